From an optimization exercise on the open Yosys and OpenROAD flow, aimed at small area, a short achievable clock period and few clock cycles; shortcuts taken in it are not production practice. At most, simulation tests tie the RTL to the original design; equivalence was not proved. Order is by start time. A run may have started before the one above it ended, and the first run may already hold edits. Some runs may be left out. An edit can pass the tests and still lose a function that they never use. No functional check of the RTL was part of runs 1 to 5, 10, 21 and 22. The clock cells of runs 24 to 29 come from the design's own scripts or RTL, not from TritonCTS. No driver is modelled on the clock port, so clock power and skew are understated where the tree is cut down; a real chip needs a root buffer or a tree. Power and IR drop assume default switching activity.

## run.sh

```bash
#!/bin/bash
# synth_recipe.tcl (not shown) runs the flow's synth.tcl, then flattens the netlist and writes it again
# the make line also repeats each setting of config.mk as NAME=value (left out here)
make -C /OpenROAD-flow-scripts/flow DESIGN_CONFIG=/design/flow/config.mk WORK_HOME=/design/flow/orfs CLKGATE_MAP_FILE= SYNTH_SCRIPT=/design/flow/synth_recipe.tcl finish
```

## config.mk

```make
export PLATFORM = sky130hd
export DESIGN_NAME = cave_cellular_automaton_step
export DESIGN_NICKNAME = cave_cellular_automaton_step
export VERILOG_FILES = /design/flow/design.v
export SDC_FILE = /design/flow/constraint.sdc
export NUM_CORES = 8
export LEC_CHECK = 0
export CAP_MARGIN = 20
export CORE_MARGIN = 2
export CORE_UTILIZATION = 45
export PLACE_DENSITY = 0.6
export SLEW_MARGIN = 20
```

## constraint.sdc

```tcl
create_clock -name core_clock -period 7.0 [get_ports {clk}]
set_input_delay 1.4000 -clock core_clock [delete_from_list [all_inputs] [get_ports {clk}]]
set_output_delay 1.4000 -clock core_clock [all_outputs]
set_load 0.01 [all_outputs]
```

## design.v

```verilog
`timescale 1ns / 1ps
package cca_pkg;
	localparam int CCA_MAX_COLS = 64;
	localparam int CCA_MAX_ROWS = 16;
	localparam int CCA_CFG_IDX_W  = 2;
	localparam int CCA_CFG_DATA_W = 8;
	localparam logic [7:0] CCA_WIDTH_RST   = 8'd80;
	localparam logic [5:0] CCA_HEIGHT_RST  = 6'd25;
	localparam logic [3:0] CCA_SURVIVE_RST = 4'd4;
	localparam logic [3:0] CCA_BIRTH_RST   = 4'd3;
	typedef enum logic [CCA_CFG_IDX_W-1:0] {
		REG_GRID_WIDTH  = 2'd0,
		REG_GRID_HEIGHT = 2'd1,
		REG_SURVIVE_MIN = 2'd2,
		REG_BIRTH_MIN   = 2'd3
	} reg_idx_t;
	typedef enum logic [1:0] {
		CMD_WRITE = 2'd0,
		CMD_GEN   = 2'd1,
		CMD_READ  = 2'd2
	} cmd_t;
	typedef enum logic [1:0] {
		ST_IDLE = 2'd0,
		ST_READ = 2'd1,
		ST_GEN  = 2'd2
	} state_t;
	typedef struct packed {
		logic [1:0] cmd;
		logic [6:0] col;
		logic [4:0] row;
		logic       wall_in;
	} in_word_t;
	typedef struct packed {
		logic wall_out;
		logic coord_error;
	} out_word_t;
	typedef struct packed {
		logic in_use;
		logic up;
		logic down;
		logic left;
		logic right;
	} nb_mask_t;
endpackage
`timescale 1ns / 1ps
module cca_ram #(
	parameter int NG = 32,
	parameter int GW = 32
) (
	input  logic                  clk,
	input  logic                  we,
	input  logic [$clog2(NG)-1:0] wgrp,
	input  logic [GW-1:0]         wdata,
	input  logic [NG-1:0]         rsel,
	output logic [GW-1:0]         rdata
);
	logic [GW-1:0] mem_q [NG];
	for (genvar g = 0; g < NG; g++) begin : g_word
		always_ff @(posedge clk) begin
			if (we && (wgrp == g)) begin
				mem_q[g] <= wdata;
			end
		end
	end
	always_comb begin
		rdata = '0;
		for (int g = 0; g < NG; g++) begin
			rdata = rdata | (mem_q[g] & {GW{rsel[g]}});
		end
	end
endmodule
`timescale 1ns / 1ps
module cca_window #(
	parameter int ROWS = 16
) (
	input  logic [ROWS-1:0]   prev,
	input  logic [2*ROWS-1:0] cur,
	input  logic [ROWS-1:0]   next,
	input  logic [ROWS-1:0]   row_ok,
	input  logic              c1_ok,
	input  logic [3:0]        survive_min,
	input  logic [3:0]        birth_min,
	output logic [2*ROWS-1:0] new_cells
);
	logic [4:0] ks, kb;
	assign ks = cca_kvec(survive_min);
	assign kb = cca_kvec(birth_min);
	logic [ROWS+1:0] vp, v0, v1, vn;
	assign vp = {1'b0, prev & row_ok, 1'b0};
	assign v0 = {1'b0, cur[ROWS-1:0] & row_ok, 1'b0};
	assign v1 = {1'b0, cur[2*ROWS-1:ROWS] & row_ok & {ROWS{c1_ok}}, 1'b0};
	assign vn = {1'b0, next & row_ok, 1'b0};
	logic [ROWS+1:0] hs0, hc0, hs1, hc1;
	assign hs0 = vp ^ v0 ^ v1;
	assign hc0 = (vp & v0) | (vp & v1) | (v0 & v1);
	assign hs1 = v0 ^ v1 ^ vn;
	assign hc1 = (v0 & v1) | (v0 & vn) | (v1 & vn);
	for (genvar r = 0; r < ROWS; r++) begin : g_row
		assign new_cells[r] = !row_ok[r] ? cur[r] :
			cca_rule(hs0[r], hc0[r], hs0[r+2], hc0[r+2], vp[r+1], v1[r+1], cur[r], ks, kb);
		assign new_cells[ROWS+r] = !(row_ok[r] && c1_ok) ? cur[ROWS+r] :
			cca_rule(hs1[r], hc1[r], hs1[r+2], hc1[r+2], v0[r+1], vn[r+1], cur[ROWS+r], ks, kb);
	end
	function automatic logic [4:0] cca_kvec(input logic [3:0] t);
		logic [3:0] tc;
		tc = (t > 4'd9) ? 4'd9 : t;
		cca_kvec = (tc == 4'd0) ? 5'b11000 : {1'b0, 4'(5'd16 - 5'(tc))};
	endfunction
	function automatic logic cca_maj(input logic a, input logic b, input logic c);
		cca_maj = (a & b) | (a & c) | (b & c);
	endfunction
	function automatic logic cca_rule(
		input logic us, input logic uc, input logic ds, input logic dc,
		input logic l, input logic r, input logic ctr,
		input logic [4:0] ks, input logic [4:0] kb
	);
		logic s1, c1, s2, c2, gs, gb;
		s1 = us ^ ds ^ l;
		c1 = cca_maj(us, ds, l);
		s2 = uc ^ dc ^ c1;
		c2 = cca_maj(uc, dc, c1);
		gs = cca_maj(cca_maj(c2, cca_maj(s2, cca_maj(s1, r, ks[0]), ks[1]), ks[2]), ks[3], ks[4]);
		gb = cca_maj(cca_maj(c2, cca_maj(s2, cca_maj(s1, r, kb[0]), kb[1]), kb[2]), kb[3], kb[4]);
		cca_rule = ctr ? gs : gb;
	endfunction
endmodule
`timescale 1ns / 1ps
module cave_cellular_automaton_step #(
	parameter int MAX_COLS = cca_pkg::CCA_MAX_COLS,
	parameter int MAX_ROWS = cca_pkg::CCA_MAX_ROWS
) (
	input  logic                      clk,
	input  logic                      arst_n,
	input  logic                      start,
	output logic                      busy,
	input  logic [14:0]                     req,
	output logic                      done,
	output logic [1:0]                      rsp,
	input  logic                      cfg_valid,
	output logic                      cfg_ready,
	input  logic [cca_pkg::CCA_CFG_IDX_W-1:0]  cfg_index,
	input  logic [cca_pkg::CCA_CFG_DATA_W-1:0] cfg_data
);
	localparam int NG  = MAX_COLS / 2;    
	localparam int GW  = 2 * MAX_ROWS;    
	localparam int GAW = $clog2(NG);
	localparam int BW  = $clog2(GW);
	logic [1:0] req_cmd;
	logic [6:0] req_col;
	logic [4:0] req_row;
	logic       req_wall;
	assign req_cmd  = req[14:13];
	assign req_col  = req[12:6];
	assign req_row  = req[5:1];
	assign req_wall = req[0];
	logic [7:0] width_q;
	logic [5:0] height_q;
	logic [3:0] survive_q;
	logic [3:0] birth_q;
	logic [6:0] used_cols;
	logic [4:0] used_rows;
	logic [5:0] used_grps;
	logic [MAX_ROWS-1:0] row_ok;
	assign used_cols = (width_q > 8'(MAX_COLS)) ? 7'(MAX_COLS) : width_q[6:0];
	assign used_rows = (height_q > 6'(MAX_ROWS)) ? 5'(MAX_ROWS) : height_q[4:0];
	assign used_grps = 6'((7'(used_cols) + 7'd1) >> 1);
	always_comb begin
		for (int r = 0; r < MAX_ROWS; r++) begin
			row_ok[r] = (5'(r) < used_rows);
		end
	end
	always_ff @(posedge clk or negedge arst_n) begin
		if (!arst_n) begin
			width_q   <= cca_pkg::CCA_WIDTH_RST;
			height_q  <= cca_pkg::CCA_HEIGHT_RST;
			survive_q <= cca_pkg::CCA_SURVIVE_RST;
			birth_q   <= cca_pkg::CCA_BIRTH_RST;
		end else if (cfg_valid) begin
			case (cfg_index)
				2'd0: width_q   <= cfg_data;
				2'd1: height_q  <= cfg_data[5:0];
				2'd2: survive_q <= cfg_data[3:0];
				default: birth_q <= cfg_data[3:0];
			endcase
		end
	end
	assign cfg_ready = 1'b1;
	logic          busy_q, gen_q;
	logic [5:0]    tcnt_q;
	logic          accept, acc_gen, in_range;
	logic          v1_q, wr1_q, rd1_q, err1_q, wall1_q;
	logic [BW-1:0] bit1_q;
	logic          v2_q, rd2_q, err2_q;
	logic [BW-1:0] bit2_q;
	logic          done_q;
	logic [1:0]    rsp_q;
	logic [NG-1:0] sel_q;
	logic          we_q;
	logic [GAW-1:0] wgrp_q;
	logic          c1ok_q;
	assign accept   = start && !busy_q;
	assign acc_gen  = accept && (req_cmd == 2'd1);
	assign in_range = (req_col < used_cols) && (req_row < used_rows);
	assign busy     = busy_q;
	assign done     = done_q;
	assign rsp      = rsp_q;
	logic [GW-1:0]       grp_rd, wdata, merged, new_cells;
	logic [GW-1:0]       r2_q, cur_q;
	logic [MAX_ROWS-1:0] prev_q;
	always_ff @(posedge clk or negedge arst_n) begin
		if (!arst_n) begin
			busy_q <= 1'b0;
			gen_q  <= 1'b0;
		end else begin
			busy_q <= acc_gen || (busy_q && (tcnt_q < used_grps));
			gen_q  <= acc_gen || busy_q;
		end
	end
	always_ff @(posedge clk) begin
		tcnt_q <= busy_q ? tcnt_q + 6'd1 : 6'd0;
		if (busy_q) begin
			sel_q <= ((tcnt_q + 6'd1) < used_grps) ? {sel_q[NG-2:0], 1'b0} : '0;
		end else if (req_cmd == 2'd1) begin
			sel_q <= NG'(1);
		end else begin
			sel_q <= NG'(1) << req_col[GAW:1];
		end
		we_q   <= (busy_q && (tcnt_q != 6'd0)) || (accept && (req_cmd == 2'd0) && in_range);
		wgrp_q <= busy_q ? GAW'(tcnt_q - 6'd1) : req_col[GAW:1];
		c1ok_q <= ({tcnt_q, 1'b0} <= 7'(used_cols));
		r2_q   <= grp_rd;
		cur_q  <= r2_q;
		prev_q <= (tcnt_q == 6'd1) ? '0 : cur_q[GW-1:MAX_ROWS];
	end
	always_ff @(posedge clk or negedge arst_n) begin
		if (!arst_n) begin
			v1_q   <= 1'b0;
			v2_q   <= 1'b0;
			done_q <= 1'b0;
		end else begin
			v1_q   <= accept && (req_cmd != 2'd1);
			v2_q   <= v1_q;
			done_q <= v2_q || (gen_q && !busy_q);
		end
	end
	always_ff @(posedge clk) begin
		wr1_q   <= (req_cmd == 2'd0);
		rd1_q   <= (req_cmd == 2'd2) && in_range;
		err1_q  <= !req_cmd[0] && !in_range;
		wall1_q <= req_wall;
		bit1_q  <= {req_col[0], req_row[3:0]};
		rd2_q   <= rd1_q;
		err2_q  <= err1_q;
		bit2_q  <= bit1_q;
		rsp_q   <= v2_q ? {rd2_q && r2_q[bit2_q], err2_q} : 2'b00;
	end
	always_comb begin
		merged = grp_rd;
		merged[bit1_q] = wall1_q;
		wdata = (v1_q && wr1_q) ? merged : new_cells;
	end
	cca_ram #(
		.NG (NG),
		.GW (GW)
	) u_grid (
		.clk   (clk),
		.we    (we_q),
		.wgrp  (wgrp_q),
		.wdata (wdata),
		.rsel  (sel_q),
		.rdata (grp_rd)
	);
	cca_window #(
		.ROWS (MAX_ROWS)
	) u_rule (
		.prev        (prev_q),
		.cur         (cur_q),
		.next        (r2_q[MAX_ROWS-1:0]),
		.row_ok      (row_ok),
		.c1_ok       (c1ok_q),
		.survive_min (survive_q),
		.birth_min   (birth_q),
		.new_cells   (new_cells)
	);
endmodule
```

==> results of run 1 <==
[registers in the layout, indices dropped and copies added (netlist names), 2 cells and up]
signal        flops
u_grid.mem_q   1024
cur_q            32
r2_q             32
sel_q            32
prev_q           16
width_q           8
height_q          6
tcnt_q            6
bit1_q            5
bit2_q            5
wgrp_q            5
birth_q           4
survive_q         4
rsp_q             2
[final timing paths]
| kind | to | depth (start not counted) |
|---|---|---|
| hold / removal | rd2_q | 0 |
| hold reg to reg | rd2_q | 0 |
| setup reg to reg | u_grid.mem_q[21][1] | 13 |
| min in group asynchronous | survive_q[3] | 2 |
| max in group asynchronous | height_q[4] | 2 |
| setup / recovery | u_grid.mem_q[21][1] | 13 |
[metrics by stage]
step	util	hold WS [ps]
floorplan	-	309.6
global placement	0.4792	310.2
detailed placement	0.4797	312.1
CTS	0.5140	320.3
global route	0.5142	330.5
finish	0.5142	323.1
[critical path, stage by stage, from the launching register on]
cell and delay (ps):
dfrtp_1 540, nor4_1 770, nand2_1 360, and3_1 390, fa_1 550, fa_1 450, inv_1 80, fa_1 470
nor2_1 110, o21ai_0 90, maj3_1 370, a2111oi_1 480, buf_4 200, a2bb2oi_4 640
[cells in the final DEF, fill, tap and decap left out, types with 89 or more instances in the layout]
cell type  count
nand4_1      132
edfxtp_1    1024
buf_4        134
o21ai_0       89
inv_1        106
clkbuf_16    119
dfxtp_1      111
a22oi_1      513
nor2_1       114
nand2_1      115
[per-layer routing]
layer | GRT usage | vias to the layer above | wire (um)
met5 | 0 | - | 58
met4 | 0.1666 | 8 | 10630
met3 | 0.07242 | 468 | 21390
met2 | 0.5008 | 2358 | 83280
met1 | 0.4405 | 17400 | 69980
li1 | - | 13560 | -
[layout make-up]
| cell class | instances | area, um^2 | area share |
|---|---|---|---|
| Timing Repair Buffer | 169 | 1364 | 0.02433 |
| Inverter | 108 | 405.4 | 0.007232 |
| Antenna cell | 2 | 5.005 | 0.00008928 |
| Clock inverter | 66 | 579.3 | 0.01033 |
| Clock buffer | 157 | 3162 | 0.05640 |
| Sequential cell | 1194 | 34340 | 0.6126 |
| Tap cell | 1414 | 1769 | 0.03156 |
| Multi-Input combinational cell | 1848 | 14430 | 0.2575 |
[report_power, final]
part	switching (mW)	leakage, nW	internal [mW]	total (mW)
Sequential	0.503	10.8	10.7	11.2
Clock	2.76	1.82	3.41	6.17
Combinational	7.74	5.71	3.82	11.6
[cells by family after synthesis]
kind of cell	Yosys count	share of synthesized area
mux	47	0.01261
other cells	1	0.00007577
compound gates	952	0.1385
buf+inv	324	0.02503
xor+xnor	17	0.003008
flops	1194	0.6930
simple gates	626	0.06626
fa+ha+maj	205	0.06156
==> results.yml, run 1 <==
outcome:
  status: "complete, no violations"
timing:
  hold_viol: 0
  setup_ws_ps: 1157
  drv_slew: 0
  setup_viol: 0
  fmax_mhz: 171.1
  min_period_over_period: 0.8348
  finalSetupTns_ps: 0
  slew_headroom: 0.2027
  tightestPinTransition_ps: 1196
  rsz0062_at_grt: "no"
  clock_skew_ps: 55.08
  finalCriticalPeriod_ps: 5843
logic_synthesis:
  async_flop_share: 0.02261
  synth-edff-count: 1024
  synth_area_um2: 49490
  synth.lib_cells_used.distinct: 81
  syn_area_per_cell_um2: 14.70
  synth_top_area_share: 0.6213
  yosys-top-cells-count: "1,024 x edfxtp_1, 513 x a22oi_1, 199 x clkbuf_1"
  yosysTopAreaCell: "edfxtp_1"
  yosysMostFrequentCell: "edfxtp_1"
  synth_ff_type: "edfxtp_1"
  synth_area_leaders: "edfxtp_1 62%, a22oi_1 7.8%, dfxtp_1 5.8%, fa_1 3.6%, nand4_1 1.7%"
  yosysSeqAreaShare: 0.6930
  synth_cells: 3366
  yosysWarningCount: 4
  ys_ff_latch: 1194
  syn_nets: 3527
floorplanning:
  coreArea_um2: 109000
  ios: 34
  rows: 121
  die_h_um: 335.6
  initial_core_util: 0.4541
  dieArea_um2: 112700
  die_width_um: 335.6
layout:
  finalNetCount: 3600
  fillers: 9119
  drive_gt1_frac: 0.1256
  finalInstanceArea_um2: 56060
  syn2layout_area_growth_pct: 13.26
  instances_no_fill: 4958
critical_path:
  crit_arrival_ps: 6230
  cp_data_required_time_ps: 7390
  rr_startpoint: "height_q[2]"
  worstSetupStartpointType: "flip-flop"
  startpoint: "height_q[2]"
  cp_max_fo: 32
  crit_type: "flip-flop to flip-flop"
  rrSetupSlack_ps: 1160
  critPathCaptureType: "flip-flop"
clock_tree:
  cts_setup_buffers: 0
  cts_tree: "done"
  cts_root_buf: "clkbuf_16"
  ctsResizeCount: 0
  cts.sinks: 1194
  cts.path.max_buffers: 3
  cts_buffers: 118
  clk_pin_slew_ps: 60
  clock_latency_ps: 750
  cts_max_level: 3
  ctsHoldBuffers: 0
global_route:
  grt_pass1_wl_um: 254400
  grt_overflow_total: 0
  grt_pass1_vias: 31760
  antenna_found_initial: 10
  grt_start_max_net_pins: 45
  grt_usage: 0.3273
placed_design:
  place_hpwl_um: 104000
  place.gp.congestion: 0.9838
  portBuffers: 32
  pre_cts_ws_ps: 1282
  dpl-instance-area_um2: 52290
  dp_cells: 4732
flow_run:
  cap_viol_max_count: 0
drt:
  route.vias.total: 33800
  via_per_inst: 6.816
  finalWirelength_um: 185300
  drt_first_pass_iters: 8
  drt-initial-drc-count: 5000
  wl_per_cell_um: 37.38
  drtAntennaViolNets: 0
  drc: 0
pwr:
  power.density_nw_per_um2: 516.8
  vdd.ir_drop.worst_v: 0.0002874
  p_total_mw: 28.97
  leakage_nw: 18.33
worst_hold_path:
  hp-class: "flip-flop to flip-flop"
  hold_start: "rd1_q"
==> inputs of run 2 (changes only) <==
--- a/design.v
+++ b/design.v
@@ -153,67 +153,69 @@
 	assign req_col  = req[12:6];
 	assign req_row  = req[5:1];
 	assign req_wall = req[0];
-	logic [7:0] width_q;
-	logic [5:0] height_q;
-	logic [3:0] survive_q;
-	logic [3:0] birth_q;
-	logic [6:0] used_cols;
-	logic [4:0] used_rows;
-	logic [5:0] used_grps;
-	logic [MAX_ROWS-1:0] row_ok;
-	assign used_cols = (width_q > 8'(MAX_COLS)) ? 7'(MAX_COLS) : width_q[6:0];
-	assign used_rows = (height_q > 6'(MAX_ROWS)) ? 5'(MAX_ROWS) : height_q[4:0];
-	assign used_grps = 6'((7'(used_cols) + 7'd1) >> 1);
+	logic [6:0]          used_cols_q;
+	logic [MAX_ROWS-1:0] row_ok_q;
+	logic [3:0]          survive_q;
+	logic [3:0]          birth_q;
+	logic [MAX_ROWS-1:0] row_ok_d;
+	logic [5:0]          used_grps;
 	always_comb begin
 		for (int r = 0; r < MAX_ROWS; r++) begin
-			row_ok[r] = (5'(r) < used_rows);
-		end
-	end
+			row_ok_d[r] = (6'(r) < cfg_data[5:0]);
+		end
+	end
+	assign used_grps = 6'((7'(used_cols_q) + 7'd1) >> 1);
 	always_ff @(posedge clk or negedge arst_n) begin
 		if (!arst_n) begin
-			width_q   <= cca_pkg::CCA_WIDTH_RST;
-			height_q  <= cca_pkg::CCA_HEIGHT_RST;
-			survive_q <= cca_pkg::CCA_SURVIVE_RST;
-			birth_q   <= cca_pkg::CCA_BIRTH_RST;
+			used_cols_q <= 7'(MAX_COLS);
+			row_ok_q    <= '1;
+			survive_q   <= cca_pkg::CCA_SURVIVE_RST;
+			birth_q     <= cca_pkg::CCA_BIRTH_RST;
 		end else if (cfg_valid) begin
 			case (cfg_index)
-				2'd0: width_q   <= cfg_data;
-				2'd1: height_q  <= cfg_data[5:0];
-				2'd2: survive_q <= cfg_data[3:0];
-				default: birth_q <= cfg_data[3:0];
+				2'd0: used_cols_q <= (cfg_data > 8'(MAX_COLS)) ? 7'(MAX_COLS) : cfg_data[6:0];
+				2'd1: row_ok_q    <= row_ok_d;
+				2'd2: survive_q   <= cfg_data[3:0];
+				default: birth_q  <= cfg_data[3:0];
 			endcase
 		end
 	end
 	assign cfg_ready = 1'b1;
-	logic          busy_q, gen_q;
-	logic [5:0]    tcnt_q;
-	logic          accept, acc_gen, in_range;
-	logic          v1_q, wr1_q, rd1_q, err1_q, wall1_q;
-	logic [BW-1:0] bit1_q;
-	logic          v2_q, rd2_q, err2_q;
-	logic [BW-1:0] bit2_q;
-	logic          done_q;
-	logic [1:0]    rsp_q;
-	logic [NG-1:0] sel_q;
-	logic          we_q;
-	logic [GAW-1:0] wgrp_q;
-	logic          c1ok_q;
+	logic           busy_q, gen_q;
+	logic [5:0]     tcnt_q;
+	logic           accept, acc_gen, in_range;
+	logic           v1_q, wr1_q, rd1_q, err1_q, wall1_q;
+	logic [BW-1:0]  bit1_q;
+	logic [GAW-1:0] grp1_q;
+	logic           v2_q, wr2_q, rd2_q, err2_q, wall2_q;
+	logic [BW-1:0]  bit2_q;
+	logic [GAW-1:0] grp2_q;
+	logic           done_q;
+	logic [1:0]     rsp_q;
+	logic [NG-1:0]  sel_q;
+	logic           gwe_q;
+	logic [GAW-1:0] ggrp_q;
+	logic           c1ok_q;
 	assign accept   = start && !busy_q;
 	assign acc_gen  = accept && (req_cmd == 2'd1);
-	assign in_range = (req_col < used_cols) && (req_row < used_rows);
+	assign in_range = (req_col < used_cols_q) && !req_row[4] && row_ok_q[req_row[3:0]];
 	assign busy     = busy_q;
 	assign done     = done_q;
 	assign rsp      = rsp_q;
-	logic [GW-1:0]       grp_rd, wdata, merged, new_cells;
-	logic [GW-1:0]       r2_q, cur_q;
+	logic [GW-1:0]       grp_rd, merged, wdata, new_cells;
+	logic [GW-1:0]       r2_q, cur_q, new_q;
 	logic [MAX_ROWS-1:0] prev_q;
+	logic                we;
+	logic [GAW-1:0]      wgrp, rgrp;
 	always_ff @(posedge clk or negedge arst_n) begin
 		if (!arst_n) begin
 			busy_q <= 1'b0;
 			gen_q  <= 1'b0;
+			gwe_q  <= 1'b0;
 		end else begin
 			busy_q <= acc_gen || (busy_q && (tcnt_q < used_grps));
 			gen_q  <= acc_gen || busy_q;
+			gwe_q  <= gen_q && (tcnt_q >= 6'd2);
 		end
 	end
 	always_ff @(posedge clk) begin
@@ -225,12 +227,11 @@
 		end else begin
 			sel_q <= NG'(1) << req_col[GAW:1];
 		end
-		we_q   <= (busy_q && (tcnt_q != 6'd0)) || (accept && (req_cmd == 2'd0) && in_range);
-		wgrp_q <= busy_q ? GAW'(tcnt_q - 6'd1) : req_col[GAW:1];
-		c1ok_q <= ({tcnt_q, 1'b0} <= 7'(used_cols));
-		r2_q   <= grp_rd;
+		ggrp_q <= GAW'(tcnt_q - 6'd2);
+		c1ok_q <= ({tcnt_q, 1'b0} <= used_cols_q);
 		cur_q  <= r2_q;
 		prev_q <= (tcnt_q == 6'd1) ? '0 : cur_q[GW-1:MAX_ROWS];
+		new_q  <= new_cells;
 	end
 	always_ff @(posedge clk or negedge arst_n) begin
 		if (!arst_n) begin
@@ -244,28 +245,38 @@
 		end
 	end
 	always_ff @(posedge clk) begin
-		wr1_q   <= (req_cmd == 2'd0);
+		wr1_q   <= (req_cmd == 2'd0) && in_range;
 		rd1_q   <= (req_cmd == 2'd2) && in_range;
 		err1_q  <= !req_cmd[0] && !in_range;
 		wall1_q <= req_wall;
 		bit1_q  <= {req_col[0], req_row[3:0]};
+		grp1_q  <= req_col[GAW:1];
+		wr2_q   <= v1_q && wr1_q;
 		rd2_q   <= rd1_q;
 		err2_q  <= err1_q;
+		wall2_q <= wall1_q;
 		bit2_q  <= bit1_q;
+		grp2_q  <= grp1_q;
 		rsp_q   <= v2_q ? {rd2_q && r2_q[bit2_q], err2_q} : 2'b00;
 	end
 	always_comb begin
-		merged = grp_rd;
-		merged[bit1_q] = wall1_q;
-		wdata = (v1_q && wr1_q) ? merged : new_cells;
+		merged = r2_q;
+		merged[bit2_q] = wall2_q;
+		we    = wr2_q || gwe_q;
+		wgrp  = gwe_q ? ggrp_q : grp2_q;
+		wdata = gwe_q ? new_q : merged;
+		rgrp  = gen_q ? GAW'(tcnt_q) : grp1_q;
+	end
+	always_ff @(posedge clk) begin
+		r2_q <= (we && (wgrp == rgrp)) ? wdata : grp_rd;
 	end
 	cca_ram #(
 		.NG (NG),
 		.GW (GW)
 	) u_grid (
 		.clk   (clk),
-		.we    (we_q),
-		.wgrp  (wgrp_q),
+		.we    (we),
+		.wgrp  (wgrp),
 		.wdata (wdata),
 		.rsel  (sel_q),
 		.rdata (grp_rd)
@@ -276,7 +287,7 @@
 		.prev        (prev_q),
 		.cur         (cur_q),
 		.next        (r2_q[MAX_ROWS-1:0]),
-		.row_ok      (row_ok),
+		.row_ok      (row_ok_q),
 		.c1_ok       (c1ok_q),
 		.survive_min (survive_q),
 		.birth_min   (birth_q),
==> results.yml, run 2 <==
outcome:
  status: "complete, no violations"
logic_synthesis:
  syn_nets: 3623
  synth_area_leaders: "edfxtp_1 60%, dfxtp_1 7.3%, a22oi_1 4.3%, fa_1 3.5%, a22o_1 2.7%"
  synth_top_area_share: 0.6034
  synth-edff-count: 1024
  yosysTopAreaCell: "edfxtp_1"
  yosysSeqAreaShare: 0.6952
  synth_area_um2: 50960
  syn_area_per_cell_um2: 14.71
  synth_cells: 3464
  yosys-top-cells-count: "1,024 x edfxtp_1, 290 x a22oi_1, 186 x dfxtp_1"
  synth.lib_cells_used.distinct: 70
  yosysMostFrequentCell: "edfxtp_1"
  ys_ff_latch: 1247
  async_flop_share: 0.02967
  yosysWarningCount: 4
  synth_ff_type: "edfxtp_1"
timing:
  min_period_over_period: 0.5480
  finalSetupTns_ps: 0
  finalCriticalPeriod_ps: 3836
  hold_viol: 0
  slew_headroom: 0.2436
  setup_viol: 0
  rsz0062_at_grt: "no"
  tightestPinTransition_ps: 1130
  drv_slew: 0
  fmax_mhz: 260.7
  clock_skew_ps: 32.88
floorplanning:
  ios: 34
  die_h_um: 340.5
  rows: 123
  dieArea_um2: 115900
  die_width_um: 340.5
  initial_core_util: 0.4536
  coreArea_um2: 112300
clock_tree:
  clk_pin_slew_ps: 60
  ctsHoldBuffers: 0
  ctsResizeCount: 0
  cts.sinks: 1247
  cts_max_level: 4
  cts_setup_buffers: 0
  clock_latency_ps: 760
  cts.path.max_buffers: 3
  cts_root_buf: "clkbuf_16"
  cts_tree: "done"
  cts_buffers: 133
critical_path:
  slowest_delay_ps: 760
  rrSetupSlack_ps: 3160
  critPathCaptureType: "flip-flop"
  cp_max_fo: 31
  crit_arrival_ps: 4490
  crit_type: "flip-flop to flip-flop"
  crit_top_cell: "nor2_1"
  crit_family: "compound AO/OA/AOI/OAI gates"
  cp_data_required_time_ps: 7660
  slowest_stage: "mux2_2"
  worstSetupStartpointType: "flip-flop"
  worstPathCellList: "o21a_1 -> or2_4 -> inv_1 -> ha_1 -> nor2_1 -> mux2_2 -> nor2_1 -> a21o_1 -> a221o_1 -> a31o_2"
  path_buf_inv: 1
pwr:
  power.internal_mw: 16.93
  leakage_nw: 19.35
  vdd.ir_drop.worst_v: 0.0002359
  combPwrFrac: 0.320
  switching_share: 0.3550
  clockPowerShare: 0.265
  p_total_mw: 26.24
  p_switching_mw: 9.315
  power_frac_seq: 0.415
  power.density_nw_per_um2: 452.3
global_route:
  grt_pass1_wl_um: 248700
  grt_start_max_net_pins: 64
  grt_usage: 0.3016
  grt_pass1_vias: 32470
  antenna_found_initial: 1
  grt_overflow_total: 0
layout:
  utilization: 0.5164
  drive_gt1_frac: 0.1245
  multi_input_area_um2: 14820
  finalNetCount: 3683
  top_register: "u_grid.mem_q"
  syn2layout_area_growth_pct: 13.86
  final_common_cell: "edfxtp_1"
  fillers: 9281
  layout_common_cells: "1,024 x edfxtp_1, 290 x a22oi_1, 159 x a22o_1"
  regArea_um2: 35470
  largest_reg_flops: 1024
drt:
  drt_first_pass_iters: 8
  route.vias.total: 34440
  drc: 0
  via_per_inst: 6.709
  finalWirelength_um: 177300
  wl_per_cell_um: 34.54
  drt-initial-drc-count: 5307
  drtAntennaViolNets: 0
placed_design:
  place_hpwl_um: 95850
  portBuffers: 32
  place.gp.congestion: 0.9110
flow_run:
  cap_viol_max_count: 0
worst_hold_path:
  hp-class: "flip-flop to flip-flop"
run 2: changes by cell type after synthesis, sizes merged, moves of 22 or more:
cell,change
or4,-27
a22o,+135
a22oi,-223
a221oi,+103
o22ai,+22
dfxtp,+43
maj3,-45
a21oi,+61
buf,+22
nor3,+27
o2111ai,+46
run 2: cell families (layout without fill, tap and decap cells):
family                   count (synthesis)  after routing  synth area share
AND/OR/NAND/NOR                        594            594           0.06004
flip-flops                            1247           1247            0.6952
XOR/XNOR                                24             24          0.004125
adder cells (fa/ha/maj)                158            158           0.05046
buffers and inverters                  332            498           0.02492
multiplexers                            43             43           0.01098
AO/OA/AOI/OAI                         1065           1065            0.1542
other                                    1              4        0.00007359
run 2: metrics by stage:
step                      hold WS, ps  instance area (um^2)  std cells  worst slack (ps)
after floorplan                 309.6                 50960       3464              3029
after detailed placement        313.2                 53730       4889              3182
after global routing            335.2                 58010       5130              2947
after CTS                       326.9                 58000       5130              3193
after global placement          317.1                 53660       4889              3190
final                           325.2                 58020       5133              3164
run 2: path summary, 6_finish.rpt:
check	start	endpoint	cells after the start
min	err1_q	err2_q	0
max reg2reg	birth_q[1]	new_q[16]	10
min reg2reg	err1_q	err2_q	0
min in group asynchronous	arst_n	survive_q[0]	1
max in group asynchronous	arst_n	gwe_q	1
max	birth_q[1]	new_q[16]	10
run 2: worst reg2reg max path, stage by stage, from the launching register on:
cell	delay, ps
dfstp_2	550
o21a_1	610
or2_4	460
inv_1	90
ha_1	270
nor2_1	150
mux2_2	760
nor2_1	160
a21o_1	210
a221o_1	290
a31o_2	210
run 2: power by group through the flow:
stage               sequential [mW]  clock, mW  combinational [mW]
finish                         10.9       6.95                8.39
global route                   10.9       7.29                9.14
global placement               11.0          0                7.99
CTS                            10.9       6.99                8.22
detailed placement             11.0          0                8.17
floorplan                      10.5          0                5.51
run 2: layer usage:
| metal | GRT usage | wire length [um] | vias up | part of all wire |
|---|---|---|---|---|
| li1 | - | - | 14000 | - |
| met1 | 0.4228 | 69610 | 17670 | 0.39 |
| met2 | 0.4666 | 80980 | 2360 | 0.46 |
| met3 | 0.05999 | 19660 | 401 | 0.11 |
| met4 | 0.1151 | 7039 | 0 | 0.040 |
| met5 | 0 | 0 | - | 0 |
run 2: area by class of cell:
| type | instances | area share |
|---|---|---|
| antenna | 3 | 0.0001294 |
| clock buffer | 169 | 0.06097 |
| clock inverter | 72 | 0.01262 |
| inverter | 114 | 0.007375 |
| multi-input combinational | 1885 | 0.2555 |
| sequential | 1247 | 0.6113 |
| tap | 1500 | 0.03235 |
| timing repair buffer | 143 | 0.01980 |
==> inputs of run 3 (changes only) <==
--- a/config.mk
+++ b/config.mk
@@ -9,4 +9,5 @@
 export CORE_MARGIN = 2
 export CORE_UTILIZATION = 45
 export PLACE_DENSITY = 0.6
+export SETUP_SLACK_MARGIN = 4.2
 export SLEW_MARGIN = 20
==> results.yml, run 3 <==
outcome:
  status: "complete, no violations"
layout:
  top_register: "u_grid.mem_q"
  fillers: 8935
  final_common_cell: "edfxtp_1"
  largest_reg_flops: 1024
  layout_common_cells: "1,024 x edfxtp_1, 283 x a22oi_1, 169 x buf_4"
  syn2layout_area_growth_pct: 20.36
  finalNetCount: 3852
  drive_gt1_frac: 0.2395
  finalInstanceArea_um2: 61330
critical_path:
  cp_data_required_time_ps: 7620
  crit_type: "flip-flop to flip-flop"
  critPathCaptureType: "flip-flop"
  worstSetupStartpointType: "flip-flop"
  crit_arrival_ps: 3780
  cp_max_fo: 6
floorplanning:
  die_h_um: 340.5
  coreArea_um2: 112300
  rows: 123
  initial_core_util: 0.4536
  ios: 34
  die_width_um: 340.5
  dieArea_um2: 115900
placed_design:
  place_hpwl_um: 95200
  place.gp.congestion: 0.8691
  dpl-instance-area_um2: 53900
  portBuffers: 32
drt:
  wl_per_cell_um: 35.53
  finalWirelength_um: 188400
  drt-initial-drc-count: 5642
  drt_first_pass_iters: 6
  drc: 0
  via_per_inst: 6.750
  route.vias.total: 35790
  drtAntennaViolNets: 0
clock_tree:
  cts_root_buf: "clkbuf_16"
  cts_max_level: 4
  cts_tree: "done"
  cts_buffers: 132
  ctsHoldBuffers: 0
  cts.path.max_buffers: 3
  cts.sinks: 1247
  clock_latency_ps: 760
  clk_pin_slew_ps: 60
worst_hold_path:
  hp-class: "flip-flop to flip-flop"
logic_synthesis:
  yosysTopAreaCell: "edfxtp_1"
  async_flop_share: 0.02967
  ys_ff_latch: 1247
  synth.lib_cells_used.distinct: 70
  synth-edff-count: 1024
  synth_top_area_share: 0.6034
  syn_area_per_cell_um2: 14.71
  yosysMostFrequentCell: "edfxtp_1"
  synth_ff_type: "edfxtp_1"
  syn_nets: 3623
  synth_area_leaders: "edfxtp_1 60%, dfxtp_1 7.3%, a22oi_1 4.3%, fa_1 3.5%, a22o_1 2.7%"
  synth_cells: 3464
  synth_area_um2: 50960
  yosysSeqAreaShare: 0.6952
  yosysWarningCount: 4
  yosys-top-cells-count: "1,024 x edfxtp_1, 290 x a22oi_1, 186 x dfxtp_1"
global_route:
  grtUsageMet1: 0.4378
  grt_util_met3: 0.08361
  grt_start_max_net_pins: 64
  grt_pass1_vias: 33600
  grt_usage: 0.3191
  grt_pass1_wl_um: 260500
  grt_overflow_total: 0
  antenna_found_initial: 3
  top_usage_layer: "met2"
  grtUsageMet2: 0.4827
pwr:
  clockPowerShare: 0.241
  combPwrFrac: 0.374
  p_total_mw: 28.34
  switching_share: 0.3633
  vdd.ir_drop.worst_v: 0.0003112
  p_switching_mw: 10.30
  leakage_nw: 20.53
  power.density_nw_per_um2: 462.1
  power_frac_seq: 0.385
  power.internal_mw: 18.05
timing:
  finalSetupTns_ps: 0
  fmax_mhz: 316.9
  tightestPinTransition_ps: 1119
  hold_viol: 0
  setup_viol: 0
  min_period_over_period: 0.4509
  finalCriticalPeriod_ps: 3156
  drv_slew: 0
  slew_headroom: 0.2543
  rsz0062_at_grt: "yes"
  clock_skew_ps: 44.62
flow_run:
  cap_viol_max_count: 0
run 3: cell types whose count changed in the layout (fill, tap and decap cells not counted), sizes merged, moves of 4 or more:
cell,previous run,this run
a2bb2oi,24,31
buf,112,262
clkinv,54,42
clkbuf,169,187
a21boi,7,11
clkdlybuf4s50,31,25
bufinv,9,4
run 3: cell type report:
| type | count | area, um^2 | share of cell area |
|---|---|---|---|
| multi-input combinational | 1904 | 16340 | 0.2664 |
| clock inverter | 55 | 526.8 | 0.008589 |
| antenna | 2 | 5.005 | 0.00008161 |
| clock buffer | 186 | 3670 | 0.05984 |
| tap | 1500 | 1877 | 0.03060 |
| timing repair buffer | 294 | 2940 | 0.04794 |
| inverter | 114 | 449.2 | 0.007324 |
| sequential | 1247 | 35520 | 0.5792 |
run 3: repair_timing:
| action | CTS | global route |
|---|---|---|
| cloned | 20 | 1 |
| pin swaps | 170 | 93 |
| resized for setup | 308 | 122 |
| setup buffers | 116 | 37 |
| setup endpoints to repair | 2089 | 962 |
run 3: critical path, stage by stage, from the launching register on:
cell and delay (ps):
dfstp_4 700, and3_4 240, fa_2 470, fa_2 360, fa_2 480, o21ai_2 180, a2111oi_1 90, or4_1 500
run 3: final timing paths:
| path | startpoint | slack [ps] | to | cells after the start |
|---|---|---|---|---|
| setup / recovery | row_ok_q[2] | 3840 | new_q[1] | 7 |
| hold / removal | err1_q | 330 | err2_q | 0 |
| setup reg to reg | row_ok_q[2] | 3840 | new_q[1] | 7 |
| hold reg to reg | err1_q | 330 | err2_q | 0 |
| max in group asynchronous | arst_n | 5580 | survive_q[3] | 1 |
| min in group asynchronous | arst_n | 780 | survive_q[1] | 1 |
run 3: power by group through the flow:
stage          Clock, mW  Combinational, mW  Sequential, mW
6_report            6.84               10.6            10.9
3_3_place_gp           0               8.19            11.0
4_1_cts             6.88               9.70            10.8
2_1_floorplan          0               5.90            10.5
3_5_place_dp           0               8.36            11.0
5_1_grt             7.17               11.3            10.9
run 3: through the flow:
step                  util  cells  setup WS (ps)  hold slack [ps]
floorplan                -   3464           3730            309.6
global placement    0.4794   4885           3164            310.4
detailed placement  0.4798   4885           3084            315.4
CTS                 0.5381   5262           3843            327.9
global route        0.5459   5300           3753            329.5
finish              0.5459   5302           3844            326.3
run 3: metal layers:
metal | part of all wire | up-vias | routed length (um)
met3 | 0.14 | 506 | 25800
met4 | 0.049 | 2 | 9215
met5 | 0.000064 | - | 12
met1 | 0.37 | 18200 | 69600
li1 | - | 14400 | -
met2 | 0.44 | 2680 | 83780
run 3: cell families (layout without fill, tap and decap cells):
group	count (synthesis)	after routing	synth area share
compound gates	1065	1078	0.1542
fa+ha+maj	158	158	0.05046
mux	43	43	0.01098
xor+xnor	24	25	0.004125
flops	1247	1247	0.6952
buf+inv	332	649	0.02492
other cells	1	3	0.00007359
simple gates	594	599	0.06004
==> inputs of run 4 (changes only) <==
--- a/design.v
+++ b/design.v
@@ -78,13 +78,10 @@
 	input  logic [ROWS-1:0]   next,
 	input  logic [ROWS-1:0]   row_ok,
 	input  logic              c1_ok,
-	input  logic [3:0]        survive_min,
-	input  logic [3:0]        birth_min,
+	input  logic [4:0]        ks,
+	input  logic [4:0]        kb,
 	output logic [2*ROWS-1:0] new_cells
 );
-	logic [4:0] ks, kb;
-	assign ks = cca_kvec(survive_min);
-	assign kb = cca_kvec(birth_min);
 	logic [ROWS+1:0] vp, v0, v1, vn;
 	assign vp = {1'b0, prev & row_ok, 1'b0};
 	assign v0 = {1'b0, cur[ROWS-1:0] & row_ok, 1'b0};
@@ -101,11 +98,6 @@
 		assign new_cells[ROWS+r] = !(row_ok[r] && c1_ok) ? cur[ROWS+r] :
 			cca_rule(hs1[r], hc1[r], hs1[r+2], hc1[r+2], v0[r+1], vn[r+1], cur[ROWS+r], ks, kb);
 	end
-	function automatic logic [4:0] cca_kvec(input logic [3:0] t);
-		logic [3:0] tc;
-		tc = (t > 4'd9) ? 4'd9 : t;
-		cca_kvec = (tc == 4'd0) ? 5'b11000 : {1'b0, 4'(5'd16 - 5'(tc))};
-	endfunction
 	function automatic logic cca_maj(input logic a, input logic b, input logic c);
 		cca_maj = (a & b) | (a & c) | (b & c);
 	endfunction
@@ -153,33 +145,48 @@
 	assign req_col  = req[12:6];
 	assign req_row  = req[5:1];
 	assign req_wall = req[0];
-	logic [6:0]          used_cols_q;
-	logic [MAX_ROWS-1:0] row_ok_q;
-	logic [3:0]          survive_q;
-	logic [3:0]          birth_q;
-	logic [MAX_ROWS-1:0] row_ok_d;
+	localparam logic [6:0] UC_RST = 7'(MAX_COLS);
+	localparam logic [4:0] KS_RST = 5'd12;   
+	localparam logic [4:0] KB_RST = 5'd13;   
+	logic [6:0]          ucx_q;       
+	logic [MAX_ROWS-1:0] row_bad_q;   
+	logic [4:0]          ksx_q;       
+	logic [4:0]          kbx_q;       
+	logic [6:0]          used_cols;
+	logic [MAX_ROWS-1:0] row_ok;
+	logic [4:0]          ks, kb;
+	logic [MAX_ROWS-1:0] row_bad_d;
 	logic [5:0]          used_grps;
 	always_comb begin
 		for (int r = 0; r < MAX_ROWS; r++) begin
-			row_ok_d[r] = (6'(r) < cfg_data[5:0]);
-		end
-	end
-	assign used_grps = 6'((7'(used_cols_q) + 7'd1) >> 1);
+			row_bad_d[r] = (6'(r) >= cfg_data[5:0]);
+		end
+	end
+	assign used_cols = ucx_q ^ UC_RST;
+	assign row_ok    = ~row_bad_q;
+	assign ks        = ksx_q ^ KS_RST;
+	assign kb        = kbx_q ^ KB_RST;
+	assign used_grps = 6'((7'(used_cols) + 7'd1) >> 1);
 	always_ff @(posedge clk or negedge arst_n) begin
 		if (!arst_n) begin
-			used_cols_q <= 7'(MAX_COLS);
-			row_ok_q    <= '1;
-			survive_q   <= cca_pkg::CCA_SURVIVE_RST;
-			birth_q     <= cca_pkg::CCA_BIRTH_RST;
+			ucx_q     <= '0;
+			row_bad_q <= '0;
+			ksx_q     <= '0;
+			kbx_q     <= '0;
 		end else if (cfg_valid) begin
 			case (cfg_index)
-				2'd0: used_cols_q <= (cfg_data > 8'(MAX_COLS)) ? 7'(MAX_COLS) : cfg_data[6:0];
-				2'd1: row_ok_q    <= row_ok_d;
-				2'd2: survive_q   <= cfg_data[3:0];
-				default: birth_q  <= cfg_data[3:0];
+				2'd0: ucx_q     <= ((cfg_data > 8'(MAX_COLS)) ? 7'(MAX_COLS) : cfg_data[6:0]) ^ UC_RST;
+				2'd1: row_bad_q <= row_bad_d;
+				2'd2: ksx_q     <= cca_kvec(cfg_data[3:0]) ^ KS_RST;
+				default: kbx_q  <= cca_kvec(cfg_data[3:0]) ^ KB_RST;
 			endcase
 		end
 	end
+	function automatic logic [4:0] cca_kvec(input logic [3:0] t);
+		logic [3:0] tc;
+		tc = (t > 4'd9) ? 4'd9 : t;
+		cca_kvec = (tc == 4'd0) ? 5'b11000 : {1'b0, 4'(5'd16 - 5'(tc))};
+	endfunction
 	assign cfg_ready = 1'b1;
 	logic           busy_q, gen_q;
 	logic [5:0]     tcnt_q;
@@ -198,7 +205,7 @@
 	logic           c1ok_q;
 	assign accept   = start && !busy_q;
 	assign acc_gen  = accept && (req_cmd == 2'd1);
-	assign in_range = (req_col < used_cols_q) && !req_row[4] && row_ok_q[req_row[3:0]];
+	assign in_range = (req_col < used_cols) && !req_row[4] && row_ok[req_row[3:0]];
 	assign busy     = busy_q;
 	assign done     = done_q;
 	assign rsp      = rsp_q;
@@ -228,7 +235,7 @@
 			sel_q <= NG'(1) << req_col[GAW:1];
 		end
 		ggrp_q <= GAW'(tcnt_q - 6'd2);
-		c1ok_q <= ({tcnt_q, 1'b0} <= used_cols_q);
+		c1ok_q <= ({tcnt_q, 1'b0} <= used_cols);
 		cur_q  <= r2_q;
 		prev_q <= (tcnt_q == 6'd1) ? '0 : cur_q[GW-1:MAX_ROWS];
 		new_q  <= new_cells;
@@ -287,10 +294,10 @@
 		.prev        (prev_q),
 		.cur         (cur_q),
 		.next        (r2_q[MAX_ROWS-1:0]),
-		.row_ok      (row_ok_q),
+		.row_ok      (row_ok),
 		.c1_ok       (c1ok_q),
-		.survive_min (survive_q),
-		.birth_min   (birth_q),
+		.ks          (ks),
+		.kb          (kb),
 		.new_cells   (new_cells)
 	);
 endmodule
--- a/config.mk
+++ b/config.mk
@@ -9,5 +9,5 @@
 export CORE_MARGIN = 2
 export CORE_UTILIZATION = 45
 export PLACE_DENSITY = 0.6
-export SETUP_SLACK_MARGIN = 4.2
+export SETUP_SLACK_MARGIN = 4.3
 export SLEW_MARGIN = 20
==> results.yml, run 4 <==
critical_path:
  cp_max_fo: 7
  crit_top_cell: "maj3_2"
  crit_type: "flip-flop to flip-flop"
  critPathCaptureType: "flip-flop"
  slowest_stage: "fa_2"
  cp_data_required_time_ps: 7630
  slowest_delay_ps: 570
  crit_arrival_ps: 4060
  worstPathCellList: "and3b_2 -> buf_4 -> fa_2 -> fa_1 -> maj3_2 -> maj3_2 -> maj3_2 -> a211o_1 -> a32o_1"
  worstSetupStartpointType: "flip-flop"
  crit_family: "adder cells"
  path_buf_inv: 1
drt:
  via_per_inst: 6.692
  drtAntennaViolNets: 0
  route.vias.total: 35790
  wl_per_cell_um: 35.54
  drt-initial-drc-count: 5252
  finalWirelength_um: 190000
  drc: 0
  drt_first_pass_iters: 8
timing:
  finalCriticalPeriod_ps: 3431
  clock_skew_ps: 36.51
  rsz0062_at_grt: "yes"
  tightestPinTransition_ps: 1134
  fmax_mhz: 291.4
  setup_viol: 0
  slew_headroom: 0.2405
  hold_viol: 0
  setup_ws_ps: 3569
  finalSetupTns_ps: 0
  min_period_over_period: 0.4902
  drv_slew: 0
placed_design:
  dpl-instance-area_um2: 54200
  portBuffers: 32
  pre_cts_ws_ps: 2898
  place_hpwl_um: 99180
  place.gp.congestion: 0.8807
pwr:
  vdd.ir_drop.worst_v: 0.0002942
  p_total_mw: 30.81
  leakage_nw: 21.04
  power.density_nw_per_um2: 498.6
logic_synthesis:
  yosysTopAreaCell: "edfxtp_1"
  yosysSeqAreaShare: 0.6914
  synth_ff_type: "edfxtp_1"
  synth_area_um2: 51270
  async_flop_share: 0.03122
  syn_nets: 3633
  synth_area_leaders: "edfxtp_1 60%, dfxtp_1 7.3%, a22oi_1 4.2%, fa_1 3.4%, a22o_1 2.5%"
  ys_ff_latch: 1249
  yosysMostFrequentCell: "edfxtp_1"
  synth-edff-count: 1024
  synth_cells: 3476
  synth.lib_cells_used.distinct: 81
  syn_area_per_cell_um2: 14.75
  synth_top_area_share: 0.5997
  yosys-top-cells-count: "1,024 x edfxtp_1, 290 x a22oi_1, 186 x dfxtp_1"
  yosysWarningCount: 4
layout:
  utilization: 0.5478
  finalNetCount: 3906
  fillers: 8930
  syn2layout_area_growth_pct: 20.52
  layout_common_cells: "1,024 x edfxtp_1, 289 x a22oi_1, 206 x buf_4"
  top_register: "u_grid.mem_q"
  drive_gt1_frac: 0.2332
  final_common_cell: "edfxtp_1"
  finalInstanceArea_um2: 61790
  largest_reg_flops: 1024
floorplanning:
  coreArea_um2: 112800
  die_width_um: 341.5
  ios: 34
  rows: 123
  initial_core_util: 0.4545
  die_h_um: 341.5
  dieArea_um2: 116700
global_route:
  grt_pass1_vias: 33630
  grt_start_max_net_pins: 64
  grt_pass1_wl_um: 260300
  antenna_found_initial: 2
  grt_overflow_total: 0
  grt_usage: 0.3194
clock_tree:
  clk_pin_slew_ps: 60
  cts_buffers: 131
  cts_tree: "done"
  cts.sinks: 1249
  cts_max_level: 4
  cts.path.max_buffers: 3
  clock_latency_ps: 750
  cts_root_buf: "clkbuf_16"
  ctsHoldBuffers: 0
flow_run:
  cap_viol_max_count: 0
outcome:
  status: "complete, no violations"
worst_hold_path:
  hp-class: "flip-flop to flip-flop"
## run 4: changes by cell type after synthesis, moves of 22 or more
| cell | delta |
|---|---|
| maj3_2 | +38 |
| nand3_1 | +27 |
| nor2b_1 | +37 |
| maj3_1 | +32 |
| o2111ai_1 | -52 |
| dfrtp_1 | +22 |
| a21oi_1 | -45 |
| nand2_1 | +38 |
| o22ai_1 | -39 |
| clkbuf_1 | -30 |
| and2_1 | -46 |
| inv_1 | +29 |
## run 4: through the flow
| stage | hold slack [ps] | std cells |
|---|---|---|
| after CTS | 318.6 | 5279 |
| after floorplan | 309.6 | 3476 |
| final | 318.4 | 5348 |
| after global routing | 326.8 | 5347 |
| after detailed placement | 312.1 | 4910 |
| after global placement | 312.2 | 4908 |
## run 4: kinds of logic after synthesis
logic type,after synthesis,synth area share
muxes,44,0.01105
AOI/OAI and AO/OA,952,0.1399
other,1,0.00007314
xor gates and xnor gates,22,0.003758
and+or+nand+nor,636,0.06291
adders and majority gates,226,0.06425
buffers and inverters,346,0.02667
DFF,1249,0.6914
## run 4: per-layer routing
layer / up-vias / global-route usage / wire (um)
met5: - / 0 / 0
met4: 0 / 0.1466 / 9658
met3: 528 / 0.08517 / 23430
met2: 2656 / 0.4943 / 86080
met1: 18270 / 0.4226 / 70870
li1: 14330 / - / -
## run 4: timing repair
| item | CTS | global route |
|---|---|---|
| resized for setup | 263 | 93 |
| setup buffers | 125 | 61 |
| pin swaps | 115 | 73 |
| cloned | 13 | 7 |
| endpoints found under the setup margin | 2150 | 1157 |
## run 4: power by group
part,switching [mW],internal (mW),leakage (nW),total [mW]
Clock,2.92,3.89,2.03,6.81
Sequential,0.732,10.1,11.3,10.8
Combinational,7.60,5.61,7.70,13.2
Total,11.2,19.6,21.0,30.8
## run 4: area by class of cell
cell class,count,area (um^2),area share
sequential,1249,35530,0.5750
multi-input combinational,1894,16320,0.2641
clock buffer,175,3600,0.05825
timing repair buffer,330,3361,0.05439
tap,1500,1877,0.03037
inverter,143,565.5,0.009152
clock inverter,56,534.3,0.008646
antenna,1,2.502,0.00004050
## run 4: worst reg2reg max path, delay by kind of cell, from the launching register on
kind | cells | cell delay (ps)
AO/OA/AOI/OAI | 2 | 470
AND/OR/NAND/NOR | 1 | 260
buffers and inverters | 1 | 150
adder cells (fa/ha/maj) | 5 | 1950
flip-flops | 1 | 480
## run 4: final timing paths
check / start / to / slack, ps / depth (start not counted)
min in group asynchronous: arst_n / row_bad_q[11] / 800 / 1
hold reg to reg: rd1_q / rd2_q / 320 / 0
max in group asynchronous: arst_n / gwe_q / 5530 / 1
setup / recovery: row_bad_q[3] / new_q[18] / 3570 / 9
hold / removal: rd1_q / rd2_q / 320 / 0
setup reg to reg: row_bad_q[3] / new_q[18] / 3570 / 9
==> inputs of run 5 (changes only) <==
--- a/config.mk
+++ b/config.mk
@@ -8,6 +8,7 @@
 export CAP_MARGIN = 20
 export CORE_MARGIN = 2
 export CORE_UTILIZATION = 45
+export CTS_BUF_LIST = sky130_fd_sc_hd__clkbuf_4 sky130_fd_sc_hd__clkbuf_8
 export PLACE_DENSITY = 0.6
 export SETUP_SLACK_MARGIN = 4.3
 export SLEW_MARGIN = 20
==> results.yml, run 5 <==
worst_hold_path:
  hold_start: "bit1_q[1]"
  hp-class: "flip-flop to flip-flop"
  min_to: "bit2_q[1]"
  holdPathStages: 0
logic_synthesis:
  yosysWarningCount: 4
  yosysMostFrequentCell: "edfxtp_1"
  synth_area_um2: 51270
  yosys-top-cells-count: "1,024 x edfxtp_1, 290 x a22oi_1, 186 x dfxtp_1"
  synth_ff_type: "edfxtp_1"
  async_flop_share: 0.03122
  syn_area_per_cell_um2: 14.75
  synth-edff-count: 1024
  synth_cells: 3476
  yosysTopAreaCell: "edfxtp_1"
  synth_area_leaders: "edfxtp_1 60%, dfxtp_1 7.3%, a22oi_1 4.2%, fa_1 3.4%, a22o_1 2.5%"
  ys_ff_latch: 1249
  yosysSeqAreaShare: 0.6914
  synth_top_area_share: 0.5997
  synth.lib_cells_used.distinct: 81
  syn_nets: 3633
layout:
  fillers: 9071
  top_register: "u_grid.mem_q"
  drive_gt1_frac: 0.2624
  multi_input_area_um2: 16380
  layout_common_cells: "1,024 x edfxtp_1, 289 x a22oi_1, 212 x clkbuf_8"
  instances_no_fill: 5467
  final_common_cell: "edfxtp_1"
  regArea_um2: 35530
  finalNetCount: 3975
  syn2layout_area_growth_pct: 20.13
  finalInstanceArea_um2: 61590
  largest_reg_flops: 1024
timing:
  tightestPinTransition_ps: 1214
  finalSetupTns_ps: 0
  fmax_mhz: 289.1
  rsz0062_at_grt: "yes"
  drv_slew: 0
  clock_skew_ps: 47.98
  hold_viol: 0
  finalCriticalPeriod_ps: 3459
  slew_headroom: 0.1870
  min_period_over_period: 0.4941
  setup_viol: 0
critical_path:
  r2r_cells: 9
  worstSetupStartpointType: "flip-flop"
  cp_data_required_time_ps: 7760
  crit_arrival_ps: 4220
  rr_startpoint: "row_bad_q[13]"
  critPathCaptureType: "flip-flop"
  r2r_end: "new_q[30]"
  cp_max_fo: 6
  crit_type: "flip-flop to flip-flop"
  rrSetupSlack_ps: 3540
clock_tree:
  cts_root_buf: "clkbuf_8"
  clk_pin_slew_ps: 60
  cts_tree: "done"
  clock_latency_ps: 920
  cts_buffers: 197
  cts.path.max_buffers: 3
  cts_max_level: 4
  ctsHoldBuffers: 0
  cts.sinks: 1249
pwr:
  power.internal_mw: 18.83
  power.density_nw_per_um2: 489.6
  p_total_mw: 30.15
  leakage_nw: 21.06
  vdd.ir_drop.worst_v: 0.0002892
  clockPowerShare: 0.205
  switching_share: 0.3754
  combPwrFrac: 0.437
  power_frac_seq: 0.358
  p_switching_mw: 11.32
floorplanning:
  rows: 123
  initial_core_util: 0.4545
  coreArea_um2: 112800
  die_width_um: 341.5
  die_h_um: 341.5
  ios: 34
  dieArea_um2: 116700
drt:
  drt_first_pass_iters: 7
  drt-initial-drc-count: 5393
  drtAntennaViolNets: 0
  finalWirelength_um: 190800
  route.vias.total: 35950
  drc: 0
  via_per_inst: 6.577
  wl_per_cell_um: 34.91
placed_design:
  dp_cells: 4910
  place.gp.congestion: 0.8807
  place_hpwl_um: 99180
  dpl-instance-area_um2: 54200
  portBuffers: 32
global_route:
  antenna_found_initial: 11
  grt_start_max_net_pins: 64
  grt_pass1_wl_um: 260600
  grt_usage: 0.3192
  grt_pass1_vias: 34030
  grt_overflow_total: 0
outcome:
  status: "complete, no violations"
flow_run:
  cap_viol_max_count: 0
## run 5: cell counts after synthesis
No cell type changed its count.
## run 5: worst max-delay path, cell delays in order (launching register included)
cell and delay, ps:
dfrtp_2 510, and3b_2 280, buf_4 140, fa_2 570, fa_1 450, maj3_2 330, maj3_2 290, maj3_2 290
a211o_1 260, a32o_1 220
## run 5: final cells by class
cell class	count	share of cell area
Antenna cell	3	0.0001219
Clock buffer	279	0.05544
Clock inverter	66	0.007334
Inverter	143	0.009345
Multi-Input combinational cell	1896	0.2660
Sequential cell	1249	0.5769
Tap cell	1500	0.03047
Timing Repair Buffer	331	0.05438
## run 5: timing repair
action / 4_1_cts / 5_1_grt
setup endpoints to repair: 2139 / 1146
resized for setup: 257 / 113
setup buffers: 119 / 68
pin swaps: 85 / 101
gates cloned: 14 / 8
## run 5: cells by family after synthesis
kind of cell,Yosys count,synth area share
multiplexers,44,0.01105
flip-flops,1249,0.6914
buffers and inverters,346,0.02667
other,1,0.00007314
AO/OA/AOI/OAI,952,0.1399
XOR/XNOR,22,0.003758
AND/OR/NAND/NOR,636,0.06291
adder cells (fa/ha/maj),226,0.06425
## run 5: worst max path at each step
stage	from	endpoint	depth (start not counted)
2_1_floorplan	row_bad_q[9]	new_q[24]	9
3_3_place_gp	gwe_q	u_grid.mem_q[6][29]	6
3_5_place_dp	gwe_q	u_grid.mem_q[6][29]	6
4_1_cts	row_bad_q[12]	new_q[29]	8
5_1_grt	row_bad_q[12]	new_q[11]	12
6_report	row_bad_q[13]	new_q[30]	9
## run 5: metal layers
layer  global-route usage  routed length, um  part of all wire  up-vias
met1               0.4232              70830              0.37    18340
met3              0.08644              24510              0.13      471
met2               0.4984              87550              0.46     2656
met4               0.1322               7933             0.042        2
met5                    0                  7          0.000037        -
li1                     -                  -                 -    14480
## run 5: power groups by stage
stage | registers [mW] | clock network, mW | logic [mW]
after global placement | 10.8 | 0 | 10.4
after global routing | 10.8 | 6.54 | 14.2
final | 10.8 | 6.18 | 13.2
after floorplan | 10.4 | 0 | 7.71
after CTS | 10.8 | 6.22 | 12.0
after detailed placement | 10.8 | 0 | 10.6
## run 5: per-stage QoR
stage                     utilization  hold WS, ps  setup slack (ps)
final                          0.5460        324.2              3541
after global routing           0.5460        327.0              3455
after CTS                      0.5357        325.2              3653
after detailed placement       0.4805        312.1              2898
after global placement         0.4800        312.2              2971
after floorplan                     -        309.6              3805
==> inputs of run 6 (changes only) <==
--- a/design.v
+++ b/design.v
@@ -73,6 +73,7 @@
 module cca_window #(
 	parameter int ROWS = 16
 ) (
+	input  logic              clk,
 	input  logic [ROWS-1:0]   prev,
 	input  logic [2*ROWS-1:0] cur,
 	input  logic [ROWS-1:0]   next,
@@ -87,16 +88,32 @@
 	assign v0 = {1'b0, cur[ROWS-1:0] & row_ok, 1'b0};
 	assign v1 = {1'b0, cur[2*ROWS-1:ROWS] & row_ok & {ROWS{c1_ok}}, 1'b0};
 	assign vn = {1'b0, next & row_ok, 1'b0};
+	logic [ROWS-1:0] hs0_q, hc0_q, hs1_q, hc1_q;
+	logic [ROWS-1:0] p_q, c0_q;
+	logic            c1ok_q;
+	always_ff @(posedge clk) begin
+		hs0_q  <= vp[ROWS:1] ^ v0[ROWS:1] ^ v1[ROWS:1];
+		hc0_q  <= (vp[ROWS:1] & v0[ROWS:1]) | (vp[ROWS:1] & v1[ROWS:1]) | (v0[ROWS:1] & v1[ROWS:1]);
+		hs1_q  <= v0[ROWS:1] ^ v1[ROWS:1] ^ vn[ROWS:1];
+		hc1_q  <= (v0[ROWS:1] & v1[ROWS:1]) | (v0[ROWS:1] & vn[ROWS:1]) | (v1[ROWS:1] & vn[ROWS:1]);
+		p_q    <= prev;
+		c0_q   <= cur[ROWS-1:0];
+		c1ok_q <= c1_ok;
+	end
 	logic [ROWS+1:0] hs0, hc0, hs1, hc1;
-	assign hs0 = vp ^ v0 ^ v1;
-	assign hc0 = (vp & v0) | (vp & v1) | (v0 & v1);
-	assign hs1 = v0 ^ v1 ^ vn;
-	assign hc1 = (v0 & v1) | (v0 & vn) | (v1 & vn);
+	logic [ROWS-1:0] c1, c1m, nx;
+	assign hs0 = {1'b0, hs0_q, 1'b0};
+	assign hc0 = {1'b0, hc0_q, 1'b0};
+	assign hs1 = {1'b0, hs1_q, 1'b0};
+	assign hc1 = {1'b0, hc1_q, 1'b0};
+	assign c1  = prev;
+	assign c1m = prev & {ROWS{c1ok_q}};
+	assign nx  = cur[ROWS-1:0];
 	for (genvar r = 0; r < ROWS; r++) begin : g_row
-		assign new_cells[r] = !row_ok[r] ? cur[r] :
-			cca_rule(hs0[r], hc0[r], hs0[r+2], hc0[r+2], vp[r+1], v1[r+1], cur[r], ks, kb);
-		assign new_cells[ROWS+r] = !(row_ok[r] && c1_ok) ? cur[ROWS+r] :
-			cca_rule(hs1[r], hc1[r], hs1[r+2], hc1[r+2], v0[r+1], vn[r+1], cur[ROWS+r], ks, kb);
+		assign new_cells[r] = !row_ok[r] ? c0_q[r] :
+			cca_rule(hs0[r], hc0[r], hs0[r+2], hc0[r+2], p_q[r], c1m[r], c0_q[r], ks, kb);
+		assign new_cells[ROWS+r] = !(row_ok[r] && c1ok_q) ? c1[r] :
+			cca_rule(hs1[r], hc1[r], hs1[r+2], hc1[r+2], c0_q[r], nx[r], c1[r], ks, kb);
 	end
 	function automatic logic cca_maj(input logic a, input logic b, input logic c);
 		cca_maj = (a & b) | (a & c) | (b & c);
@@ -220,9 +237,9 @@
 			gen_q  <= 1'b0;
 			gwe_q  <= 1'b0;
 		end else begin
-			busy_q <= acc_gen || (busy_q && (tcnt_q < used_grps));
+			busy_q <= acc_gen || (busy_q && (tcnt_q <= used_grps));
 			gen_q  <= acc_gen || busy_q;
-			gwe_q  <= gen_q && (tcnt_q >= 6'd2);
+			gwe_q  <= gen_q && (tcnt_q >= 6'd3);
 		end
 	end
 	always_ff @(posedge clk) begin
@@ -234,7 +251,7 @@
 		end else begin
 			sel_q <= NG'(1) << req_col[GAW:1];
 		end
-		ggrp_q <= GAW'(tcnt_q - 6'd2);
+		ggrp_q <= GAW'(tcnt_q - 6'd3);
 		c1ok_q <= ({tcnt_q, 1'b0} <= used_cols);
 		cur_q  <= r2_q;
 		prev_q <= (tcnt_q == 6'd1) ? '0 : cur_q[GW-1:MAX_ROWS];
@@ -291,6 +308,7 @@
 	cca_window #(
 		.ROWS (MAX_ROWS)
 	) u_rule (
+		.clk         (clk),
 		.prev        (prev_q),
 		.cur         (cur_q),
 		.next        (r2_q[MAX_ROWS-1:0]),
--- a/config.mk
+++ b/config.mk
@@ -8,7 +8,6 @@
 export CAP_MARGIN = 20
 export CORE_MARGIN = 2
 export CORE_UTILIZATION = 45
-export CTS_BUF_LIST = sky130_fd_sc_hd__clkbuf_4 sky130_fd_sc_hd__clkbuf_8
 export PLACE_DENSITY = 0.6
 export SETUP_SLACK_MARGIN = 4.3
 export SLEW_MARGIN = 20
==> results.yml, run 6 <==
layout:
  final_common_cell: "edfxtp_1"
  layout_common_cells: "1,024 x edfxtp_1, 407 x a22oi_1, 232 x dfxtp_1"
  syn2layout_area_growth_pct: 19.87
  drive_gt1_frac: 0.1863
  finalInstanceArea_um2: 63610
  finalNetCount: 3903
  top_register: "u_grid.mem_q"
  largest_reg_flops: 1024
critical_path:
  crit_top_cell: "buf_6"
  slowest_stage: "dfrtp_1"
  worstPathCellList: "buf_6 -> buf_6"
  crit_arrival_ps: 1350
  rr_startpoint: "bit2_q[0]"
  r2r_end: "u_grid.mem_q[24][5]"
  slowest_delay_ps: 370
  crit_family: "flip-flops"
  cp_data_required_time_ps: 5600
  r2r_cells: 9
  cp_max_fo: 2
  cp.depth: 2
  path_buf_inv: 2
  critPathCaptureType: "output pin"
  rrSetupSlack_ps: 4270
  crit_type: "flip-flop to output pin"
  worstSetupStartpointType: "flip-flop"
  endpoint: "busy"
  startpoint: "busy_q"
timing:
  fmax_mhz: 364.2
  min_period_over_period: 0.3923
  hold_ws_ps: 325.5
  slew_headroom: 0.3023
  finalCriticalPeriod_ps: 2746
  tightestPinTransition_ps: 1047
  setup_viol: 0
  hold_viol: 0
  clock_skew_ps: 36.20
  finalSetupTns_ps: 0
  drv_slew: 0
  rsz0062_at_grt: "yes"
logic_synthesis:
  synth_top_area_share: 0.5795
  synth.lib_cells_used.distinct: 75
  syn_nets: 3709
  async_flop_share: 0.02897
  synth_area_leaders: "edfxtp_1 58%, dfxtp_1 11%, a22oi_1 5.8%, fa_1 3.3%, dfrtp_1 1.8%"
  yosysSeqAreaShare: 0.7046
  synth-edff-count: 1024
  synth_area_um2: 53060
  syn_area_per_cell_um2: 14.94
  yosysTopAreaCell: "edfxtp_1"
  synth_cells: 3552
  yosysMostFrequentCell: "edfxtp_1"
  ys_ff_latch: 1346
  yosysWarningCount: 4
  synth_ff_type: "edfxtp_1"
  yosys-top-cells-count: "1,024 x edfxtp_1, 409 x a22oi_1, 283 x dfxtp_1"
pwr:
  switching_share: 0.3532
  p_switching_mw: 10.41
  vdd.ir_drop.worst_v: 0.0002706
  power.internal_mw: 19.05
  power_frac_seq: 0.406
  leakage_nw: 21.45
  power.density_nw_per_um2: 463.2
  clockPowerShare: 0.253
  combPwrFrac: 0.341
floorplanning:
  rows: 125
  ios: 34
  initial_core_util: 0.4554
  dieArea_um2: 120700
  die_h_um: 347.4
  die_width_um: 347.4
  coreArea_um2: 116500
clock_tree:
  cts_tree: "done"
  cts_max_level: 4
  cts_root_buf: "clkbuf_16"
  cts.path.max_buffers: 3
  clock_latency_ps: 780
  clk_pin_slew_ps: 60
  cts_buffers: 139
  cts.sinks: 1346
outcome:
  status: "complete, no violations"
drt:
  drt-initial-drc-count: 6047
  via_per_inst: 6.727
  wl_per_cell_um: 37.06
  drtAntennaViolNets: 0
  route.vias.total: 36180
  drt_first_pass_iters: 5
  finalWirelength_um: 199300
  drc: 0
global_route:
  grt_pass1_vias: 33810
  grt_start_max_net_pins: 44
  grt_overflow_total: 0
  grt_usage: 0.3223
  antenna_found_initial: 11
  grt_pass1_wl_um: 270400
worst_hold_path:
  hold_start: "err1_q"
  holdPathStages: 0
  hp-class: "flip-flop to flip-flop"
placed_design:
  dpl-instance-area_um2: 55780
  portBuffers: 32
  place_hpwl_um: 96650
  place.gp.congestion: 0.8902
flow_run:
  cap_viol_max_count: 0
==> run 6: through the flow <==
step	setup slack, ps	std cells	util	power [mW]
3_3_place_gp	2918	4993	0.4786	19.83
2_1_floorplan	3829	3552	-	16.93
6_report	4254	5378	0.5459	29.46
5_1_grt	4192	5377	0.5459	30.53
3_5_place_dp	2832	4993	0.4787	19.99
4_1_cts	4155	5319	0.5365	28.51
==> run 6: worst min-delay path by stage <==
stage                     end
detailed placement     err2_q
global placement       err2_q
floorplan           bit2_q[0]
finish                 err2_q
global route           err2_q
CTS                    err2_q
==> run 6: layout make-up <==
| cell class | count | area, um^2 |
|---|---|---|
| clock inverters | 57 | 690.7 |
| multi-input cells | 1904 | 16490 |
| flip-flops and latches | 1346 | 37480 |
| clock buffers | 191 | 3829 |
| fillers | 9173 | 52910 |
| diodes | 1 | 2.502 |
| well taps | 1524 | 1907 |
| inverters | 127 | 481.7 |
| repair buffers | 228 | 2730 |
==> run 6: cell families (layout without fill, tap and decap cells) <==
logic type | after synthesis | count (layout) | synth area share
AND/OR/NAND/NOR | 652 | 655 | 0.06413
buffers and inverters | 333 | 603 | 0.02511
flip-flops | 1346 | 1346 | 0.7046
AO/OA/AOI/OAI | 931 | 959 | 0.1294
XOR/XNOR | 20 | 20 | 0.003443
other | 1 | 2 | 0.00007067
multiplexers | 62 | 62 | 0.01563
adder cells (fa/ha/maj) | 207 | 207 | 0.05753
==> run 6: timing repair <==
item                       in CTS  in global routing
setup buffers                  50                 46
cloned                         28                 12
setup endpoints to repair    2142               1716
hold endpoints to repair        0                  0
pin swaps                      52                 43
hold buffers                    0                  0
gates resized for setup       264                 99
==> run 6: routing by layer <==
metal,global-route usage,up-vias,part of all wire
met5,0,-,0.00049
met4,0.1657,8,0.060
met3,0.08945,620,0.14
met2,0.4795,2934,0.43
met1,0.4336,18190,0.37
li1,-,14420,-
==> run 6: power by group through the flow <==
stage                     logic, mW  clock network, mW  registers, mW
after floorplan                5.65                  0           11.3
after global placement         7.90                  0           11.9
after detailed placement       8.07                  0           11.9
after CTS                      9.20               7.47           11.8
after global routing           10.8               7.80           12.0
final                          10.1               7.45           12.0
Testbench counts for the RTL of run 6, summed over its fixed seeds: cycles 12,496.
==> inputs of run 7 (changes only) <==
--- a/config.mk
+++ b/config.mk
@@ -8,6 +8,8 @@
 export CAP_MARGIN = 20
 export CORE_MARGIN = 2
 export CORE_UTILIZATION = 45
+export CTS_CLUSTER_DIAMETER = 100
+export CTS_CLUSTER_SIZE = 24
 export PLACE_DENSITY = 0.6
-export SETUP_SLACK_MARGIN = 4.3
+export SETUP_SLACK_MARGIN = 4.6
 export SLEW_MARGIN = 20
==> results.yml, run 7 <==
outcome:
  status: "complete, no violations"
timing:
  tightestPinTransition_ps: 1186
  rsz0062_at_grt: "yes"
  min_period_over_period: 0.3905
  hold_viol: 0
  clock_skew_ps: 41.88
  slew_headroom: 0.2077
  finalCriticalPeriod_ps: 2734
  finalSetupTns_ps: 0
  setup_viol: 0
  drv_slew: 0
  setup_ws_ps: 4266
  fmax_mhz: 365.8
clock_tree:
  cts_max_level: 3
  cts_root_buf: "clkbuf_16"
  cts.sinks: 1346
  cts.path.max_buffers: 3
  cts_tree: "done"
  clk_pin_slew_ps: 100
  clock_latency_ps: 700
  cts_buffers: 66
drt:
  drt_first_pass_iters: 7
  finalWirelength_um: 214400
  drtAntennaViolNets: 0
  drc: 0
  route.vias.total: 37690
  wl_per_cell_um: 39.24
  via_per_inst: 6.899
  drt-initial-drc-count: 7009
global_route:
  grt_usage: 0.3337
  grt_start_max_net_pins: 44
  grtUsageMet1: 0.4516
  grt_pass1_vias: 34380
  grt_pass1_wl_um: 279500
  grt_overflow_total: 0
  antenna_found_initial: 10
  grt_util_met3: 0.09345
  top_usage_layer: "met2"
  grtUsageMet2: 0.4899
logic_synthesis:
  yosys.area_share.xor_xnor: 0.003443
  synth-edff-count: 1024
  yosysSeqAreaShare: 0.7046
  syn_nets: 3709
  synth.mux.area_fraction: 0.01563
  yosysMostFrequentCell: "edfxtp_1"
  synth_comb_area_leader: "compound AO/OA/AOI/OAI gates"
  synth_compound_area_frac: 0.1294
  yosysWarningCount: 4
  synth_fa_ha_area_frac: 0.05753
  synth_area_leaders: "edfxtp_1 58%, dfxtp_1 11%, a22oi_1 5.8%, fa_1 3.3%, dfrtp_1 1.8%"
  synth.lib_cells_used.distinct: 75
  synth_ff_type: "edfxtp_1"
  yosysTopAreaCell: "edfxtp_1"
  ys_ff_latch: 1346
  syn_area_per_cell_um2: 14.94
  synth_top_area_share: 0.5795
  synth_area_um2: 53060
  async_flop_share: 0.02897
  yosys-top-cells-count: "1,024 x edfxtp_1, 409 x a22oi_1, 283 x dfxtp_1"
  synth-simple-area-share: 0.06413
  synth_cells: 3552
layout:
  finalNetCount: 4054
  syn2layout_area_growth_pct: 24.03
  top_register: "u_grid.mem_q"
  layout_common_cells: "1,024 x edfxtp_1, 407 x a22oi_1, 208 x dfxtp_1"
  final_common_cell: "edfxtp_1"
  drive_gt1_frac: 0.2683
  largest_reg_flops: 1024
pwr:
  vdd.ir_drop.worst_v: 0.0002705
  power_frac_seq: 0.409
  combPwrFrac: 0.441
  power.density_nw_per_um2: 449.9
  leakage_nw: 22.19
  power.internal_mw: 18.58
  p_switching_mw: 11.03
  p_total_mw: 29.61
  switching_share: 0.3724
  clockPowerShare: 0.150
critical_path:
  worstSetupStartpointType: "flip-flop"
  critPathCaptureType: "flip-flop"
  crit_type: "flip-flop to flip-flop"
  cp_max_fo: 17
  crit_arrival_ps: 3380
  cp_data_required_time_ps: 7640
floorplanning:
  rows: 125
  dieArea_um2: 120700
  initial_core_util: 0.4554
  ios: 34
  coreArea_um2: 116500
  die_h_um: 347.4
  die_width_um: 347.4
placed_design:
  place_hpwl_um: 99560
  place.gp.congestion: 0.8982
  portBuffers: 32
  pre_cts_ws_ps: 3239
worst_hold_path:
  hp-class: "flip-flop to flip-flop"
flow_run:
  cap_viol_max_count: 0
==> run 7: cell counts after synthesis <==
Identical to the previous run, type by type.
==> run 7: cell type report <==
| class | count | area (um^2) |
|---|---|---|
| well taps | 1524 | 1907 |
| repair buffers | 443 | 6042 |
| clock inverters | 7 | 133.9 |
| multi-input cells | 1913 | 17830 |
| clock buffers | 96 | 1795 |
| inverters | 127 | 503.0 |
| fillers | 8840 | 50700 |
| diodes | 7 | 17.52 |
| flip-flops and latches | 1346 | 37580 |
==> run 7: timing repair <==
| item | 4_1_cts | 5_1_grt |
|---|---|---|
| setup buffers | 181 | 110 |
| hold buffers | 0 | 0 |
| endpoints found under the setup margin | 2160 | 1741 |
| gates cloned | 44 | 29 |
| pin swaps | 177 | 196 |
| resized for setup | 521 | 313 |
==> run 7: kinds of logic (layout without fill, tap and decap cells) <==
family	after synthesis	count (layout)
AOI/OAI and AO/OA	931	965
xor gates and xnor gates	20	21
adders and majority gates	207	207
buffers and inverters	333	673
DFF	1346	1346
muxes	62	62
other	1	8
and+or+nand+nor	652	657
==> run 7: path summary, 6_finish.rpt <==
check / startpoint / end / slack, ps / cells after the start
setup / recovery: bit2_q[0] / r2_q[20] / 4270 / 13
hold / removal: rd1_q / rd2_q / 340 / 0
setup reg to reg: bit2_q[0] / r2_q[20] / 4270 / 13
hold reg to reg: rd1_q / rd2_q / 340 / 0
max in group asynchronous: arst_n / gwe_q / 5480 / 1
min in group asynchronous: arst_n / gwe_q / 840 / 1
==> run 7: power groups by stage <==
stage	sequential (mW)	combinational (mW)	clock, mW
finish	12.1	13.1	4.44
detailed placement	12.0	8.19	0
global route	12.1	13.7	4.69
CTS	11.9	10.9	4.44
floorplan	11.3	5.77	0
global placement	12.0	8.05	0
==> run 7: per-layer routing <==
| metal | vias to the layer above | wire length, um |
|---|---|---|
| li1 | 14680 | - |
| met1 | 18780 | 75120 |
| met2 | 3396 | 91350 |
| met3 | 821 | 32490 |
| met4 | 8 | 15350 |
| met5 | - | 75 |
==> run 7: worst max-delay path, cell delays in order (launching register included) <==
cell	delay, ps
dfxtp_4	370
buf_12	140
clkinv_8	50
ha_4	220
o21a_1	210
buf_4	130
a22oi_2	80
buf_4	190
o2bb2ai_4	290
nand4_1	240
buf_6	240
a31oi_4	210
buf_12	170
mux2_2	160
==> run 7: per-stage QoR <==
stage / hold slack, ps / cell area, um^2 / utilization / cells
2_1_floorplan: 308.9 / 53980 / - / 3552
3_3_place_gp: 309.7 / 55990 / 0.4805 / 4988
3_5_place_dp: 313.5 / 56010 / 0.4807 / 4989
4_1_cts: 338.5 / 62760 / 0.5387 / 5317
5_1_grt: 352.9 / 65800 / 0.5647 / 5456
6_report: 339.2 / 65820 / 0.5649 / 5463
==> inputs of run 8 (changes only) <==
--- a/config.mk
+++ b/config.mk
@@ -11,5 +11,5 @@
 export CTS_CLUSTER_DIAMETER = 100
 export CTS_CLUSTER_SIZE = 24
 export PLACE_DENSITY = 0.6
-export SETUP_SLACK_MARGIN = 4.6
+export SETUP_SLACK_MARGIN = 4.3
 export SLEW_MARGIN = 20
==> results.yml, run 8 <==
logic_synthesis:
  synth_area_um2: 53060
  yosysWarningCount: 4
  synth_top_area_share: 0.5795
  yosys-top-cells-count: "1,024 x edfxtp_1, 409 x a22oi_1, 283 x dfxtp_1"
  synth_comb_area_leader: "compound AO/OA/AOI/OAI gates"
  syn_nets: 3709
  yosysSeqAreaShare: 0.7046
  synth.mux.area_fraction: 0.01563
  synth.lib_cells_used.distinct: 75
  synth_ff_type: "edfxtp_1"
  yosysMostFrequentCell: "edfxtp_1"
  synth_cells: 3552
  synth-simple-area-share: 0.06413
  synth-edff-count: 1024
  synth_fa_ha_area_frac: 0.05753
  synth_compound_area_frac: 0.1294
  async_flop_share: 0.02897
  syn_area_per_cell_um2: 14.94
  synth_area_leaders: "edfxtp_1 58%, dfxtp_1 11%, a22oi_1 5.8%, fa_1 3.3%, dfrtp_1 1.8%"
  yosys.area_share.xor_xnor: 0.003443
  yosysTopAreaCell: "edfxtp_1"
  ys_ff_latch: 1346
global_route:
  grt_overflow_total: 0
  grt_usage: 0.3164
  grt_util_met3: 0.08010
  grt_pass1_vias: 32960
  antenna_found_initial: 7
  top_usage_layer: "met2"
  grtUsageMet1: 0.4316
  grt_pass1_wl_um: 266100
  grtUsageMet2: 0.4781
  grt_start_max_net_pins: 44
layout:
  largest_reg_flops: 1024
  final_common_cell: "edfxtp_1"
  finalNetCount: 3822
  drive_gt1_frac: 0.1564
  multi_input_area_um2: 16260
  layout_common_cells: "1,024 x edfxtp_1, 407 x a22oi_1, 232 x dfxtp_1"
  regArea_um2: 37500
  top_register: "u_grid.mem_q"
  finalInstanceArea_um2: 60700
  syn2layout_area_growth_pct: 14.38
  fillers: 9493
placed_design:
  pre_cts_ws_ps: 2832
  dpl-instance-area_um2: 55780
  place.gp.congestion: 0.8902
  place_hpwl_um: 96650
  portBuffers: 32
floorplanning:
  die_h_um: 347.4
  ios: 34
  coreArea_um2: 116500
  dieArea_um2: 120700
  rows: 125
  initial_core_util: 0.4554
  die_width_um: 347.4
pwr:
  p_switching_mw: 9.600
  leakage_nw: 20.10
  vdd.ir_drop.worst_v: 0.0002458
  power.internal_mw: 16.60
  power.density_nw_per_um2: 431.6
  power_frac_seq: 0.454
  p_total_mw: 26.20
  combPwrFrac: 0.375
  clockPowerShare: 0.171
  switching_share: 0.3665
timing:
  setup_viol: 0
  rsz0062_at_grt: "yes"
  finalSetupTns_ps: 0
  setup_ws_ps: 4272
  finalCriticalPeriod_ps: 2728
  hold_viol: 0
  fmax_mhz: 366.6
  clock_skew_ps: 40.59
  min_period_over_period: 0.3897
  hold_ws_ps: 334.9
  slew_headroom: 0.3030
  drv_slew: 0
  tightestPinTransition_ps: 1043
clock_tree:
  cts.sinks: 1346
  cts.path.max_buffers: 3
  cts_root_buf: "clkbuf_16"
  clk_pin_slew_ps: 100
  cts_tree: "done"
  cts_buffers: 66
  clock_latency_ps: 690
  cts_max_level: 3
  ctsHoldBuffers: 0
drt:
  wl_per_cell_um: 37.03
  drt_first_pass_iters: 6
  drtAntennaViolNets: 0
  drc: 0
  drt-initial-drc-count: 6200
  route.vias.total: 35290
  finalWirelength_um: 193600
  via_per_inst: 6.750
critical_path:
  cp_data_required_time_ps: 7640
  cp_max_fo: 17
  rrSetupSlack_ps: 4270
  critPathCaptureType: "flip-flop"
  worstSetupStartpointType: "flip-flop"
  crit_type: "flip-flop to flip-flop"
  crit_arrival_ps: 3360
worst_hold_path:
  hp-class: "flip-flop to flip-flop"
outcome:
  status: "complete, no violations"
flow_run:
  cap_viol_max_count: 0
## run 8: cell counts after synthesis
Identical to the previous run, type by type.
## run 8: what timing repair did
item,in CTS,in global routing
setup endpoints to repair,2145,1434
setup buffers,54,46
cloned,26,2
gates resized for setup,251,86
pin swaps,51,29
## run 8: final timing paths
path	start	endpoint	cells past startpoint
worst min-delay path	err1_q	err2_q	0
worst max-delay path	bit2_q[0]	r2_q[17]	8
worst min register to register	err1_q	err2_q	0
max in group asynchronous	arst_n	gwe_q	1
worst max register to register	bit2_q[0]	r2_q[17]	8
min in group asynchronous	arst_n	gwe_q	1
## run 8: metal layers
metal,vias to the layer above,share of wire
li1,14170,-
met1,18010,0.37
met2,2581,0.44
met3,531,0.13
met4,4,0.052
met5,-,0.00018
## run 8: logic make-up after synthesis
family | count (synthesis)
adder cells (fa/ha/maj) | 207
other | 1
AO/OA/AOI/OAI | 931
flip-flops | 1346
buffers and inverters | 333
multiplexers | 62
XOR/XNOR | 20
AND/OR/NAND/NOR | 652
## run 8: final cells by class
cell class / count / area share
sequential: 1346 / 0.6178
multi-input combinational: 1896 / 0.2679
timing repair buffer: 228 / 0.04242
tap: 1524 / 0.03142
clock buffer: 97 / 0.02999
inverter: 127 / 0.008019
clock inverter: 8 / 0.002391
antenna: 2 / 0.00008246
## run 8: worst max-delay path, stage by stage, from the launching register on
cell	delay, ps
dfxtp_4	370
buf_12	130
clkinvlp_4	130
ha_4	250
xor2_4	230
nor2_1	570
nand3_2	440
nand3_4	330
mux2_2	210
## run 8: power by group through the flow
stage / Clock [mW] / Sequential, mW / Combinational [mW]
final: 4.47 / 11.9 / 9.83
after global routing: 4.75 / 11.9 / 10.6
after CTS: 4.49 / 11.8 / 9.32
after detailed placement: 0 / 11.9 / 8.07
after global placement: 0 / 11.9 / 7.90
after floorplan: 0 / 11.3 / 5.65
## run 8: metrics by stage
| stage | cells | utilization |
|---|---|---|
| after detailed placement | 4993 | 0.4787 |
| after global placement | 4993 | 0.4786 |
| after CTS | 5178 | 0.5147 |
| final | 5228 | 0.5209 |
| after floorplan | 3552 | - |
| after global routing | 5226 | 0.5209 |
==> inputs of run 9 (changes only) <==
--- a/config.mk
+++ b/config.mk
@@ -7,9 +7,9 @@
 export LEC_CHECK = 0
 export CAP_MARGIN = 20
 export CORE_MARGIN = 2
-export CORE_UTILIZATION = 45
+export CORE_UTILIZATION = 60
 export CTS_CLUSTER_DIAMETER = 100
 export CTS_CLUSTER_SIZE = 24
-export PLACE_DENSITY = 0.6
+export PLACE_DENSITY = 0.7
 export SETUP_SLACK_MARGIN = 4.3
 export SLEW_MARGIN = 20
==> results.yml, run 9 <==
layout:
  finalNetCount: 3810
  fillers: 5761
  syn2layout_area_growth_pct: 13.95
  layout_common_cells: "1,024 x edfxtp_1, 407 x a22oi_1, 232 x dfxtp_1"
  utilization: 0.6874
  largest_reg_flops: 1024
  regArea_um2: 37490
  drive_gt1_frac: 0.1616
  multi_input_area_um2: 16620
  final_common_cell: "edfxtp_1"
  top_register: "u_grid.mem_q"
critical_path:
  cp_data_required_time_ps: 7510
  rr_startpoint: "ksx_q[3]"
  crit_type: "flip-flop to flip-flop"
  cp_max_fo: 16
  rrSetupSlack_ps: 4230
  r2r_end: "new_q[22]"
  crit_arrival_ps: 3290
  worstSetupStartpointType: "flip-flop"
  critPathCaptureType: "flip-flop"
  r2r_cells: 4
drt:
  drt_first_pass_iters: 6
  route.vias.total: 36170
  via_per_inst: 7.452
  drt-initial-drc-count: 6934
  wl_per_cell_um: 39.21
  finalWirelength_um: 190300
  drtAntennaViolNets: 0
  drc: 0
timing:
  finalSetupTns_ps: 0
  fmax_mhz: 360.5
  setup_viol: 0
  drv_slew: 0
  rsz0062_at_grt: "yes"
  hold_viol: 0
  finalCriticalPeriod_ps: 2774
  clock_skew_ps: 28.28
  hold_ws_ps: 341.5
  setup_ws_ps: 4226
  tightestPinTransition_ps: 1159
  slew_headroom: 0.2257
  min_period_over_period: 0.3963
global_route:
  grt_usage: 0.4122
  grt_pass1_wl_um: 258700
  antenna_found_initial: 2
  grt_start_max_net_pins: 44
  grt_pass1_vias: 33880
  grt_overflow_total: 0
logic_synthesis:
  syn_area_per_cell_um2: 14.94
  synth_top_area_share: 0.5795
  synth_ff_type: "edfxtp_1"
  yosysTopAreaCell: "edfxtp_1"
  synth_cells: 3552
  yosys-top-cells-count: "1,024 x edfxtp_1, 409 x a22oi_1, 283 x dfxtp_1"
  synth_compound_area_frac: 0.1294
  synth.lib_cells_used.distinct: 75
  synth_comb_area_leader: "compound AO/OA/AOI/OAI gates"
  synth-simple-area-share: 0.06413
  yosysMostFrequentCell: "edfxtp_1"
  synth.mux.area_fraction: 0.01563
  synth-edff-count: 1024
  ys_ff_latch: 1346
  yosysSeqAreaShare: 0.7046
  yosysWarningCount: 4
  yosys.area_share.xor_xnor: 0.003443
  async_flop_share: 0.02897
  syn_nets: 3709
  synth_fa_ha_area_frac: 0.05753
  synth_area_um2: 53060
  synth_area_leaders: "edfxtp_1 58%, dfxtp_1 11%, a22oi_1 5.8%, fa_1 3.3%, dfrtp_1 1.8%"
clock_tree:
  cts.path.max_buffers: 3
  clock_latency_ps: 670
  clk_pin_slew_ps: 100
  cts_tree: "done"
  cts.sinks: 1346
  cts_buffers: 66
  cts_max_level: 3
  cts_root_buf: "clkbuf_16"
placed_design:
  place.gp.congestion: 0.9187
  pre_cts_ws_ps: 2974
  portBuffers: 32
  place_hpwl_um: 94500
pwr:
  leakage_nw: 20.11
  p_total_mw: 26.35
  power.density_nw_per_um2: 435.8
  vdd.ir_drop.worst_v: 0.0003071
floorplanning:
  die_h_um: 301.4
  coreArea_um2: 87970
  die_width_um: 301.4
  ios: 34
  dieArea_um2: 90840
  rows: 109
  initial_core_util: 0.6032
worst_hold_path:
  hold_start: "rd1_q"
  min_to: "rd2_q"
  holdPathStages: 0
  hp-class: "flip-flop to flip-flop"
flow_run:
  cap_viol_max_count: 0
outcome:
  status: "complete, no violations"
==> run 9: changes by cell type in the layout (fill, tap and decap cells not counted), moves of 6 or more <==
cell,previous run,this run
o21ai_0,72,63
a21oi_2,18,30
a21oi_1,57,50
a2bb2oi_2,6,0
buf_4,110,101
a2bb2oi_4,31,42
buf_12,44,51
buf_6,33,13
o21ai_4,4,11
==> run 9: through the flow <==
stage | instance area (um^2) | cells
4_1_cts | 59450 | 4798
3_5_place_dp | 55270 | 4626
6_report | 60470 | 4854
2_1_floorplan | 53470 | 3552
3_3_place_gp | 55250 | 4625
5_1_grt | 60470 | 4853
==> run 9: cell families (layout without fill, tap and decap cells) <==
group,count (synthesis),in the layout
flops,1346,1346
compound gates,931,959
simple gates,652,655
buf+inv,333,438
fa+ha+maj,207,207
mux,62,62
xor+xnor,20,20
other cells,1,2
==> run 9: final cells by class <==
cell class	instances	area share
Timing Repair Buffer	208	0.04095
Clock inverter	8	0.002421
Inverter	127	0.008091
Tap cell	1165	0.02411
Antenna cell	1	0.00004138
Sequential cell	1346	0.6200
Clock buffer	95	0.02947
Multi-Input combinational cell	1904	0.2749
==> run 9: worst max-delay path by stage <==
stage / startpoint / end / cells past startpoint
after floorplan: gwe_q / u_grid.mem_q[24][0] / 6
after global placement: gwe_q / u_grid.mem_q[14][16] / 8
after detailed placement: bit2_q[1] / u_grid.mem_q[27][30] / 6
after CTS: gwe_q / u_grid.mem_q[10][13] / 9
after global routing: bit2_q[0] / r2_q[21] / 11
final: ksx_q[3] / new_q[22] / 4
==> run 9: power breakdown <==
part / internal (mW) / switching, mW
clock: 1.83 / 2.49
sequential: 10.7 / 1.29
combinational: 4.18 / 5.87
==> run 9: what timing repair did <==
action / 4_1_cts / 5_1_grt
hold buffers: 0 / 0
pin swaps: 40 / 51
setup endpoints to repair: 2146 / 1186
cloned: 27 / 9
resized for setup: 267 / 111
setup buffers: 42 / 46
==> run 9: critical path: stages, from the launching register on <==
cell and delay, ps:
dfrtp_1 460, nand2b_1 800, nand2_2 560, o31ai_1 600
o31ai_4 180
==> run 9: routing by layer <==
metal,global-route usage,vias up,part of all wire
met5,0,-,0.00041
met4,0.2159,2,0.069
met3,0.1228,647,0.15
met2,0.6165,3364,0.44
met1,0.5498,18010,0.34
li1,-,14150,-
==> inputs of run 10 (changes only) <==
--- a/design.v
+++ b/design.v
@@ -88,44 +88,49 @@
 	assign v0 = {1'b0, cur[ROWS-1:0] & row_ok, 1'b0};
 	assign v1 = {1'b0, cur[2*ROWS-1:ROWS] & row_ok & {ROWS{c1_ok}}, 1'b0};
 	assign vn = {1'b0, next & row_ok, 1'b0};
-	logic [ROWS-1:0] hs0_q, hc0_q, hs1_q, hc1_q;
-	logic [ROWS-1:0] p_q, c0_q;
-	logic            c1ok_q;
+	logic [ROWS+1:0] hs0, hc0, hs1, hc1;
+	assign hs0 = vp ^ v0 ^ v1;
+	assign hc0 = (vp & v0) | (vp & v1) | (v0 & v1);
+	assign hs1 = v0 ^ v1 ^ vn;
+	assign hc1 = (v0 & v1) | (v0 & vn) | (v1 & vn);
+	logic [2*ROWS-1:0] s1_q, k1_q;
+	logic [ROWS-1:0]   hc0_q, hc1_q;
+	logic [ROWS-1:0]   c0_q;
+	logic              c1ok_q;
 	always_ff @(posedge clk) begin
-		hs0_q  <= vp[ROWS:1] ^ v0[ROWS:1] ^ v1[ROWS:1];
-		hc0_q  <= (vp[ROWS:1] & v0[ROWS:1]) | (vp[ROWS:1] & v1[ROWS:1]) | (v0[ROWS:1] & v1[ROWS:1]);
-		hs1_q  <= v0[ROWS:1] ^ v1[ROWS:1] ^ vn[ROWS:1];
-		hc1_q  <= (v0[ROWS:1] & v1[ROWS:1]) | (v0[ROWS:1] & vn[ROWS:1]) | (v1[ROWS:1] & vn[ROWS:1]);
-		p_q    <= prev;
+		for (int r = 0; r < ROWS; r++) begin
+			s1_q[r]      <= hs0[r] ^ hs0[r+2] ^ vp[r+1];
+			k1_q[r]      <= cca_maj(hs0[r], hs0[r+2], vp[r+1]);
+			s1_q[ROWS+r] <= hs1[r] ^ hs1[r+2] ^ v0[r+1];
+			k1_q[ROWS+r] <= cca_maj(hs1[r], hs1[r+2], v0[r+1]);
+		end
+		hc0_q  <= hc0[ROWS:1];
+		hc1_q  <= hc1[ROWS:1];
 		c0_q   <= cur[ROWS-1:0];
 		c1ok_q <= c1_ok;
 	end
-	logic [ROWS+1:0] hs0, hc0, hs1, hc1;
+	logic [ROWS+1:0] hc0p, hc1p;
 	logic [ROWS-1:0] c1, c1m, nx;
-	assign hs0 = {1'b0, hs0_q, 1'b0};
-	assign hc0 = {1'b0, hc0_q, 1'b0};
-	assign hs1 = {1'b0, hs1_q, 1'b0};
-	assign hc1 = {1'b0, hc1_q, 1'b0};
-	assign c1  = prev;
-	assign c1m = prev & {ROWS{c1ok_q}};
-	assign nx  = cur[ROWS-1:0];
+	assign hc0p = {1'b0, hc0_q, 1'b0};
+	assign hc1p = {1'b0, hc1_q, 1'b0};
+	assign c1   = prev;
+	assign c1m  = prev & {ROWS{c1ok_q}};
+	assign nx   = cur[ROWS-1:0];
 	for (genvar r = 0; r < ROWS; r++) begin : g_row
 		assign new_cells[r] = !row_ok[r] ? c0_q[r] :
-			cca_rule(hs0[r], hc0[r], hs0[r+2], hc0[r+2], p_q[r], c1m[r], c0_q[r], ks, kb);
+			cca_rule(s1_q[r], k1_q[r], hc0p[r], hc0p[r+2], c1m[r], c0_q[r], ks, kb);
 		assign new_cells[ROWS+r] = !(row_ok[r] && c1ok_q) ? c1[r] :
-			cca_rule(hs1[r], hc1[r], hs1[r+2], hc1[r+2], c0_q[r], nx[r], c1[r], ks, kb);
+			cca_rule(s1_q[ROWS+r], k1_q[ROWS+r], hc1p[r], hc1p[r+2], nx[r], c1[r], ks, kb);
 	end
 	function automatic logic cca_maj(input logic a, input logic b, input logic c);
 		cca_maj = (a & b) | (a & c) | (b & c);
 	endfunction
 	function automatic logic cca_rule(
-		input logic us, input logic uc, input logic ds, input logic dc,
-		input logic l, input logic r, input logic ctr,
+		input logic s1, input logic c1, input logic uc, input logic dc,
+		input logic r, input logic ctr,
 		input logic [4:0] ks, input logic [4:0] kb
 	);
-		logic s1, c1, s2, c2, gs, gb;
-		s1 = us ^ ds ^ l;
-		c1 = cca_maj(us, ds, l);
+		logic s2, c2, gs, gb;
 		s2 = uc ^ dc ^ c1;
 		c2 = cca_maj(uc, dc, c1);
 		gs = cca_maj(cca_maj(c2, cca_maj(s2, cca_maj(s1, r, ks[0]), ks[1]), ks[2]), ks[3], ks[4]);
@@ -205,14 +210,15 @@
 		cca_kvec = (tc == 4'd0) ? 5'b11000 : {1'b0, 4'(5'd16 - 5'(tc))};
 	endfunction
 	assign cfg_ready = 1'b1;
-	logic           busy_q, gen_q;
+	logic           busy_q, busy_out_q, gen_q;
 	logic [5:0]     tcnt_q;
 	logic           accept, acc_gen, in_range;
 	logic           v1_q, wr1_q, rd1_q, err1_q, wall1_q;
 	logic [BW-1:0]  bit1_q;
 	logic [GAW-1:0] grp1_q;
 	logic           v2_q, wr2_q, rd2_q, err2_q, wall2_q;
-	logic [BW-1:0]  bit2_q;
+	logic           col2_q;                 
+	logic [MAX_ROWS-1:0] row2_q;            
 	logic [GAW-1:0] grp2_q;
 	logic           done_q;
 	logic [1:0]     rsp_q;
@@ -223,21 +229,24 @@
 	assign accept   = start && !busy_q;
 	assign acc_gen  = accept && (req_cmd == 2'd1);
 	assign in_range = (req_col < used_cols) && !req_row[4] && row_ok[req_row[3:0]];
-	assign busy     = busy_q;
+	assign busy     = busy_out_q;
 	assign done     = done_q;
 	assign rsp      = rsp_q;
-	logic [GW-1:0]       grp_rd, merged, wdata, new_cells;
+	logic [GW-1:0]       grp_rd, merged, wdata, new_cells, cell2;
 	logic [GW-1:0]       r2_q, cur_q, new_q;
 	logic [MAX_ROWS-1:0] prev_q;
 	logic                we;
 	logic [GAW-1:0]      wgrp, rgrp;
 	always_ff @(posedge clk or negedge arst_n) begin
 		if (!arst_n) begin
-			busy_q <= 1'b0;
-			gen_q  <= 1'b0;
-			gwe_q  <= 1'b0;
+			busy_q     <= 1'b0;
+			busy_out_q <= 1'b0;
+			gen_q      <= 1'b0;
+			gwe_q      <= 1'b0;
 		end else begin
 			busy_q <= acc_gen || (busy_q && (tcnt_q <= used_grps));
+			busy_out_q <= (start && !busy_out_q && (req_cmd == 2'd1)) ||
+			              (busy_out_q && !(tcnt_q > used_grps));
 			gen_q  <= acc_gen || busy_q;
 			gwe_q  <= gen_q && (tcnt_q >= 6'd3);
 		end
@@ -279,13 +288,14 @@
 		rd2_q   <= rd1_q;
 		err2_q  <= err1_q;
 		wall2_q <= wall1_q;
-		bit2_q  <= bit1_q;
+		col2_q  <= bit1_q[BW-1];
+		row2_q  <= MAX_ROWS'(1) << bit1_q[BW-2:0];
 		grp2_q  <= grp1_q;
-		rsp_q   <= v2_q ? {rd2_q && r2_q[bit2_q], err2_q} : 2'b00;
+		rsp_q   <= v2_q ? {rd2_q && |(r2_q & cell2), err2_q} : 2'b00;
 	end
 	always_comb begin
-		merged = r2_q;
-		merged[bit2_q] = wall2_q;
+		cell2  = col2_q ? {row2_q, MAX_ROWS'(0)} : {MAX_ROWS'(0), row2_q};
+		merged = (r2_q & ~cell2) | (cell2 & {GW{wall2_q}});
 		we    = wr2_q || gwe_q;
 		wgrp  = gwe_q ? ggrp_q : grp2_q;
 		wdata = gwe_q ? new_q : merged;
--- a/config.mk
+++ b/config.mk
@@ -7,9 +7,9 @@
 export LEC_CHECK = 0
 export CAP_MARGIN = 20
 export CORE_MARGIN = 2
-export CORE_UTILIZATION = 60
+export CORE_UTILIZATION = 45
 export CTS_CLUSTER_DIAMETER = 100
 export CTS_CLUSTER_SIZE = 24
-export PLACE_DENSITY = 0.7
+export PLACE_DENSITY = 0.6
 export SETUP_SLACK_MARGIN = 4.3
 export SLEW_MARGIN = 20
==> results.yml, run 10 <==
drt:
  drt_first_pass_iters: 8
  route.vias.total: 34300
  drtAntennaViolNets: 0
  via_per_inst: 6.451
  drt-initial-drc-count: 5396
  wl_per_cell_um: 33.31
  drc: 0
  finalWirelength_um: 177100
flow_run:
  cap_viol_max_count: 0
placed_design:
  place.gp.congestion: 0.8563
  place_hpwl_um: 90630
  dpl-instance-area_um2: 56580
  portBuffers: 32
critical_path:
  r2r_end: "u_grid.mem_q[27][22]"
  rr_startpoint: "gwe_q"
  r2r_cells: 6
  worstSetupStartpointType: "flip-flop"
  cp_max_fo: 1
  slowest_delay_ps: 310
  crit_type: "flip-flop to output pin"
  crit_family: "flip-flops"
  critPathCaptureType: "output pin"
  cp.depth: 1
  rrSetupSlack_ps: 4400
  crit_arrival_ps: 1240
  path_buf_inv: 1
  startpoint: "rsp_q[1]"
  slowest_stage: "dfxtp_1"
  cp_data_required_time_ps: 5600
  worstPathCellList: "dlygate4sd2_1"
  endpoint: "rsp[1]"
global_route:
  grt_overflow_total: 0
  antenna_found_initial: 5
  grt_pass1_wl_um: 245100
  grt_start_max_net_pins: 64
  grt_usage: 0.2842
  grt_pass1_vias: 31770
timing:
  finalSetupTns_ps: 0
  setup_viol: 0
  drv_slew: 0
  hold_viol: 0
  fmax_mhz: 379.2
  min_period_over_period: 0.3767
  finalCriticalPeriod_ps: 2637
  rsz0062_at_grt: "yes"
  tightestPinTransition_ps: 1093
  slew_headroom: 0.2686
  clock_skew_ps: 26.19
layout:
  largest_reg_flops: 1024
  finalInstanceArea_um2: 58840
  top_register: "u_grid.mem_q"
  final_common_cell: "edfxtp_1"
  finalNetCount: 3824
  syn2layout_area_growth_pct: 8.967
  utilization: 0.4924
  layout_common_cells: "1,024 x edfxtp_1, 522 x a22oi_1, 278 x dfxtp_1"
  drive_gt1_frac: 0.1038
logic_synthesis:
  yosysWarningCount: 4
  synth_ff_type: "edfxtp_1"
  synth_cells: 3705
  async_flop_share: 0.02909
  synth_top_area_share: 0.5695
  synth.lib_cells_used.distinct: 72
  yosysMostFrequentCell: "edfxtp_1"
  synth_area_leaders: "edfxtp_1 57%, dfxtp_1 12%, a22oi_1 7.3%, fa_1 3.3%, dfrtp_1 1.9%"
  ys_ff_latch: 1375
  yosys-top-cells-count: "1,024 x edfxtp_1, 522 x a22oi_1, 311 x dfxtp_1"
  syn_nets: 3858
  syn_area_per_cell_um2: 14.57
  yosysSeqAreaShare: 0.7033
  synth-edff-count: 1024
  synth_area_um2: 54000
  yosysTopAreaCell: "edfxtp_1"
floorplanning:
  rows: 127
  initial_core_util: 0.4519
  die_h_um: 350.4
  dieArea_um2: 122800
  ios: 34
  die_width_um: 350.4
  coreArea_um2: 119500
outcome:
  status: "complete, no violations"
clock_tree:
  cts_root_buf: "clkbuf_16"
  cts_tree: "done"
  cts_max_level: 3
  cts_buffers: 67
  clock_latency_ps: 680
  cts.sinks: 1375
  cts.path.max_buffers: 3
  clk_pin_slew_ps: 100
pwr:
  p_total_mw: 27.77
  vdd.ir_drop.worst_v: 0.0003086
  leakage_nw: 19.40
  power.density_nw_per_um2: 472.0
worst_hold_path:
  hp-class: "flip-flop to flip-flop"
run 10: logic make-up (layout without fill, tap and decap cells):
logic type | count (synthesis) | in the layout | share of synthesized area
flip-flops | 1375 | 1375 | 0.7033
AO/OA/AOI/OAI | 922 | 922 | 0.1191
buffers and inverters | 382 | 377 | 0.02692
other | 1 | 5 | 0.00006945
multiplexers | 84 | 84 | 0.01784
AND/OR/NAND/NOR | 702 | 703 | 0.07026
adder cells (fa/ha/maj) | 222 | 222 | 0.05971
XOR/XNOR | 17 | 17 | 0.002757
run 10: worst min path at each step:
stage | slack, ps | depth (start not counted) | to | from
final | 340 | 0 | err2_q | err1_q
after global routing | 350 | 0 | err2_q | err1_q
after CTS | 350 | 0 | err2_q | err1_q
after detailed placement | 320 | 0 | rd2_q | rd1_q
after global placement | 320 | 0 | err2_q | err1_q
after floorplan | 310 | 0 | col2_q | bit1_q[4]
run 10: repair_timing:
action	CTS	global route
endpoints found under the setup margin	834	890
pin swaps	2	2
setup buffers	3	4
gates resized for setup	56	33
gates cloned	2	0
hold buffers	0	0
run 10: per-layer routing:
metal	vias to the layer above	global-route usage	share of wire
met2	2109	0.4512	0.46
met5	-	0	0.000068
met1	17630	0.3964	0.39
met4	2	0.1023	0.039
li1	14210	-	-
met3	352	0.04671	0.11
run 10: report_power, final:
group	internal [mW]	total (mW)	switching, mW	leakage, nW
clock	1.86	4.45	2.59	0.921
sequential	11.3	12.5	1.23	12.3
combinational	3.60	10.8	7.22	6.15
total	16.7	27.8	11.0	19.4
run 10: metrics by stage:
stage          hold slack (ps)  setup WS, ps  cells
4_1_cts                  345.9          4294   5309
2_1_floorplan            309.6          3965   3705
3_5_place_dp             318.0          3207   5205
6_report                 344.8          4363   5317
5_1_grt                  353.3          4281   5314
3_3_place_gp             316.1          3277   5204
run 10: layout make-up:
type / count / area [um^2]
diodes: 4 / 10.01
clock buffers: 94 / 1831
clock inverters: 5 / 77.57
fillers: 10200 / 60650
inverters: 142 / 536.8
multi-input cells: 1949 / 15050
flip-flops and latches: 1375 / 38040
well taps: 1612 / 2017
repair buffers: 135 / 1272
repair inverters: 1 / 7.507
==> inputs of run 11 (changes only) <==
--- a/design.v
+++ b/design.v
@@ -167,6 +167,20 @@
 	assign req_col  = req[12:6];
 	assign req_row  = req[5:1];
 	assign req_wall = req[0];
+	logic       cfgv_q;
+	logic [1:0] cfgi_q;
+	logic [7:0] cfgd_q;
+	always_ff @(posedge clk or negedge arst_n) begin
+		if (!arst_n) begin
+			cfgv_q <= 1'b0;
+		end else begin
+			cfgv_q <= cfg_valid;
+		end
+	end
+	always_ff @(posedge clk) begin
+		cfgi_q <= cfg_index;
+		cfgd_q <= cfg_data;
+	end
 	localparam logic [6:0] UC_RST = 7'(MAX_COLS);
 	localparam logic [4:0] KS_RST = 5'd12;   
 	localparam logic [4:0] KB_RST = 5'd13;   
@@ -181,7 +195,7 @@
 	logic [5:0]          used_grps;
 	always_comb begin
 		for (int r = 0; r < MAX_ROWS; r++) begin
-			row_bad_d[r] = (6'(r) >= cfg_data[5:0]);
+			row_bad_d[r] = (6'(r) >= cfgd_q[5:0]);
 		end
 	end
 	assign used_cols = ucx_q ^ UC_RST;
@@ -195,12 +209,12 @@
 			row_bad_q <= '0;
 			ksx_q     <= '0;
 			kbx_q     <= '0;
-		end else if (cfg_valid) begin
-			case (cfg_index)
-				2'd0: ucx_q     <= ((cfg_data > 8'(MAX_COLS)) ? 7'(MAX_COLS) : cfg_data[6:0]) ^ UC_RST;
+		end else if (cfgv_q) begin
+			case (cfgi_q)
+				2'd0: ucx_q     <= ((cfgd_q > 8'(MAX_COLS)) ? 7'(MAX_COLS) : cfgd_q[6:0]) ^ UC_RST;
 				2'd1: row_bad_q <= row_bad_d;
-				2'd2: ksx_q     <= cca_kvec(cfg_data[3:0]) ^ KS_RST;
-				default: kbx_q  <= cca_kvec(cfg_data[3:0]) ^ KB_RST;
+				2'd2: ksx_q     <= cca_kvec(cfgd_q[3:0]) ^ KS_RST;
+				default: kbx_q  <= cca_kvec(cfgd_q[3:0]) ^ KB_RST;
 			endcase
 		end
 	end
@@ -212,43 +226,43 @@
 	assign cfg_ready = 1'b1;
 	logic           busy_q, busy_out_q, gen_q;
 	logic [5:0]     tcnt_q;
-	logic           accept, acc_gen, in_range;
-	logic           v1_q, wr1_q, rd1_q, err1_q, wall1_q;
-	logic [BW-1:0]  bit1_q;
-	logic [GAW-1:0] grp1_q;
-	logic           v2_q, wr2_q, rd2_q, err2_q, wall2_q;
+	logic           accept, acc_gen, in_range1;
+	logic           v1_q, wall1_q;
+	logic [1:0]     cmd1_q;
+	logic [6:0]     col1_q;
+	logic [4:0]     row1_q;
+	logic           v2_q, rd2_q, err2_q, wall2_q;
 	logic           col2_q;                 
 	logic [MAX_ROWS-1:0] row2_q;            
-	logic [GAW-1:0] grp2_q;
 	logic           done_q;
 	logic [1:0]     rsp_q;
 	logic [NG-1:0]  sel_q;
-	logic           gwe_q;
-	logic [GAW-1:0] ggrp_q;
+	logic           we_q, wgen_q;
+	logic [GAW-1:0] wgrp_q;
 	logic           c1ok_q;
-	assign accept   = start && !busy_q;
-	assign acc_gen  = accept && (req_cmd == 2'd1);
-	assign in_range = (req_col < used_cols) && !req_row[4] && row_ok[req_row[3:0]];
-	assign busy     = busy_out_q;
-	assign done     = done_q;
-	assign rsp      = rsp_q;
+	assign accept    = start && !busy_q;
+	assign acc_gen   = accept && (req_cmd == 2'd1);
+	assign in_range1 = (col1_q < used_cols) && !row1_q[4] && row_ok[row1_q[3:0]];
+	assign busy      = busy_out_q;
+	assign done      = done_q;
+	assign rsp       = rsp_q;
 	logic [GW-1:0]       grp_rd, merged, wdata, new_cells, cell2;
 	logic [GW-1:0]       r2_q, cur_q, new_q;
 	logic [MAX_ROWS-1:0] prev_q;
-	logic                we;
-	logic [GAW-1:0]      wgrp, rgrp;
+	logic [GAW-1:0]      rgrp;
 	always_ff @(posedge clk or negedge arst_n) begin
 		if (!arst_n) begin
 			busy_q     <= 1'b0;
 			busy_out_q <= 1'b0;
 			gen_q      <= 1'b0;
-			gwe_q      <= 1'b0;
+			we_q       <= 1'b0;
 		end else begin
 			busy_q <= acc_gen || (busy_q && (tcnt_q <= used_grps));
 			busy_out_q <= (start && !busy_out_q && (req_cmd == 2'd1)) ||
 			              (busy_out_q && !(tcnt_q > used_grps));
 			gen_q  <= acc_gen || busy_q;
-			gwe_q  <= gen_q && (tcnt_q >= 6'd3);
+			we_q   <= (gen_q && (tcnt_q >= 6'd3)) ||
+			          (v1_q && (cmd1_q == 2'd0) && in_range1);
 		end
 	end
 	always_ff @(posedge clk) begin
@@ -260,7 +274,8 @@
 		end else begin
 			sel_q <= NG'(1) << req_col[GAW:1];
 		end
-		ggrp_q <= GAW'(tcnt_q - 6'd3);
+		wgen_q <= gen_q;
+		wgrp_q <= gen_q ? GAW'(tcnt_q - 6'd3) : col1_q[GAW:1];
 		c1ok_q <= ({tcnt_q, 1'b0} <= used_cols);
 		cur_q  <= r2_q;
 		prev_q <= (tcnt_q == 6'd1) ? '0 : cur_q[GW-1:MAX_ROWS];
@@ -278,39 +293,33 @@
 		end
 	end
 	always_ff @(posedge clk) begin
-		wr1_q   <= (req_cmd == 2'd0) && in_range;
-		rd1_q   <= (req_cmd == 2'd2) && in_range;
-		err1_q  <= !req_cmd[0] && !in_range;
+		cmd1_q  <= req_cmd;
+		col1_q  <= req_col;
+		row1_q  <= req_row;
 		wall1_q <= req_wall;
-		bit1_q  <= {req_col[0], req_row[3:0]};
-		grp1_q  <= req_col[GAW:1];
-		wr2_q   <= v1_q && wr1_q;
-		rd2_q   <= rd1_q;
-		err2_q  <= err1_q;
+		rd2_q   <= (cmd1_q == 2'd2) && in_range1;
+		err2_q  <= !cmd1_q[0] && !in_range1;
 		wall2_q <= wall1_q;
-		col2_q  <= bit1_q[BW-1];
-		row2_q  <= MAX_ROWS'(1) << bit1_q[BW-2:0];
-		grp2_q  <= grp1_q;
+		col2_q  <= col1_q[0];
+		row2_q  <= MAX_ROWS'(1) << row1_q[3:0];
 		rsp_q   <= v2_q ? {rd2_q && |(r2_q & cell2), err2_q} : 2'b00;
 	end
 	always_comb begin
 		cell2  = col2_q ? {row2_q, MAX_ROWS'(0)} : {MAX_ROWS'(0), row2_q};
 		merged = (r2_q & ~cell2) | (cell2 & {GW{wall2_q}});
-		we    = wr2_q || gwe_q;
-		wgrp  = gwe_q ? ggrp_q : grp2_q;
-		wdata = gwe_q ? new_q : merged;
-		rgrp  = gen_q ? GAW'(tcnt_q) : grp1_q;
+		wdata  = wgen_q ? new_q : merged;
+		rgrp   = gen_q ? GAW'(tcnt_q) : col1_q[GAW:1];
 	end
 	always_ff @(posedge clk) begin
-		r2_q <= (we && (wgrp == rgrp)) ? wdata : grp_rd;
+		r2_q <= (we_q && (wgrp_q == rgrp)) ? wdata : grp_rd;
 	end
 	cca_ram #(
 		.NG (NG),
 		.GW (GW)
 	) u_grid (
 		.clk   (clk),
-		.we    (we),
-		.wgrp  (wgrp),
+		.we    (we_q),
+		.wgrp  (wgrp_q),
 		.wdata (wdata),
 		.rsel  (sel_q),
 		.rdata (grp_rd)
==> results.yml, run 11 <==
outcome:
  status: "complete, no violations"
critical_path:
  cp_max_fo: 25
  crit_arrival_ps: 2950
  startpoint: "we_q"
  critPathCaptureType: "flip-flop"
  rr_startpoint: "we_q"
  crit_type: "flip-flop to flip-flop"
  worstSetupStartpointType: "flip-flop"
  cp_data_required_time_ps: 7310
logic_synthesis:
  synth-edff-count: 1024
  yosys-top-cells-count: "1,024 x edfxtp_1, 408 x a22oi_1, 317 x dfxtp_1"
  ys_ff_latch: 1382
  syn_area_per_cell_um2: 14.75
  synth_cells: 3678
  yosysMostFrequentCell: "edfxtp_1"
  yosysTopAreaCell: "edfxtp_1"
  synth.lib_cells_used.distinct: 65
  synth_ff_type: "edfxtp_1"
  synth_top_area_share: 0.5667
  yosysWarningCount: 4
  async_flop_share: 0.02967
  yosysSeqAreaShare: 0.7025
  syn_nets: 3831
  synth_area_leaders: "edfxtp_1 57%, dfxtp_1 12%, a22oi_1 5.6%, fa_1 3.2%, dfrtp_1 1.9%"
  synth_area_um2: 54260
flow_run:
  cap_viol_max_count: 0
drt:
  drc: 0
  via_per_inst: 6.524
  drt-initial-drc-count: 5366
  drt_first_pass_iters: 6
  wl_per_cell_um: 34.80
  drtAntennaViolNets: 0
  finalWirelength_um: 184300
  route.vias.total: 34550
clock_tree:
  cts_buffers: 68
  cts_root_buf: "clkbuf_16"
  cts_max_level: 3
  clk_pin_slew_ps: 100
  clock_latency_ps: 700
  cts.path.max_buffers: 3
  cts_tree: "done"
  cts.sinks: 1382
layout:
  finalNetCount: 3785
  largest_reg_flops: 1024
  layout_common_cells: "1,024 x edfxtp_1, 408 x a22oi_1, 282 x dfxtp_1"
  antenna_cells: 0
  drive_gt1_frac: 0.1029
  finalInstanceArea_um2: 59050
  final_common_cell: "edfxtp_1"
  top_register: "u_grid.mem_q"
  syn2layout_area_growth_pct: 8.812
global_route:
  grt_usage: 0.2977
  grtUsageMet1: 0.4120
  grt_pass1_vias: 32740
  grt_overflow_total: 0
  grt_start_max_net_pins: 52
  grtUsageMet2: 0.4776
  grt_pass1_wl_um: 256400
  antenna_found_initial: 2
  top_usage_layer: "met2"
  grt_util_met3: 0.05579
timing:
  hold_viol: 0
  min_period_over_period: 0.3772
  slew_headroom: 0.3122
  rsz0062_at_grt: "yes"
  drv_slew: 0
  tightestPinTransition_ps: 1032
  hold_ws_ps: 342.9
  setup_viol: 0
  finalCriticalPeriod_ps: 2640
  clock_skew_ps: 28.41
  fmax_mhz: 378.7
  finalSetupTns_ps: 0
pwr:
  leakage_nw: 19.64
  vdd.ir_drop.worst_v: 0.0002527
  p_total_mw: 27.06
  power.density_nw_per_um2: 458.3
floorplanning:
  die_width_um: 351.3
  coreArea_um2: 119800
  rows: 127
  initial_core_util: 0.4529
  ios: 34
  die_h_um: 351.3
  dieArea_um2: 123400
placed_design:
  dpl-instance-area_um2: 56760
  place.gp.congestion: 0.8307
  place_hpwl_um: 95840
  portBuffers: 32
worst_hold_path:
  hp-class: "flip-flop to flip-flop"
  hold_start: "wall1_q"
## run 11: repair_timing
| item | CTS | global route |
|---|---|---|
| setup endpoints to repair | 179 | 150 |
| setup buffers | 5 | 2 |
| resized for setup | 13 | 12 |
| hold buffers | 0 | 0 |
| hold endpoints to repair | 0 | 0 |
| pin swaps | 5 | 1 |
## run 11: cells by family after synthesis
kind of cell / count (synthesis) / synth area share
buffers and inverters: 382 / 0.02721
AO/OA/AOI/OAI: 868 / 0.1172
XOR/XNOR: 17 / 0.002744
other: 1 / 0.00006911
multiplexers: 82 / 0.01688
flip-flops: 1382 / 0.7025
AND/OR/NAND/NOR: 706 / 0.07023
adder cells (fa/ha/maj): 240 / 0.06311
## run 11: worst max-delay path, cell delays in order, from the launching register on
cell and delay, ps:
dfrtp_1 450, nor2b_1 310, nand2_1 310, nor2_4 480, buf_4 690
## run 11: routing by layer
metal	share of wire	up-vias	routed length, um
li1	-	14080	-
met1	0.39	18000	72110
met2	0.47	2132	86140
met3	0.11	333	19800
met4	0.034	0	6222
met5	0	-	0
## run 11: stage by stage
stage	util	instances	setup WS [ps]
after floorplan	-	3678	3508
after global placement	0.4730	5164	4068
after detailed placement	0.4738	5167	4063
after CTS	0.4912	5294	4187
after global routing	0.4928	5296	4282
final	0.4928	5296	4360
## run 11: final cells by class
type	count	area, um^2
timing repair buffer	121	994.7
clock buffer	113	1902
multi-input combinational	1914	15270
sequential	1382	38170
fill	10260	60770
clock inverter	9	141.4
inverter	145	545.5
tap	1612	2017
## run 11: worst paths after layout
path                                       end  slack (ps)  depth (start not counted)
min in group asynchronous               busy_q         780                          2
setup reg to reg           u_grid.mem_q[8][12]        4360                          4
setup / recovery           u_grid.mem_q[8][12]        4360                          4
hold / removal                         wall2_q         340                          0
hold reg to reg                        wall2_q         340                          0
max in group asynchronous             kbx_q[1]        5800                          2
## run 11: power by group
part	internal (mW)	switching [mW]	total [mW]
logic	3.37	6.47	9.83
clock network	1.92	2.65	4.57
registers	11.3	1.36	12.7
total	16.6	10.5	27.1
Testbench counts for the RTL of run 11, summed over its fixed seeds: cycles 12,496.
==> inputs of run 12 (changes only) <==
--- a/config.mk
+++ b/config.mk
@@ -11,5 +11,5 @@
 export CTS_CLUSTER_DIAMETER = 100
 export CTS_CLUSTER_SIZE = 24
 export PLACE_DENSITY = 0.6
-export SETUP_SLACK_MARGIN = 4.3
+export SETUP_SLACK_MARGIN = 4.4
 export SLEW_MARGIN = 20
==> results.yml, run 12 <==
layout:
  top_register: "u_grid.mem_q"
  utilization: 0.4934
  largest_reg_flops: 1024
  layout_common_cells: "1,024 x edfxtp_1, 408 x a22oi_1, 281 x dfxtp_1"
  instances_no_fill: 5302
  drive_gt1_frac: 0.1039
  syn2layout_area_growth_pct: 8.942
  finalNetCount: 3788
  final_common_cell: "edfxtp_1"
logic_synthesis:
  syn_nets: 3831
  synth_area_leaders: "edfxtp_1 57%, dfxtp_1 12%, a22oi_1 5.6%, fa_1 3.2%, dfrtp_1 1.9%"
  synth_cells: 3678
  synth_top_area_share: 0.5667
  async_flop_share: 0.02967
  ys_ff_latch: 1382
  synth.lib_cells_used.distinct: 65
  yosys-top-cells-count: "1,024 x edfxtp_1, 408 x a22oi_1, 317 x dfxtp_1"
  yosysMostFrequentCell: "edfxtp_1"
  syn_area_per_cell_um2: 14.75
  synth_ff_type: "edfxtp_1"
  yosysTopAreaCell: "edfxtp_1"
  yosysSeqAreaShare: 0.7025
  synth-edff-count: 1024
  synth_area_um2: 54260
  yosysWarningCount: 4
floorplanning:
  ios: 34
  coreArea_um2: 119800
  rows: 127
  die_h_um: 351.3
  initial_core_util: 0.4529
  dieArea_um2: 123400
  die_width_um: 351.3
critical_path:
  crit_arrival_ps: 1220
  r2r_end: "r2_q[11]"
  rr_startpoint: "sel_q[24]"
  worstPathCellList: "clkbuf_2"
  slowest_stage: "dfrtp_1"
  slowest_delay_ps: 400
  crit_type: "flip-flop to output pin"
  cp_data_required_time_ps: 5600
  worstSetupStartpointType: "flip-flop"
  crit_family: "flip-flops"
  cp_max_fo: 2
  rrSetupSlack_ps: 4390
  path_buf_inv: 1
  critPathCaptureType: "output pin"
  r2r_cells: 6
flow_run:
  cap_viol_max_count: 0
placed_design:
  pre_cts_ws_ps: 4069
  dp_cells: 5170
  portBuffers: 32
  place_hpwl_um: 95090
  place.gp.congestion: 0.8267
global_route:
  antenna_found_initial: 2
  grt_usage: 0.2952
  grt_pass1_wl_um: 253800
  grt_pass1_vias: 32320
  grt_overflow_total: 0
  grt_start_max_net_pins: 42
drt:
  drt_first_pass_iters: 5
  drtAntennaViolNets: 0
  via_per_inst: 6.513
  route.vias.total: 34530
  drc: 0
  drt-initial-drc-count: 5492
  finalWirelength_um: 184300
  wl_per_cell_um: 34.75
clock_tree:
  cts_root_buf: "clkbuf_16"
  cts_buffers: 68
  clock_latency_ps: 690
  cts.path.max_buffers: 3
  cts.sinks: 1382
  clk_pin_slew_ps: 100
  cts_max_level: 3
  cts_tree: "done"
worst_hold_path:
  hp-class: "flip-flop to flip-flop"
  holdPathStages: 0
  min_to: "wall2_q"
  hold_start: "wall1_q"
timing:
  drv_slew: 0
  clock_skew_ps: 41.95
  finalSetupTns_ps: 0
  setup_viol: 0
  tightestPinTransition_ps: 1216
  setup_ws_ps: 4375
  finalCriticalPeriod_ps: 2625
  fmax_mhz: 381.0
  hold_viol: 0
  rsz0062_at_grt: "yes"
  min_period_over_period: 0.3750
  slew_headroom: 0.1894
pwr:
  leakage_nw: 19.67
  power.internal_mw: 16.65
  switching_share: 0.3858
  clockPowerShare: 0.170
  p_total_mw: 27.11
  vdd.ir_drop.worst_v: 0.0002240
  combPwrFrac: 0.363
  p_switching_mw: 10.46
  power_frac_seq: 0.467
  power.density_nw_per_um2: 458.6
outcome:
  status: "complete, no violations"
run 12: timing repair:
action | CTS | global route
setup endpoints to repair | 120 | 476
resized for setup | 18 | 19
pin swaps | 4 | 0
setup buffers | 5 | 2
hold buffers | 0 | 0
run 12: how the worst max path moves through the flow:
| stage | endpoint | startpoint | cells after the start | slack, ps |
|---|---|---|---|---|
| 5_1_grt | busy | busy_out_q | 1 | 4340 |
| 2_1_floorplan | u_grid.mem_q[20][0] | wgrp_q[2] | 3 | 3510 |
| 3_5_place_dp | sel_q[0] | req[10] | 4 | 4070 |
| 4_1_cts | busy | busy_out_q | 1 | 4210 |
| 6_report | busy | busy_out_q | 1 | 4380 |
| 3_3_place_gp | sel_q[0] | req[10] | 4 | 4070 |
run 12: layer usage:
metal | global-route usage | vias to the layer above | wire length, um
met2 | 0.4664 | 2301 | 84680
met1 | 0.4035 | 17700 | 70540
met5 | 0 | - | 0
met4 | 0.1075 | 0 | 7700
met3 | 0.06282 | 430 | 21330
li1 | - | 14100 | -
run 12: area by class of cell:
class | count | area, um^2
flip-flops and latches | 1382 | 38170
diodes | 5 | 12.51
repair buffers | 124 | 1044
multi-input cells | 1914 | 15260
well taps | 1612 | 2017
fillers | 10260 | 60700
clock buffers | 114 | 1981
clock inverters | 6 | 81.33
inverters | 145 | 549.3
run 12: power groups by stage:
stage                     sequential [mW]  clock, mW  combinational (mW)
after floorplan                      12.0          0                6.27
after detailed placement             12.8          0                9.46
after global routing                 12.7       4.90                10.6
after global placement               12.8          0                9.24
final                                12.7       4.61                9.84
after CTS                            12.6       4.64                9.50
run 12: kinds of logic (layout without fill, tap and decap cells):
group	after synthesis	in the layout	synth area share
flops	1382	1382	0.7025
compound gates	868	868	0.1172
simple gates	706	706	0.07023
fa+ha+maj	240	240	0.06311
buf+inv	382	389	0.02721
mux	82	82	0.01688
other cells	1	6	0.00006911
xor+xnor	17	17	0.002744
run 12: metrics by stage:
| stage | hold WS [ps] | area [um^2] |
|---|---|---|
| floorplan | 309.6 | 54280 |
| global placement | 318.8 | 56700 |
| detailed placement | 328.0 | 56780 |
| CTS | 349.5 | 58870 |
| global route | 354.3 | 59100 |
| finish | 350.7 | 59120 |
==> inputs of run 13 (changes only) <==
--- a/config.mk
+++ b/config.mk
@@ -5,11 +5,11 @@
 export SDC_FILE = /design/flow/constraint.sdc
 export NUM_CORES = 8
 export LEC_CHECK = 0
-export CAP_MARGIN = 20
+export CAP_MARGIN = 5
 export CORE_MARGIN = 2
 export CORE_UTILIZATION = 45
 export CTS_CLUSTER_DIAMETER = 100
 export CTS_CLUSTER_SIZE = 24
 export PLACE_DENSITY = 0.6
-export SETUP_SLACK_MARGIN = 4.4
-export SLEW_MARGIN = 20
+export SETUP_SLACK_MARGIN = 4.5
+export SLEW_MARGIN = 5
==> results.yml, run 13 <==
placed_design:
  portBuffers: 32
  place_hpwl_um: 95910
  place.gp.congestion: 0.8548
critical_path:
  slowest_delay_ps: 390
  rrSetupSlack_ps: 4540
  path_buf_inv: 1
  critPathCaptureType: "output pin"
  crit_type: "flip-flop to output pin"
  slowest_stage: "dfrtp_1"
  crit_family: "flip-flops"
  cp_data_required_time_ps: 5600
  worstSetupStartpointType: "flip-flop"
  worstPathCellList: "clkbuf_2"
  cp_max_fo: 2
  crit_arrival_ps: 1190
global_route:
  grt_start_max_net_pins: 52
  grt_overflow_total: 0
  grt_pass1_wl_um: 253400
  antenna_found_initial: 6
  grt_usage: 0.2948
  grt_pass1_vias: 32390
timing:
  finalSetupTns_ps: 0
  clock_skew_ps: 28.79
  tightestPinTransition_ps: 1290
  finalCriticalPeriod_ps: 2590
  min_period_over_period: 0.3700
  hold_ws_ps: 351.1
  setup_viol: 0
  hold_viol: 0
  slew_headroom: 0.1360
  fmax_mhz: 386.1
  rsz0062_at_grt: "yes"
  drv_slew: 0
logic_synthesis:
  yosysWarningCount: 4
  yosysMostFrequentCell: "edfxtp_1"
  yosys-top-cells-count: "1,024 x edfxtp_1, 408 x a22oi_1, 317 x dfxtp_1"
  synth_comb_area_leader: "compound AO/OA/AOI/OAI gates"
  synth_cells: 3678
  yosysSeqAreaShare: 0.7025
  synth_area_um2: 54260
  syn_nets: 3831
  synth_ff_type: "edfxtp_1"
  synth_area_leaders: "edfxtp_1 57%, dfxtp_1 12%, a22oi_1 5.6%, fa_1 3.2%, dfrtp_1 1.9%"
  synth.mux.area_fraction: 0.01688
  synth-simple-area-share: 0.07023
  syn_area_per_cell_um2: 14.75
  yosysTopAreaCell: "edfxtp_1"
  ys_ff_latch: 1382
  synth_fa_ha_area_frac: 0.06311
  synth_top_area_share: 0.5667
  async_flop_share: 0.02967
  yosys.area_share.xor_xnor: 0.002744
  synth-edff-count: 1024
  synth.lib_cells_used.distinct: 65
  synth_compound_area_frac: 0.1172
pwr:
  switching_share: 0.3860
  power_frac_seq: 0.469
  clockPowerShare: 0.169
  power.density_nw_per_um2: 457.2
  leakage_nw: 19.71
  vdd.ir_drop.worst_v: 0.0002574
  power.internal_mw: 16.64
  combPwrFrac: 0.362
  p_switching_mw: 10.47
clock_tree:
  cts_buffers: 67
  cts.sinks: 1382
  cts.path.max_buffers: 3
  clk_pin_slew_ps: 100
  cts_tree: "done"
  clock_latency_ps: 680
  ctsHoldBuffers: 0
  cts_root_buf: "clkbuf_16"
  cts_max_level: 3
layout:
  final_common_cell: "edfxtp_1"
  multi_input_area_um2: 15370
  regArea_um2: 38200
  fillers: 10200
  largest_reg_flops: 1024
  drive_gt1_frac: 0.1061
  layout_common_cells: "1,024 x edfxtp_1, 408 x a22oi_1, 275 x dfxtp_1"
  syn2layout_area_growth_pct: 9.262
  finalNetCount: 3785
  top_register: "u_grid.mem_q"
drt:
  drt-initial-drc-count: 5783
  via_per_inst: 6.522
  wl_per_cell_um: 34.69
  drt_first_pass_iters: 6
  finalWirelength_um: 183800
  drtAntennaViolNets: 0
  route.vias.total: 34550
  drc: 0
worst_hold_path:
  hp-class: "flip-flop to flip-flop"
floorplanning:
  coreArea_um2: 119800
  initial_core_util: 0.4529
  die_h_um: 351.3
  rows: 127
  dieArea_um2: 123400
  ios: 34
  die_width_um: 351.3
outcome:
  status: "complete, no violations"
flow_run:
  cap_viol_max_count: 0
==> run 13: area by class of cell <==
class,instances,area share
sequential,1382,0.6443
multi-input combinational,1915,0.2592
tap,1612,0.03402
clock buffer,116,0.03263
timing repair buffer,121,0.01910
inverter,145,0.009264
clock inverter,6,0.001498
antenna,1,0.00004221
==> run 13: what timing repair did <==
action                                  4_1_cts  5_1_grt
setup buffers                                 6        7
cloned                                        0        1
pin swaps                                     5        3
resized for setup                            73       46
endpoints found under the setup margin     1628      707
==> run 13: through the flow <==
stage          setup WS (ps)  cells  cell area, um^2  power, mW  utilization
3_3_place_gp            4077   5161            56690      22.07       0.4732
6_report                4410   5298            59290      27.11       0.4949
3_5_place_dp            4081   5161            56700      22.22       0.4732
5_1_grt                 4357   5297            59290      28.32       0.4948
2_1_floorplan           4114   3678            54370      18.25            -
4_1_cts                 4206   5289            59070      26.82       0.4930
==> run 13: cell families after synthesis <==
| family | Yosys count |
|---|---|
| DFF | 1382 |
| AOI/OAI and AO/OA | 868 |
| and+or+nand+nor | 706 |
| buffers and inverters | 382 |
| adders and majority gates | 240 |
| muxes | 82 |
| xor gates and xnor gates | 17 |
| other | 1 |
==> run 13: worst paths after layout <==
check | from | to | cells after the start
setup / recovery | busy_out_q | busy | 1
hold / removal | wall1_q | wall2_q | 0
setup reg to reg | we_q | u_grid.mem_q[2][26] | 4
hold reg to reg | wall1_q | wall2_q | 0
max in group asynchronous | arst_n | ksx_q[1] | 1
min in group asynchronous | arst_n | done_q | 1
==> run 13: routing by layer <==
| layer | wire (um) | track usage | part of all wire |
|---|---|---|---|
| met1 | 70690 | 0.4059 | 0.38 |
| met2 | 85320 | 0.4716 | 0.46 |
| met3 | 21400 | 0.06055 | 0.12 |
| met4 | 6349 | 0.09140 | 0.035 |
| met5 | 21 | 0 | 0.00011 |
==> run 13: power groups by stage <==
stage                     clock network, mW  logic [mW]  registers, mW
after floorplan                           0        6.30           12.0
after global placement                    0        9.23           12.8
after detailed placement                  0        9.38           12.8
after CTS                              4.60        9.57           12.7
after global routing                   4.87        10.7           12.8
final                                  4.58        9.82           12.7
==> inputs of run 14 (changes only) <==
--- a/config.mk
+++ b/config.mk
@@ -5,11 +5,11 @@
 export SDC_FILE = /design/flow/constraint.sdc
 export NUM_CORES = 8
 export LEC_CHECK = 0
-export CAP_MARGIN = 5
+export CAP_MARGIN = 20
 export CORE_MARGIN = 2
-export CORE_UTILIZATION = 45
+export CORE_UTILIZATION = 55
 export CTS_CLUSTER_DIAMETER = 100
 export CTS_CLUSTER_SIZE = 24
-export PLACE_DENSITY = 0.6
+export PLACE_DENSITY = 0.7
 export SETUP_SLACK_MARGIN = 4.5
-export SLEW_MARGIN = 5
+export SLEW_MARGIN = 20
==> results.yml, run 14 <==
outcome:
  status: "complete, no violations"
pwr:
  power.density_nw_per_um2: 459.8
  combPwrFrac: 0.372
  p_switching_mw: 10.48
  power_frac_seq: 0.465
  vdd.ir_drop.worst_v: 0.0002606
  power.internal_mw: 16.66
  clockPowerShare: 0.163
  leakage_nw: 19.76
  switching_share: 0.3861
layout:
  largest_reg_flops: 1024
  final_common_cell: "edfxtp_1"
  finalNetCount: 3793
  layout_common_cells: "1,024 x edfxtp_1, 408 x a22oi_1, 276 x dfxtp_1"
  syn2layout_area_growth_pct: 8.794
  drive_gt1_frac: 0.1093
  top_register: "u_grid.mem_q"
drt:
  drt_first_pass_iters: 8
  via_per_inst: 7.043
  drc: 0
  finalWirelength_um: 174300
  route.vias.total: 35050
  wl_per_cell_um: 35.02
  drt-initial-drc-count: 6303
  drtAntennaViolNets: 0
clock_tree:
  cts_max_level: 3
  ctsHoldBuffers: 0
  cts_tree: "done"
  cts_buffers: 67
  cts_root_buf: "clkbuf_16"
  clock_latency_ps: 670
  cts.path.max_buffers: 3
  clk_pin_slew_ps: 90
  cts.sinks: 1382
timing:
  setup_viol: 0
  setup_ws_ps: 4419
  fmax_mhz: 387.5
  clock_skew_ps: 34.93
  min_period_over_period: 0.3687
  hold_viol: 0
  tightestPinTransition_ps: 1169
  rsz0062_at_grt: "yes"
  drv_slew: 0
  finalSetupTns_ps: 0
  hold_ws_ps: 347.0
  slew_headroom: 0.2174
  finalCriticalPeriod_ps: 2581
logic_synthesis:
  synth_cells: 3678
  synth_area_um2: 54260
  synth_area_leaders: "edfxtp_1 57%, dfxtp_1 12%, a22oi_1 5.6%, fa_1 3.2%, dfrtp_1 1.9%"
  yosysTopAreaCell: "edfxtp_1"
  yosysSeqAreaShare: 0.7025
  synth_ff_type: "edfxtp_1"
  syn_area_per_cell_um2: 14.75
  synth_top_area_share: 0.5667
  syn_nets: 3831
  yosysMostFrequentCell: "edfxtp_1"
  synth-edff-count: 1024
  async_flop_share: 0.02967
  ys_ff_latch: 1382
  yosys-top-cells-count: "1,024 x edfxtp_1, 408 x a22oi_1, 317 x dfxtp_1"
  yosysWarningCount: 4
  synth.lib_cells_used.distinct: 65
critical_path:
  cp_max_fo: 2
  crit_type: "flip-flop to output pin"
  critPathCaptureType: "output pin"
  slowest_stage: "dfrtp_1"
  cp_data_required_time_ps: 5600
  worstPathCellList: "buf_6"
  worstSetupStartpointType: "flip-flop"
  crit_family: "flip-flops"
  slowest_delay_ps: 410
  path_buf_inv: 1
  crit_arrival_ps: 1180
placed_design:
  place_hpwl_um: 89370
  place.gp.congestion: 0.8680
  pre_cts_ws_ps: 3897
  portBuffers: 32
global_route:
  top_usage_layer: "met2"
  grtUsageMet2: 0.5262
  grt_overflow_total: 0
  grt_pass1_vias: 32530
  grt_start_max_net_pins: 65
  antenna_found_initial: 9
  grt_usage: 0.3365
  grt_pass1_wl_um: 242100
  grtUsageMet1: 0.4611
  grt_util_met3: 0.06716
worst_hold_path:
  hp-class: "flip-flop to flip-flop"
floorplanning:
  dieArea_um2: 101200
  initial_core_util: 0.5530
  ios: 34
  rows: 115
  die_width_um: 318.1
  coreArea_um2: 98130
  die_h_um: 318.1
flow_run:
  cap_viol_max_count: 0
run 14: cell counts after synthesis:
No cell type changed its count.
run 14: layout make-up:
cell class,instances,area [um^2]
fill,7309,39100
clock buffer,108,1852
sequential,1382,38200
clock inverter,7,80.08
inverter,145,554.3
timing repair buffer,129,1371
multi-input combinational,1915,15360
tap,1287,1610
antenna,3,7.507
run 14: worst paths after layout:
check                                start             endpoint  cells past startpoint  slack (ps)
worst max register to register        we_q  u_grid.mem_q[2][31]                      4        4450
min in group asynchronous           arst_n                 we_q                      1         880
max in group asynchronous           arst_n             ucx_q[2]                      1        5460
worst min-delay path               wall1_q              wall2_q                      0         350
worst max-delay path            busy_out_q                 busy                      1        4420
worst min register to register     wall1_q              wall2_q                      0         350
run 14: timing repair:
action                     4_1_cts  5_1_grt
gates cloned                     0        1
setup buffers                    4       10
gates resized for setup         51       84
pin swaps                        3        4
setup endpoints to repair      759      339
run 14: power by group through the flow:
stage	Sequential (mW)	Clock, mW	Combinational [mW]
global route	12.7	4.68	10.8
CTS	12.6	4.41	9.54
floorplan	12.0	0	6.30
detailed placement	12.8	0	9.47
global placement	12.8	0	9.14
finish	12.6	4.41	10.1
run 14: stage by stage:
step / utilization / area (um^2) / cells / power (mW)
floorplan: - / 54370 / 3678 / 18.25
global placement: 0.5737 / 56300 / 4839 / 21.92
detailed placement: 0.5746 / 56390 / 4842 / 22.27
CTS: 0.5957 / 58460 / 4961 / 26.57
global route: 0.6015 / 59030 / 4973 / 28.20
finish: 0.6016 / 59040 / 4976 / 27.15
run 14: logic make-up (layout without fill, tap and decap cells):
logic type,count (synthesis),after routing,synth area share
AOI/OAI and AO/OA,868,868,0.1172
xor gates and xnor gates,17,17,0.002744
adders and majority gates,240,240,0.06311
buffers and inverters,382,389,0.02721
DFF,1382,1382,0.7025
muxes,82,82,0.01688
other,1,4,0.00006911
and+or+nand+nor,706,707,0.07023
run 14: per-layer routing:
layer / wire length [um] / vias up
met2: 79580 / 2764
li1: - / 14150
met1: 62890 / 17610
met5: 13 / -
met4: 8461 / 2
met3: 23320 / 522
==> inputs of run 15 (changes only) <==
--- a/config.mk
+++ b/config.mk
@@ -7,9 +7,9 @@
 export LEC_CHECK = 0
 export CAP_MARGIN = 20
 export CORE_MARGIN = 2
-export CORE_UTILIZATION = 55
+export CORE_UTILIZATION = 45
 export CTS_CLUSTER_DIAMETER = 100
 export CTS_CLUSTER_SIZE = 24
-export PLACE_DENSITY = 0.7
+export PLACE_DENSITY = 0.6
 export SETUP_SLACK_MARGIN = 4.5
 export SLEW_MARGIN = 20
==> results.yml, run 15 <==
timing:
  drv_slew: 0
  tightestPinTransition_ps: 1187
  hold_viol: 0
  finalSetupTns_ps: 0
  hold_ws_ps: 341.2
  clock_skew_ps: 38.99
  setup_ws_ps: 4407
  fmax_mhz: 385.6
  rsz0062_at_grt: "yes"
  min_period_over_period: 0.3705
  setup_viol: 0
  slew_headroom: 0.2088
  finalCriticalPeriod_ps: 2593
critical_path:
  critPathCaptureType: "output pin"
  crit_family: "flip-flops"
  crit_type: "flip-flop to output pin"
  worstSetupStartpointType: "flip-flop"
  slowest_delay_ps: 380
  rr_startpoint: "sel_q[6]"
  slowest_stage: "dfrtp_1"
  startpoint: "done_q"
  worstPathCellList: "buf_2"
  cp_max_fo: 1
  crit_arrival_ps: 1190
  cp_data_required_time_ps: 5600
  path_buf_inv: 1
drt:
  via_per_inst: 6.501
  drtAntennaViolNets: 0
  drt-initial-drc-count: 5645
  wl_per_cell_um: 34.63
  finalWirelength_um: 183600
  drt_first_pass_iters: 6
  route.vias.total: 34460
  drc: 0
logic_synthesis:
  synth_area_um2: 54260
  synth_top_area_share: 0.5667
  yosysSeqAreaShare: 0.7025
  yosysWarningCount: 4
  yosysTopAreaCell: "edfxtp_1"
  synth.lib_cells_used.distinct: 65
  async_flop_share: 0.02967
  synth-edff-count: 1024
  syn_area_per_cell_um2: 14.75
  synth_cells: 3678
  yosys-top-cells-count: "1,024 x edfxtp_1, 408 x a22oi_1, 317 x dfxtp_1"
  yosysMostFrequentCell: "edfxtp_1"
  synth_ff_type: "edfxtp_1"
  syn_nets: 3831
  ys_ff_latch: 1382
  synth_area_leaders: "edfxtp_1 57%, dfxtp_1 12%, a22oi_1 5.6%, fa_1 3.2%, dfrtp_1 1.9%"
flow_run:
  cap_viol_max_count: 0
placed_design:
  place_hpwl_um: 95890
  pre_cts_ws_ps: 4069
  place.gp.congestion: 0.8548
  portBuffers: 32
global_route:
  grt_overflow_total: 0
  grt_pass1_vias: 32420
  antenna_found_initial: 5
  grt_start_max_net_pins: 52
  grt_pass1_wl_um: 253900
  grt_usage: 0.2953
floorplanning:
  ios: 34
  coreArea_um2: 119800
  die_h_um: 351.3
  initial_core_util: 0.4529
  die_width_um: 351.3
  dieArea_um2: 123400
  rows: 127
layout:
  utilization: 0.4951
  drive_gt1_frac: 0.1064
  syn2layout_area_growth_pct: 9.308
  top_register: "u_grid.mem_q"
  largest_reg_flops: 1024
  layout_common_cells: "1,024 x edfxtp_1, 408 x a22oi_1, 275 x dfxtp_1"
  final_common_cell: "edfxtp_1"
  finalNetCount: 3786
pwr:
  p_switching_mw: 10.45
  p_total_mw: 27.08
  clockPowerShare: 0.169
  leakage_nw: 19.73
  combPwrFrac: 0.361
  switching_share: 0.3858
  vdd.ir_drop.worst_v: 0.0002859
  power.internal_mw: 16.63
  power.density_nw_per_um2: 456.6
  power_frac_seq: 0.470
clock_tree:
  clock_latency_ps: 690
  cts.path.max_buffers: 3
  cts_tree: "done"
  cts_buffers: 68
  cts_max_level: 3
  cts.sinks: 1382
  clk_pin_slew_ps: 110
  cts_root_buf: "clkbuf_16"
worst_hold_path:
  hold_start: "wall1_q"
  hp-class: "flip-flop to flip-flop"
outcome:
  status: "complete, no violations"
[run 15: changes by cell type in the layout (fill, tap and decap cells not counted), sizes merged]
cell    change
nand3       -1
buf         -9
clkinv      -1
clkbuf     +10
diode       +1
[run 15: worst paths after layout]
check	slack, ps	to	cells past startpoint
setup / recovery	4410	done	1
hold / removal	340	wall2_q	0
setup reg to reg	4500	r2_q[11]	6
hold reg to reg	340	wall2_q	0
max in group asynchronous	5420	kbx_q[1]	1
min in group asynchronous	870	done_q	1
[run 15: per-stage QoR]
stage	cells	instance area, um^2
after floorplan	3678	54370
after global placement	5161	56690
after detailed placement	5161	56800
after CTS	5291	59130
after global routing	5297	59310
final	5301	59320
[run 15: kinds of logic (layout without fill, tap and decap cells)]
family,count (synthesis),in the layout,share of synthesized area
buffers and inverters,382,389,0.02721
muxes,82,82,0.01688
AOI/OAI and AO/OA,868,868,0.1172
DFF,1382,1382,0.7025
xor gates and xnor gates,17,17,0.002744
adders and majority gates,240,240,0.06311
and+or+nand+nor,706,706,0.07023
other,1,5,0.00006911
[run 15: final cells by class]
| cell class | instances | area (um^2) |
|---|---|---|
| well taps | 1612 | 2017 |
| flip-flops and latches | 1382 | 38200 |
| inverters | 145 | 549.3 |
| clock inverters | 6 | 90.09 |
| diodes | 4 | 10.01 |
| repair buffers | 122 | 1124 |
| fillers | 10210 | 60500 |
| multi-input cells | 1914 | 15370 |
| clock buffers | 116 | 1956 |
[run 15: power groups by stage]
stage / Clock (mW) / Combinational [mW] / Sequential, mW
4_1_cts: 4.63 / 9.58 / 12.6
6_report: 4.58 / 9.77 / 12.7
2_1_floorplan: 0 / 6.30 / 12.0
3_3_place_gp: 0 / 9.23 / 12.8
5_1_grt: 4.88 / 10.6 / 12.8
3_5_place_dp: 0 / 9.44 / 12.8
[run 15: what timing repair did]
action	4_1_cts	5_1_grt
hold buffers	0	0
gates resized for setup	65	33
endpoints found under the setup margin	1213	491
setup buffers	8	6
pin swaps	6	1
[run 15: routing by layer]
layer	track usage	routed length [um]	vias to the layer above
met5	0	7	-
met4	0.09506	6859	2
met3	0.05468	20530	386
met2	0.4720	85070	2246
met1	0.4095	71120	17710
li1	-	-	14120
==> inputs of run 16 (changes only) <==
--- a/config.mk
+++ b/config.mk
@@ -5,6 +5,7 @@
 export SDC_FILE = /design/flow/constraint.sdc
 export NUM_CORES = 8
 export LEC_CHECK = 0
+export ABC_CLOCK_PERIOD_IN_PS = 2600
 export CAP_MARGIN = 20
 export CORE_MARGIN = 2
 export CORE_UTILIZATION = 45
==> results.yml, run 16 <==
floorplanning:
  dieArea_um2: 123400
  initial_core_util: 0.4529
  ios: 34
  die_h_um: 351.3
  rows: 127
  coreArea_um2: 119800
  die_width_um: 351.3
logic_synthesis:
  ys_ff_latch: 1382
  async_flop_share: 0.02967
  synth_cells: 3678
  synth_top_area_share: 0.5667
  synth_area_um2: 54260
  yosysWarningCount: 4
  yosysSeqAreaShare: 0.7025
  yosys-top-cells-count: "1,024 x edfxtp_1, 408 x a22oi_1, 317 x dfxtp_1"
  yosysMostFrequentCell: "edfxtp_1"
  synth.lib_cells_used.distinct: 65
  yosysTopAreaCell: "edfxtp_1"
  synth_area_leaders: "edfxtp_1 57%, dfxtp_1 12%, a22oi_1 5.6%, fa_1 3.2%, dfrtp_1 1.9%"
  synth_ff_type: "edfxtp_1"
  syn_nets: 3831
  syn_area_per_cell_um2: 14.75
  synth-edff-count: 1024
pwr:
  power.internal_mw: 16.63
  switching_share: 0.3858
  vdd.ir_drop.worst_v: 0.0002859
  p_total_mw: 27.08
  power.density_nw_per_um2: 456.6
  power_frac_seq: 0.470
  clockPowerShare: 0.169
  p_switching_mw: 10.45
  combPwrFrac: 0.361
  leakage_nw: 19.73
global_route:
  grtUsageMet1: 0.4095
  grt_start_max_net_pins: 52
  grtUsageMet2: 0.4720
  antenna_found_initial: 5
  grt_util_met3: 0.05468
  grt_overflow_total: 0
  grt_pass1_wl_um: 253900
  grt_pass1_vias: 32420
  grt_usage: 0.2953
  top_usage_layer: "met2"
critical_path:
  cp_max_fo: 1
  slowest_delay_ps: 380
  crit_type: "flip-flop to output pin"
  worstPathCellList: "buf_2"
  rrSetupSlack_ps: 4500
  crit_arrival_ps: 1190
  worstSetupStartpointType: "flip-flop"
  crit_family: "flip-flops"
  critPathCaptureType: "output pin"
  path_buf_inv: 1
  cp_data_required_time_ps: 5600
  slowest_stage: "dfrtp_1"
outcome:
  status: "complete, no violations"
timing:
  tightestPinTransition_ps: 1187
  slew_headroom: 0.2088
  rsz0062_at_grt: "yes"
  finalCriticalPeriod_ps: 2593
  clock_skew_ps: 38.99
  drv_slew: 0
  hold_viol: 0
  finalSetupTns_ps: 0
  hold_ws_ps: 341.2
  fmax_mhz: 385.6
  min_period_over_period: 0.3705
  setup_viol: 0
clock_tree:
  cts_max_level: 3
  cts_buffers: 68
  cts.path.max_buffers: 3
  cts_tree: "done"
  clk_pin_slew_ps: 110
  ctsHoldBuffers: 0
  cts_root_buf: "clkbuf_16"
  cts.sinks: 1382
  clock_latency_ps: 690
drt:
  drt-initial-drc-count: 5645
  via_per_inst: 6.501
  wl_per_cell_um: 34.63
  route.vias.total: 34460
  drtAntennaViolNets: 0
  finalWirelength_um: 183600
  drc: 0
  drt_first_pass_iters: 6
layout:
  finalNetCount: 3786
  largest_reg_flops: 1024
  layout_common_cells: "1,024 x edfxtp_1, 408 x a22oi_1, 275 x dfxtp_1"
  drive_gt1_frac: 0.1064
  top_register: "u_grid.mem_q"
  finalInstanceArea_um2: 59320
  final_common_cell: "edfxtp_1"
  syn2layout_area_growth_pct: 9.308
placed_design:
  place.gp.congestion: 0.8548
  place_hpwl_um: 95890
  portBuffers: 32
  dpl-instance-area_um2: 56800
worst_hold_path:
  hp-class: "flip-flop to flip-flop"
flow_run:
  cap_viol_max_count: 0
## run 16: what timing repair did
item / in CTS / in global routing
resized for setup: 65 / 33
endpoints found under the setup margin: 1213 / 491
gates cloned: 0 / 0
setup buffers: 8 / 6
pin swaps: 6 / 1
## run 16: routing by layer
metal | share of wire | routed length (um)
met3 | 0.11 | 20530
met4 | 0.037 | 6859
met1 | 0.39 | 71120
met5 | 0.000038 | 7
met2 | 0.46 | 85070
## run 16: worst paths after layout
kind | startpoint | endpoint | cells after the start
max | done_q | done | 1
min | wall1_q | wall2_q | 0
max reg2reg | sel_q[6] | r2_q[11] | 6
min reg2reg | wall1_q | wall2_q | 0
max in group asynchronous | arst_n | kbx_q[1] | 1
min in group asynchronous | arst_n | done_q | 1
## run 16: power groups by stage
| stage | Clock, mW | Combinational [mW] | Sequential (mW) |
|---|---|---|---|
| 2_1_floorplan | 0 | 6.30 | 12.0 |
| 6_report | 4.58 | 9.77 | 12.7 |
| 3_5_place_dp | 0 | 9.44 | 12.8 |
| 4_1_cts | 4.63 | 9.58 | 12.6 |
| 5_1_grt | 4.88 | 10.6 | 12.8 |
| 3_3_place_gp | 0 | 9.23 | 12.8 |
## run 16: logic make-up (layout without fill, tap and decap cells)
logic type | count (synthesis) | count (layout) | share of synthesized area
AOI/OAI and AO/OA | 868 | 868 | 0.1172
xor gates and xnor gates | 17 | 17 | 0.002744
adders and majority gates | 240 | 240 | 0.06311
buffers and inverters | 382 | 389 | 0.02721
DFF | 1382 | 1382 | 0.7025
muxes | 82 | 82 | 0.01688
other | 1 | 5 | 0.00006911
and+or+nand+nor | 706 | 706 | 0.07023
## run 16: through the flow
stage / setup slack (ps) / cells / utilization
6_report: 4407 / 5301 / 0.4951
5_1_grt: 4365 / 5297 / 0.4950
4_1_cts: 4279 / 5291 / 0.4935
3_5_place_dp: 4069 / 5161 / 0.4741
3_3_place_gp: 4077 / 5161 / 0.4732
2_1_floorplan: 4114 / 3678 / -
## run 16: final cells by class
type	instances	area (um^2)
repair buffers	122	1124
clock inverters	6	90.09
fillers	10210	60500
multi-input cells	1914	15370
inverters	145	549.3
flip-flops and latches	1382	38200
clock buffers	116	1956
well taps	1612	2017
diodes	4	10.01
## run 16: worst reg2reg max path: stages (launching register included)
cell      delay, ps
dfxtp_2         470
buf_4           390
a22o_1          310
a221oi_1        230
nand3_1         130
or4_1           570
mux2_2          290
==> inputs of run 17 (changes only) <==
--- a/config.mk
+++ b/config.mk
@@ -5,12 +5,12 @@
 export SDC_FILE = /design/flow/constraint.sdc
 export NUM_CORES = 8
 export LEC_CHECK = 0
-export ABC_CLOCK_PERIOD_IN_PS = 2600
 export CAP_MARGIN = 20
 export CORE_MARGIN = 2
 export CORE_UTILIZATION = 45
 export CTS_CLUSTER_DIAMETER = 100
 export CTS_CLUSTER_SIZE = 24
+export GPL_TIMING_DRIVEN = 0
 export PLACE_DENSITY = 0.6
 export SETUP_SLACK_MARGIN = 4.5
 export SLEW_MARGIN = 20
==> results.yml, run 17 <==
pwr:
  power.density_nw_per_um2: 475.5
  vdd.ir_drop.worst_v: 0.0002467
  leakage_nw: 21.65
clock_tree:
  cts.path.max_buffers: 3
  cts_root_buf: "clkbuf_16"
  cts.sinks: 1382
  cts_tree: "done"
  clk_pin_slew_ps: 100
  ctsHoldBuffers: 0
  clock_latency_ps: 700
  cts_buffers: 67
  cts_max_level: 3
layout:
  regArea_um2: 38150
  syn2layout_area_growth_pct: 16.71
  multi_input_area_um2: 15450
  fillers: 9784
  layout_common_cells: "1,024 x edfxtp_1, 407 x a22oi_1, 305 x dfxtp_1"
  final_common_cell: "edfxtp_1"
  top_register: "u_grid.mem_q"
  largest_reg_flops: 1024
  drive_gt1_frac: 0.1595
  instances_no_fill: 5609
  finalNetCount: 4108
logic_synthesis:
  yosysTopAreaCell: "edfxtp_1"
  synth-edff-count: 1024
  synth.mux.area_fraction: 0.01688
  synth_comb_area_leader: "compound AO/OA/AOI/OAI gates"
  yosysMostFrequentCell: "edfxtp_1"
  yosys-top-cells-count: "1,024 x edfxtp_1, 408 x a22oi_1, 317 x dfxtp_1"
  yosysWarningCount: 4
  async_flop_share: 0.02967
  synth_cells: 3678
  synth.lib_cells_used.distinct: 65
  synth_ff_type: "edfxtp_1"
  syn_nets: 3831
  syn_area_per_cell_um2: 14.75
  synth_top_area_share: 0.5667
  ys_ff_latch: 1382
  yosysSeqAreaShare: 0.7025
  synth_compound_area_frac: 0.1172
  synth-simple-area-share: 0.07023
  synth_area_leaders: "edfxtp_1 57%, dfxtp_1 12%, a22oi_1 5.6%, fa_1 3.2%, dfrtp_1 1.9%"
  yosys.area_share.xor_xnor: 0.002744
  synth_area_um2: 54260
  synth_fa_ha_area_frac: 0.06311
floorplanning:
  coreArea_um2: 119800
  dieArea_um2: 123400
  die_width_um: 351.3
  initial_core_util: 0.4529
  die_h_um: 351.3
  ios: 34
  rows: 127
critical_path:
  critPathCaptureType: "flip-flop"
  rr_startpoint: "ucx_q[2]"
  r2r_cells: 9
  cp_max_fo: 10
  rrSetupSlack_ps: 4380
  crit_type: "flip-flop to flip-flop"
  r2r_end: "sel_q[11]"
  cp_data_required_time_ps: 7570
  crit_arrival_ps: 3190
  worstSetupStartpointType: "flip-flop"
flow_run:
  cap_viol_max_count: 0
timing:
  finalCriticalPeriod_ps: 2616
  hold_viol: 0
  setup_viol: 0
  min_period_over_period: 0.3737
  slew_headroom: 0.3516
  rsz0062_at_grt: "yes"
  tightestPinTransition_ps: 968.9
  clock_skew_ps: 44.98
  drv_slew: 0
  fmax_mhz: 382.3
  finalSetupTns_ps: 0
placed_design:
  place_hpwl_um: 144500
  portBuffers: 32
  dp_cells: 5442
  place.gp.congestion: 0.9264
drt:
  via_per_inst: 6.571
  route.vias.total: 36860
  wl_per_cell_um: 37.58
  drtAntennaViolNets: 0
  drt_first_pass_iters: 8
  drc: 0
  drt-initial-drc-count: 6614
  finalWirelength_um: 210800
global_route:
  grtUsageMet1: 0.4367
  grt_overflow_total: 0
  grt_util_met3: 0.08672
  antenna_found_initial: 12
  top_usage_layer: "met2"
  grt_usage: 0.3397
  grt_pass1_vias: 34640
  grt_start_max_net_pins: 34
  grt_pass1_wl_um: 284000
  grtUsageMet2: 0.5236
worst_hold_path:
  min_to: "u_rule.c1ok_q"
  hold_start: "c1ok_q"
  holdPathStages: 0
  hp-class: "flip-flop to flip-flop"
outcome:
  status: "complete, no violations"
[run 17: cell counts after synthesis]
Identical to the previous run, type by type.
[run 17: how the worst max path moves through the flow]
stage	startpoint	endpoint	slack, ps	cells after the start
2_1_floorplan	wgrp_q[2]	u_grid.mem_q[21][0]	4110	3
3_3_place_gp	wgrp_q[3]	u_grid.mem_q[30][25]	960	3
3_5_place_dp	sel_q[10]	sel_q[11]	3580	5
4_1_cts	ucx_q[2]	sel_q[11]	4250	9
5_1_grt	tcnt_q[2]	sel_q[11]	4360	9
6_report	ucx_q[2]	sel_q[11]	4380	9
[run 17: cells by family (layout without fill, tap and decap cells)]
| family | count (synthesis) | in the layout |
|---|---|---|
| XOR/XNOR | 17 | 17 |
| other | 1 | 5 |
| AO/OA/AOI/OAI | 868 | 868 |
| multiplexers | 82 | 82 |
| AND/OR/NAND/NOR | 706 | 706 |
| buffers and inverters | 382 | 697 |
| adder cells (fa/ha/maj) | 240 | 240 |
| flip-flops | 1382 | 1382 |
[run 17: what timing repair did]
item                       4_1_cts  5_1_grt
setup buffers                   30       26
setup endpoints to repair     1105      289
resized for setup              319       63
hold endpoints to repair         0        0
pin swaps                       21       19
[run 17: critical path, cell delays in order, from the launching register on]
cell      delay (ps)
dfrtp_2          430
inv_1            110
nor3_2           210
nand3_1          140
xnor2_2          210
ha_1             230
nand2b_1         230
buf_2            240
or3_1            360
o21ai_4          330
[run 17: power breakdown]
| part | switching (mW) | internal, mW | total (mW) |
|---|---|---|---|
| combinational | 8.82 | 4.68 | 13.5 |
| clock | 2.63 | 1.86 | 4.50 |
| sequential | 0.875 | 11.2 | 12.1 |
| total | 12.3 | 17.8 | 30.1 |
[run 17: area by class of cell]
cell class | count | area share
Buffer | 237 | 0.02989
Sequential cell | 1382 | 0.6024
Antenna cell | 4 | 0.0001581
Multi-Input combinational cell | 1914 | 0.2439
Clock buffer | 101 | 0.02916
Timing Repair Buffer | 208 | 0.05275
Inverter | 145 | 0.008614
Tap cell | 1612 | 0.03185
Clock inverter | 6 | 0.001205
[run 17: metal layers]
layer  part of all wire  up-vias  wire (um)
met5            0.00054        -        114
met4              0.069       12      14480
met3               0.13      624      27620
met2               0.45     2941      94110
met1               0.35    18520      74450
li1                   -    14760          -
[run 17: metrics by stage]
stage                     instance area (um^2)  setup WS (ps)    util  hold WS (ps)  total power, mW
after CTS                                62980           4248  0.5257         363.2            29.48
after global routing                     63320           4359  0.5285         369.9            31.04
after floorplan                          54370           4114       -         309.6            18.25
final                                    63330           4384  0.5286         355.0            30.11
after detailed placement                 59810           3582  0.4992         346.0            24.55
after global placement                   56700          961.4  0.4733         346.2            23.36
==> inputs of run 18 (changes only) <==
--- a/config.mk
+++ b/config.mk
@@ -10,7 +10,6 @@
 export CORE_UTILIZATION = 45
 export CTS_CLUSTER_DIAMETER = 100
 export CTS_CLUSTER_SIZE = 24
-export GPL_TIMING_DRIVEN = 0
-export PLACE_DENSITY = 0.6
+export PLACE_DENSITY = 0.5
 export SETUP_SLACK_MARGIN = 4.5
 export SLEW_MARGIN = 20
==> results.yml, run 18 <==
logic_synthesis:
  ys_ff_latch: 1382
  yosysTopAreaCell: "edfxtp_1"
  yosysWarningCount: 4
  synth_ff_type: "edfxtp_1"
  synth.lib_cells_used.distinct: 65
  synth_area_leaders: "edfxtp_1 57%, dfxtp_1 12%, a22oi_1 5.6%, fa_1 3.2%, dfrtp_1 1.9%"
  yosysMostFrequentCell: "edfxtp_1"
  yosys-top-cells-count: "1,024 x edfxtp_1, 408 x a22oi_1, 317 x dfxtp_1"
  synth-edff-count: 1024
  syn_nets: 3831
  synth_cells: 3678
  synth_top_area_share: 0.5667
  syn_area_per_cell_um2: 14.75
  yosysSeqAreaShare: 0.7025
  synth_area_um2: 54260
  async_flop_share: 0.02967
placed_design:
  place_hpwl_um: 101800
  place.gp.congestion: 0.8418
  portBuffers: 32
critical_path:
  cp_data_required_time_ps: 5600
  crit_family: "flip-flops"
  slowest_delay_ps: 390
  rr_startpoint: "sel_q[2]"
  worstPathCellList: "buf_2"
  worstSetupStartpointType: "flip-flop"
  critPathCaptureType: "output pin"
  crit_type: "flip-flop to output pin"
  crit_arrival_ps: 1190
  startpoint: "busy_out_q"
  path_buf_inv: 1
  slowest_stage: "dfrtp_1"
  cp_max_fo: 2
pwr:
  power.density_nw_per_um2: 461.2
  leakage_nw: 19.77
  power.internal_mw: 16.70
  vdd.ir_drop.worst_v: 0.0002409
  switching_share: 0.3903
  combPwrFrac: 0.369
  p_switching_mw: 10.69
  p_total_mw: 27.38
  power_frac_seq: 0.462
  clockPowerShare: 0.168
global_route:
  grt_pass1_vias: 33100
  grt_overflow_total: 0
  grt_usage: 0.3145
  grt_pass1_wl_um: 267000
  grt_start_max_net_pins: 52
  antenna_found_initial: 3
drt:
  drc: 0
  via_per_inst: 6.513
  wl_met1_um: 78830
  drt_first_pass_iters: 6
  wl_met2_um: 92820
  drtAntennaViolNets: 0
  finalWirelength_um: 195600
  routed.top_layer: "met5"
  route.met3.wl_um: 15860
  drt-initial-drc-count: 4533
  wl_per_cell_um: 36.92
  route.vias.total: 34510
timing:
  rsz0062_at_grt: "yes"
  finalSetupTns_ps: 0
  fmax_mhz: 385.4
  clock_skew_ps: 40.02
  finalCriticalPeriod_ps: 2595
  tightestPinTransition_ps: 1031
  hold_viol: 0
  min_period_over_period: 0.3707
  slew_headroom: 0.3125
  setup_viol: 0
  drv_slew: 0
layout:
  drive_gt1_frac: 0.1072
  finalNetCount: 3791
  syn2layout_area_growth_pct: 9.405
  layout_common_cells: "1,024 x edfxtp_1, 408 x a22oi_1, 275 x dfxtp_1"
  top_register: "u_grid.mem_q"
  largest_reg_flops: 1024
  final_common_cell: "edfxtp_1"
flow_run:
  cap_viol_max_count: 0
clock_tree:
  cts.path.max_buffers: 3
  cts_tree: "done"
  cts.sinks: 1382
  cts_buffers: 68
  cts_root_buf: "clkbuf_16"
  clock_latency_ps: 690
  clk_pin_slew_ps: 110
  cts_max_level: 3
outcome:
  status: "complete, no violations"
floorplanning:
  die_h_um: 351.3
  dieArea_um2: 123400
  coreArea_um2: 119800
  die_width_um: 351.3
  rows: 127
  ios: 34
  initial_core_util: 0.4529
worst_hold_path:
  hp-class: "flip-flop to flip-flop"
  hold_start: "wall1_q"
[run 18: cell counts after synthesis]
No cell type changed its count.
[run 18: final timing paths]
kind,to,slack (ps),cells after the start
max,busy,4410,1
min,wall2_q,350,0
max reg2reg,r2_q[4],4530,6
min reg2reg,wall2_q,350,0
max in group asynchronous,ksx_q[0],5460,1
min in group asynchronous,we_q,870,1
[run 18: what timing repair did]
action	CTS	global route
setup buffers	8	0
hold buffers	0	0
pin swaps	7	1
endpoints found under the setup margin	857	980
gates resized for setup	59	35
[run 18: final cells by class]
class / count / area [um^2]
fill: 10220 / 60440
sequential: 1382 / 38190
multi-input combinational: 1914 / 15340
tap: 1612 / 2017
clock buffer: 109 / 1908
timing repair buffer: 127 / 1231
inverter: 145 / 554.3
clock inverter: 9 / 118.9
antenna: 1 / 2.502
[run 18: power by group through the flow]
| stage | sequential (mW) | combinational, mW | clock (mW) |
|---|---|---|---|
| after floorplan | 12.0 | 6.30 | 0 |
| after global placement | 12.8 | 9.41 | 0 |
| after detailed placement | 12.8 | 9.87 | 0 |
| after CTS | 12.6 | 9.95 | 4.67 |
| after global routing | 12.7 | 10.9 | 4.95 |
| final | 12.7 | 10.1 | 4.61 |
[run 18: logic make-up (layout without fill, tap and decap cells)]
group | after synthesis | after routing | share of synthesized area
flops | 1382 | 1382 | 0.7025
compound gates | 868 | 868 | 0.1172
simple gates | 706 | 706 | 0.07023
buf+inv | 382 | 390 | 0.02721
fa+ha+maj | 240 | 240 | 0.06311
mux | 82 | 82 | 0.01688
xor+xnor | 17 | 17 | 0.002744
other cells | 1 | 2 | 0.00006911
[run 18: layer usage]
layer  GRT usage  vias up
met5           0        -
met4      0.1176        2
met3     0.04315      379
met2      0.5162     1765
met1      0.4275    18250
li1            -    14120
[run 18: metrics by stage]
| step | instances | setup WS, ps | hold slack, ps | cell area (um^2) | util |
|---|---|---|---|---|---|
| floorplan | 3678 | 4114 | 309.6 | 54370 | - |
| global placement | 5170 | 4006 | 320.5 | 56750 | 0.4736 |
| detailed placement | 5172 | 3919 | 315.0 | 56940 | 0.4752 |
| CTS | 5298 | 4370 | 346.3 | 59170 | 0.4938 |
| global route | 5298 | 4364 | 348.2 | 59370 | 0.4955 |
| finish | 5299 | 4405 | 345.2 | 59370 | 0.4955 |
==> inputs of run 19 (changes only) <==
--- a/config.mk
+++ b/config.mk
@@ -10,6 +10,6 @@
 export CORE_UTILIZATION = 45
 export CTS_CLUSTER_DIAMETER = 100
 export CTS_CLUSTER_SIZE = 24
-export PLACE_DENSITY = 0.5
+export PLACE_DENSITY = 0.7
 export SETUP_SLACK_MARGIN = 4.5
 export SLEW_MARGIN = 20
==> results.yml, run 19 <==
logic_synthesis:
  ys_ff_latch: 1382
  synth_ff_type: "edfxtp_1"
  yosysWarningCount: 4
  synth.lib_cells_used.distinct: 65
  async_flop_share: 0.02967
  synth_cells: 3678
  synth_area_um2: 54260
  syn_area_per_cell_um2: 14.75
  synth_area_leaders: "edfxtp_1 57%, dfxtp_1 12%, a22oi_1 5.6%, fa_1 3.2%, dfrtp_1 1.9%"
  synth_top_area_share: 0.5667
  yosysMostFrequentCell: "edfxtp_1"
  yosysSeqAreaShare: 0.7025
  syn_nets: 3831
  synth-edff-count: 1024
  yosys-top-cells-count: "1,024 x edfxtp_1, 408 x a22oi_1, 317 x dfxtp_1"
  yosysTopAreaCell: "edfxtp_1"
global_route:
  grt_start_max_net_pins: 65
  antenna_found_initial: 6
  grt_overflow_total: 0
  grt_pass1_vias: 32850
  grt_pass1_wl_um: 242000
  grt_usage: 0.2769
layout:
  drive_gt1_frac: 0.1089
  layout_common_cells: "1,024 x edfxtp_1, 408 x a22oi_1, 277 x dfxtp_1"
  fillers: 10060
  largest_reg_flops: 1024
  syn2layout_area_growth_pct: 9.428
  regArea_um2: 38210
  top_register: "u_grid.mem_q"
  finalNetCount: 3789
  utilization: 0.4956
  multi_input_area_um2: 15370
  final_common_cell: "edfxtp_1"
timing:
  finalSetupTns_ps: 0
  hold_viol: 0
  clock_skew_ps: 38.38
  min_period_over_period: 0.3718
  finalCriticalPeriod_ps: 2602
  tightestPinTransition_ps: 1046
  drv_slew: 0
  setup_viol: 0
  fmax_mhz: 384.3
  rsz0062_at_grt: "yes"
  slew_headroom: 0.3009
clock_tree:
  cts_tree: "done"
  cts_max_level: 3
  clk_pin_slew_ps: 90
  clock_latency_ps: 680
  cts_buffers: 67
  cts.path.max_buffers: 3
  cts.sinks: 1382
  ctsHoldBuffers: 0
  cts_root_buf: "clkbuf_16"
drt:
  wl_per_cell_um: 32.88
  drtAntennaViolNets: 0
  via_per_inst: 6.565
  drc: 0
  drt_first_pass_iters: 7
  drt-initial-drc-count: 6198
  finalWirelength_um: 173900
  route.vias.total: 34720
pwr:
  leakage_nw: 19.72
  vdd.ir_drop.worst_v: 0.0002402
  p_total_mw: 27.22
  power.density_nw_per_um2: 458.5
placed_design:
  portBuffers: 32
  place.gp.congestion: 0.8644
  place_hpwl_um: 90820
critical_path:
  cp_data_required_time_ps: 5600
  slowest_delay_ps: 390
  critPathCaptureType: "output pin"
  crit_type: "flip-flop to output pin"
  crit_family: "flip-flops"
  path_buf_inv: 1
  worstPathCellList: "buf_2"
  slowest_stage: "dfrtp_1"
  cp_max_fo: 2
  worstSetupStartpointType: "flip-flop"
  crit_arrival_ps: 1200
worst_hold_path:
  hp-class: "flip-flop to flip-flop"
floorplanning:
  die_h_um: 351.3
  coreArea_um2: 119800
  die_width_um: 351.3
  dieArea_um2: 123400
  initial_core_util: 0.4529
  ios: 34
  rows: 127
flow_run:
  cap_viol_max_count: 0
outcome:
  status: "complete, no violations"
## run 19: cell counts after synthesis
No cell type changed its count.
## run 19: stage by stage
stage,cells,setup slack (ps),hold slack (ps),instance area (um^2)
final,5289,4398,388.1,59380
after global routing,5286,4366,400.6,59370
after CTS,5281,4354,384.8,58940
after detailed placement,5167,3857,362.9,56810
after global placement,5165,3926,356.1,56730
after floorplan,3678,4114,309.6,54370
## run 19: path summary, 6_finish.rpt
kind                            start                    to  slack [ps]  cells after the start
max reg2reg                      we_q  u_grid.mem_q[16][22]        4520                      3
max in group asynchronous      arst_n                 gen_q        5440                      1
min                              v1_q                  v2_q         390                      0
max                        busy_out_q                  busy        4400                      1
min in group asynchronous      arst_n              ksx_q[3]         890                      1
min reg2reg                      v1_q                  v2_q         390                      0
## run 19: cell type report
type / instances / share of cell area
multi-input combinational: 1915 / 0.2588
sequential: 1382 / 0.6435
tap: 1612 / 0.03397
antenna: 3 / 0.0001264
inverter: 145 / 0.009208
clock inverter: 5 / 0.001264
clock buffer: 102 / 0.03116
timing repair buffer: 125 / 0.02193
## run 19: routing by layer
layer / wire length (um) / part of all wire / vias to the layer above / global-route usage
met5: 27 / 0.00016 / - / 0
met4: 8426 / 0.048 / 4 / 0.1199
met3: 24440 / 0.14 / 510 / 0.06737
met2: 78830 / 0.45 / 2613 / 0.4347
met1: 62180 / 0.36 / 17500 / 0.3676
li1: - / - / 14100 / -
## run 19: cells by family (layout without fill, tap and decap cells)
group | count (synthesis) | after routing | share of synthesized area
compound gates | 868 | 868 | 0.1172
xor+xnor | 17 | 17 | 0.002744
flops | 1382 | 1382 | 0.7025
mux | 82 | 82 | 0.01688
other cells | 1 | 4 | 0.00006911
fa+ha+maj | 240 | 240 | 0.06311
simple gates | 706 | 707 | 0.07023
buf+inv | 382 | 377 | 0.02721
## run 19: worst register-to-register path, delay by kind of cell, from the launching register on
kind / cells / cell delay (ps)
buffers and inverters: 1 / 690
flip-flops: 1 / 640
AND/OR/NAND/NOR: 2 / 670
## run 19: timing repair
| item | 4_1_cts | 5_1_grt |
|---|---|---|
| gates resized for setup | 64 | 67 |
| setup buffers | 6 | 4 |
| gates cloned | 1 | 0 |
| setup endpoints to repair | 558 | 805 |
| hold endpoints to repair | 0 | 0 |
| pin swaps | 6 | 3 |
## run 19: report_power, final
part / switching, mW / internal, mW
clock network: 2.54 / 1.86
registers: 1.54 / 11.3
logic: 6.46 / 3.52
==> inputs of run 20 (changes only) <==
--- a/design.v
+++ b/design.v
@@ -167,54 +167,41 @@
 	assign req_col  = req[12:6];
 	assign req_row  = req[5:1];
 	assign req_wall = req[0];
-	logic       cfgv_q;
-	logic [1:0] cfgi_q;
-	logic [7:0] cfgd_q;
-	always_ff @(posedge clk or negedge arst_n) begin
-		if (!arst_n) begin
-			cfgv_q <= 1'b0;
-		end else begin
-			cfgv_q <= cfg_valid;
-		end
-	end
-	always_ff @(posedge clk) begin
-		cfgi_q <= cfg_index;
-		cfgd_q <= cfg_data;
-	end
 	localparam logic [6:0] UC_RST = 7'(MAX_COLS);
+	localparam logic [4:0] UR_RST = 5'(MAX_ROWS);
 	localparam logic [4:0] KS_RST = 5'd12;   
 	localparam logic [4:0] KB_RST = 5'd13;   
 	logic [6:0]          ucx_q;       
-	logic [MAX_ROWS-1:0] row_bad_q;   
+	logic [4:0]          urx_q;       
 	logic [4:0]          ksx_q;       
 	logic [4:0]          kbx_q;       
 	logic [6:0]          used_cols;
 	logic [MAX_ROWS-1:0] row_ok;
 	logic [4:0]          ks, kb;
-	logic [MAX_ROWS-1:0] row_bad_d;
+	logic [4:0]          used_rows;
 	logic [5:0]          used_grps;
+	assign used_rows = urx_q ^ UR_RST;
 	always_comb begin
 		for (int r = 0; r < MAX_ROWS; r++) begin
-			row_bad_d[r] = (6'(r) >= cfgd_q[5:0]);
+			row_ok[r] = (5'(r) < used_rows);
 		end
 	end
 	assign used_cols = ucx_q ^ UC_RST;
-	assign row_ok    = ~row_bad_q;
 	assign ks        = ksx_q ^ KS_RST;
 	assign kb        = kbx_q ^ KB_RST;
 	assign used_grps = 6'((7'(used_cols) + 7'd1) >> 1);
 	always_ff @(posedge clk or negedge arst_n) begin
 		if (!arst_n) begin
 			ucx_q     <= '0;
-			row_bad_q <= '0;
+			urx_q     <= '0;
 			ksx_q     <= '0;
 			kbx_q     <= '0;
-		end else if (cfgv_q) begin
-			case (cfgi_q)
-				2'd0: ucx_q     <= ((cfgd_q > 8'(MAX_COLS)) ? 7'(MAX_COLS) : cfgd_q[6:0]) ^ UC_RST;
-				2'd1: row_bad_q <= row_bad_d;
-				2'd2: ksx_q     <= cca_kvec(cfgd_q[3:0]) ^ KS_RST;
-				default: kbx_q  <= cca_kvec(cfgd_q[3:0]) ^ KB_RST;
+		end else if (cfg_valid) begin
+			case (cfg_index)
+				2'd0: ucx_q     <= ((cfg_data > 8'(MAX_COLS)) ? 7'(MAX_COLS) : cfg_data[6:0]) ^ UC_RST;
+				2'd1: urx_q     <= ((cfg_data[5:0] > 6'(MAX_ROWS)) ? 5'(MAX_ROWS) : cfg_data[4:0]) ^ UR_RST;
+				2'd2: ksx_q     <= cca_kvec(cfg_data[3:0]) ^ KS_RST;
+				default: kbx_q  <= cca_kvec(cfg_data[3:0]) ^ KB_RST;
 			endcase
 		end
 	end
--- a/config.mk
+++ b/config.mk
@@ -10,6 +10,6 @@
 export CORE_UTILIZATION = 45
 export CTS_CLUSTER_DIAMETER = 100
 export CTS_CLUSTER_SIZE = 24
-export PLACE_DENSITY = 0.7
+export PLACE_DENSITY = 0.6
 export SETUP_SLACK_MARGIN = 4.5
 export SLEW_MARGIN = 20
==> results.yml, run 20 <==
outcome:
  status: "complete, no violations"
floorplanning:
  die_h_um: 348.9
  ios: 34
  coreArea_um2: 118100
  initial_core_util: 0.4533
  rows: 126
  die_width_um: 348.9
  dieArea_um2: 121700
drt:
  finalWirelength_um: 179800
  drtAntennaViolNets: 0
  drc: 0
  via_per_inst: 6.616
  drt_first_pass_iters: 6
  drt-initial-drc-count: 5588
  route.vias.total: 34710
  wl_per_cell_um: 34.26
critical_path:
  cp_data_required_time_ps: 5600
  crit_family: "flip-flops"
  worstPathCellList: "buf_2"
  slowest_stage: "dfrtp_1"
  critPathCaptureType: "output pin"
  cp_max_fo: 2
  crit_type: "flip-flop to output pin"
  crit_arrival_ps: 1180
  r2r_cells: 6
  path_buf_inv: 1
  cp.depth: 1
  worstSetupStartpointType: "flip-flop"
  slowest_delay_ps: 380
pwr:
  vdd.ir_drop.worst_v: 0.0002822
  p_switching_mw: 11.06
  leakage_nw: 19.46
  power.internal_mw: 16.71
  combPwrFrac: 0.378
  power.density_nw_per_um2: 473.7
  switching_share: 0.3983
  power_frac_seq: 0.464
  clockPowerShare: 0.158
logic_synthesis:
  synth_cells: 3690
  ys_ff_latch: 1360
  syn_nets: 3843
  async_flop_share: 0.02132
  synth_area_um2: 53530
  synth_ff_type: "edfxtp_1"
  synth-edff-count: 1024
  yosysMostFrequentCell: "edfxtp_1"
  synth_top_area_share: 0.5745
  synth_area_leaders: "edfxtp_1 57%, dfxtp_1 11%, a22oi_1 7.4%, fa_1 3.3%, nand4_1 1.6%"
  yosysSeqAreaShare: 0.7028
  syn_area_per_cell_um2: 14.51
  yosys-top-cells-count: "1,024 x edfxtp_1, 525 x a22oi_1, 307 x dfxtp_1"
  yosysWarningCount: 4
  synth.lib_cells_used.distinct: 78
  yosysTopAreaCell: "edfxtp_1"
worst_hold_path:
  holdPathStages: 0
  hp-class: "flip-flop to flip-flop"
clock_tree:
  clk_pin_slew_ps: 90
  cts_root_buf: "clkbuf_16"
  clock_latency_ps: 680
  cts_tree: "done"
  cts.path.max_buffers: 3
  cts_buffers: 66
  cts.sinks: 1360
  cts_max_level: 3
  ctsHoldBuffers: 0
timing:
  setup_viol: 0
  drv_slew: 0
  finalCriticalPeriod_ps: 2580
  min_period_over_period: 0.3686
  setup_ws_ps: 4420
  fmax_mhz: 387.6
  finalSetupTns_ps: 0
  tightestPinTransition_ps: 1044
  hold_viol: 0
  slew_headroom: 0.3042
  clock_skew_ps: 31.54
  hold_ws_ps: 356.7
  rsz0062_at_grt: "yes"
layout:
  instances_no_fill: 5247
  fillers: 9944
  layout_common_cells: "1,024 x edfxtp_1, 525 x a22oi_1, 266 x dfxtp_1"
  multi_input_area_um2: 15110
  regArea_um2: 37730
  finalNetCount: 3828
  top_register: "u_grid.mem_q"
  final_common_cell: "edfxtp_1"
  largest_reg_flops: 1024
  syn2layout_area_growth_pct: 9.486
  antenna_cells: 0
  drive_gt1_frac: 0.1116
global_route:
  grt_pass1_vias: 32720
  grt_usage: 0.2914
  grt_start_max_net_pins: 65
  antenna_found_initial: 4
  grt_overflow_total: 0
  grt_pass1_wl_um: 250800
placed_design:
  place.gp.congestion: 0.9203
  place_hpwl_um: 93120
  portBuffers: 32
  dp_cells: 5111
  pre_cts_ws_ps: 3794
flow_run:
  cap_viol_max_count: 0
[run 20: cell families after synthesis]
logic type | synth area share
AND/OR/NAND/NOR | 0.06891
XOR/XNOR | 0.002782
flip-flops | 0.7028
other | 0.00007006
buffers and inverters | 0.02861
AO/OA/AOI/OAI | 0.1253
multiplexers | 0.01618
adder cells (fa/ha/maj) | 0.05533
[run 20: cell type report]
cell class	instances	share of cell area
timing repair buffer	157	0.02329
clock inverter	5	0.001260
sequential	1360	0.6438
inverter	153	0.009970
tap	1536	0.03279
multi-input combinational	1937	0.2578
clock buffer	99	0.03102
[run 20: metal layers]
metal  track usage  up-vias  share of wire
met5             0        -              0
met4        0.1061        0          0.042
met3       0.04859      436           0.11
met2        0.4690     2308           0.47
met1        0.3996    17730           0.39
li1              -    14240              -
[run 20: worst register-to-register path: cells and delay by family (launching register included)]
family | cells | cell delay (ps)
fa+ha+maj | 2 | 1020
buf+inv | 1 | 80
compound gates | 1 | 330
simple gates | 2 | 430
flops | 1 | 560
[run 20: final timing paths]
| path | startpoint | endpoint | slack (ps) |
|---|---|---|---|
| max | busy_out_q | busy | 4420 |
| min | wall1_q | wall2_q | 360 |
| max reg2reg | urx_q[2] | u_rule.s1_q[11] | 4460 |
| min reg2reg | wall1_q | wall2_q | 360 |
| max in group asynchronous | arst_n | urx_q[4] | 5580 |
| min in group asynchronous | arst_n | v1_q | 1110 |
[run 20: what timing repair did]
item | in CTS | in global routing
setup buffers | 12 | 19
endpoints found under the setup margin | 1147 | 400
resized for setup | 98 | 42
hold endpoints to repair | 0 | 0
pin swaps | 9 | 8
cloned | 0 | 1
[run 20: per-stage QoR]
| stage | util | power [mW] | instance area (um^2) |
|---|---|---|---|
| after floorplan | - | 18.53 | 53650 |
| after detailed placement | 0.4745 | 23.06 | 56030 |
| after global placement | 0.4743 | 22.83 | 56000 |
| final | 0.4963 | 27.76 | 58610 |
| after global routing | 0.4963 | 29.01 | 58610 |
| after CTS | 0.4938 | 27.42 | 58310 |
[run 20: power groups by stage]
stage                     combinational, mW  sequential (mW)  clock [mW]
after floorplan                        6.68             11.9           0
after global placement                 9.86             13.0           0
after detailed placement               10.1             13.0           0
after CTS                              10.2             12.8        4.42
after global routing                   11.4             12.9        4.67
final                                  10.5             12.9        4.38
Testbench counts for the RTL of run 20, summed over its fixed seeds: cycles 12,496.
==> inputs of run 21 (changes only) <==
--- a/design.v
+++ b/design.v
@@ -220,7 +220,7 @@
 	logic [4:0]     row1_q;
 	logic           v2_q, rd2_q, err2_q, wall2_q;
 	logic           col2_q;                 
-	logic [MAX_ROWS-1:0] row2_q;            
+	logic [3:0]     row2_q;                 
 	logic           done_q;
 	logic [1:0]     rsp_q;
 	logic [NG-1:0]  sel_q;
@@ -288,11 +288,11 @@
 		err2_q  <= !cmd1_q[0] && !in_range1;
 		wall2_q <= wall1_q;
 		col2_q  <= col1_q[0];
-		row2_q  <= MAX_ROWS'(1) << row1_q[3:0];
+		row2_q  <= row1_q[3:0];
 		rsp_q   <= v2_q ? {rd2_q && |(r2_q & cell2), err2_q} : 2'b00;
 	end
 	always_comb begin
-		cell2  = col2_q ? {row2_q, MAX_ROWS'(0)} : {MAX_ROWS'(0), row2_q};
+		cell2  = GW'(1) << {col2_q, row2_q};
 		merged = (r2_q & ~cell2) | (cell2 & {GW{wall2_q}});
 		wdata  = wgen_q ? new_q : merged;
 		rgrp   = gen_q ? GAW'(tcnt_q) : col1_q[GAW:1];
==> results.yml, run 21 <==
outcome:
  status: "complete, no violations"
logic_synthesis:
  synth-edff-count: 1024
  ys_ff_latch: 1348
  synth_cells: 3484
  yosysTopAreaCell: "edfxtp_1"
  syn_nets: 3637
  synth_ff_type: "edfxtp_1"
  synth_area_leaders: "edfxtp_1 59%, dfxtp_1 11%, a22oi_1 3.7%, fa_1 3.4%, maj3_1 2.7%"
  yosysSeqAreaShare: 0.7126
  synth_top_area_share: 0.5862
  synth_area_um2: 52460
  syn_area_per_cell_um2: 15.06
  async_flop_share: 0.02151
  yosysMostFrequentCell: "edfxtp_1"
  synth.lib_cells_used.distinct: 69
  yosysWarningCount: 4
  yosys-top-cells-count: "1,024 x edfxtp_1, 295 x dfxtp_1, 260 x a22oi_1"
critical_path:
  worstSetupStartpointType: "flip-flop"
  cp_max_fo: 2
  critPathCaptureType: "output pin"
  worstPathCellList: "buf_6"
  slowest_stage: "dfrtp_1"
  slowest_delay_ps: 400
  crit_family: "flip-flops"
  path_buf_inv: 1
  crit_type: "flip-flop to output pin"
  crit_arrival_ps: 1210
  cp_data_required_time_ps: 5600
global_route:
  grt_start_max_net_pins: 67
  antenna_found_initial: 6
  grt_usage: 0.2925
  grt_util_met3: 0.05524
  grtUsageMet1: 0.3908
  grt_pass1_wl_um: 246600
  grtUsageMet2: 0.4773
  top_usage_layer: "met2"
  grt_pass1_vias: 31540
  grt_overflow_total: 0
pwr:
  switching_share: 0.3675
  p_switching_mw: 9.044
  clockPowerShare: 0.179
  combPwrFrac: 0.335
  power.density_nw_per_um2: 421.0
  leakage_nw: 19.64
  p_total_mw: 24.61
  power.internal_mw: 15.57
  power_frac_seq: 0.486
  vdd.ir_drop.worst_v: 0.0002822
floorplanning:
  die_h_um: 345.4
  initial_core_util: 0.4526
  die_width_um: 345.4
  coreArea_um2: 115900
  dieArea_um2: 119300
  ios: 34
  rows: 125
placed_design:
  place_hpwl_um: 94960
  dp_cells: 4953
  place.gp.congestion: 0.8407
  pre_cts_ws_ps: 3746
  portBuffers: 32
timing:
  drv_slew: 0
  tightestPinTransition_ps: 982.2
  clock_skew_ps: 44.00
  rsz0062_at_grt: "yes"
  setup_ws_ps: 4394
  finalCriticalPeriod_ps: 2606
  hold_viol: 0
  slew_headroom: 0.3428
  min_period_over_period: 0.3723
  hold_ws_ps: 341.4
  setup_viol: 0
  fmax_mhz: 383.8
  finalSetupTns_ps: 0
layout:
  drive_gt1_frac: 0.1378
  layout_common_cells: "1,024 x edfxtp_1, 260 x a22oi_1, 247 x dfxtp_1"
  top_register: "u_grid.mem_q"
  largest_reg_flops: 1024
  finalNetCount: 3716
  final_common_cell: "edfxtp_1"
  instances_no_fill: 5119
  syn2layout_area_growth_pct: 11.45
flow_run:
  cap_viol_max_count: 0
drt:
  drc: 0
  drt_first_pass_iters: 8
  route.vias.total: 33410
  via_per_inst: 6.527
  drtAntennaViolNets: 0
  finalWirelength_um: 179800
  drt-initial-drc-count: 5011
  wl_per_cell_um: 35.12
clock_tree:
  clk_pin_slew_ps: 100
  cts.sinks: 1348
  cts_root_buf: "clkbuf_16"
  clock_latency_ps: 690
  cts_tree: "done"
  cts_buffers: 66
  cts_max_level: 3
  cts.path.max_buffers: 3
worst_hold_path:
  hp-class: "flip-flop to flip-flop"
## run 21: changes by cell type after synthesis, moves of 33 or more
cell	change
a22oi_1	-265
a22o_1	+122
a221oi_1	+111
maj3_1	+86
clkbuf_1	-56
nor3_1	+43
nand4_1	-41
o21ai_0	-40
or4_1	-33
## run 21: path summary, 6_finish.rpt
kind | from | end | slack (ps) | cells after the start
max | busy_out_q | busy | 4390 | 1
min reg2reg | wall1_q | wall2_q | 340 | 0
max reg2reg | urx_q[3] | u_rule.s1_q[17] | 4420 | 8
min in group asynchronous | arst_n | kbx_q[3] | 1120 | 2
min | wall1_q | wall2_q | 340 | 0
max in group asynchronous | arst_n | we_q | 5550 | 2
## run 21: cell families after synthesis
logic type | share of synthesized area
buffers and inverters | 0.02352
AO/OA/AOI/OAI | 0.1169
XOR/XNOR | 0.002839
AND/OR/NAND/NOR | 0.05927
adder cells (fa/ha/maj) | 0.07502
multiplexers | 0.009780
flip-flops | 0.7126
other | 0.00007149
## run 21: cell type report
| cell class | instances | area [um^2] |
|---|---|---|
| sequential | 1348 | 37460 |
| fill | 9627 | 57430 |
| tap | 1524 | 1907 |
| clock inverter | 10 | 163.9 |
| antenna | 2 | 5.005 |
| timing repair buffer | 191 | 1757 |
| multi-input combinational | 1827 | 14930 |
| inverter | 129 | 488.0 |
| clock buffer | 88 | 1744 |
## run 21: repair_timing
action / 4_1_cts / 5_1_grt
resized for setup: 107 / 106
setup buffers: 34 / 21
gates cloned: 4 / 6
hold buffers: 0 / 0
pin swaps: 18 / 23
endpoints found under the setup margin: 1181 / 1379
## run 21: stage by stage
stage,cell area (um^2),util
3_5_place_dp,55210,0.4764
3_3_place_gp,55170,0.4761
6_report,58460,0.5044
5_1_grt,58450,0.5044
2_1_floorplan,52590,-
4_1_cts,57800,0.4988
## run 21: per-layer routing
metal | wire, um | share of wire | up-vias
met5 | 26 | 0.00014 | -
met4 | 7592 | 0.042 | 4
met3 | 18850 | 0.10 | 403
met2 | 84980 | 0.47 | 2106
met1 | 68330 | 0.38 | 17210
li1 | - | - | 13690
## run 21: power by group through the flow
stage               clock network [mW]  logic [mW]  registers [mW]
floorplan                            0        4.83            11.5
global placement                     0        7.26            12.1
detailed placement                   0        7.43            12.1
CTS                               4.42        7.75            11.9
global route                      4.68        9.00            12.0
finish                            4.41        8.26            12.0
==> inputs of run 22 (changes only) <==
--- a/design.v
+++ b/design.v
@@ -84,15 +84,16 @@
 	output logic [2*ROWS-1:0] new_cells
 );
 	logic [ROWS+1:0] vp, v0, v1, vn;
-	assign vp = {1'b0, prev & row_ok, 1'b0};
-	assign v0 = {1'b0, cur[ROWS-1:0] & row_ok, 1'b0};
-	assign v1 = {1'b0, cur[2*ROWS-1:ROWS] & row_ok & {ROWS{c1_ok}}, 1'b0};
-	assign vn = {1'b0, next & row_ok, 1'b0};
-	logic [ROWS+1:0] hs0, hc0, hs1, hc1;
-	assign hs0 = vp ^ v0 ^ v1;
-	assign hc0 = (vp & v0) | (vp & v1) | (v0 & v1);
-	assign hs1 = v0 ^ v1 ^ vn;
-	assign hc1 = (v0 & v1) | (v0 & vn) | (v1 & vn);
+	assign vp = {1'b0, prev, 1'b0};
+	assign v0 = {1'b0, cur[ROWS-1:0], 1'b0};
+	assign v1 = {1'b0, cur[2*ROWS-1:ROWS] & {ROWS{c1_ok}}, 1'b0};
+	assign vn = {1'b0, next, 1'b0};
+	logic [ROWS+1:0] hs0, hc0, hs1, hc1, rmask;
+	assign rmask = {1'b0, row_ok, 1'b0};
+	assign hs0 = (vp ^ v0 ^ v1) & rmask;
+	assign hc0 = ((vp & v0) | (vp & v1) | (v0 & v1)) & rmask;
+	assign hs1 = (v0 ^ v1 ^ vn) & rmask;
+	assign hc1 = ((v0 & v1) | (v0 & vn) | (v1 & vn)) & rmask;
 	logic [2*ROWS-1:0] s1_q, k1_q;
 	logic [ROWS-1:0]   hc0_q, hc1_q;
 	logic [ROWS-1:0]   c0_q;
==> results.yml, run 22 <==
flow_run:
  cap_viol_max_count: 0
clock_tree:
  cts.path.max_buffers: 3
  cts.sinks: 1348
  cts_tree: "done"
  cts_buffers: 67
  cts_root_buf: "clkbuf_16"
  ctsHoldBuffers: 0
  clock_latency_ps: 690
  clk_pin_slew_ps: 100
  cts_max_level: 3
logic_synthesis:
  syn_nets: 3867
  synth_area_um2: 53860
  synth_area_leaders: "edfxtp_1 57%, dfxtp_1 11%, a22oi_1 5.4%, fa_1 3.3%, dfrtp_1 1.3%"
  synth_cells: 3714
  yosysSeqAreaShare: 0.6940
  synth_top_area_share: 0.5709
  yosysMostFrequentCell: "edfxtp_1"
  yosysWarningCount: 4
  ys_ff_latch: 1348
  syn_area_per_cell_um2: 14.50
  async_flop_share: 0.02151
  synth.lib_cells_used.distinct: 86
  synth-edff-count: 1024
  yosysTopAreaCell: "edfxtp_1"
  synth_ff_type: "edfxtp_1"
  yosys-top-cells-count: "1,024 x edfxtp_1, 390 x a22oi_1, 295 x dfxtp_1"
floorplanning:
  ios: 34
  die_width_um: 350.0
  coreArea_um2: 118400
  dieArea_um2: 122500
  die_h_um: 350.0
  initial_core_util: 0.4549
  rows: 126
outcome:
  status: "complete, no violations"
layout:
  largest_reg_flops: 1024
  antenna_cells: 0
  syn2layout_area_growth_pct: 9.292
  finalNetCount: 3841
  fillers: 10030
  final_common_cell: "edfxtp_1"
  multi_input_area_um2: 15540
  finalInstanceArea_um2: 58860
  layout_common_cells: "1,024 x edfxtp_1, 390 x a22oi_1, 253 x dfxtp_1"
  drive_gt1_frac: 0.1078
  top_register: "u_grid.mem_q"
  instances_no_fill: 5337
  regArea_um2: 37470
placed_design:
  dp_cells: 5192
  place.gp.congestion: 0.8836
  dpl-instance-area_um2: 56160
  place_hpwl_um: 96370
  portBuffers: 32
timing:
  finalSetupTns_ps: 0
  rsz0062_at_grt: "yes"
  finalCriticalPeriod_ps: 2610
  setup_viol: 0
  drv_slew: 0
  clock_skew_ps: 37.33
  hold_viol: 0
  fmax_mhz: 383.1
  min_period_over_period: 0.3729
  slew_headroom: 0.2331
  tightestPinTransition_ps: 1146
  hold_ws_ps: 341.6
pwr:
  leakage_nw: 19.49
  vdd.ir_drop.worst_v: 0.0002570
  power.density_nw_per_um2: 492.9
  p_total_mw: 29.01
critical_path:
  rr_startpoint: "sel_q[17]"
  critPathCaptureType: "output pin"
  rrSetupSlack_ps: 4510
  crit_type: "flip-flop to output pin"
  worstSetupStartpointType: "flip-flop"
  slowest_stage: "dfrtp_1"
  worstPathCellList: "buf_2"
  cp_data_required_time_ps: 5600
  crit_family: "flip-flops"
  crit_arrival_ps: 1210
  path_buf_inv: 1
  r2r_end: "r2_q[23]"
  cp_max_fo: 2
  r2r_cells: 6
  slowest_delay_ps: 400
worst_hold_path:
  hold_start: "wall1_q"
  holdPathStages: 0
  min_to: "wall2_q"
  hp-class: "flip-flop to flip-flop"
drt:
  drtAntennaViolNets: 0
  drt_first_pass_iters: 7
  finalWirelength_um: 185800
  drc: 0
  route.vias.total: 35130
  wl_per_cell_um: 34.81
  via_per_inst: 6.583
  drt-initial-drc-count: 5849
global_route:
  grt_pass1_wl_um: 255100
  grt_overflow_total: 0
  antenna_found_initial: 5
  grt_usage: 0.2978
  grt_pass1_vias: 32470
  grt_start_max_net_pins: 63
==> run 22: cell types whose count changed after synthesis, sizes merged, moves of 26 or more <==
| cell | change |
|---|---|
| nor3 | -36 |
| or4 | +34 |
| a22oi | +130 |
| a221oi | -57 |
| nand4 | -28 |
| mux2 | +31 |
| nand3 | +60 |
| a22o | -61 |
| nand3b | +30 |
| maj3 | -112 |
| nor2 | +26 |
| a31oi | +28 |
| buf | +63 |
==> run 22: area by class of cell <==
class                   count  area share
clock buffers             108     0.03218
clock inverters            10    0.001913
inverters                 136    0.008970
multi-input cells        1993      0.2640
flip-flops and latches   1348      0.6366
well taps                1600     0.03401
repair buffers            140     0.02208
repair inverters            2   0.0002126
==> run 22: worst max-delay path by stage <==
stage / startpoint / end / slack, ps / cells after the start
after floorplan: we_q / u_grid.mem_q[12][0] / 4410 / 3
final: busy_out_q / busy / 4390 / 1
after CTS: busy_out_q / busy / 4340 / 1
after detailed placement: ksx_q[2] / new_q[31] / 3640 / 4
after global routing: busy_out_q / busy / 4330 / 1
after global placement: ksx_q[2] / new_q[31] / 3710 / 4
==> run 22: what timing repair did <==
action | 4_1_cts | 5_1_grt
setup buffers | 13 | 6
gates cloned | 3 | 5
pin swaps | 8 | 8
resized for setup | 84 | 56
endpoints found under the setup margin | 1229 | 346
==> run 22: cell families after synthesis <==
logic type               synth area share
adder cells (fa/ha/maj)           0.05178
buffers and inverters             0.03120
AO/OA/AOI/OAI                      0.1286
XOR/XNOR                         0.002765
AND/OR/NAND/NOR                   0.07469
other                          0.00006963
flip-flops                         0.6940
multiplexers                      0.01682
==> run 22: stage by stage <==
stage | setup slack [ps] | util
floorplan | 4410 | -
global placement | 3706 | 0.4737
detailed placement | 3635 | 0.4743
CTS | 4338 | 0.4948
global route | 4331 | 0.4972
finish | 4390 | 0.4972
==> run 22: per-layer routing <==
| layer | global-route usage | vias to the layer above | wire [um] |
|---|---|---|---|
| met5 | 0 | - | 32 |
| met4 | 0.1069 | 4 | 7857 |
| met3 | 0.06150 | 425 | 21560 |
| met2 | 0.4645 | 2360 | 83860 |
| met1 | 0.4139 | 18000 | 72470 |
| li1 | - | 14350 | - |
==> run 22: power breakdown <==
| part | switching [mW] | leakage [nW] | internal, mW |
|---|---|---|---|
| Sequential | 1.68 | 12.1 | 11.1 |
| Combinational | 7.57 | 6.41 | 4.14 |
| Clock | 2.60 | 0.966 | 1.92 |
==> inputs of run 23 (changes only) <==
--- a/design.v
+++ b/design.v
@@ -84,16 +84,15 @@
 	output logic [2*ROWS-1:0] new_cells
 );
 	logic [ROWS+1:0] vp, v0, v1, vn;
-	assign vp = {1'b0, prev, 1'b0};
-	assign v0 = {1'b0, cur[ROWS-1:0], 1'b0};
-	assign v1 = {1'b0, cur[2*ROWS-1:ROWS] & {ROWS{c1_ok}}, 1'b0};
-	assign vn = {1'b0, next, 1'b0};
-	logic [ROWS+1:0] hs0, hc0, hs1, hc1, rmask;
-	assign rmask = {1'b0, row_ok, 1'b0};
-	assign hs0 = (vp ^ v0 ^ v1) & rmask;
-	assign hc0 = ((vp & v0) | (vp & v1) | (v0 & v1)) & rmask;
-	assign hs1 = (v0 ^ v1 ^ vn) & rmask;
-	assign hc1 = ((v0 & v1) | (v0 & vn) | (v1 & vn)) & rmask;
+	assign vp = {1'b0, prev & row_ok, 1'b0};
+	assign v0 = {1'b0, cur[ROWS-1:0] & row_ok, 1'b0};
+	assign v1 = {1'b0, cur[2*ROWS-1:ROWS] & row_ok & {ROWS{c1_ok}}, 1'b0};
+	assign vn = {1'b0, next & row_ok, 1'b0};
+	logic [ROWS+1:0] hs0, hc0, hs1, hc1;
+	assign hs0 = vp ^ v0 ^ v1;
+	assign hc0 = (vp & v0) | (vp & v1) | (v0 & v1);
+	assign hs1 = v0 ^ v1 ^ vn;
+	assign hc1 = (v0 & v1) | (v0 & vn) | (v1 & vn);
 	logic [2*ROWS-1:0] s1_q, k1_q;
 	logic [ROWS-1:0]   hc0_q, hc1_q;
 	logic [ROWS-1:0]   c0_q;
@@ -221,7 +220,7 @@
 	logic [4:0]     row1_q;
 	logic           v2_q, rd2_q, err2_q, wall2_q;
 	logic           col2_q;                 
-	logic [3:0]     row2_q;                 
+	logic [MAX_ROWS-1:0] row2_q;            
 	logic           done_q;
 	logic [1:0]     rsp_q;
 	logic [NG-1:0]  sel_q;
@@ -289,11 +288,11 @@
 		err2_q  <= !cmd1_q[0] && !in_range1;
 		wall2_q <= wall1_q;
 		col2_q  <= col1_q[0];
-		row2_q  <= row1_q[3:0];
+		row2_q  <= MAX_ROWS'(1) << row1_q[3:0];
 		rsp_q   <= v2_q ? {rd2_q && |(r2_q & cell2), err2_q} : 2'b00;
 	end
 	always_comb begin
-		cell2  = GW'(1) << {col2_q, row2_q};
+		cell2  = col2_q ? {row2_q, MAX_ROWS'(0)} : {MAX_ROWS'(0), row2_q};
 		merged = (r2_q & ~cell2) | (cell2 & {GW{wall2_q}});
 		wdata  = wgen_q ? new_q : merged;
 		rgrp   = gen_q ? GAW'(tcnt_q) : col1_q[GAW:1];
==> flow/run.sh (new file) <==
#!/bin/bash
# The standard layout (standard.sh), with two layout choices changed:
# - clock tree synthesis with the same sink clustering as config.mk sets, but
#   without dummy loads;
# - port buffers built from buf_2 cells.
# Synthesis and every other step are the standard ones.
set -euo pipefail
export CTS_ARGS="-sink_clustering_enable -repair_clock_nets -sink_clustering_size 24 -sink_clustering_max_diameter 100 -dont_use_dummy_load"
export BUFFER_PORTS_ARGS="-buffer_cell sky130_fd_sc_hd__buf_2"
bash standard.sh > standard.log 2>&1
==> standard.sh (new file) <==
#!/bin/bash
# synth_recipe.tcl (not shown) runs the flow's synth.tcl, then flattens the netlist and writes it again
# the make line also repeats each setting of config.mk as NAME=value (left out here)
make -C /OpenROAD-flow-scripts/flow DESIGN_CONFIG=/design/flow/config.mk WORK_HOME=/design/flow/orfs CLKGATE_MAP_FILE= SYNTH_SCRIPT=/design/flow/synth_recipe.tcl "${@:-finish}"
removed: run.sh
==> results.yml, run 23 <==
placed_design:
  place_hpwl_um: 95260
  dpl-instance-area_um2: 55890
  pre_cts_ws_ps: 3817
  portBuffers: 32
  place.gp.congestion: 0.9463
timing:
  min_period_over_period: 0.3648
  tightestPinTransition_ps: 1053
  slew_headroom: 0.2978
  finalCriticalPeriod_ps: 2554
  setup_ws_ps: 4446
  hold_viol: 0
  clock_skew_ps: 52.78
  fmax_mhz: 391.6
  rsz0062_at_grt: "yes"
  finalSetupTns_ps: 0
  setup_viol: 0
  drv_slew: 0
layout:
  final_common_cell: "edfxtp_1"
  finalNetCount: 3832
  utilization: 0.4932
  largest_reg_flops: 1024
  finalInstanceArea_um2: 58230
  drive_gt1_frac: 0.1175
  syn2layout_area_growth_pct: 8.791
  layout_common_cells: "1,024 x edfxtp_1, 525 x a22oi_1, 267 x dfxtp_1"
  fillers: 9987
  top_register: "u_grid.mem_q"
clock_tree:
  cts.sinks: 1360
  cts_root_buf: "clkbuf_16"
  ctsHoldBuffers: 0
  cts_max_level: 3
  cts.path.max_buffers: 3
  cts_buffers: 67
  cts_tree: "done"
  clock_latency_ps: 670
  clk_pin_slew_ps: 100
logic_synthesis:
  synth.mux.area_fraction: 0.01618
  synth_comb_area_leader: "compound AO/OA/AOI/OAI gates"
  synth_ff_type: "edfxtp_1"
  synth-edff-count: 1024
  yosysSeqAreaShare: 0.7028
  synth_area_leaders: "edfxtp_1 57%, dfxtp_1 11%, a22oi_1 7.4%, fa_1 3.3%, nand4_1 1.6%"
  synth.lib_cells_used.distinct: 78
  synth_fa_ha_area_frac: 0.05533
  synth_top_area_share: 0.5745
  yosys-top-cells-count: "1,024 x edfxtp_1, 525 x a22oi_1, 307 x dfxtp_1"
  syn_area_per_cell_um2: 14.51
  synth_compound_area_frac: 0.1253
  yosys.area_share.xor_xnor: 0.002782
  yosysWarningCount: 4
  synth_area_um2: 53530
  synth_cells: 3690
  synth-simple-area-share: 0.06891
  async_flop_share: 0.02132
  yosysMostFrequentCell: "edfxtp_1"
  syn_nets: 3843
  yosysTopAreaCell: "edfxtp_1"
  ys_ff_latch: 1360
outcome:
  status: "complete, no violations"
critical_path:
  critPathCaptureType: "output pin"
  slowest_stage: "dfrtp_1"
  worstPathCellList: "buf_2"
  slowest_delay_ps: 390
  cp_data_required_time_ps: 5600
  crit_type: "flip-flop to output pin"
  rrSetupSlack_ps: 4460
  crit_family: "flip-flops"
  crit_arrival_ps: 1150
  cp_max_fo: 2
  worstSetupStartpointType: "flip-flop"
  path_buf_inv: 1
drt:
  wl_met2_um: 84240
  routed.top_layer: "met5"
  wl_met1_um: 69630
  drc: 0
  drt_first_pass_iters: 6
  wl_per_cell_um: 34.58
  drt-initial-drc-count: 5219
  via_per_inst: 6.658
  route.vias.total: 34720
  drtAntennaViolNets: 0
  route.met3.wl_um: 19710
  finalWirelength_um: 180300
worst_hold_path:
  hp-class: "flip-flop to flip-flop"
floorplanning:
  die_h_um: 348.9
  rows: 126
  die_width_um: 348.9
  initial_core_util: 0.4533
  dieArea_um2: 121700
  coreArea_um2: 118100
  ios: 34
global_route:
  grt_pass1_vias: 32250
  grt_usage: 0.2913
  grt_pass1_wl_um: 249600
  grt_start_max_net_pins: 65
  grt_overflow_total: 0
  antenna_found_initial: 2
pwr:
  leakage_nw: 19.38
  vdd.ir_drop.worst_v: 0.0002723
  power.density_nw_per_um2: 472.4
flow_run:
  cap_viol_max_count: 0
[run 23: cell count changes in the layout (fill, tap and decap cells not counted), moves of 19 or more]
cell / delta
nand4_1: +69
a22oi_1: +135
nand3_1: -66
a221oi_2: -19
buf_2: +28
clkbuf_1: -38
a221oi_1: -35
buf_4: +19
inv_1: +19
clkdlybuf4s50_1: -24
and2_1: -29
a22o_1: -61
[run 23: cell type report]
type	count	area [um^2]	share of cell area
Antenna cell	1	2.502	0.00004297
Clock buffer	67	1677	0.02879
Inverter	153	579.3	0.009948
Multi-Input combinational cell	1937	15060	0.2586
Sequential cell	1360	37720	0.6478
Tap cell	1536	1922	0.03300
Timing Repair Buffer	160	1270	0.02181
[run 23: metrics by stage]
step	std cells	total power, mW	hold slack, ps
after detailed placement	5115	23.02	341.3
after CTS	5198	27.14	358.7
after floorplan	3690	18.53	309.6
after global placement	5114	22.81	355.7
after global routing	5213	28.74	367.6
final	5214	27.51	353.3
[run 23: kinds of logic after synthesis]
group | Yosys count
flops | 1360
compound gates | 943
simple gates | 700
buf+inv | 394
fa+ha+maj | 197
mux | 78
xor+xnor | 17
other cells | 1
[run 23: power breakdown]
| group | switching, mW | leakage [nW] | internal, mW |
|---|---|---|---|
| Combinational | 6.83 | 6.38 | 3.66 |
| Clock | 2.43 | 0.826 | 1.72 |
| Sequential | 1.66 | 12.2 | 11.2 |
| Total | 10.9 | 19.4 | 16.6 |
[run 23: worst reg2reg max path, cell delays in order (launching register included)]
cell     delay [ps]
dfxtp_2         600
buf_4           460
a22oi_1         220
nand4_1         150
or4_1           630
mux2_1          370
[run 23: path summary, 6_finish.rpt]
path,start,end,cells after the start
min in group asynchronous,arst_n,urx_q[4],1
worst max register to register,sel_q[23],r2_q[16],5
worst min register to register,wall1_q,wall2_q,0
worst min-delay path,wall1_q,wall2_q,0
worst max-delay path,busy_out_q,busy,1
max in group asynchronous,arst_n,ksx_q[1],1
[run 23: repair_timing]
action                                  CTS  global route
pin swaps                                 9             6
gates resized for setup                  65            36
gates cloned                              0             1
setup buffers                            16            14
endpoints found under the setup margin  805           438
[run 23: per-layer routing]
layer  vias to the layer above  GRT usage
met5                         -          0
met3                       391    0.05557
met4                         2    0.09192
met1                     17870     0.3983
met2                      2248     0.4714
li1                      14200          -
Testbench counts for the RTL of run 23, summed over its fixed seeds: cycles 12,496.
==> inputs of run 24 (changes only) <==
==> flow/run.sh (replaced) <==
#!/bin/bash
# The standard layout (standard.sh) with its own clock tree: synthesis,
# floorplan and placement as standard; then flow/cts_custom.tcl builds the
# clock tree and repairs timing as ORFS's CTS step does; then the standard
# steps from global routing to the end. Port buffers are buf_2 cells.
set -euo pipefail
export BUFFER_PORTS_ARGS="-buffer_cell sky130_fd_sc_hd__buf_2"
bash standard.sh place > standard_place.log 2>&1
bash standard.sh run RUN_SCRIPT="$PWD/flow/cts_custom.tcl" RUN_LOG_NAME_STEM=4_1_cts > cts_custom.log 2>&1
bash standard.sh > standard_finish.log 2>&1
==> flow/cts_custom.tcl (new file) <==
# Clock tree for this design, in place of TritonCTS: the flip-flops are split
# into NX x NY clusters by location (NX columns by x, then NY groups by y in
# each column); each cluster gets a clkbuf_16 leaf buffer at its centre, and
# the leaf buffers of each of NR column blocks are driven by one clkbuf_16
# root buffer at their centre. The clock port drives the NR root buffers.
# Every flip-flop sees the same two buffer levels. The rest follows ORFS's
# cts.tcl: legalize, repair timing, legalize, write the CTS results.
utl::set_metrics_stage "cts__{}"
source $::env(SCRIPTS_DIR)/load.tcl
erase_non_stage_variables cts
load_design 3_place.odb 3_place.sdc

set NX 8
set NY 8
set NR 4

set block [ord::get_db_block]
set db [ord::get_db]
set clk_port_net [$block findNet clk]
set buf [$db findMaster sky130_fd_sc_hd__clkbuf_16]

proc it_x {it} { set b [[$it getInst] getBBox]; return [expr {([$b xMin] + [$b xMax]) / 2}] }
proc it_y {it} { set b [[$it getInst] getBBox]; return [expr {([$b yMin] + [$b yMax]) / 2}] }

set sinks {}
foreach it [$clk_port_net getITerms] {
  lappend sinks [list [it_x $it] [it_y $it] $it]
}
puts "custom cts: [llength $sinks] sinks"
set sinks [lsort -integer -index 0 $sinks]
set n [llength $sinks]
set clusters {}
for {set i 0} {$i < $NX} {incr i} {
  set col [lsort -integer -index 1 [lrange $sinks [expr {$i * $n / $NX}] [expr {($i + 1) * $n / $NX - 1}]]]
  set m [llength $col]
  for {set j 0} {$j < $NY} {incr j} {
    lappend clusters [lrange $col [expr {$j * $m / $NY}] [expr {($j + 1) * $m / $NY - 1}]]
  }
}

set root_nets {}
for {set r 0} {$r < $NR} {incr r} {
  set rn [odb::dbNet_create $block clknet_root_$r]
  $rn setSigType CLOCK
  lappend root_nets $rn
  set rsx($r) 0
  set rsy($r) 0
  set rk($r) 0
}
set k 0
foreach cl $clusters {
  set cx 0
  set cy 0
  foreach e $cl {
    set cx [expr {$cx + [lindex $e 0]}]
    set cy [expr {$cy + [lindex $e 1]}]
  }
  set cx [expr {$cx / [llength $cl]}]
  set cy [expr {$cy / [llength $cl]}]
  set inst [odb::dbInst_create $block $buf clkbuf_leaf_$k]
  $inst setLocation $cx $cy
  $inst setPlacementStatus PLACED
  set net [odb::dbNet_create $block clknet_leaf_$k]
  $net setSigType CLOCK
  [$inst findITerm X] connect $net
  set r [expr {($k / $NY) * $NR / $NX}]
  [$inst findITerm A] connect [lindex $root_nets $r]
  foreach e $cl {
    set it [lindex $e 2]
    $it disconnect
    $it connect $net
  }
  set rsx($r) [expr {$rsx($r) + $cx}]
  set rsy($r) [expr {$rsy($r) + $cy}]
  incr rk($r)
  incr k
}
for {set r 0} {$r < $NR} {incr r} {
  set root [odb::dbInst_create $block $buf clkbuf_root_$r]
  $root setLocation [expr {$rsx($r) / $rk($r)}] [expr {$rsy($r) / $rk($r)}]
  $root setPlacementStatus PLACED
  [$root findITerm X] connect [lindex $root_nets $r]
  [$root findITerm A] connect $clk_port_net
}
puts "custom cts: $k leaf buffers, $NR root buffers"

set_propagated_clock [all_clocks]
log_cmd estimate_parasitics -placement

set_placement_padding -global \
  -left $::env(CELL_PAD_IN_SITES_DETAIL_PLACEMENT) \
  -right $::env(CELL_PAD_IN_SITES_DETAIL_PLACEMENT)
detailed_placement
log_cmd estimate_parasitics -placement

if { !$::env(SKIP_CTS_REPAIR_TIMING) } {
  repair_timing_helper
  detailed_placement
  check_placement -verbose
}

report_metrics 4 "cts final"

orfs_write_db $::env(RESULTS_DIR)/4_1_cts.odb
orfs_write_sdc $::env(RESULTS_DIR)/4_cts.sdc
==> results.yml, run 24 <==
timing:
  finalSetupTns_ps: 0
  fmax_mhz: 398.8
  clock_skew_ps: 40.77
  slew_headroom: 0.2996
  hold_viol: 0
  finalCriticalPeriod_ps: 2507
  rsz0062_at_grt: "yes"
  setup_viol: 0
  drv_slew: 0
  min_period_over_period: 0.3582
  tightestPinTransition_ps: 1051
pwr:
  vdd.ir_drop.worst_v: 0.0002632
  leakage_nw: 19.39
  p_total_mw: 27.44
  power.density_nw_per_um2: 471.1
layout:
  drive_gt1_frac: 0.1177
  fillers: 9991
  syn2layout_area_growth_pct: 8.815
  largest_reg_flops: 1024
  multi_input_area_um2: 15070
  layout_common_cells: "1,024 x edfxtp_1, 525 x a22oi_1, 268 x dfxtp_1"
  top_register: "u_grid.mem_q"
  regArea_um2: 37720
  finalNetCount: 3833
  final_common_cell: "edfxtp_1"
logic_synthesis:
  syn_nets: 3843
  synth.lib_cells_used.distinct: 78
  yosysSeqAreaShare: 0.7028
  synth_area_um2: 53530
  synth_ff_type: "edfxtp_1"
  synth_cells: 3690
  syn_area_per_cell_um2: 14.51
  yosys-top-cells-count: "1,024 x edfxtp_1, 525 x a22oi_1, 307 x dfxtp_1"
  async_flop_share: 0.02132
  yosysTopAreaCell: "edfxtp_1"
  ys_ff_latch: 1360
  synth_area_leaders: "edfxtp_1 57%, dfxtp_1 11%, a22oi_1 7.4%, fa_1 3.3%, nand4_1 1.6%"
  synth_top_area_share: 0.5745
  yosysMostFrequentCell: "edfxtp_1"
  yosysWarningCount: 4
  synth-edff-count: 1024
global_route:
  grt_usage: 0.2871
  grt_start_max_net_pins: 65
  grt_pass1_vias: 32360
  antenna_found_initial: 3
  grt_pass1_wl_um: 248700
  grt_overflow_total: 0
placed_design:
  portBuffers: 32
  place_hpwl_um: 95260
  place.gp.congestion: 0.9463
floorplanning:
  initial_core_util: 0.4533
  die_width_um: 348.9
  rows: 126
  die_h_um: 348.9
  ios: 34
  coreArea_um2: 118100
  dieArea_um2: 121700
drt:
  drt_first_pass_iters: 6
  route.vias.total: 34500
  drc: 0
  drt-initial-drc-count: 5136
  finalWirelength_um: 179700
  wl_per_cell_um: 34.46
  via_per_inst: 6.615
  drtAntennaViolNets: 0
critical_path:
  crit_type: "flip-flop to flip-flop"
  cp_max_fo: 9
  worstPathCellList: "buf_4 -> o21ai_1 -> nand2_1 -> nand3_2 -> fa_1 -> inv_1 -> fa_1"
  cp_data_required_time_ps: 7410
  critPathCaptureType: "flip-flop"
  slowest_delay_ps: 500
  crit_family: "adder cells"
  rr_startpoint: "urx_q[1]"
  r2r_cells: 7
  crit_top_cell: "fa_1"
  rrSetupSlack_ps: 4490
  slowest_stage: "dfrtp_2"
  worstSetupStartpointType: "flip-flop"
  path_buf_inv: 2
  r2r_end: "u_rule.s1_q[26]"
  crit_arrival_ps: 2910
  startpoint: "urx_q[1]"
worst_hold_path:
  holdPathStages: 0
  min_to: "wall2_q"
  hold_start: "wall1_q"
  hp-class: "flip-flop to flip-flop"
flow_run:
  cap_viol_max_count: 0
clock_tree:
  clk_pin_slew_ps: 90
  ctsHoldBuffers: 0
  clock_latency_ps: 520
outcome:
  status: "complete, no violations"
[run 24: cell types whose count changed in the layout (fill, tap and decap cells not counted), moves of 2 or more]
cell,change
nor3_1,+2
dfrtp_2,+2
buf_8,+2
nor3_2,-3
buf_12,-2
a2111oi_1,-2
a2111oi_0,+2
[run 24: stage by stage]
step / std cells / setup WS [ps] / hold slack, ps / utilization / instance area, um^2
floorplan: 3690 / 4114 / 309.6 / - / 53650
global placement: 5114 / 3891 / 355.7 / 0.4731 / 55860
detailed placement: 5115 / 3817 / 341.3 / 0.4733 / 55890
global route: 5214 / 4443 / 367.2 / 0.4933 / 58240
finish: 5215 / 4493 / 351.7 / 0.4933 / 58250
[run 24: final cells by class]
type / instances / area share
multi-input cells: 1937 / 0.2587
repair buffers: 160 / 0.02159
inverters: 153 / 0.009903
plain buffers: 68 / 0.02921
well taps: 1536 / 0.03300
diodes: 1 / 0.00004296
flip-flops and latches: 1360 / 0.6476
[run 24: worst max path at each step]
stage | to | slack (ps) | cells past startpoint
after floorplan | u_grid.mem_q[21][0] | 4110 | 3
after global placement | u_rule.s1_q[22] | 3890 | 6
after detailed placement | u_rule.s1_q[6] | 3820 | 6
after CTS | u_grid.mem_q[19][27] | 4500 | 3
after global routing | u_rule.s1_q[13] | 4440 | 6
final | u_rule.s1_q[26] | 4490 | 7
[run 24: power breakdown]
part	internal, mW	switching, mW
clock network	1.71	2.41
registers	11.2	1.65
logic	3.65	6.80
total	16.6	10.9
[run 24: what timing repair did]
item	4_1_cts	5_1_grt
cloned	0	1
resized for setup	62	41
hold endpoints to repair	0	0
pin swaps	9	4
setup buffers	13	17
setup endpoints to repair	897	573
[run 24: worst reg2reg max path: cells and delay by family (launching register included)]
kind | cells | cell delay [ps]
adders and majority gates | 2 | 860
and+or+nand+nor | 2 | 420
DFF | 1 | 500
AOI/OAI and AO/OA | 1 | 300
buffers and inverters | 2 | 310
[run 24: cell families after synthesis]
| logic type | synth area share |
|---|---|
| mux | 0.01618 |
| flops | 0.7028 |
| buf+inv | 0.02861 |
| compound gates | 0.1253 |
| other cells | 0.00007006 |
| simple gates | 0.06891 |
| xor+xnor | 0.002782 |
| fa+ha+maj | 0.05533 |
[run 24: layer usage]
metal,vias up,track usage,share of wire
met3,399,0.04514,0.11
met2,2181,0.4704,0.47
met5,-,0,0
met4,0,0.09157,0.041
met1,17700,0.3936,0.39
li1,14210,-,-
==> inputs of run 25 (changes only) <==
--- a/config.mk
+++ b/config.mk
@@ -11,5 +11,5 @@
 export CTS_CLUSTER_DIAMETER = 100
 export CTS_CLUSTER_SIZE = 24
 export PLACE_DENSITY = 0.6
-export SETUP_SLACK_MARGIN = 4.5
+export SETUP_SLACK_MARGIN = 4.6
 export SLEW_MARGIN = 20
==> results.yml, run 25 <==
layout:
  top_register: "u_grid.mem_q"
  layout_common_cells: "1,024 x edfxtp_1, 524 x a22oi_1, 267 x dfxtp_1"
  final_common_cell: "edfxtp_1"
  syn2layout_area_growth_pct: 9.207
  drive_gt1_frac: 0.1254
  regArea_um2: 37730
  finalNetCount: 3830
  utilization: 0.4951
  fillers: 9940
  multi_input_area_um2: 15200
  largest_reg_flops: 1024
  finalInstanceArea_um2: 58460
timing:
  min_period_over_period: 0.3514
  tightestPinTransition_ps: 1042
  hold_viol: 0
  clock_skew_ps: 33.53
  finalSetupTns_ps: 0
  slew_headroom: 0.3052
  setup_viol: 0
  drv_slew: 0
  rsz0062_at_grt: "yes"
  fmax_mhz: 406.6
  finalCriticalPeriod_ps: 2460
critical_path:
  worstPathCellList: "nor3_2 -> nand3_1 -> nand4_1 -> fa_1 -> inv_1 -> fa_1"
  worstSetupStartpointType: "flip-flop"
  crit_arrival_ps: 2860
  crit_top_cell: "fa_1"
  cp_max_fo: 11
  slowest_delay_ps: 490
  critPathCaptureType: "flip-flop"
  cp_data_required_time_ps: 7400
  slowest_stage: "dfrtp_2"
  crit_type: "flip-flop to flip-flop"
global_route:
  grt_start_max_net_pins: 65
  grt_usage: 0.2886
  grt_overflow_total: 0
  grt_pass1_vias: 32570
  grt_pass1_wl_um: 250500
  antenna_found_initial: 5
floorplanning:
  die_width_um: 348.9
  dieArea_um2: 121700
  coreArea_um2: 118100
  ios: 34
  die_h_um: 348.9
  rows: 126
  initial_core_util: 0.4533
logic_synthesis:
  syn_nets: 3843
  yosysMostFrequentCell: "edfxtp_1"
  yosys-top-cells-count: "1,024 x edfxtp_1, 525 x a22oi_1, 307 x dfxtp_1"
  synth_top_area_share: 0.5745
  synth_area_leaders: "edfxtp_1 57%, dfxtp_1 11%, a22oi_1 7.4%, fa_1 3.3%, nand4_1 1.6%"
  yosysWarningCount: 4
  synth-edff-count: 1024
  synth.lib_cells_used.distinct: 78
  synth_cells: 3690
  async_flop_share: 0.02132
  yosysTopAreaCell: "edfxtp_1"
  ys_ff_latch: 1360
  syn_area_per_cell_um2: 14.51
  synth_ff_type: "edfxtp_1"
  synth_area_um2: 53530
  yosysSeqAreaShare: 0.7028
flow_run:
  cap_viol_max_count: 0
placed_design:
  place.gp.congestion: 0.9364
  portBuffers: 32
  place_hpwl_um: 93520
  dpl-instance-area_um2: 55920
pwr:
  vdd.ir_drop.worst_v: 0.0002485
  leakage_nw: 19.43
  power.density_nw_per_um2: 473.6
  p_total_mw: 27.68
drt:
  drt-initial-drc-count: 5541
  drc: 0
  finalWirelength_um: 179800
  drtAntennaViolNets: 0
  drt_first_pass_iters: 6
  wl_per_cell_um: 34.49
  via_per_inst: 6.639
  route.vias.total: 34610
clock_tree:
  clk_pin_slew_ps: 100
  clock_latency_ps: 510
outcome:
  status: "complete, no violations"
worst_hold_path:
  hp-class: "flip-flop to flip-flop"
## run 25: kinds of logic (layout without fill, tap and decap cells)
group | Yosys count | count (layout) | synth area share
AOI/OAI and AO/OA | 943 | 943 | 0.1253
xor gates and xnor gates | 17 | 17 | 0.002782
adders and majority gates | 197 | 197 | 0.05533
buffers and inverters | 394 | 379 | 0.02861
DFF | 1360 | 1360 | 0.7028
muxes | 78 | 78 | 0.01618
other | 1 | 3 | 0.00007006
and+or+nand+nor | 700 | 700 | 0.06891
## run 25: power breakdown
group	leakage [nW]	internal [mW]	switching [mW]	total, mW
Clock	0.838	1.72	2.39	4.11
Combinational	6.42	3.73	7.01	10.7
Sequential	12.2	11.2	1.61	12.8
Total	19.4	16.7	11.0	27.7
## run 25: area by class of cell
class                   instances  share of cell area
plain buffers                  68             0.02911
diodes                          2          0.00008562
multi-input cells            1936              0.2600
flip-flops and latches       1360              0.6455
repair buffers                158             0.02254
inverters                     153            0.009974
well taps                    1536             0.03288
## run 25: per-stage QoR
stage	hold WS (ps)	setup slack [ps]	cells
after floorplan	309.6	4274	3690
after global placement	318.8	3997	5112
after detailed placement	314.7	3914	5113
after global routing	329.2	4449	5211
final	325.4	4540	5213
## run 25: worst paths after layout
kind,start,endpoint,slack (ps),cells after the start
setup / recovery,urx_q[2],u_rule.s1_q[7],4540,6
hold / removal,wall1_q,wall2_q,330,0
setup reg to reg,urx_q[2],u_rule.s1_q[7],4540,6
hold reg to reg,wall1_q,wall2_q,330,0
max in group asynchronous,arst_n,kbx_q[0],5490,1
min in group asynchronous,arst_n,done_q,940,1
## run 25: critical path, delay by kind of cell, from the launching register on
kind,cells,cell delay [ps]
buffers and inverters,1,170
DFF,1,490
and+or+nand+nor,3,790
adders and majority gates,2,880
## run 25: routing by layer
metal  vias to the layer above  global-route usage  routed length (um)
li1                      14220                   -                   -
met1                     17780              0.4084               70210
met2                      2208              0.4632               82790
met3                       397             0.03428               19140
met4                         4             0.09984                7636
met5                         -                   0                  23
## run 25: timing repair
action | CTS | global route
setup endpoints to repair | 1044 | 576
setup buffers | 18 | 12
hold buffers | 0 | 0
gates cloned | 0 | 0
pin swaps | 7 | 6
gates resized for setup | 79 | 64
==> inputs of run 26 (changes only) <==
--- a/design.v
+++ b/design.v
@@ -84,15 +84,16 @@
 	output logic [2*ROWS-1:0] new_cells
 );
 	logic [ROWS+1:0] vp, v0, v1, vn;
-	assign vp = {1'b0, prev & row_ok, 1'b0};
-	assign v0 = {1'b0, cur[ROWS-1:0] & row_ok, 1'b0};
-	assign v1 = {1'b0, cur[2*ROWS-1:ROWS] & row_ok & {ROWS{c1_ok}}, 1'b0};
-	assign vn = {1'b0, next & row_ok, 1'b0};
-	logic [ROWS+1:0] hs0, hc0, hs1, hc1;
-	assign hs0 = vp ^ v0 ^ v1;
-	assign hc0 = (vp & v0) | (vp & v1) | (v0 & v1);
-	assign hs1 = v0 ^ v1 ^ vn;
-	assign hc1 = (v0 & v1) | (v0 & vn) | (v1 & vn);
+	assign vp = {1'b0, prev, 1'b0};
+	assign v0 = {1'b0, cur[ROWS-1:0], 1'b0};
+	assign v1 = {1'b0, cur[2*ROWS-1:ROWS] & {ROWS{c1_ok}}, 1'b0};
+	assign vn = {1'b0, next, 1'b0};
+	logic [ROWS+1:0] hs0, hc0, hs1, hc1, rmask;
+	assign rmask = {1'b0, row_ok, 1'b0};
+	assign hs0 = (vp ^ v0 ^ v1) & rmask;
+	assign hc0 = ((vp & v0) | (vp & v1) | (v0 & v1)) & rmask;
+	assign hs1 = (v0 ^ v1 ^ vn) & rmask;
+	assign hc1 = ((v0 & v1) | (v0 & vn) | (v1 & vn)) & rmask;
 	logic [2*ROWS-1:0] s1_q, k1_q;
 	logic [ROWS-1:0]   hc0_q, hc1_q;
 	logic [ROWS-1:0]   c0_q;
==> results.yml, run 26 <==
timing:
  rsz0062_at_grt: "yes"
  hold_viol: 0
  fmax_mhz: 411.9
  tightestPinTransition_ps: 1042
  hold_ws_ps: 339.4
  setup_viol: 0
  slew_headroom: 0.3030
  drv_slew: 0
  clock_skew_ps: 28.80
  finalCriticalPeriod_ps: 2428
  min_period_over_period: 0.3468
  finalSetupTns_ps: 0
critical_path:
  path_buf_inv: 1
  r2r_end: "r2_q[19]"
  startpoint: "busy_out_q"
  slowest_delay_ps: 390
  worstPathCellList: "buf_2"
  slowest_stage: "dfrtp_1"
  r2r_cells: 5
  crit_family: "flip-flops"
  rrSetupSlack_ps: 4580
  cp_max_fo: 2
  critPathCaptureType: "output pin"
  cp_data_required_time_ps: 5600
  crit_arrival_ps: 1030
  cp.depth: 1
  worstSetupStartpointType: "flip-flop"
  endpoint: "busy"
  crit_type: "flip-flop to output pin"
  rr_startpoint: "sel_q[15]"
floorplanning:
  die_h_um: 348.5
  die_width_um: 348.5
  rows: 126
  dieArea_um2: 121400
  ios: 34
  initial_core_util: 0.4528
  coreArea_um2: 117900
logic_synthesis:
  yosysSeqAreaShare: 0.7046
  syn_nets: 3837
  yosys-top-cells-count: "1,024 x edfxtp_1, 529 x a22oi_1, 307 x dfxtp_1"
  yosysMostFrequentCell: "edfxtp_1"
  synth_cells: 3684
  syn_area_per_cell_um2: 14.49
  synth_area_um2: 53390
  yosysTopAreaCell: "edfxtp_1"
  ys_ff_latch: 1360
  yosysWarningCount: 4
  synth.lib_cells_used.distinct: 84
  async_flop_share: 0.02132
  synth_area_leaders: "edfxtp_1 58%, dfxtp_1 12%, a22oi_1 7.4%, fa_1 3.3%, nand4_1 1.6%"
  synth-edff-count: 1024
  synth_top_area_share: 0.5759
  synth_ff_type: "edfxtp_1"
global_route:
  grt_pass1_wl_um: 250500
  grt_start_max_net_pins: 53
  antenna_found_initial: 5
  grt_overflow_total: 0
  grt_usage: 0.2894
  grt_pass1_vias: 32340
pwr:
  switching_share: 0.3934
  leakage_nw: 18.96
  power.density_nw_per_um2: 472.0
  combPwrFrac: 0.380
  power_frac_seq: 0.470
  vdd.ir_drop.worst_v: 0.0002768
  clockPowerShare: 0.150
  p_switching_mw: 10.75
  p_total_mw: 27.32
  power.internal_mw: 16.57
clock_tree:
  clk_pin_slew_ps: 100
  clock_latency_ps: 510
  ctsHoldBuffers: 0
placed_design:
  place.gp.congestion: 0.9048
  place_hpwl_um: 93880
  portBuffers: 32
drt:
  drtAntennaViolNets: 0
  finalWirelength_um: 180000
  drt-initial-drc-count: 5301
  via_per_inst: 6.664
  drt_first_pass_iters: 6
  route.vias.total: 34620
  wl_per_cell_um: 34.65
  drc: 0
layout:
  drive_gt1_frac: 0.1031
  largest_reg_flops: 1024
  final_common_cell: "edfxtp_1"
  finalNetCount: 3811
  layout_common_cells: "1,024 x edfxtp_1, 529 x a22oi_1, 271 x dfxtp_1"
  utilization: 0.4908
  syn2layout_area_growth_pct: 8.398
  top_register: "u_grid.mem_q"
outcome:
  status: "complete, no violations"
worst_hold_path:
  hp-class: "flip-flop to flip-flop"
flow_run:
  cap_viol_max_count: 0
[run 26: cell count changes after synthesis, sizes merged, moves of 10 or more]
cell / delta
nor2: +38
maj3: -14
nand2: -15
o21ai: +10
inv: -23
mux2i: -16
a31oi: +21
nand3: -13
nor2b: +19
and2: +25
[run 26: kinds of logic after synthesis]
| group | share of synthesized area |
|---|---|
| simple gates | 0.07166 |
| xor+xnor | 0.002789 |
| other cells | 0.00007023 |
| mux | 0.01322 |
| flops | 0.7046 |
| compound gates | 0.1289 |
| buf+inv | 0.02613 |
| fa+ha+maj | 0.05263 |
[run 26: final cells by class]
cell class	count	area [um^2]
plain buffers	68	1702
diodes	3	7.507
flip-flops and latches	1360	37710
fillers	9999	60040
inverters	130	494.2
repair buffers	128	963.4
well taps	1536	1922
multi-input cells	1970	15080
[run 26: worst min-delay path by stage]
stage	cells past startpoint	from	slack (ps)	to
global route	0	wall1_q	350	wall2_q
global placement	0	wall1_q	320	wall2_q
floorplan	0	wall1_q	310	wall2_q
finish	0	wall1_q	340	wall2_q
detailed placement	0	wall1_q	310	wall2_q
CTS	0	wall1_q	340	wall2_q
[run 26: through the flow]
stage,std cells,setup WS (ps),area (um^2)
after floorplan,3684,4412,53500
after global placement,5114,4133,55760
after detailed placement,5114,4123,55770
after global routing,5192,4543,57870
final,5195,4572,57880
[run 26: power groups by stage]
stage	sequential, mW	clock (mW)	combinational, mW
6_report	12.9	4.09	10.4
5_1_grt	12.9	4.35	11.3
4_1_cts	12.8	4.10	10.1
3_5_place_dp	13.0	0	9.95
3_3_place_gp	12.9	0	9.75
2_1_floorplan	11.9	0	6.73
[run 26: metal layers]
metal / global-route usage / part of all wire / up-vias
met2: 0.4719 / 0.47 / 2267
li1: - / - / 14180
met1: 0.4009 / 0.38 / 17780
met5: 0 / 0 / -
met3: 0.03379 / 0.10 / 391
met4: 0.1065 / 0.044 / 0
[run 26: repair_timing]
item,in CTS,in global routing
pin swaps,4,3
setup buffers,1,3
endpoints found under the setup margin,633,356
resized for setup,41,34
cloned,5,1
Testbench counts for the RTL of run 26, summed over its fixed seeds: cycles 12,496.
==> inputs of run 27 (changes only) <==
--- a/config.mk
+++ b/config.mk
@@ -11,5 +11,5 @@
 export CTS_CLUSTER_DIAMETER = 100
 export CTS_CLUSTER_SIZE = 24
 export PLACE_DENSITY = 0.6
-export SETUP_SLACK_MARGIN = 4.6
+export SETUP_SLACK_MARGIN = 4.7
 export SLEW_MARGIN = 20
==> results.yml, run 27 <==
timing:
  rsz0062_at_grt: "yes"
  clock_skew_ps: 42.95
  finalCriticalPeriod_ps: 2457
  min_period_over_period: 0.3509
  drv_slew: 0
  setup_viol: 0
  fmax_mhz: 407.1
  tightestPinTransition_ps: 998.7
  finalSetupTns_ps: 0
  slew_headroom: 0.3342
  hold_viol: 0
critical_path:
  r2r_end: "r2_q[21]"
  rr_startpoint: "sel_q[30]"
  slowest_delay_ps: 410
  critPathCaptureType: "output pin"
  crit_family: "flip-flops"
  slowest_stage: "dfrtp_1"
  crit_type: "flip-flop to output pin"
  cp_max_fo: 2
  worstSetupStartpointType: "flip-flop"
  cp_data_required_time_ps: 5600
  worstPathCellList: "buf_2"
  r2r_cells: 5
  path_buf_inv: 1
  crit_arrival_ps: 1060
  rrSetupSlack_ps: 4660
drt:
  drt-initial-drc-count: 5421
  drc: 0
  drt_first_pass_iters: 6
  route.vias.total: 34930
  via_per_inst: 6.694
  finalWirelength_um: 183900
  wl_per_cell_um: 35.24
  drtAntennaViolNets: 0
placed_design:
  portBuffers: 32
  place_hpwl_um: 93810
  place.gp.congestion: 0.8678
clock_tree:
  clk_pin_slew_ps: 90
  clock_latency_ps: 520
layout:
  finalNetCount: 3838
  top_register: "u_grid.mem_q"
  antenna_cells: 0
  syn2layout_area_growth_pct: 9.575
  final_common_cell: "edfxtp_1"
  multi_input_area_um2: 15360
  largest_reg_flops: 1024
  layout_common_cells: "1,024 x edfxtp_1, 529 x a22oi_1, 269 x dfxtp_1"
  regArea_um2: 37740
  fillers: 9904
  drive_gt1_frac: 0.1168
logic_synthesis:
  syn_area_per_cell_um2: 14.49
  yosysMostFrequentCell: "edfxtp_1"
  synth_area_um2: 53390
  yosysSeqAreaShare: 0.7046
  ys_ff_latch: 1360
  synth_ff_type: "edfxtp_1"
  synth-edff-count: 1024
  synth_top_area_share: 0.5759
  yosys-top-cells-count: "1,024 x edfxtp_1, 529 x a22oi_1, 307 x dfxtp_1"
  yosysWarningCount: 4
  synth_area_leaders: "edfxtp_1 58%, dfxtp_1 12%, a22oi_1 7.4%, fa_1 3.3%, nand4_1 1.6%"
  syn_nets: 3837
  synth.lib_cells_used.distinct: 84
  async_flop_share: 0.02132
  synth_cells: 3684
  yosysTopAreaCell: "edfxtp_1"
global_route:
  grt_start_max_net_pins: 61
  grt_usage: 0.2905
  antenna_found_initial: 2
  grt_pass1_vias: 32520
  grt_overflow_total: 0
  grt_pass1_wl_um: 251400
pwr:
  power.density_nw_per_um2: 474.1
  switching_share: 0.3962
  p_switching_mw: 10.99
  leakage_nw: 19.14
  combPwrFrac: 0.379
  clockPowerShare: 0.147
  power_frac_seq: 0.474
  vdd.ir_drop.worst_v: 0.0002953
  power.internal_mw: 16.75
  p_total_mw: 27.74
floorplanning:
  initial_core_util: 0.4528
  rows: 126
  dieArea_um2: 121400
  die_h_um: 348.5
  ios: 34
  coreArea_um2: 117900
  die_width_um: 348.5
worst_hold_path:
  hp-class: "flip-flop to flip-flop"
  holdPathStages: 0
  hold_start: "v1_q"
  min_to: "v2_q"
outcome:
  status: "complete, no violations"
flow_run:
  cap_viol_max_count: 0
==> run 27: cell counts after synthesis <==
Identical to the previous run, type by type.
==> run 27: stage by stage <==
step                instance area [um^2]  worst slack [ps]  utilization  instances  hold WS, ps
floorplan                          53530              4412            -       3684        309.6
global placement                   55760              4116       0.4728       5109        361.2
detailed placement                 55800              4100       0.4732       5110        362.2
global route                       58510              4543       0.4961       5219        399.2
finish                             58510              4543       0.4961       5219        378.7
==> run 27: power by group through the flow <==
stage / Clock, mW / Combinational (mW) / Sequential [mW]
final: 4.08 / 10.5 / 13.1
after CTS: 4.10 / 9.95 / 13.0
after floorplan: 0 / 6.74 / 11.9
after global placement: 0 / 9.50 / 13.2
after global routing: 4.35 / 11.4 / 13.2
after detailed placement: 0 / 9.71 / 13.2
==> run 27: worst max-delay path by stage <==
stage	start	to	slack, ps	depth (start not counted)
3_5_place_dp	ucx_q[2]	sel_q[8]	4100	8
4_1_cts	busy_out_q	busy	4550	1
2_1_floorplan	wgrp_q[1]	u_grid.mem_q[28][0]	4410	3
5_1_grt	busy_out_q	busy	4540	1
6_report	busy_out_q	busy	4540	1
3_3_place_gp	ucx_q[2]	sel_q[10]	4120	8
==> run 27: cell families (layout without fill, tap and decap cells) <==
logic type / after synthesis / count (layout) / synth area share
mux: 62 / 62 / 0.01322
other cells: 1 / 1 / 0.00007023
xor+xnor: 17 / 17 / 0.002789
flops: 1360 / 1360 / 0.7046
simple gates: 726 / 729 / 0.07166
compound gates: 975 / 988 / 0.1289
buf+inv: 360 / 343 / 0.02613
fa+ha+maj: 183 / 183 / 0.05263
==> run 27: routing by layer <==
metal | GRT usage | wire length [um] | up-vias
met5 | 0 | 13 | -
li1 | - | - | 14280
met3 | 0.04146 | 20150 | 434
met1 | 0.3954 | 69400 | 17830
met2 | 0.4800 | 86150 | 2393
met4 | 0.09835 | 8198 | 2
==> run 27: timing repair <==
item                                    4_1_cts  5_1_grt
hold buffers                                  0        0
setup buffers                                 9       15
pin swaps                                    11        9
endpoints found under the setup margin     1092      969
gates resized for setup                      80       94
hold endpoints to repair                      0        0
cloned                                        6       11
==> run 27: cell type report <==
class / instances / area share
Sequential cell: 1360 / 0.6450
Multi-Input combinational cell: 1980 / 0.2626
Tap cell: 1536 / 0.03285
Buffer: 68 / 0.02908
Timing Repair Buffer: 144 / 0.02186
Inverter: 130 / 0.008490
Timing Repair inverter: 1 / 0.0001497
==> inputs of run 28 (changes only) <==
--- a/flow/cts_custom.tcl
+++ b/flow/cts_custom.tcl
@@ -1,8 +1,9 @@
 # Clock tree for this design, in place of TritonCTS: the flip-flops are split
 # into NX x NY clusters by location (NX columns by x, then NY groups by y in
 # each column); each cluster gets a clkbuf_16 leaf buffer at its centre, and
-# the leaf buffers of each of NR column blocks are driven by one clkbuf_16
-# root buffer at their centre. The clock port drives the NR root buffers.
+# the leaf buffers of each quadrant (left or right half of the columns, lower
+# or upper half of the groups) are driven by one clkbuf_16 root buffer at
+# their centre. The clock port drives the four root buffers.
 # Every flip-flop sees the same two buffer levels. The rest follows ORFS's
 # cts.tcl: legalize, repair timing, legalize, write the CTS results.
 utl::set_metrics_stage "cts__{}"
@@ -63,7 +64,7 @@
   set net [odb::dbNet_create $block clknet_leaf_$k]
   $net setSigType CLOCK
   [$inst findITerm X] connect $net
-  set r [expr {($k / $NY) * $NR / $NX}]
+  set r [expr {(($k / $NY) * 2 / $NX) * 2 + (($k % $NY) * 2 / $NY)}]
   [$inst findITerm A] connect [lindex $root_nets $r]
   foreach e $cl {
     set it [lindex $e 2]
--- a/config.mk
+++ b/config.mk
@@ -11,5 +11,5 @@
 export CTS_CLUSTER_DIAMETER = 100
 export CTS_CLUSTER_SIZE = 24
 export PLACE_DENSITY = 0.6
-export SETUP_SLACK_MARGIN = 4.7
+export SETUP_SLACK_MARGIN = 4.6
 export SLEW_MARGIN = 20
==> results.yml, run 28 <==
timing:
  min_period_over_period: 0.3494
  clock_skew_ps: 36.21
  setup_viol: 0
  drv_slew: 0
  setup_ws_ps: 4554
  hold_ws_ps: 339.1
  tightestPinTransition_ps: 1047
  slew_headroom: 0.2993
  finalSetupTns_ps: 0
  fmax_mhz: 408.9
  finalCriticalPeriod_ps: 2446
  hold_viol: 0
  rsz0062_at_grt: "yes"
clock_tree:
  clk_pin_slew_ps: 100
  clock_latency_ps: 520
  ctsHoldBuffers: 0
layout:
  finalInstanceArea_um2: 57860
  largest_reg_flops: 1024
  top_register: "u_grid.mem_q"
  syn2layout_area_growth_pct: 8.361
  multi_input_area_um2: 15070
  finalNetCount: 3809
  instances_no_fill: 5191
  utilization: 0.4907
  layout_common_cells: "1,024 x edfxtp_1, 529 x a22oi_1, 271 x dfxtp_1"
  fillers: 10000
  regArea_um2: 37710
  final_common_cell: "edfxtp_1"
  drive_gt1_frac: 0.1029
logic_synthesis:
  synth_comb_area_leader: "compound AO/OA/AOI/OAI gates"
  synth.lib_cells_used.distinct: 84
  async_flop_share: 0.02132
  synth.mux.area_fraction: 0.01322
  syn_area_per_cell_um2: 14.49
  synth_cells: 3684
  ys_ff_latch: 1360
  synth-edff-count: 1024
  synth_area_leaders: "edfxtp_1 58%, dfxtp_1 12%, a22oi_1 7.4%, fa_1 3.3%, nand4_1 1.6%"
  yosys.area_share.xor_xnor: 0.002789
  synth_ff_type: "edfxtp_1"
  yosysMostFrequentCell: "edfxtp_1"
  synth_top_area_share: 0.5759
  yosysWarningCount: 4
  syn_nets: 3837
  synth_fa_ha_area_frac: 0.05263
  synth_compound_area_frac: 0.1289
  synth-simple-area-share: 0.07166
  synth_area_um2: 53390
  yosysTopAreaCell: "edfxtp_1"
  yosys-top-cells-count: "1,024 x edfxtp_1, 529 x a22oi_1, 307 x dfxtp_1"
  yosysSeqAreaShare: 0.7046
placed_design:
  dpl-instance-area_um2: 55770
  place_hpwl_um: 93880
  dp_cells: 5114
  place.gp.congestion: 0.9048
  pre_cts_ws_ps: 4123
  portBuffers: 32
pwr:
  switching_share: 0.3933
  combPwrFrac: 0.379
  leakage_nw: 18.96
  p_total_mw: 27.31
  clockPowerShare: 0.150
  p_switching_mw: 10.74
  power.internal_mw: 16.57
  vdd.ir_drop.worst_v: 0.0003316
  power.density_nw_per_um2: 472.0
  power_frac_seq: 0.471
global_route:
  grt_start_max_net_pins: 53
  antenna_found_initial: 4
  grt_pass1_vias: 32300
  grt_pass1_wl_um: 250900
  grt_usage: 0.2898
  grt_overflow_total: 0
drt:
  drt-initial-drc-count: 5153
  finalWirelength_um: 180200
  wl_per_cell_um: 34.72
  drtAntennaViolNets: 0
  via_per_inst: 6.641
  drc: 0
  route.vias.total: 34470
  drt_first_pass_iters: 6
critical_path:
  r2r_cells: 5
  slowest_delay_ps: 390
  crit_type: "flip-flop to output pin"
  cp_max_fo: 2
  cp_data_required_time_ps: 5600
  r2r_end: "r2_q[27]"
  cp.depth: 1
  startpoint: "busy_out_q"
  rr_startpoint: "sel_q[2]"
  rrSetupSlack_ps: 4570
  critPathCaptureType: "output pin"
  endpoint: "busy"
  slowest_stage: "dfrtp_1"
  path_buf_inv: 1
  worstSetupStartpointType: "flip-flop"
  crit_family: "flip-flops"
  crit_arrival_ps: 1050
  worstPathCellList: "buf_2"
outcome:
  status: "complete, no violations"
floorplanning:
  ios: 34
  dieArea_um2: 121400
  die_width_um: 348.5
  rows: 126
  initial_core_util: 0.4528
  die_h_um: 348.5
  coreArea_um2: 117900
flow_run:
  cap_viol_max_count: 0
worst_hold_path:
  hp-class: "flip-flop to flip-flop"
## run 28: final cells by class
| cell class | count | share of cell area |
|---|---|---|
| Antenna cell | 1 | 0.00004325 |
| Buffer | 68 | 0.02941 |
| Inverter | 130 | 0.008542 |
| Multi-Input combinational cell | 1969 | 0.2605 |
| Sequential cell | 1360 | 0.6518 |
| Tap cell | 1536 | 0.03322 |
| Timing Repair Buffer | 127 | 0.01652 |
## run 28: repair_timing
item | CTS | global route
resized for setup | 41 | 33
setup buffers | 1 | 2
endpoints found under the hold margin | 0 | 0
endpoints found under the setup margin | 635 | 311
pin swaps | 4 | 4
cloned | 4 | 1
## run 28: metal layers
layer	wire length (um)	up-vias	global-route usage	part of all wire
met3	19630	411	0.04056	0.11
met2	84000	2271	0.4724	0.47
met4	7798	0	0.1002	0.043
met1	68810	17620	0.3998	0.38
li1	-	14170	-	-
met5	0	-	0	0
## run 28: how the worst min path moves through the flow
stage / startpoint / to / cells after the start
CTS: wall1_q / wall2_q / 0
finish: wall1_q / wall2_q / 0
floorplan: wall1_q / wall2_q / 0
detailed placement: wall1_q / wall2_q / 0
global placement: wall1_q / wall2_q / 0
global route: wall1_q / wall2_q / 0
## run 28: logic make-up after synthesis
family,count (synthesis)
AO/OA/AOI/OAI,975
XOR/XNOR,17
adder cells (fa/ha/maj),183
buffers and inverters,360
flip-flops,1360
multiplexers,62
other,1
AND/OR/NAND/NOR,726
## run 28: worst register-to-register path, delay by kind of cell (launching register included)
kind / cells / cell delay [ps]
flip-flops: 1 / 500
multiplexers: 1 / 320
AND/OR/NAND/NOR: 2 / 860
buffers and inverters: 1 / 350
AO/OA/AOI/OAI: 1 / 270
## run 28: power groups by stage
stage	logic, mW	registers (mW)	clock network (mW)
detailed placement	9.95	13.0	0
floorplan	6.73	11.9	0
CTS	10.1	12.8	4.10
global placement	9.75	12.9	0
global route	11.3	12.9	4.37
finish	10.4	12.9	4.10
==> inputs of run 29 (changes only) <==
--- a/flow/cts_custom.tcl
+++ b/flow/cts_custom.tcl
@@ -12,7 +12,7 @@
 load_design 3_place.odb 3_place.sdc
 
 set NX 8
-set NY 8
+set NY 6
 set NR 4
 
 set block [ord::get_db_block]
==> results.yml, run 29 <==
drt:
  route.vias.total: 34570
  route.met3.wl_um: 19010
  drt_first_pass_iters: 6
  drt-initial-drc-count: 5195
  wl_met2_um: 84280
  drc: 0
  routed.top_layer: "met4"
  wl_per_cell_um: 34.86
  wl_met1_um: 69450
  finalWirelength_um: 180500
  via_per_inst: 6.677
  drtAntennaViolNets: 0
logic_synthesis:
  yosysWarningCount: 4
  ys_ff_latch: 1360
  synth_top_area_share: 0.5759
  async_flop_share: 0.02132
  synth_area_leaders: "edfxtp_1 58%, dfxtp_1 12%, a22oi_1 7.4%, fa_1 3.3%, nand4_1 1.6%"
  syn_nets: 3837
  yosysTopAreaCell: "edfxtp_1"
  syn_area_per_cell_um2: 14.49
  yosysSeqAreaShare: 0.7046
  synth_cells: 3684
  synth-edff-count: 1024
  synth_ff_type: "edfxtp_1"
  yosysMostFrequentCell: "edfxtp_1"
  synth.lib_cells_used.distinct: 84
  yosys-top-cells-count: "1,024 x edfxtp_1, 529 x a22oi_1, 307 x dfxtp_1"
  synth_area_um2: 53390
global_route:
  grt_pass1_wl_um: 250300
  antenna_found_initial: 4
  grt_pass1_vias: 32160
  grt_start_max_net_pins: 53
  grt_overflow_total: 0
  grt_usage: 0.2892
critical_path:
  cp_max_fo: 23
  worstSetupStartpointType: "flip-flop"
  worstPathCellList: "buf_6 -> a22oi_1 -> nand4_1 -> or4_1 -> mux2_4"
  slowest_stage: "or4_1"
  crit_type: "flip-flop to flip-flop"
  cp_data_required_time_ps: 7370
  rrSetupSlack_ps: 4550
  critPathCaptureType: "flip-flop"
  r2r_cells: 5
  r2r_end: "r2_q[27]"
  path_buf_inv: 1
  crit_arrival_ps: 2820
  endpoint: "r2_q[27]"
  rr_startpoint: "sel_q[2]"
  slowest_delay_ps: 700
  startpoint: "sel_q[2]"
  crit_family: "simple AND/OR/NAND/NOR gates"
  cp.depth: 5
pwr:
  vdd.ir_drop.worst_v: 0.0003345
  leakage_nw: 18.77
  power.density_nw_per_um2: 467.6
layout:
  largest_reg_flops: 1024
  final_common_cell: "edfxtp_1"
  finalNetCount: 3795
  drive_gt1_frac: 0.09918
  layout_common_cells: "1,024 x edfxtp_1, 529 x a22oi_1, 271 x dfxtp_1"
  finalInstanceArea_um2: 57490
  syn2layout_area_growth_pct: 7.663
  top_register: "u_grid.mem_q"
clock_tree:
  clock_latency_ps: 500
  ctsHoldBuffers: 0
  clk_pin_slew_ps: 120
worst_hold_path:
  hp-class: "flip-flop to flip-flop"
  holdPathStages: 0
placed_design:
  place.gp.congestion: 0.9048
  portBuffers: 32
  place_hpwl_um: 93880
  dpl-instance-area_um2: 55770
timing:
  hold_viol: 0
  drv_slew: 0
  finalSetupTns_ps: 0
  slew_headroom: 0.3047
  clock_skew_ps: 41.18
  setup_viol: 0
  finalCriticalPeriod_ps: 2448
  rsz0062_at_grt: "yes"
  tightestPinTransition_ps: 1039
  min_period_over_period: 0.3497
  fmax_mhz: 408.5
floorplanning:
  initial_core_util: 0.4528
  die_h_um: 348.5
  coreArea_um2: 117900
  rows: 126
  die_width_um: 348.5
  dieArea_um2: 121400
  ios: 34
flow_run:
  cap_viol_max_count: 0
outcome:
  status: "complete, no violations"
## run 29: cell counts after synthesis
No cell type changed its count.
## run 29: worst reg2reg max path, stage by stage (launching register included)
cell and delay [ps]:
dfxtp_2 510, buf_6 360, a22oi_1 270, nand4_1 160, or4_1 700, mux2_4 320
## run 29: stage by stage
step | hold WS, ps | setup WS, ps | power [mW] | util | instances
final | 344.0 | 4552 | 26.88 | 0.4875 | 5177
after global routing | 357.2 | 4540 | 28.15 | 0.4875 | 5176
after detailed placement | 313.5 | 4123 | 22.93 | 0.4729 | 5114
after global placement | 317.4 | 4133 | 22.69 | 0.4729 | 5114
after floorplan | 309.6 | 4412 | 18.65 | - | 3684
## run 29: worst min path at each step
stage	start	end	slack [ps]
6_report	wall1_q	wall2_q	340
5_1_grt	wall1_q	wall2_q	360
4_1_cts	wall1_q	wall2_q	350
3_5_place_dp	wall1_q	wall2_q	310
3_3_place_gp	wall1_q	wall2_q	320
2_1_floorplan	wall1_q	wall2_q	310
## run 29: power by group
| part | leakage [nW] | switching (mW) | internal (mW) | total, mW |
|---|---|---|---|---|
| combinational | 5.95 | 6.73 | 3.66 | 10.4 |
| clock | 0.641 | 2.29 | 1.34 | 3.63 |
| sequential | 12.2 | 1.66 | 11.2 | 12.9 |
| total | 18.8 | 10.7 | 16.2 | 26.9 |
## run 29: layout make-up
cell class / count / area (um^2)
Buffer: 52 / 1301
Inverter: 130 / 494.2
Sequential cell: 1360 / 37710
Multi-Input combinational cell: 1970 / 15080
Timing Repair Buffer: 128 / 978.4
Tap cell: 1536 / 1922
Antenna cell: 1 / 2.502
Fill cell: 10030 / 60440
## run 29: cell families after synthesis
group	after synthesis	synth area share
compound gates	975	0.1289
simple gates	726	0.07166
mux	62	0.01322
flops	1360	0.7046
xor+xnor	17	0.002789
other cells	1	0.00007023
fa+ha+maj	183	0.05263
buf+inv	360	0.02613
## run 29: what timing repair did
action                                  in CTS  in global routing
pin swaps                                    4                  3
gates resized for setup                     42                 40
endpoints found under the setup margin     636                466
setup buffers                                1                  3
cloned                                       4                  2
## run 29: metal layers
metal | vias up | GRT usage
li1 | 14140 | -
met1 | 17900 | 0.3992
met2 | 2147 | 0.4725
met3 | 387 | 0.04013
met4 | 0 | 0.09755
met5 | - | 0

port drivers added, routing unchanged:
In the flow no input, the clock included, has a driving cell. The finished layouts below were timed again as built, in two steps.
Step 1 sets driving cells, clkbuf_16 on the clock port and buf_2 on the other inputs (assumed; they add their load-dependent delay and slew).
Step 2 moves the port delays by t, midway between the first and last clock arrival at a register: inputs arrive t later, outputs are due t later. That takes back most of the time a late clock gives input paths.
Slacks: ideal / step 1 / step 2; pairs: ideal / step 1.
run	t (ns)	setup WS [ns]	worst slew at a driven data input, ns
run 1	0.795	1.157 / 1.157 / 1.157	0.06
run 2	0.826	3.164 / 3.164 / 3.107	0.05
run 3	0.812	3.844 / 3.844 / 3.603	0.06
run 4	0.810	3.569 / 3.569 / 3.569	0.05
run 5	0.962	3.541 / 3.541 / 3.450	0.05
run 6	0.841	4.254 / 4.176 / 3.658	0.05
run 7	0.746	4.266 / 4.248 / 3.810	0.06
run 8	0.744	4.272 / 4.239 / 3.672	0.05
run 9	0.734	4.226 / 4.226 / 3.663	0.04
run 10	0.739	4.363 / 4.287 / 3.701	0.13
run 11	0.758	4.360 / 4.306 / 4.021	0.03
run 12	0.746	4.375 / 4.303 / 4.061	0.03
run 13	0.748	4.410 / 4.334 / 4.065	0.03
run 14	0.722	4.419 / 4.347 / 4.044	0.04
run 15	0.750	4.407 / 4.331 / 4.039	0.03
run 16	0.750	4.407 / 4.331 / 4.039	0.03
run 17	0.754	4.384 / 4.327 / 3.864	0.04
run 18	0.756	4.405 / 4.322 / 4.025	0.04
run 19	0.738	4.398 / 4.324 / 4.063	0.04
run 20	0.744	4.420 / 4.344 / 3.876	0.04
run 21	0.740	4.394 / 4.325 / 3.893	0.04
run 22	0.746	4.390 / 4.317 / 3.883	0.04
run 23	0.720	4.446 / 4.373 / 4.174	0.03
run 24	0.631	4.493 / 4.413 / 4.193	0.03
run 25	0.634	4.540 / 4.429 / 4.236	0.03
run 26	0.620	4.572 / 4.450 / 4.308	0.03
run 27	0.630	4.543 / 4.407 / 4.260	0.03
run 28	0.659	4.554 / 4.396 / 4.312	0.03
run 29	0.633	4.552 / 4.411 / 4.332	0.03
After both steps setup and hold are still met in every run listed. The setup slack of run 10, which loses most, moves by -0.076 ns with the drivers and by -0.662 ns with both steps.
